Source: an optimization exercise on an open RTL-to-GDS flow (aim: small area, a short achievable clock period and few clock cycles per item). Production flows keep margins and buffers that such runs may drop. Function was checked by simulation only, so behaviour that the tests miss may differ from the original. The runs stand in the order in which they began. Some may have run side by side, so a run need not build on the results above it, and the first need not be the original design. Not every run is shown, and edits may drop behaviour that the tests do not exercise.

File: flow/design.v
`timescale 1ns / 1ps
package lkv_pkg;
  localparam int unsigned KEY_W = 32;
  localparam int unsigned CAP_W = 5;
  localparam logic [CAP_W-1:0] CAP_RESET  = 5'd16;
  localparam logic [KEY_W-1:0] MISS_VALUE = 32'hFFFF_FFFF;
  localparam logic OP_GET = 1'b0;
  localparam logic OP_PUT = 1'b1;
  typedef enum logic [1:0] {
    ST_IDLE,
    ST_LOOK,
    ST_COMMIT
  } lkv_state_e;
  typedef struct packed {
    logic ready;    
    logic look;     
    logic commit;   
    logic shift;    
    logic evict;    
  } lkv_ctl_t;
endpackage
`timescale 1ns / 1ps
module lkv_cell (
  input  logic             clk_i,
  input  logic             shift_i,
  input  logic             live_i,
  input  logic [lkv_pkg::KEY_W-1:0] probe_i,
  input  logic [lkv_pkg::KEY_W-1:0] key_i,
  input  logic [lkv_pkg::KEY_W-1:0] value_i,
  output logic [lkv_pkg::KEY_W-1:0] key_o,
  output logic [lkv_pkg::KEY_W-1:0] value_o,
  output logic             match_o
);
  logic [lkv_pkg::KEY_W-1:0] key_q;
  logic [lkv_pkg::KEY_W-1:0] value_q;
  always_ff @(posedge clk_i) begin
    if (shift_i) begin
      key_q   <= key_i;
      value_q <= value_i;
    end
  end
  assign match_o = live_i && (key_q == probe_i);
  assign key_o   = key_q;
  assign value_o = value_q;
endmodule
`timescale 1ns / 1ps
module lkv_ctrl #(
  parameter int unsigned MAX_ENTRIES = 16,
  parameter int unsigned IW = (MAX_ENTRIES > 1) ? $clog2(MAX_ENTRIES) : 1,
  parameter int unsigned CW = $clog2(MAX_ENTRIES + 1)
) (
  input  logic             clk_i,
  input  logic             rst_ni,
  input  logic             req_fire_i,
  input  logic             op_i,
  input  logic             hit_i,
  input  logic [IW-1:0]    hit_idx_i,
  input  logic             out_free_i,
  input  logic             cfg_we_i,
  input  logic [lkv_pkg::CAP_W-1:0] cfg_data_i,
  output lkv_pkg::lkv_ctl_t         ctl_o,
  output logic [IW-1:0]    limit_o,
  output logic [CW-1:0]    count_o
);
  lkv_pkg::lkv_state_e       state_q, state_d;
  logic [lkv_pkg::CAP_W-1:0] cap_q;
  logic [CW-1:0]    count_q, count_d;
  logic [CW-1:0]    ecap;
  logic             full;
  always_comb begin
    if (cap_q == '0) begin
      ecap = CW'(1);
    end else if (32'(cap_q) > MAX_ENTRIES) begin
      ecap = CW'(MAX_ENTRIES);
    end else begin
      ecap = CW'(cap_q);
    end
  end
  assign full = (count_q >= ecap);
  always_comb begin
    state_d = state_q;
    ctl_o   = '0;
    limit_o = hit_idx_i;
    count_d = count_q;
    case (state_q)
      lkv_pkg::ST_IDLE: begin
        ctl_o.ready = 1'b1;
        if (req_fire_i) begin
          state_d = lkv_pkg::ST_LOOK;
        end
      end
      lkv_pkg::ST_LOOK: begin
        ctl_o.look = 1'b1;
        state_d    = lkv_pkg::ST_COMMIT;
      end
      lkv_pkg::ST_COMMIT: begin
        if (out_free_i) begin
          ctl_o.commit = 1'b1;
          state_d      = lkv_pkg::ST_IDLE;
          if (hit_i) begin
            ctl_o.shift = 1'b1;
          end else if (op_i == lkv_pkg::OP_PUT) begin
            ctl_o.shift = 1'b1;
            if (full) begin
              ctl_o.evict = 1'b1;
              limit_o     = IW'(ecap - CW'(1));
            end else begin
              limit_o = IW'(count_q);
              count_d = count_q + CW'(1);
            end
          end
        end
      end
      default: begin
        state_d = lkv_pkg::ST_IDLE;
      end
    endcase
    if (cfg_we_i) begin
      count_d = '0;
    end
  end
  always_ff @(posedge clk_i or negedge rst_ni) begin
    if (!rst_ni) begin
      state_q <= lkv_pkg::ST_IDLE;
      cap_q   <= lkv_pkg::CAP_RESET;
      count_q <= '0;
    end else begin
      state_q <= state_d;
      count_q <= count_d;
      if (cfg_we_i) begin
        cap_q <= cfg_data_i;
      end
    end
  end
  assign count_o = count_q;
endmodule
`timescale 1ns / 1ps
module lru_key_value_cache #(
  parameter int unsigned MAX_ENTRIES = 16
) (
  input  logic             clk_i,
  input  logic             rst_ni,
  input  logic             req_valid_i,
  output logic             req_ready_o,
  input  logic             req_op_i,
  input  logic [lkv_pkg::KEY_W-1:0] req_key_i,
  input  logic [lkv_pkg::KEY_W-1:0] req_value_i,
  output logic             rsp_valid_o,
  input  logic             rsp_ready_i,
  output logic             rsp_hit_o,
  output logic [lkv_pkg::KEY_W-1:0] rsp_read_value_o,
  output logic             rsp_evicted_o,
  output logic [lkv_pkg::KEY_W-1:0] rsp_evicted_key_o,
  input  logic             cfg_we_i,
  input  logic [lkv_pkg::CAP_W-1:0] cfg_data_i
);
  localparam int unsigned IW = (MAX_ENTRIES > 1) ? $clog2(MAX_ENTRIES) : 1;
  localparam int unsigned CW = $clog2(MAX_ENTRIES + 1);
  lkv_pkg::lkv_ctl_t         ctl;
  logic [IW-1:0]    limit;
  logic [CW-1:0]    count;
  logic             req_fire;
  logic             out_free;
  logic             op_q;
  logic [lkv_pkg::KEY_W-1:0] key_q;
  logic [lkv_pkg::KEY_W-1:0] val_q;
  logic             hit_q;
  logic [IW-1:0]    hit_idx_q;
  logic [lkv_pkg::KEY_W-1:0] hit_val_q;
  logic [lkv_pkg::KEY_W-1:0] lru_key_q;
  logic [MAX_ENTRIES-1:0] match;
  logic [lkv_pkg::KEY_W-1:0]       cell_key [MAX_ENTRIES];
  logic [lkv_pkg::KEY_W-1:0]       cell_val [MAX_ENTRIES];
  logic [IW-1:0]          enc;
  logic [lkv_pkg::KEY_W-1:0]       orv;
  logic [lkv_pkg::KEY_W-1:0]       head_val;
  logic             out_valid_q;
  logic             out_hit_q;
  logic [lkv_pkg::KEY_W-1:0] out_rd_q;
  logic             out_ev_q;
  logic [lkv_pkg::KEY_W-1:0] out_evk_q;
  assign req_fire    = req_valid_i && req_ready_o;
  assign out_free    = !out_valid_q || rsp_ready_i;
  assign req_ready_o = ctl.ready;
  lkv_ctrl #(
    .MAX_ENTRIES (MAX_ENTRIES),
    .IW          (IW),
    .CW          (CW)
  ) u_ctrl (
    .clk_i      (clk_i),
    .rst_ni     (rst_ni),
    .req_fire_i (req_fire),
    .op_i       (op_q),
    .hit_i      (hit_q),
    .hit_idx_i  (hit_idx_q),
    .out_free_i (out_free),
    .cfg_we_i   (cfg_we_i),
    .cfg_data_i (cfg_data_i),
    .ctl_o      (ctl),
    .limit_o    (limit),
    .count_o    (count)
  );
  always_ff @(posedge clk_i) begin
    if (req_fire) begin
      op_q  <= req_op_i;
      key_q <= req_key_i;
      val_q <= req_value_i;
    end
  end
  assign head_val = (op_q == lkv_pkg::OP_PUT) ? val_q : hit_val_q;
  for (genvar i = 0; i < MAX_ENTRIES; i++) begin : g_cell
    logic             live;
    logic             shift;
    logic [lkv_pkg::KEY_W-1:0] nb_key;
    logic [lkv_pkg::KEY_W-1:0] nb_val;
    assign live  = (CW'(i) < count);
    assign shift = ctl.shift && (IW'(i) <= limit);
    if (i == 0) begin : g_head
      assign nb_key = key_q;
      assign nb_val = head_val;
    end else begin : g_body
      assign nb_key = cell_key[i-1];
      assign nb_val = cell_val[i-1];
    end
    lkv_cell u_cell (
      .clk_i   (clk_i),
      .shift_i (shift),
      .live_i  (live),
      .probe_i (key_q),
      .key_i   (nb_key),
      .value_i (nb_val),
      .key_o   (cell_key[i]),
      .value_o (cell_val[i]),
      .match_o (match[i])
    );
  end
  always_comb begin
    enc = '0;
    orv = '0;
    for (int i = 0; i < MAX_ENTRIES; i++) begin
      if (match[i]) begin
        enc = enc | IW'(i);
        orv = orv | cell_val[i];
      end
    end
  end
  always_ff @(posedge clk_i) begin
    if (ctl.look) begin
      hit_q     <= |match;
      hit_idx_q <= enc;
      hit_val_q <= orv;
      lru_key_q <= cell_key[IW'(count - CW'(1))];
    end
  end
  always_ff @(posedge clk_i or negedge rst_ni) begin
    if (!rst_ni) begin
      out_valid_q <= 1'b0;
    end else if (ctl.commit) begin
      out_valid_q <= 1'b1;
    end else if (rsp_ready_i) begin
      out_valid_q <= 1'b0;
    end
  end
  always_ff @(posedge clk_i) begin
    if (ctl.commit) begin
      out_hit_q <= hit_q;
      out_ev_q  <= ctl.evict;
      out_evk_q <= ctl.evict ? lru_key_q : '0;
      if (op_q == lkv_pkg::OP_PUT) begin
        out_rd_q <= '0;
      end else begin
        out_rd_q <= hit_q ? hit_val_q : lkv_pkg::MISS_VALUE;
      end
    end
  end
  assign rsp_valid_o       = out_valid_q;
  assign rsp_hit_o         = out_hit_q;
  assign rsp_read_value_o  = out_rd_q;
  assign rsp_evicted_o     = out_ev_q;
  assign rsp_evicted_key_o = out_evk_q;
endmodule
File: flow/run.sh
#!/bin/bash
# synth_recipe.tcl (not shown) runs the flow's synth.tcl, then flattens the netlist and writes it again
# the make line also repeats each setting of config.mk as NAME=value (left out here)
make -C /OpenROAD-flow-scripts/flow DESIGN_CONFIG=/design/flow/config.mk WORK_HOME=/design/flow/orfs CLKGATE_MAP_FILE= SYNTH_SCRIPT=/design/flow/synth_recipe.tcl finish
File: flow/config.mk
export PLATFORM = sky130hd
export DESIGN_NAME = lru_key_value_cache
export DESIGN_NICKNAME = lru_key_value_cache
export VERILOG_FILES = /design/flow/design.v
export SDC_FILE = /design/flow/constraint.sdc
export NUM_CORES = 4
export LEC_CHECK = 0
export CAP_MARGIN = 20
export CORE_MARGIN = 2
export CORE_UTILIZATION = 40
export SLEW_MARGIN = 20
File: flow/constraint.sdc
create_clock -name core_clock -period 8.0 [get_ports {clk_i}]
set_input_delay 1.6000 -clock core_clock [delete_from_list [all_inputs] [get_ports {clk_i}]]
set_output_delay 1.6000 -clock core_clock [all_outputs]
set_load 0.01 [all_outputs]
==> impl_metrics.tcl, run 1 <==
set metrics [dict create \
    cap_violations 0 \
    yosysMostFrequentCell "edfxtp_1" \
    path_max_fanout 45 \
    tightest_slew_ns 1.31 \
    crit_path_max_incr_delay_ns 0.93 \
    avgSynthCellArea_sq_um 16.2 \
    synth_area_leaders "edfxtp_1, xor2_1, a22oi_1, xnor2_1, nand4_1" \
    status "timing/DRC/antenna clean" \
    clkLatencyLatePin_ns 0.79 \
    hpwl_microns 115000 \
    route.detailed.drc 0 \
    drive_gt1_frac 0.0965 \
    synthArstFlopShare 0.0105 \
    path_cells "clkdlybuf4s50_1 -> nand2b_1 -> nor2b_4 -> buf_4 -> and3b_2 -> mux2i_1 -> or2_2 -> a21oi_4 -> buf_12" \
    grt_overflow 0 \
    syn_nets 3211 \
    grt_pass1_vias 30500 \
    rsz0062_at_grt "false" \
    timing.fmax_mhz 179 \
    dieArea_sq_um 130000 \
    period_needed_ns 5.58 \
    worstPathArrival_ns 6.00 \
    hold_slack_ns 0.441 \
    rr_worst_depth 10 \
    skew_ns 0.0266 \
    crit_required_ns 8.42 \
    synthTopCellsByCount "edfxtp_1, xor2_1, a22oi_1" \
    final_hold_viol_count 0 \
    synth_cells 3124 \
    drtPass1Iterations 9 \
    fin_crit_sh 0.698 \
    dr.first_iter.drc_count 5643 \
    holdBufCountCts 0 \
    gp_congestion 1.06 \
    wire_per_inst_microns 35.6 \
    path_class "primary input to flop" \
    initial_core_util 0.404 \
    path_buf_inv 3 \
    crit_path_start_kind "primary input" \
    critPathTopFamily "simple AND/OR/NAND/NOR gates" \
    die_y_microns 360 \
    critPathSlowestCell "a21oi_4" \
    grt_pass1_wl_microns 247000 \
    cts_sinks 1237 \
    path_clk_slew_ns 0.06 \
    antenna_found_initial 9 \
    cts_root_buffer "clkbuf_16" \
    slew_violations 0 \
    maxSlewHeadroom 0.122 \
    synth_top_area_share 0.724 \
    syn2layout_area_growth_pct 15.2 \
    post_cts_resized 0 \
    min_path_type "flop to flop" \
    ys_ff_latch 1237 \
    viasPerCell 6.39 \
    fill_cells 10700 \
    final_core_util 0.465 \
    port_buffers 142 \
    cts_tree "done" \
    setup_viol 0 \
    rows 130 \
    yosysUniqueCellTypes 58 \
    ys_warn_count 5 \
    die_x_microns 360 \
    antenna_left 0 \
    ios 143 \
    synth_top_area_cell "edfxtp_1" \
    hold_depth 0 \
    ys.flop_type "edfxtp_1" \
    core_area_sq_um 126000 \
    synth-edff-count 1224 \
    grt_max_degree 81 \
    fin_nets 3370 \
    finalWirelength_microns 179000 \
    grtUsageTotal 0.271 \
    setup.worst_path.end_class "flop" \
    syn-cell-area_sq_um 50700 \
    cts_buffer_depth 3 \
    place_inst 4797 \
    cts_setup_buffers 0 \
    vias 32200 \
    layoutNonFillerInstCount 5038 \
    cts_htree_levels 4 \
    cp.depth 9 \
    seq_area_frac_synth 0.731 \
    numCtsBuffers 132 \
    tns_ns 0 \
]
-- worst reg2reg max path, stage by stage, from the launching register on --
cell	delay, ns
dfrtp_1	0.63
inv_1	0.20
ha_1	0.32
nand2b_1	0.09
a21oi_1	0.12
o21ai_4	0.74
mux2_2	0.43
mux2i_2	0.87
and2_1	0.64
a21oi_4	0.43
buf_12	0.39
-- routing by layer --
metal  global-route usage  share of wire
met4                0.111          0.044
met5                    0        0.00048
met1                0.382           0.39
met2                0.384           0.42
met3               0.0926           0.15
-- state kept, by name (all words and copies together), names as in the netlist --
name	count
key_q	32
u_ctrl.state_q	2
g_cell.u_cell.value_q	512
val_q	32
out_hit_q	1
u_ctrl.cap_q	5
op_q	1
hit_idx_q	4
lru_key_q	32
g_cell.u_cell.key_q	512
out_ev_q	1
out_evk_q	32
out_rd_q	32
u_ctrl.count_q	5
hit_q	1
hit_val_q	32
out_valid_q	1
-- per-stage QoR --
step / setup WS (ns) / area [sq um]
5_1_grt: 2.21 / 58500
4_1_cts: 2.48 / 58400
2_1_floorplan: 0.316 / 50800
3_5_place_dp: 1.68 / 54200
3_3_place_gp: 1.76 / 54200
6_report: 2.42 / 58500
-- final timing paths --
path                                           endpoint  slack (ns)                          from
max                          g_cell[3].u_cell.key_q[17]        2.42                   rsp_ready_i
min                        g_cell[5].u_cell.value_q[30]        0.44  g_cell[4].u_cell.value_q[30]
max reg2reg                  g_cell[3].u_cell.key_q[17]        2.73             u_ctrl.count_q[0]
min reg2reg                g_cell[5].u_cell.value_q[30]        0.44  g_cell[4].u_cell.value_q[30]
max in group asynchronous             u_ctrl.count_q[2]        6.39                        rst_ni
min in group asynchronous               u_ctrl.cap_q[3]        1.21                        rst_ni
-- final cells by class --
class                      count  area [sq um]  share of cell area
tap                         1650          2060              0.0353
sequential                  1237         37100               0.634
clock buffer                 172          3600              0.0616
antenna                        1          2.50           0.0000428
timing repair buffer         225          2160              0.0369
inverter                      39           151             0.00259
multi-input combinational   1648         12800               0.219
clock inverter                66           638              0.0109
-- placed cells by master (no fill, tap or decap), types with 32 or more instances in the layout --
master           netlist  routed
a22oi_1              272     272
a22o_1                71      71
inv_1                 39      37
a221oi_1              67      67
nand3_1               41      41
a21oi_1               59      54
clkbuf_1              71      32
nand2_1               87      87
xor2_1               429     429
nor2_1                42      39
nor4_1               106     104
nand4_1              115     115
edfxtp_1            1224    1224
and3_1                34      33
xnor2_1               88      88
a222oi_1              41      41
buf_4                 24      75
clkdlybuf4s50_1        0     142
o21ai_0               36      35
clkbuf_16              0     138
-- logic make-up after synthesis --
family,Yosys count,share of synthesized area
mux,12,0.00249
simple gates,500,0.0575
buf+inv,239,0.0249
compound gates,607,0.0921
xor+xnor,517,0.0892
flops,1237,0.731
fa+ha+maj,12,0.00296
Testbench counts, summed over its fixed seeds: cycles 28,808, items 9,600.
Power of run 1 is not shown: the default activity estimate is doubtful for this run.
==> run 2: changes to the inputs <==
==> flow/design.v (replaced) <==
`timescale 1ns / 1ps
package lkv_pkg;
  localparam int unsigned KEY_W = 32;
  localparam int unsigned CAP_W = 5;
  localparam logic [CAP_W-1:0] CAP_RESET  = 5'd16;
  localparam logic [KEY_W-1:0] MISS_VALUE = 32'hFFFF_FFFF;
  localparam logic OP_GET = 1'b0;
  localparam logic OP_PUT = 1'b1;
  typedef enum logic [1:0] {
    ST_IDLE,
    ST_LOOK,
    ST_COMMIT
  } lkv_state_e;
  typedef struct packed {
    logic ready;    
    logic look;     
    logic commit;   
    logic shift;    
    logic evict;    
  } lkv_ctl_t;
endpackage
`timescale 1ns / 1ps
module lkv_cell (
  input  logic             clk_i,
  input  logic             shift_i,
  input  logic             live_i,
  input  logic [lkv_pkg::KEY_W-1:0] probe_i,
  input  logic [lkv_pkg::KEY_W-1:0] key_i,
  input  logic [lkv_pkg::KEY_W-1:0] value_i,
  output logic [lkv_pkg::KEY_W-1:0] key_o,
  output logic [lkv_pkg::KEY_W-1:0] value_o,
  output logic             match_o
);
  logic [lkv_pkg::KEY_W-1:0] key_q;
  logic [lkv_pkg::KEY_W-1:0] value_q;
  always_ff @(posedge clk_i) begin
    if (shift_i) begin
      key_q   <= key_i;
      value_q <= value_i;
    end
  end
  assign match_o = live_i && (key_q == probe_i);
  assign key_o   = key_q;
  assign value_o = value_q;
endmodule
`timescale 1ns / 1ps
module lkv_ctrl #(
  parameter int unsigned MAX_ENTRIES = 16
) (
  input  logic                      clk_i,
  input  logic                      rst_ni,
  input  logic                      ins_i,       
  input  logic                      cfg_we_i,
  input  logic [lkv_pkg::CAP_W-1:0] cfg_data_i,
  output logic [MAX_ENTRIES-1:0]    live_o,      
  output logic [MAX_ENTRIES-1:0]    ins_mask_o,  
  output logic [MAX_ENTRIES-1:0]    tail_o,      
  output logic                      full_o
);
  logic [lkv_pkg::CAP_W-1:0] cap_q;
  logic [MAX_ENTRIES-1:0]    live_q;
  always_comb begin
    tail_o = '0;
    if (cap_q == '0) begin
      tail_o[0] = 1'b1;
    end else if (32'(cap_q) > MAX_ENTRIES) begin
      tail_o[MAX_ENTRIES-1] = 1'b1;
    end else begin
      for (int i = 0; i < MAX_ENTRIES; i++) begin
        if (32'(cap_q) == i + 1) tail_o[i] = 1'b1;
      end
    end
  end
  assign full_o     = |(live_q & tail_o);
  assign ins_mask_o = full_o ? live_q : {live_q[MAX_ENTRIES-2:0], 1'b1};
  assign live_o     = live_q;
  always_ff @(posedge clk_i or negedge rst_ni) begin
    if (!rst_ni) begin
      cap_q  <= lkv_pkg::CAP_RESET;
      live_q <= '0;
    end else if (cfg_we_i) begin
      cap_q  <= cfg_data_i;
      live_q <= '0;
    end else if (ins_i) begin
      live_q <= ins_mask_o;
    end
  end
endmodule
`timescale 1ns / 1ps
module lru_key_value_cache #(
  parameter int unsigned MAX_ENTRIES = 16
) (
  input  logic             clk_i,
  input  logic             rst_ni,
  input  logic             req_valid_i,
  output logic             req_ready_o,
  input  logic             req_op_i,
  input  logic [lkv_pkg::KEY_W-1:0] req_key_i,
  input  logic [lkv_pkg::KEY_W-1:0] req_value_i,
  output logic             rsp_valid_o,
  input  logic             rsp_ready_i,
  output logic             rsp_hit_o,
  output logic [lkv_pkg::KEY_W-1:0] rsp_read_value_o,
  output logic             rsp_evicted_o,
  output logic [lkv_pkg::KEY_W-1:0] rsp_evicted_key_o,
  input  logic             cfg_we_i,
  input  logic [lkv_pkg::CAP_W-1:0] cfg_data_i
);
  localparam int unsigned W = lkv_pkg::KEY_W;
  logic          a_valid_q;
  logic          a_op_q;
  logic [W-1:0]  a_key_q;
  logic [W-1:0]  a_val_q;
  logic          commit;
  logic          o_valid_q;
  logic          o_hit_q;
  logic [W-1:0]  o_rd_q;
  logic          o_ev_q;
  logic [W-1:0]  o_evk_q;
  logic          s_valid_q;
  logic          s_hit_q;
  logic          s_op_q;
  logic          s_ev_q;
  logic [W-1:0]  s_data_q;
  logic          pop;
  logic [MAX_ENTRIES-1:0] live;
  logic [MAX_ENTRIES-1:0] ins_mask;
  logic [MAX_ENTRIES-1:0] tail;
  logic                   full;
  logic [MAX_ENTRIES-1:0] match;
  logic [MAX_ENTRIES-1:0] upto;
  logic [MAX_ENTRIES-1:0] shift;
  logic [W-1:0]           cell_key [MAX_ENTRIES];
  logic [W-1:0]           cell_val [MAX_ENTRIES];
  logic [W-1:0]           hit_val;
  logic [W-1:0]           lru_key;
  logic [W-1:0]           head_val;
  logic                   hit;
  logic                   put;
  logic                   ins;
  logic                   evict;
  logic [W-1:0]  n_rd;
  logic [W-1:0]  n_evk;
  logic [W-1:0]  n_data;
  assign commit      = a_valid_q && !s_valid_q;
  assign req_ready_o = !a_valid_q || !s_valid_q;
  always_ff @(posedge clk_i or negedge rst_ni) begin
    if (!rst_ni) begin
      a_valid_q <= 1'b0;
    end else if (req_ready_o) begin
      a_valid_q <= req_valid_i;
    end
  end
  always_ff @(posedge clk_i) begin
    if (req_ready_o) begin
      a_op_q  <= req_op_i;
      a_key_q <= req_key_i;
      a_val_q <= req_value_i;
    end
  end
  lkv_ctrl #(
    .MAX_ENTRIES (MAX_ENTRIES)
  ) u_ctrl (
    .clk_i      (clk_i),
    .rst_ni     (rst_ni),
    .ins_i      (ins),
    .cfg_we_i   (cfg_we_i),
    .cfg_data_i (cfg_data_i),
    .live_o     (live),
    .ins_mask_o (ins_mask),
    .tail_o     (tail),
    .full_o     (full)
  );
  assign put      = (a_op_q == lkv_pkg::OP_PUT);
  assign hit      = |match;
  assign ins      = commit && put && !hit;
  assign evict    = put && !hit && full;
  assign head_val = put ? a_val_q : hit_val;
  always_comb begin
    upto[MAX_ENTRIES-1] = match[MAX_ENTRIES-1];
    for (int i = MAX_ENTRIES - 2; i >= 0; i--) begin
      upto[i] = upto[i+1] | match[i];
    end
  end
  for (genvar i = 0; i < MAX_ENTRIES; i++) begin : g_cell
    logic [W-1:0] nb_key;
    logic [W-1:0] nb_val;
    assign shift[i] = commit && (upto[i] || (put && !hit && ins_mask[i]));
    if (i == 0) begin : g_head
      assign nb_key = a_key_q;
      assign nb_val = head_val;
    end else begin : g_body
      assign nb_key = cell_key[i-1];
      assign nb_val = cell_val[i-1];
    end
    lkv_cell u_cell (
      .clk_i   (clk_i),
      .shift_i (shift[i]),
      .live_i  (live[i]),
      .probe_i (a_key_q),
      .key_i   (nb_key),
      .value_i (nb_val),
      .key_o   (cell_key[i]),
      .value_o (cell_val[i]),
      .match_o (match[i])
    );
  end
  always_comb begin
    hit_val = '0;
    lru_key = '0;
    for (int i = 0; i < MAX_ENTRIES; i++) begin
      hit_val = hit_val | (cell_val[i] & {W{match[i]}});
      lru_key = lru_key | (cell_key[i] & {W{tail[i]}});
    end
  end
  assign n_rd   = put ? '0 : (hit ? hit_val : lkv_pkg::MISS_VALUE);
  assign n_evk  = evict ? lru_key : '0;
  assign n_data = put ? n_evk : n_rd;
  assign pop = o_valid_q && rsp_ready_i;
  always_ff @(posedge clk_i or negedge rst_ni) begin
    if (!rst_ni) begin
      o_valid_q <= 1'b0;
      s_valid_q <= 1'b0;
    end else begin
      if (pop || !o_valid_q) begin
        o_valid_q <= s_valid_q || commit;
        s_valid_q <= 1'b0;
      end else if (commit) begin
        s_valid_q <= 1'b1;
      end
    end
  end
  always_ff @(posedge clk_i) begin
    if (pop || !o_valid_q) begin
      if (s_valid_q) begin
        o_hit_q <= s_hit_q;
        o_rd_q  <= s_op_q ? '0 : s_data_q;
        o_ev_q  <= s_ev_q;
        o_evk_q <= s_op_q ? s_data_q : '0;
      end else begin
        o_hit_q <= hit;
        o_rd_q  <= n_rd;
        o_ev_q  <= evict;
        o_evk_q <= n_evk;
      end
    end
    if (commit) begin
      s_hit_q  <= hit;
      s_op_q   <= put;
      s_ev_q   <= evict;
      s_data_q <= n_data;
    end
  end
  assign rsp_valid_o       = o_valid_q;
  assign rsp_hit_o         = o_hit_q;
  assign rsp_read_value_o  = o_rd_q;
  assign rsp_evicted_o     = o_ev_q;
  assign rsp_evicted_key_o = o_evk_q;
endmodule
==> impl_metrics.tcl, run 2 <==
set metrics [dict create \
    hold_slack_ns 0.437 \
    drive_gt1_frac 0.117 \
    hpwl_microns 150000 \
    rsz0062_at_grt "false" \
    ios 143 \
    path_buf_inv 4 \
    initial_core_util 0.403 \
    synth_cells 3422 \
    numCtsBuffers 130 \
    grt_pass1_wl_microns 299000 \
    cts_htree_levels 4 \
    critical_path.most_common_cell "buf_4" \
    grt_pass1_vias 34600 \
    final_cell_mix "edfxtp_1, xnor2_1, nand4_1" \
    cap_violations 0 \
    synth_area_leaders "edfxtp_1, xnor2_1, nand4_1, a22oi_1, a22o_1" \
    die_y_microns 365 \
    viasPerCell 6.88 \
    die_x_microns 365 \
    synth-edff-count 1190 \
    critPathSlowestCell "edfxtp_1" \
    antenna_found_initial 12 \
    path_cells "xnor2_1 -> nand4_1 -> nor4_4 -> buf_4 -> and3_1 -> buf_4 -> nor4_1 -> and4_4 -> nand3_1 -> buf_4 -> o21ai_4 -> buf_12" \
    period_needed_ns 6.50 \
    cts_buffer_depth 3 \
    fin_nets 3661 \
    clkLatencyLatePin_ns 0.81 \
    syn2layout_area_growth_pct 15.3 \
    post_cts_resized 0 \
    dieArea_sq_um 134000 \
    gp_congestion 1.14 \
    slew_violations 0 \
    synthTopCellsByCount "edfxtp_1, xnor2_1, nand4_1" \
    setup.worst_path.end_class "flop" \
    yosysUniqueCellTypes 76 \
    yosysMostFrequentCell "edfxtp_1" \
    dr.first_iter.drc_count 8202 \
    seq_area_frac_synth 0.695 \
    grt_overflow 0 \
    antenna_left 0 \
    cts_root_buffer "clkbuf_16" \
    maxSlewHeadroom 0.102 \
    syn_nets 3497 \
    ys.flop_type "edfxtp_1" \
    fill_cells 11200 \
    synth_top_area_cell "edfxtp_1" \
    crit_required_ns 8.42 \
    core_area_sq_um 130000 \
    worstPathArrival_ns 6.92 \
    port_buffers 142 \
    grtUsageTotal 0.329 \
    cts_sinks 1214 \
    timing.fmax_mhz 154 \
    skew_ns 0.0369 \
    avgSynthCellArea_sq_um 15.3 \
    path_class "flop to flop" \
    setup_viol 0 \
    critPathTopFamily "simple AND/OR/NAND/NOR gates" \
    ys_warn_count 5 \
    wire_per_inst_microns 41.0 \
    final_hold_viol_count 0 \
    multi_input_area_sq_um 14800 \
    path_clk_slew_ns 0.06 \
    tightest_slew_ns 1.34 \
    route.detailed.drc 0 \
    synthArstFlopShare 0.0198 \
    path_max_fanout 46 \
    tns_ns 0 \
    layout.area.seq_sq_um 36300 \
    final_common_cell "edfxtp_1" \
    cts_setup_buffers 0 \
    fin_crit_sh 0.812 \
    status "timing/DRC/antenna clean" \
    ys_ff_latch 1214 \
    crit_path_max_incr_delay_ns 1.17 \
    crit_path_start_kind "flop" \
    grt_max_degree 65 \
    final_core_util 0.465 \
    reg.largest.list "g_cell.u_cell.key_q x512, g_cell.u_cell.value_q x512" \
    holdBufCountCts 0 \
    rows 132 \
    vias 37400 \
    min_path_type "flop to flop" \
    synth_top_area_share 0.684 \
    finalWirelength_microns 223000 \
    worst-r2r-setup-slack_ns 1.50 \
    drtPass1Iterations 9 \
    cts_tree "done" \
    syn-cell-area_sq_um 52300 \
]
## run 2: cell count changes in the layout (fill, tap and decap cells not counted), moves of 44 or more
cell,before,now
buf_4,75,126
a21oi_1,54,10
xor2_1,429,101
a22o_1,71,130
xnor2_1,88,393
a22oi_1,272,201
nor4_1,104,37
nand4_1,115,254
## run 2: stage by stage
| stage | instances | worst slack [ns] | area [sq um] |
|---|---|---|---|
| 2_1_floorplan | 3422 | 0.466 | 52300 |
| 3_3_place_gp | 5196 | 1.96 | 56000 |
| 3_5_place_dp | 5196 | 1.81 | 56000 |
| 4_1_cts | 5433 | 1.77 | 60200 |
| 5_1_grt | 5433 | 1.60 | 60200 |
| 6_report | 5438 | 1.50 | 60300 |
## run 2: final timing paths
kind / start / end / cells after the start
max in group asynchronous: rst_ni / u_ctrl.cap_q[3] / 1
max: a_key_q[31] / g_cell[4].u_cell.key_q[30] / 12
max reg2reg: a_key_q[31] / g_cell[4].u_cell.key_q[30] / 12
min: g_cell[12].u_cell.value_q[3] / g_cell[13].u_cell.value_q[3] / 0
min in group asynchronous: rst_ni / s_valid_q / 1
min reg2reg: g_cell[12].u_cell.value_q[3] / g_cell[13].u_cell.value_q[3] / 0
## run 2: cell type report
type                    count  share of cell area
clock buffers             155              0.0559
diodes                      5            0.000208
well taps                1742              0.0362
repair buffers            272              0.0405
multi-input cells        1911               0.246
clock inverters            82              0.0143
flip-flops and latches   1214               0.603
inverters                  57             0.00355
## run 2: layer usage
metal  vias to the layer above  share of wire  track usage
met5                         -        0.00099            0
met3                       736           0.16        0.122
met4                        14          0.067        0.176
li1                      14100              -            -
met1                     18700           0.37        0.448
met2                      3927           0.41        0.457
## run 2: worst register-to-register path: cells and delay by family, from the launching register on
family / cells / cell delay, ns
buffers and inverters: 4 / 1.36
XOR/XNOR: 1 / 0.19
AO/OA/AOI/OAI: 1 / 0.88
flip-flops: 1 / 1.17
AND/OR/NAND/NOR: 6 / 2.43
## run 2: cells by family (layout without fill, tap and decap cells)
kind of cell | Yosys count | count (layout) | share of synthesized area
AOI/OAI and AO/OA | 638 | 638 | 0.0992
xor gates and xnor gates | 494 | 494 | 0.0828
buffers and inverters | 297 | 566 | 0.0278
DFF | 1214 | 1214 | 0.695
muxes | 67 | 67 | 0.0137
other | 0 | 5 | 0
and+or+nand+nor | 712 | 712 | 0.0812
Testbench counts for the RTL of run 2, summed over its fixed seeds: cycles 9,616, items 9,600.
Power of run 2 is not shown: the default activity estimate is doubtful for this run.
==> run 3: changes to the inputs <==
--- a/flow/design.v
+++ b/flow/design.v
@@ -107,10 +107,19 @@
   input  logic [lkv_pkg::CAP_W-1:0] cfg_data_i
 );
   localparam int unsigned W = lkv_pkg::KEY_W;
+  localparam int unsigned N = MAX_ENTRIES;
   logic          a_valid_q;
   logic          a_op_q;
   logic [W-1:0]  a_key_q;
   logic [W-1:0]  a_val_q;
+  logic [N-1:0]  a_raw;
+  logic [N-1:0]  a_match;
+  logic          a_same;
+  logic          b_valid_q;
+  logic          b_op_q;
+  logic [W-1:0]  b_key_q;
+  logic [W-1:0]  b_val_q;
+  logic [N-1:0]  b_match_q;
   logic          commit;
   logic          o_valid_q;
   logic          o_hit_q;
@@ -123,43 +132,48 @@
   logic          s_ev_q;
   logic [W-1:0]  s_data_q;
   logic          pop;
-  logic [MAX_ENTRIES-1:0] live;
-  logic [MAX_ENTRIES-1:0] ins_mask;
-  logic [MAX_ENTRIES-1:0] tail;
-  logic                   full;
-  logic [MAX_ENTRIES-1:0] match;
-  logic [MAX_ENTRIES-1:0] upto;
-  logic [MAX_ENTRIES-1:0] shift;
-  logic [W-1:0]           cell_key [MAX_ENTRIES];
-  logic [W-1:0]           cell_val [MAX_ENTRIES];
-  logic [W-1:0]           hit_val;
-  logic [W-1:0]           lru_key;
-  logic [W-1:0]           head_val;
-  logic                   hit;
-  logic                   put;
-  logic                   ins;
-  logic                   evict;
+  logic [N-1:0]  live;
+  logic [N-1:0]  ins_mask;
+  logic [N-1:0]  tail;
+  logic          full;
+  logic [N-1:0]  upto;
+  logic [N-1:0]  shift;
+  logic [W-1:0]  cell_key [N];
+  logic [W-1:0]  cell_val [N];
+  logic [W-1:0]  hit_val;
+  logic [W-1:0]  lru_key;
+  logic [W-1:0]  head_val;
+  logic          hit;
+  logic          put;
+  logic          ins;
+  logic          evict;
   logic [W-1:0]  n_rd;
   logic [W-1:0]  n_evk;
   logic [W-1:0]  n_data;
-  assign commit      = a_valid_q && !s_valid_q;
-  assign req_ready_o = !a_valid_q || !s_valid_q;
+  assign commit      = !s_valid_q;
+  assign req_ready_o = commit;
   always_ff @(posedge clk_i or negedge rst_ni) begin
     if (!rst_ni) begin
       a_valid_q <= 1'b0;
-    end else if (req_ready_o) begin
+      b_valid_q <= 1'b0;
+    end else if (commit) begin
       a_valid_q <= req_valid_i;
+      b_valid_q <= a_valid_q;
     end
   end
   always_ff @(posedge clk_i) begin
-    if (req_ready_o) begin
-      a_op_q  <= req_op_i;
-      a_key_q <= req_key_i;
-      a_val_q <= req_value_i;
+    if (commit) begin
+      a_op_q    <= req_op_i;
+      a_key_q   <= req_key_i;
+      a_val_q   <= req_value_i;
+      b_op_q    <= a_op_q;
+      b_key_q   <= a_key_q;
+      b_val_q   <= a_val_q;
+      b_match_q <= a_match;
     end
   end
   lkv_ctrl #(
-    .MAX_ENTRIES (MAX_ENTRIES)
+    .MAX_ENTRIES (N)
   ) u_ctrl (
     .clk_i      (clk_i),
     .rst_ni     (rst_ni),
@@ -171,23 +185,23 @@
     .tail_o     (tail),
     .full_o     (full)
   );
-  assign put      = (a_op_q == lkv_pkg::OP_PUT);
-  assign hit      = |match;
-  assign ins      = commit && put && !hit;
+  assign put      = (b_op_q == lkv_pkg::OP_PUT);
+  assign hit      = |b_match_q;
+  assign ins      = b_valid_q && commit && put && !hit;
   assign evict    = put && !hit && full;
-  assign head_val = put ? a_val_q : hit_val;
+  assign head_val = put ? b_val_q : hit_val;
   always_comb begin
-    upto[MAX_ENTRIES-1] = match[MAX_ENTRIES-1];
-    for (int i = MAX_ENTRIES - 2; i >= 0; i--) begin
-      upto[i] = upto[i+1] | match[i];
-    end
-  end
-  for (genvar i = 0; i < MAX_ENTRIES; i++) begin : g_cell
+    upto[N-1] = b_match_q[N-1];
+    for (int i = N - 2; i >= 0; i--) begin
+      upto[i] = upto[i+1] | b_match_q[i];
+    end
+  end
+  for (genvar i = 0; i < N; i++) begin : g_cell
     logic [W-1:0] nb_key;
     logic [W-1:0] nb_val;
-    assign shift[i] = commit && (upto[i] || (put && !hit && ins_mask[i]));
+    assign shift[i] = b_valid_q && commit && (upto[i] || (put && !hit && ins_mask[i]));
     if (i == 0) begin : g_head
-      assign nb_key = a_key_q;
+      assign nb_key = b_key_q;
       assign nb_val = head_val;
     end else begin : g_body
       assign nb_key = cell_key[i-1];
@@ -202,30 +216,37 @@
       .value_i (nb_val),
       .key_o   (cell_key[i]),
       .value_o (cell_val[i]),
-      .match_o (match[i])
+      .match_o (a_raw[i])
     );
+  end
+  assign a_same = (a_key_q == b_key_q);
+  assign a_match[0] = shift[0] ? a_same : a_raw[0];
+  for (genvar i = 1; i < N; i++) begin : g_fix
+    assign a_match[i] = shift[i] ? a_raw[i-1] : a_raw[i];
   end
   always_comb begin
     hit_val = '0;
     lru_key = '0;
-    for (int i = 0; i < MAX_ENTRIES; i++) begin
-      hit_val = hit_val | (cell_val[i] & {W{match[i]}});
+    for (int i = 0; i < N; i++) begin
+      hit_val = hit_val | (cell_val[i] & {W{b_match_q[i]}});
       lru_key = lru_key | (cell_key[i] & {W{tail[i]}});
     end
   end
   assign n_rd   = put ? '0 : (hit ? hit_val : lkv_pkg::MISS_VALUE);
   assign n_evk  = evict ? lru_key : '0;
   assign n_data = put ? n_evk : n_rd;
-  assign pop = o_valid_q && rsp_ready_i;
+  logic push;
+  assign push = b_valid_q && commit;
+  assign pop  = o_valid_q && rsp_ready_i;
   always_ff @(posedge clk_i or negedge rst_ni) begin
     if (!rst_ni) begin
       o_valid_q <= 1'b0;
       s_valid_q <= 1'b0;
     end else begin
       if (pop || !o_valid_q) begin
-        o_valid_q <= s_valid_q || commit;
+        o_valid_q <= s_valid_q || push;
         s_valid_q <= 1'b0;
-      end else if (commit) begin
+      end else if (push) begin
         s_valid_q <= 1'b1;
       end
     end
@@ -244,7 +265,7 @@
         o_evk_q <= n_evk;
       end
     end
-    if (commit) begin
+    if (push) begin
       s_hit_q  <= hit;
       s_op_q   <= put;
       s_ev_q   <= evict;
==> impl_metrics.tcl, run 3 <==
set metrics [dict create \
    grt_max_degree 76 \
    vias 34000 \
    syn2layout_area_growth_pct 15.4 \
    wl_met1_microns 72700 \
    path_clk_slew_ns 0.06 \
    slew_violations 0 \
    crit_path_start_kind "flop" \
    fill_cells 11300 \
    antenna_left 0 \
    setup_viol 0 \
    synth_area_leaders "edfxtp_1, xnor2_1, a22oi_1, a22o_1, nand4_1" \
    top_layer_used "met5" \
    wl_met3_microns 25500 \
    fin_crit_sh 0.672 \
    route.detailed.drc 0 \
    skew_ns 0.0195 \
    numCtsBuffers 139 \
    rsz0062_at_grt "false" \
    setup.worst_path.end_class "flop" \
    synth-edff-count 1271 \
    viasPerCell 6.39 \
    ios 143 \
    critPathSlowestCell "a31oi_2" \
    yosysUniqueCellTypes 57 \
    core_area_sq_um 132000 \
    cts_buffer_depth 3 \
    met2WireLength_microns 86700 \
    syn_nets 3373 \
    multi_input_area_sq_um 13700 \
    drtPass1Iterations 10 \
    crit_path_max_incr_delay_ns 0.87 \
    ys.flop_type "edfxtp_1" \
    synth_top_area_cell "edfxtp_1" \
    syn-cell-area_sq_um 53200 \
    cts_tree "done" \
    reg.largest.list "g_cell.u_cell.key_q x512, g_cell.u_cell.value_q x512" \
    hpwl_microns 135000 \
    crit_required_ns 8.42 \
    critical_path.most_common_cell "nand2_1" \
    synthTopCellsByCount "edfxtp_1, xnor2_1, a22oi_1" \
    synth_cells 3298 \
    avgSynthCellArea_sq_um 16.1 \
    layout.area.seq_sq_um 38800 \
    holdBufCountCts 0 \
    final_hold_viol_count 0 \
    gp_congestion 1.05 \
    final_common_cell "edfxtp_1" \
    cap_violations 0 \
    grt_pass1_vias 32800 \
    path_class "flop to flop" \
    cts_htree_levels 4 \
    dieArea_sq_um 136000 \
    wire_per_inst_microns 36.9 \
    tns_ns 0 \
    critPathTopFamily "buffers and inverters" \
    initial_core_util 0.404 \
    ys_warn_count 5 \
    rows 133 \
    period_needed_ns 5.38 \
    path_max_fanout 41 \
    die_y_microns 369 \
    cts_root_buffer "clkbuf_16" \
    synth_top_area_share 0.718 \
    cts_sinks 1296 \
    ys_ff_latch 1296 \
    yosysMostFrequentCell "edfxtp_1" \
    maxSlewHeadroom 0.154 \
    synthArstFlopShare 0.0193 \
    antenna_found_initial 12 \
    finalWirelength_microns 196000 \
    tightest_slew_ns 1.26 \
    port_buffers 142 \
    path_buf_inv 4 \
    fin_nets 3528 \
    drive_gt1_frac 0.106 \
    post_cts_resized 0 \
    timing.fmax_mhz 186 \
    final_cell_mix "edfxtp_1, xnor2_1, a22oi_1" \
    min_path_type "flop to flop" \
    cts_setup_buffers 0 \
    status "timing/DRC/antenna clean" \
    grt_overflow 0 \
    grt_pass1_wl_microns 267000 \
    seq_area_frac_synth 0.730 \
    die_x_microns 369 \
    worstPathArrival_ns 5.80 \
    path_cells "inv_8 -> nand2_1 -> inv_2 -> nand2_1 -> or2_1 -> a31oi_2 -> a222oi_1 -> inv_4 -> buf_4" \
    clkLatencyLatePin_ns 0.79 \
    grtUsageTotal 0.284 \
    dr.first_iter.drc_count 6249 \
]
## run 3: changes by cell type after synthesis, moves of 37 or more
cell | before | now
a21oi_1 | 11 | 102
nand2_1 | 75 | 34
edfxtp_1 | 1190 | 1271
xor2_1 | 101 | 64
buf_4 | 47 | 3
inv_1 | 53 | 10
a222oi_1 | 28 | 65
xnor2_1 | 393 | 479
o2111ai_1 | 38 | 0
nor3_1 | 58 | 5
nand4_1 | 254 | 121
a22oi_1 | 201 | 282
nor2_1 | 44 | 88
## run 3: cell families (layout without fill, tap and decap cells)
| group | count (synthesis) | after routing | synth area share |
|---|---|---|---|
| other | 0 | 5 | 0 |
| buffers and inverters | 231 | 495 | 0.0178 |
| muxes | 29 | 29 | 0.00567 |
| AOI/OAI and AO/OA | 688 | 688 | 0.102 |
| xor gates and xnor gates | 543 | 543 | 0.0894 |
| and+or+nand+nor | 511 | 511 | 0.0557 |
| DFF | 1296 | 1296 | 0.730 |
## run 3: final cells by class
type                       count  area share
sequential                  1296       0.632
multi-input combinational   1771       0.223
clock buffer                 168      0.0603
tap                         1755      0.0358
timing repair buffer         235      0.0357
clock inverter                82      0.0118
inverter                      10    0.000775
antenna                        5    0.000204
## run 3: path summary, 6_finish.rpt
check	from	end	slack, ns	cells after the start
worst min-delay path	a_val_q[28]	b_val_q[28]	0.42	0
worst max register to register	s_valid_q	g_cell[15].u_cell.key_q[13]	2.62	9
worst max-delay path	s_valid_q	g_cell[15].u_cell.key_q[13]	2.62	9
min in group asynchronous	rst_ni	o_valid_q	1.20	2
worst min register to register	a_val_q[28]	b_val_q[28]	0.42	0
max in group asynchronous	rst_ni	u_ctrl.cap_q[4]	6.46	2
## run 3: metrics by stage
step / worst slack [ns] / instances / area, sq um / utilization / hold slack, ns
3_5_place_dp: 2.73 / 5064 / 56900 / 0.432 / 0.405
4_1_cts: 2.73 / 5314 / 61300 / 0.466 / 0.418
5_1_grt: 2.42 / 5317 / 61300 / 0.466 / 0.420
6_report: 2.62 / 5322 / 61300 / 0.466 / 0.419
2_1_floorplan: 1.61 / 3298 / 53200 / - / 0.400
3_3_place_gp: 2.88 / 5061 / 56800 / 0.431 / 0.403
## run 3: metal layers
metal / vias up / track usage
met1: 17300 / 0.379
met3: 428 / 0.0758
met5: - / 0
met4: 6 / 0.148
met2: 2757 / 0.426
li1: 13500 / -
Testbench counts for the RTL of run 3, summed over its fixed seeds: cycles 9,624, items 9,600.
Power of run 3 is not shown: the default activity estimate is doubtful for this run.
==> run 4: changes to the inputs <==
--- a/flow/config.mk
+++ b/flow/config.mk
@@ -5,7 +5,9 @@
 export SDC_FILE = /design/flow/constraint.sdc
 export NUM_CORES = 4
 export LEC_CHECK = 0
+export ABC_CLOCK_PERIOD_IN_PS = 3000
 export CAP_MARGIN = 20
 export CORE_MARGIN = 2
 export CORE_UTILIZATION = 40
+export SETUP_SLACK_MARGIN = 4.5
 export SLEW_MARGIN = 20
==> impl_metrics.tcl, run 4 <==
set metrics [dict create \
    status "timing/DRC/antenna clean" \
    vias 35800 \
    port_buffers 142 \
    grt_pass1_vias 33800 \
    synthArstFlopShare 0.0193 \
    dr.first_iter.drc_count 7287 \
    crit_end "b_match_q[13]" \
    skew_ns 0.0391 \
    final_cell_mix "edfxtp_1, xnor2_1, a22oi_1" \
    cts_htree_levels 4 \
    avgSynthCellArea_sq_um 16.1 \
    grt_max_degree 76 \
    reg.largest.list "g_cell.u_cell.key_q x512, g_cell.u_cell.value_q x512" \
    grt_overflow 0 \
    ys_ff_latch 1296 \
    cap_violations 0 \
    setup.worst_path.end_class "flop" \
    fin_crit_sh 0.454 \
    yosysUniqueCellTypes 57 \
    final_common_cell "edfxtp_1" \
    path_class "flop to flop" \
    finalWirelength_microns 214000 \
    r2r_start "a_key_q[23]" \
    ios 143 \
    cts_tree "done" \
    worst-r2r-setup-slack_ns 4.37 \
    syn-cell-area_sq_um 53200 \
    seq_area_frac_synth 0.730 \
    worstPathArrival_ns 4.27 \
    fill_cells 11200 \
    die_y_microns 369 \
    grt_pass1_wl_microns 288000 \
    antenna_left 0 \
    holdBufCountCts 0 \
    wl_met1_microns 75200 \
    gp_congestion 1.06 \
    maxSlewHeadroom 0.247 \
    wire_per_inst_microns 39.6 \
    initial_core_util 0.404 \
    synthTopCellsByCount "edfxtp_1, xnor2_1, a22oi_1" \
    drtPass1Iterations 12 \
    synth_area_leaders "edfxtp_1, xnor2_1, a22oi_1, a22o_1, nand4_1" \
    synth-edff-count 1271 \
    synth_top_area_cell "edfxtp_1" \
    multi_input_area_sq_um 14200 \
    layout.area.seq_sq_um 38800 \
    dieArea_sq_um 136000 \
    met2WireLength_microns 92600 \
    hold_slack_ns 0.419 \
    cts_root_buffer "clkbuf_16" \
    worstSetupStartpoint "a_key_q[23]" \
    rsz0062_at_grt "true" \
    cts_sinks 1296 \
    grtUsageTotal 0.309 \
    drive_gt1_frac 0.134 \
    viasPerCell 6.63 \
    setup_viol 0 \
    final_hold_viol_count 0 \
    rows 133 \
    antenna_found_initial 17 \
    path_clk_slew_ns 0.06 \
    crit_required_ns 8.64 \
    min_path_type "flop to flop" \
    core_area_sq_um 132000 \
    route.detailed.drc 0 \
    place_inst 5066 \
    yosysMostFrequentCell "edfxtp_1" \
    synth_cells 3298 \
    layoutNonFillerInstCount 5409 \
    ys_warn_count 5 \
    wl_met3_microns 30800 \
    path_max_fanout 18 \
    ys.flop_type "edfxtp_1" \
    synth_top_area_share 0.718 \
    tightest_slew_ns 1.12 \
    numCtsBuffers 139 \
    fin_nets 3602 \
    final_core_util 0.476 \
    tns_ns 0 \
    clkLatencyLatePin_ns 0.80 \
    r2r-end "b_match_q[13]" \
    die_x_microns 369 \
    syn2layout_area_growth_pct 17.8 \
    top_layer_used "met5" \
    syn_nets 3373 \
    rr_worst_depth 7 \
    hpwl_microns 135000 \
    period_needed_ns 3.63 \
    crit_path_start_kind "flop" \
    slew_violations 0 \
    cts_buffer_depth 3 \
    timing.fmax_mhz 275 \
]
## run 4: critical path: stages (launching register included)
cell      delay, ns
edfxtp_1       0.37
buf_4          0.26
xnor2_1        0.58
nand4_1        0.31
nor4_1         0.88
nand4_1        0.18
or4_1          0.69
mux2i_1        0.20
## run 4: cell families after synthesis
family          share of synthesized area
flops                               0.730
compound gates                      0.102
xor+xnor                           0.0894
simple gates                       0.0557
buf+inv                            0.0178
mux                               0.00567
## run 4: how the worst min path moves through the flow
| stage | to | from | cells after the start | slack [ns] |
|---|---|---|---|---|
| after global routing | b_val_q[22] | a_val_q[22] | 0 | 0.43 |
| after detailed placement | b_val_q[12] | a_val_q[12] | 0 | 0.40 |
| after CTS | b_val_q[8] | a_val_q[8] | 0 | 0.42 |
| after global placement | b_val_q[31] | a_val_q[31] | 0 | 0.40 |
| after floorplan | b_op_q | a_op_q | 0 | 0.40 |
| final | b_val_q[12] | a_val_q[12] | 0 | 0.42 |
## run 4: per-layer routing
metal,GRT usage,vias to the layer above
met5,0,-
met4,0.178,14
met3,0.111,684
met2,0.457,3285
met1,0.393,18100
li1,-,13800
## run 4: what timing repair did
item	in CTS	in global routing
pin swaps	21	6
setup endpoints to repair	1121	316
gates resized for setup	72	21
setup buffers	39	6
gates cloned	28	1
## run 4: cell type report
type | count | share of cell area
Antenna cell | 10 | 0.000399
Clock buffer | 166 | 0.0576
Clock inverter | 92 | 0.0153
Inverter | 10 | 0.000979
Multi-Input combinational cell | 1793 | 0.227
Sequential cell | 1296 | 0.619
Tap cell | 1755 | 0.0351
Timing Repair Buffer | 282 | 0.0435
Timing Repair inverter | 5 | 0.000599
## run 4: metrics by stage
| step | setup WS [ns] | area (sq um) |
|---|---|---|
| after CTS | 4.49 | 62400 |
| after floorplan | 4.24 | 53300 |
| after global routing | 4.45 | 62600 |
| after detailed placement | 3.05 | 56900 |
| final | 4.37 | 62600 |
| after global placement | 2.48 | 56900 |
Power of run 4 is not shown: the default activity estimate is doubtful for this run.
==> run 5: changes to the inputs <==
--- a/flow/design.v
+++ b/flow/design.v
@@ -59,6 +59,7 @@
 );
   logic [lkv_pkg::CAP_W-1:0] cap_q;
   logic [MAX_ENTRIES-1:0]    live_q;
+  logic                      full_q;
   always_comb begin
     tail_o = '0;
     if (cap_q == '0) begin
@@ -71,18 +72,21 @@
       end
     end
   end
-  assign full_o     = |(live_q & tail_o);
-  assign ins_mask_o = full_o ? live_q : {live_q[MAX_ENTRIES-2:0], 1'b1};
+  assign full_o     = full_q;
+  assign ins_mask_o = full_q ? live_q : {live_q[MAX_ENTRIES-2:0], 1'b1};
   assign live_o     = live_q;
   always_ff @(posedge clk_i or negedge rst_ni) begin
     if (!rst_ni) begin
       cap_q  <= lkv_pkg::CAP_RESET;
       live_q <= '0;
+      full_q <= 1'b0;
     end else if (cfg_we_i) begin
       cap_q  <= cfg_data_i;
       live_q <= '0;
+      full_q <= 1'b0;
     end else if (ins_i) begin
       live_q <= ins_mask_o;
+      full_q <= |(ins_mask_o & tail_o);
     end
   end
 endmodule
@@ -108,10 +112,6 @@
 );
   localparam int unsigned W = lkv_pkg::KEY_W;
   localparam int unsigned N = MAX_ENTRIES;
-  logic          a_valid_q;
-  logic          a_op_q;
-  logic [W-1:0]  a_key_q;
-  logic [W-1:0]  a_val_q;
   logic [N-1:0]  a_raw;
   logic [N-1:0]  a_match;
   logic          a_same;
@@ -127,6 +127,7 @@
   logic          o_ev_q;
   logic [W-1:0]  o_evk_q;
   logic          s_valid_q;
+  logic          ready_q;
   logic          s_hit_q;
   logic          s_op_q;
   logic          s_ev_q;
@@ -151,24 +152,19 @@
   logic [W-1:0]  n_evk;
   logic [W-1:0]  n_data;
   assign commit      = !s_valid_q;
-  assign req_ready_o = commit;
+  assign req_ready_o = ready_q;
   always_ff @(posedge clk_i or negedge rst_ni) begin
     if (!rst_ni) begin
-      a_valid_q <= 1'b0;
       b_valid_q <= 1'b0;
     end else if (commit) begin
-      a_valid_q <= req_valid_i;
-      b_valid_q <= a_valid_q;
+      b_valid_q <= req_valid_i;
     end
   end
   always_ff @(posedge clk_i) begin
     if (commit) begin
-      a_op_q    <= req_op_i;
-      a_key_q   <= req_key_i;
-      a_val_q   <= req_value_i;
-      b_op_q    <= a_op_q;
-      b_key_q   <= a_key_q;
-      b_val_q   <= a_val_q;
+      b_op_q    <= req_op_i;
+      b_key_q   <= req_key_i;
+      b_val_q   <= req_value_i;
       b_match_q <= a_match;
     end
   end
@@ -211,7 +207,7 @@
       .clk_i   (clk_i),
       .shift_i (shift[i]),
       .live_i  (live[i]),
-      .probe_i (a_key_q),
+      .probe_i (req_key_i),
       .key_i   (nb_key),
       .value_i (nb_val),
       .key_o   (cell_key[i]),
@@ -219,7 +215,7 @@
       .match_o (a_raw[i])
     );
   end
-  assign a_same = (a_key_q == b_key_q);
+  assign a_same = (req_key_i == b_key_q);
   assign a_match[0] = shift[0] ? a_same : a_raw[0];
   for (genvar i = 1; i < N; i++) begin : g_fix
     assign a_match[i] = shift[i] ? a_raw[i-1] : a_raw[i];
@@ -242,12 +238,15 @@
     if (!rst_ni) begin
       o_valid_q <= 1'b0;
       s_valid_q <= 1'b0;
+      ready_q   <= 1'b1;
     end else begin
       if (pop || !o_valid_q) begin
         o_valid_q <= s_valid_q || push;
         s_valid_q <= 1'b0;
+        ready_q   <= 1'b1;
       end else if (push) begin
         s_valid_q <= 1'b1;
+        ready_q   <= 1'b0;
       end
     end
   end
--- a/flow/config.mk
+++ b/flow/config.mk
@@ -5,9 +5,9 @@
 export SDC_FILE = /design/flow/constraint.sdc
 export NUM_CORES = 4
 export LEC_CHECK = 0
-export ABC_CLOCK_PERIOD_IN_PS = 3000
+export ABC_CLOCK_PERIOD_IN_PS = 2500
 export CAP_MARGIN = 20
 export CORE_MARGIN = 2
 export CORE_UTILIZATION = 40
-export SETUP_SLACK_MARGIN = 4.5
+export SETUP_SLACK_MARGIN = 5.0
 export SLEW_MARGIN = 20
==> impl_metrics.tcl, run 5 <==
set metrics [dict create \
    status "timing/DRC/antenna clean" \
    syn_nets 3268 \
    yosysMostFrequentCell "edfxtp_1" \
    vias 36300 \
    layoutNonFillerInstCount 5417 \
    synth_area_leaders "edfxtp_1, xnor2_1, a22oi_1, a22o_1, nand4_1" \
    fin_ws_ns 4.88 \
    design_area_sq_um 65900 \
    tightest_slew_ns 1.13 \
    port_buffers 142 \
    cts_tree "done" \
    syn-cell-area_sq_um 51300 \
    slew_violations 0 \
    worstPathArrival_ns 3.79 \
    synthArstFlopShare 0.0211 \
    fin_crit_sh 0.390 \
    synth_top_area_share 0.706 \
    ys.flop_type "edfxtp_1" \
    cap_violations 0 \
    setup.worst_path.end_class "flop" \
    wire_per_inst_microns 43.4 \
    grtUsageTotal 0.348 \
    syn2layout_area_growth_pct 28.4 \
    grt_pass1_wl_microns 308000 \
    seq_area_frac_synth 0.719 \
    ys_warn_count 5 \
    cts_sinks 1232 \
    timing.fmax_mhz 321 \
    synth-edff-count 1206 \
    setup_viol 0 \
    die_x_microns 362 \
    maxSlewHeadroom 0.226 \
    crit_path_start_kind "primary input" \
    period_needed_ns 3.12 \
    place_inst 4885 \
    gp_congestion 1.07 \
    fin_nets 3728 \
    core_area_sq_um 127000 \
    cts_buffer_depth 3 \
    drtPass1Iterations 12 \
    skew_ns 0.0546 \
    holdBufCountCts 0 \
    grt_overflow 0 \
    viasPerCell 6.70 \
    antenna_found_initial 14 \
    reg.largest.list "g_cell.u_cell.key_q x512, g_cell.u_cell.value_q x512" \
    die_y_microns 362 \
    path_class "primary input to flop" \
    route.detailed.drc 0 \
    finalWirelength_microns 235000 \
    final_cell_mix "edfxtp_1, xnor2_1, a22oi_1" \
    synthTopCellsByCount "edfxtp_1, xnor2_1, a22oi_1" \
    numCtsBuffers 134 \
    dieArea_sq_um 131000 \
    grt_max_degree 54 \
    min_path_type "flop to flop" \
    path_clk_slew_ns 0.07 \
    final_hold_viol_count 0 \
    ys_ff_latch 1232 \
    cts_htree_levels 4 \
    crit_required_ns 8.67 \
    pre_cts_slack_ns 3.28 \
    cts_root_buffer "clkbuf_16" \
    avgSynthCellArea_sq_um 16.1 \
    rows 131 \
    yosysUniqueCellTypes 55 \
    drive_gt1_frac 0.267 \
    dr.first_iter.drc_count 7258 \
    clkLatencyLatePin_ns 0.83 \
    hpwl_microns 145000 \
    ios 143 \
    path_max_fanout 6 \
    final_common_cell "edfxtp_1" \
    synth_top_area_cell "edfxtp_1" \
    grt_pass1_vias 34100 \
    rsz0062_at_grt "true" \
    antenna_left 0 \
    tns_ns 0 \
    initial_core_util 0.403 \
    synth_cells 3193 \
    placed_cell_area_sq_um 55100 \
]
[run 5: path summary, 6_finish.rpt]
path / start / to / slack (ns) / depth (start not counted)
worst max-delay path: req_key_i[16] / b_match_q[12] / 4.88 / 8
min in group asynchronous: rst_ni / b_valid_q / 0.87 / 1
worst min register to register: g_cell[1].u_cell.value_q[24] / g_cell[2].u_cell.value_q[24] / 0.43 / 0
max in group asynchronous: rst_ni / s_valid_q / 6.53 / 1
worst max register to register: b_match_q[12] / g_cell[3].u_cell.key_q[28] / 4.91 / 8
worst min-delay path: g_cell[1].u_cell.value_q[24] / g_cell[2].u_cell.value_q[24] / 0.43 / 0
[run 5: repair_timing]
item                        CTS  global route
setup buffers               190            55
pin swaps                    85            79
cloned                       34            15
setup endpoints to repair  1179           459
resized for setup           743           224
[run 5: per-layer routing]
layer  up-vias  global-route usage  routed length (microns)
met4        14               0.227                    20000
met5         -                   0                       95
met3       771              0.0880                    30200
li1      13800                   -                        -
met1     18500               0.449                    82800
met2      3281               0.521                   102000
[run 5: final cells by class]
type                            count  area [sq um]
Fill cell                       10300         61500
Tap cell                         1662          2080
Antenna cell                        2          5.00
Multi-Input combinational cell   1713         16300
Clock buffer                      164          3540
Inverter                           38           160
Timing Repair Buffer              534          5940
Sequential cell                  1232         36900
Clock inverter                     72           998
[run 5: critical path, cell delays in order]
cell	delay, ns
buf_12	0.11
buf_12	0.14
xnor2_4	0.31
nand4_1	0.37
nor4_1	0.28
nand4_1	0.22
or4_4	0.59
mux2i_1	0.15
[run 5: cells by family after synthesis]
| family | after synthesis | synth area share |
|---|---|---|
| xor gates and xnor gates | 543 | 0.0927 |
| DFF | 1232 | 0.719 |
| muxes | 76 | 0.0151 |
| and+or+nand+nor | 441 | 0.0511 |
| AOI/OAI and AO/OA | 648 | 0.102 |
| buffers and inverters | 253 | 0.0200 |
[run 5: per-stage QoR]
| stage | utilization | hold WS (ns) |
|---|---|---|
| 2_1_floorplan | - | 0.427 |
| 3_3_place_gp | 0.432 | 0.429 |
| 3_5_place_dp | 0.432 | 0.433 |
| 4_1_cts | 0.505 | 0.432 |
| 5_1_grt | 0.517 | 0.447 |
| 6_report | 0.517 | 0.434 |
Testbench counts for the RTL of run 5, summed over its fixed seeds: cycles 9,616, items 9,600.
Power of run 5 is not shown: the default activity estimate is doubtful for this run.
==> run 6: changes to the inputs <==
--- a/flow/config.mk
+++ b/flow/config.mk
@@ -8,6 +8,6 @@
 export ABC_CLOCK_PERIOD_IN_PS = 2500
 export CAP_MARGIN = 20
 export CORE_MARGIN = 2
-export CORE_UTILIZATION = 40
+export CORE_UTILIZATION = 55
 export SETUP_SLACK_MARGIN = 5.0
 export SLEW_MARGIN = 20
==> impl_metrics.tcl, run 6 <==
set metrics [dict create \
    grt_max_degree 70 \
    r2r-end "b_match_q[2]" \
    synthArstFlopShare 0.0211 \
    hpwl_microns 144000 \
    avgSynthCellArea_sq_um 16.1 \
    cap_violations 0 \
    finalWirelength_microns 237000 \
    synth_cells 3193 \
    core_area_sq_um 92900 \
    initial_core_util 0.552 \
    worst-r2r-setup-slack_ns 4.70 \
    holdBufCountCts 0 \
    worstSetupStartpoint "b_match_q[13]" \
    clkLatencyLatePin_ns 0.77 \
    dieArea_sq_um 95700 \
    fin_nets 3712 \
    tns_ns 0 \
    skew_ns 0.0244 \
    cts_buffer_depth 3 \
    syn-cell-area_sq_um 51300 \
    die_x_microns 309 \
    gp_congestion 1.17 \
    tightest_slew_ns 1.19 \
    die_y_microns 309 \
    synth_top_area_cell "edfxtp_1" \
    setup_viol 0 \
    rows 112 \
    layout.area.seq_sq_um 36900 \
    path_class "flop to flop" \
    grtUsageTotal 0.485 \
    final_cell_mix "edfxtp_1, xnor2_1, a22oi_1" \
    grt_pass1_vias 35500 \
    yosysUniqueCellTypes 55 \
    reg.largest.list "g_cell.u_cell.key_q x512, g_cell.u_cell.value_q x512" \
    synth_area_leaders "edfxtp_1, xnor2_1, a22oi_1, a22o_1, nand4_1" \
    ys_ff_latch 1232 \
    grt_pass1_wl_microns 308000 \
    grt_overflow 0 \
    crit_path_start_kind "flop" \
    status "timing/DRC/antenna clean" \
    setup.worst_path.end_class "flop" \
    final_core_util 0.701 \
    path_max_fanout 17 \
    multi_input_area_sq_um 16200 \
    cts_tree "done" \
    final_hold_viol_count 0 \
    rsz0062_at_grt "true" \
    cts_root_buffer "clkbuf_16" \
    syn_nets 3268 \
    synth-edff-count 1206 \
    ys.flop_type "edfxtp_1" \
    slew_violations 0 \
    cts_sinks 1232 \
    final_common_cell "edfxtp_1" \
    port_buffers 142 \
    antenna_found_initial 17 \
    crit_end "b_match_q[2]" \
    numCtsBuffers 131 \
    dr.first_iter.drc_count 8039 \
    route.detailed.drc 0 \
    min_path_type "flop to flop" \
    ios 143 \
    ys_warn_count 5 \
    fill_cells 6030 \
    yosysMostFrequentCell "edfxtp_1" \
    wire_per_inst_microns 47.2 \
    synth_top_area_share 0.706 \
    maxSlewHeadroom 0.204 \
    syn2layout_area_growth_pct 26.9 \
    r2r_start "b_match_q[13]" \
    synthTopCellsByCount "edfxtp_1, xnor2_1, a22oi_1" \
    seq_area_frac_synth 0.719 \
    drive_gt1_frac 0.257 \
    vias 37900 \
    worstPathArrival_ns 3.80 \
    timing.fmax_mhz 303 \
    cts_htree_levels 4 \
    period_needed_ns 3.30 \
    viasPerCell 7.57 \
    path_clk_slew_ns 0.06 \
    drtPass1Iterations 7 \
    rr_worst_depth 11 \
    antenna_left 0 \
    crit_required_ns 8.50 \
    fin_crit_sh 0.413 \
]
-- run 6: changes by cell type in the layout (fill, tap and decap cells not counted), moves of 12 or more --
cell,delta
clkinv_1,+14
xnor2_2,-17
xnor2_1,+16
buf_2,-25
clkdlybuf4s15_2,+12
buf_6,-13
-- run 6: worst max-delay path, stage by stage (launching register included) --
cell and delay (ns):
edfxtp_1 0.50, buf_12 0.18, or4_4 0.55, nor4b_4 0.41
nor4b_4 0.35, buf_4 0.20, buf_4 0.13, buf_12 0.09
a21oi_4 0.08, buf_12 0.19, buf_16 0.19, mux2i_1 0.15
-- run 6: final cells by class --
cell class / count / share of cell area
diodes: 10 / 0.000384
clock buffers: 159 / 0.0542
clock inverters: 80 / 0.0109
inverters: 38 / 0.00300
multi-input cells: 1716 / 0.249
flip-flops and latches: 1232 / 0.566
well taps: 1254 / 0.0241
repair buffers: 517 / 0.0923
repair inverters: 1 / 0.000135
-- run 6: cells by family after synthesis --
kind of cell,after synthesis,share of synthesized area
xor gates and xnor gates,543,0.0927
DFF,1232,0.719
AOI/OAI and AO/OA,648,0.102
and+or+nand+nor,441,0.0511
buffers and inverters,253,0.0200
muxes,76,0.0151
-- run 6: stage by stage --
| stage | area (sq um) | instances | worst slack, ns | hold WS [ns] |
|---|---|---|---|---|
| final | 65100 | 5007 | 4.70 | 0.442 |
| after global routing | 65100 | 4997 | 4.68 | 0.455 |
| after CTS | 63900 | 4936 | 4.92 | 0.439 |
| after detailed placement | 54600 | 4481 | 2.36 | 0.434 |
| after global placement | 54600 | 4480 | 2.53 | 0.429 |
| after floorplan | 52100 | 3193 | 4.39 | 0.427 |
-- run 6: routing by layer --
layer  part of all wire  wire (microns)  track usage
met3               0.15           36100        0.164
met4               0.11           26200        0.376
met1               0.32           74600        0.598
met2               0.42           99500        0.705
met5            0.00055             130      0.00506
-- run 6: worst min path at each step --
stage | startpoint | end | cells after the start
2_1_floorplan | g_cell[1].u_cell.value_q[12] | g_cell[2].u_cell.value_q[12] | 0
3_3_place_gp | g_cell[14].u_cell.value_q[23] | g_cell[15].u_cell.value_q[23] | 0
3_5_place_dp | g_cell[1].u_cell.value_q[29] | g_cell[2].u_cell.value_q[29] | 0
4_1_cts | g_cell[13].u_cell.value_q[18] | g_cell[14].u_cell.value_q[18] | 0
5_1_grt | g_cell[13].u_cell.value_q[24] | g_cell[14].u_cell.value_q[24] | 0
6_report | g_cell[0].u_cell.value_q[20] | g_cell[1].u_cell.value_q[20] | 0
-- run 6: what timing repair did --
item                                    CTS  global route
endpoints found under the hold margin     0             0
setup buffers                           177            47
resized for setup                       773           154
setup endpoints to repair              1259           539
pin swaps                               107            57
gates cloned                             39            14
Power of run 6 is not shown: the default activity estimate is doubtful for this run.
==> run 7: changes to the inputs <==
==> flow/flow/run.sh (new file) <==
#!/bin/bash
# Standard layout, with gate sizing free to change a cell's footprint.
set -euo pipefail
bash standard.sh MATCH_CELL_FOOTPRINT=0 finish > make_finish.log 2>&1
==> flow/standard.sh (new file) <==
#!/bin/bash
# synth_recipe.tcl (not shown) runs the flow's synth.tcl, then flattens the netlist and writes it again
# the make line also repeats each setting of config.mk as NAME=value (left out here)
make -C /OpenROAD-flow-scripts/flow DESIGN_CONFIG=/design/flow/config.mk WORK_HOME=/design/flow/orfs CLKGATE_MAP_FILE= SYNTH_SCRIPT=/design/flow/synth_recipe.tcl "${@:-finish}"
--- a/flow/config.mk
+++ b/flow/config.mk
@@ -8,6 +8,6 @@
 export ABC_CLOCK_PERIOD_IN_PS = 2500
 export CAP_MARGIN = 20
 export CORE_MARGIN = 2
-export CORE_UTILIZATION = 55
+export CORE_UTILIZATION = 40
 export SETUP_SLACK_MARGIN = 5.0
 export SLEW_MARGIN = 20
removed: flow/run.sh
==> impl_metrics.tcl, run 7 <==
set metrics [dict create \
    synth_top_area_cell "edfxtp_1" \
    route.detailed.drc 0 \
    path_cells "clkbuf_4 -> clkbuf_16 -> buf_4 -> xnor2_1 -> nand4_1 -> or4_1 -> mux2i_1" \
    grt_pass1_vias 34000 \
    ios 143 \
    clkLatencyLatePin_ns 0.81 \
    rsz0062_at_grt "true" \
    ys.flop_type "edfxtp_1" \
    worstPathArrival_ns 3.85 \
    skew_ns 0.0422 \
    yosysUniqueCellTypes 55 \
    numCtsBuffers 133 \
    synth_area_leaders "edfxtp_1, xnor2_1, a22oi_1, a22o_1, nand4_1" \
    rr_worst_depth 10 \
    crit_required_ns 8.63 \
    ys_ff_latch 1232 \
    dr.first_iter.drc_count 7127 \
    syn-cell-area_sq_um 51300 \
    final_common_cell "edfxtp_1" \
    cts_buffer_depth 3 \
    initial_core_util 0.403 \
    syn_nets 3268 \
    cp.depth 7 \
    timing.fmax_mhz 311 \
    gp_congestion 1.06 \
    fin_crit_sh 0.402 \
    drive_gt1_frac 0.241 \
    grt_max_degree 70 \
    fill_cells 10500 \
    status "timing/DRC/antenna clean" \
    grt_pass1_wl_microns 304000 \
    min_path_type "flop to flop" \
    maxSlewHeadroom 0.269 \
    finalWirelength_microns 231000 \
    reg.largest.list "g_cell.u_cell.key_q x512, g_cell.u_cell.value_q x512" \
    rows 131 \
    synth_cells 3193 \
    critPathTopFamily "simple AND/OR/NAND/NOR gates" \
    crit_end "b_match_q[15]" \
    yosysMostFrequentCell "edfxtp_1" \
    synth_top_area_share 0.706 \
    period_needed_ns 3.21 \
    dieArea_sq_um 131000 \
    worstSetupStartpoint "req_key_i[14]" \
    path_buf_inv 3 \
    hpwl_microns 140000 \
    avgSynthCellArea_sq_um 16.1 \
    critPathSlowestCell "xnor2_1" \
    wire_per_inst_microns 42.7 \
    cts_tree "done" \
    crit_path_start_kind "primary input" \
    slew_violations 0 \
    multi_input_area_sq_um 15800 \
    path_clk_slew_ns 0.06 \
    grt_overflow 0 \
    viasPerCell 6.70 \
    antenna_found_initial 10 \
    tightest_slew_ns 1.10 \
    die_y_microns 362 \
    path_class "primary input to flop" \
    vias 36300 \
    r2r-end "g_cell[14].u_cell.key_q[29]" \
    core_area_sq_um 127000 \
    setup.worst_path.end_class "flop" \
    path_max_fanout 4 \
    layout.area.seq_sq_um 36900 \
    cts_sinks 1232 \
    drtPass1Iterations 8 \
    die_x_microns 362 \
    setup_viol 0 \
    antenna_left 0 \
    synth-edff-count 1206 \
    synthTopCellsByCount "edfxtp_1, xnor2_1, a22oi_1" \
    tns_ns 0 \
    grtUsageTotal 0.343 \
    final_hold_viol_count 0 \
    r2r_start "b_match_q[8]" \
    cts_htree_levels 4 \
    ys_warn_count 5 \
    cap_violations 0 \
    final_cell_mix "edfxtp_1, xnor2_1, a22oi_1" \
    synthArstFlopShare 0.0211 \
    crit_path_max_incr_delay_ns 0.72 \
    fin_nets 3718 \
    seq_area_frac_synth 0.719 \
    syn2layout_area_growth_pct 27.3 \
    port_buffers 142 \
    cts_root_buffer "clkbuf_16" \
    holdBufCountCts 0 \
    worst-r2r-setup-slack_ns 4.96 \
]
==> run 7: cell counts after synthesis <==
Identical to the previous run, type by type.
==> run 7: logic make-up after synthesis <==
| group | count (synthesis) | synth area share |
|---|---|---|
| flip-flops | 1232 | 0.719 |
| AO/OA/AOI/OAI | 648 | 0.102 |
| XOR/XNOR | 543 | 0.0927 |
| AND/OR/NAND/NOR | 441 | 0.0511 |
| buffers and inverters | 253 | 0.0200 |
| multiplexers | 76 | 0.0151 |
==> run 7: routing by layer <==
metal,global-route usage,vias to the layer above,wire (microns)
li1,-,13800,-
met5,0,-,75
met2,0.515,3252,101000
met3,0.0899,688,30600
met4,0.185,12,16400
met1,0.454,18600,82700
==> run 7: layout make-up <==
class,count,share of cell area
flip-flops and latches,1232,0.565
multi-input cells,1711,0.243
repair buffers,527,0.0924
clock buffers,169,0.0540
well taps,1662,0.0319
clock inverters,74,0.0119
inverters,38,0.00236
diodes,1,0.0000383
==> run 7: how the worst min path moves through the flow <==
stage                                        startpoint                            end  slack (ns)  depth (start not counted)
after global routing       g_cell[12].u_cell.value_q[0]   g_cell[13].u_cell.value_q[0]        0.45                          0
after global placement    g_cell[10].u_cell.value_q[11]  g_cell[11].u_cell.value_q[11]        0.43                          0
after CTS                  g_cell[10].u_cell.value_q[0]   g_cell[11].u_cell.value_q[0]        0.44                          0
after floorplan            g_cell[1].u_cell.value_q[12]   g_cell[2].u_cell.value_q[12]        0.43                          0
after detailed placement    g_cell[5].u_cell.value_q[3]    g_cell[6].u_cell.value_q[3]        0.43                          0
final                     g_cell[11].u_cell.value_q[27]  g_cell[12].u_cell.value_q[27]        0.44                          0
==> run 7: what timing repair did <==
action,4_1_cts,5_1_grt
setup buffers,185,55
gates resized for setup,531,175
endpoints found under the setup margin,1195,501
gates cloned,36,6
pin swaps,82,71
==> run 7: through the flow <==
stage          worst slack [ns]   util  instance area [sq um]  std cells  hold WS [ns]
6_report                   4.79  0.513                  65300       5414         0.440
5_1_grt                    4.88  0.513                  65300       5413         0.452
4_1_cts                    4.90  0.503                  64000       5352         0.435
3_5_place_dp               3.09  0.433                  55100       4888         0.434
3_3_place_gp               2.82  0.433                  55100       4887         0.428
2_1_floorplan              4.39      -                  52000       3193         0.427
Power of run 7 is not shown: the default activity estimate is doubtful for this run.
==> run 8: changes to the inputs <==
==> flow/run.sh (new file) <==
#!/bin/bash
# synth_recipe.tcl (not shown) runs the flow's synth.tcl, then flattens the netlist and writes it again
# the make line also repeats each setting of config.mk as NAME=value (left out here)
make -C /OpenROAD-flow-scripts/flow DESIGN_CONFIG=/design/flow/config.mk WORK_HOME=/design/flow/orfs CLKGATE_MAP_FILE= SYNTH_SCRIPT=/design/flow/synth_recipe.tcl finish
--- a/flow/config.mk
+++ b/flow/config.mk
@@ -11,3 +11,4 @@
 export CORE_UTILIZATION = 40
 export SETUP_SLACK_MARGIN = 5.0
 export SLEW_MARGIN = 20
+export TNS_END_PERCENT = 5
removed: flow/flow/run.sh
removed: flow/standard.sh
==> impl_metrics.tcl, run 8 <==
set metrics [dict create \
    path_cells "buf_6 -> buf_12 -> xnor2_4 -> nand4_1 -> nor4_4 -> nand4_1 -> or4_4 -> mux2i_1" \
    path_max_fanout 5 \
    ys.flop_type "edfxtp_1" \
    avgSynthCellArea_sq_um 16.1 \
    skew_ns 0.0429 \
    synth_area_leaders "edfxtp_1, xnor2_1, a22oi_1, a22o_1, nand4_1" \
    critical_path.most_common_cell "nand4_1" \
    route.detailed.drc 0 \
    initial_core_util 0.403 \
    vias 35900 \
    grt_pass1_wl_microns 299000 \
    drtPass1Iterations 9 \
    grtUsageTotal 0.336 \
    die_x_microns 362 \
    antenna_found_initial 14 \
    grt_overflow 0 \
    path_buf_inv 2 \
    dieArea_sq_um 131000 \
    worstPathArrival_ns 3.91 \
    fill_cells 10400 \
    ios 143 \
    grt_max_degree 70 \
    synth_top_area_share 0.706 \
    setup_viol 0 \
    drive_gt1_frac 0.233 \
    cts_htree_levels 4 \
    gr-usage-met3 0.0893 \
    synth_cells 3193 \
    rows 131 \
    path_class "primary input to flop" \
    cts_root_buffer "clkbuf_16" \
    synth_top_area_cell "edfxtp_1" \
    wire_per_inst_microns 42.1 \
    numCtsBuffers 136 \
    grtUsageMet1 0.438 \
    maxSlewHeadroom 0.251 \
    synth-edff-count 1206 \
    cts_sinks 1232 \
    path_clk_slew_ns 0.06 \
    ys_ff_latch 1232 \
    syn-cell-area_sq_um 51300 \
    seq_area_frac_synth 0.719 \
    synthArstFlopShare 0.0211 \
    crit_path_start_kind "primary input" \
    die_y_microns 362 \
    slew_violations 0 \
    cts_buffer_depth 3 \
    dr.first_iter.drc_count 6350 \
    rsz0062_at_grt "true" \
    synthTopCellsByCount "edfxtp_1, xnor2_1, a22oi_1" \
    fin_crit_sh 0.408 \
    final_hold_viol_count 0 \
    critPathSlowestCell "or4_4" \
    finalWirelength_microns 226000 \
    viasPerCell 6.67 \
    use_met2 0.502 \
    critPathTopFamily "simple AND/OR/NAND/NOR gates" \
    clkLatencyLatePin_ns 0.81 \
    fin_ws_ns 4.74 \
    yosysMostFrequentCell "edfxtp_1" \
    min_path_type "flop to flop" \
    grt_pass1_vias 33600 \
    port_buffers 142 \
    top_usage_layer "met2" \
    gp_congestion 1.08 \
    setup.worst_path.end_class "flop" \
    status "timing/DRC/antenna clean" \
    cap_violations 0 \
    pre_cts_slack_ns 2.71 \
    yosysUniqueCellTypes 55 \
    syn2layout_area_growth_pct 26.5 \
    crit_required_ns 8.65 \
    reg.largest.list "g_cell.u_cell.key_q x512, g_cell.u_cell.value_q x512" \
    tns_ns 0 \
    timing.fmax_mhz 306 \
    tightest_slew_ns 1.12 \
    crit_path_max_incr_delay_ns 0.66 \
    core_area_sq_um 127000 \
    final_common_cell "edfxtp_1" \
    hpwl_microns 142000 \
    fin_nets 3675 \
    ys_warn_count 5 \
    final_cell_mix "edfxtp_1, xnor2_1, a22oi_1" \
    holdBufCountCts 0 \
    cts_tree "done" \
    period_needed_ns 3.26 \
    antenna_left 0 \
    syn_nets 3268 \
]
-- run 8: layer usage --
layer / part of all wire / vias to the layer above
li1: - / 13700
met1: 0.36 / 18300
met2: 0.44 / 3187
met3: 0.12 / 656
met4: 0.078 / 12
met5: 0.00057 / -
-- run 8: metrics by stage --
step	utilization	std cells	area (sq um)	hold slack [ns]
floorplan	-	3193	51400	0.427
global placement	0.433	4894	55100	0.428
detailed placement	0.432	4894	55100	0.434
CTS	0.499	5320	63500	0.435
global route	0.509	5365	64800	0.438
finish	0.509	5373	64900	0.434
-- run 8: cell type report --
class / count / area, sq um / area share
multi-input cells: 1711 / 16100 / 0.248
clock buffers: 166 / 3590 / 0.0553
inverters: 38 / 163 / 0.00251
clock inverters: 75 / 820 / 0.0126
flip-flops and latches: 1232 / 36900 / 0.568
well taps: 1662 / 2080 / 0.0321
repair buffers: 481 / 5260 / 0.0811
diodes: 8 / 20.0 / 0.000309
-- run 8: worst paths after layout --
check / from / to / slack [ns] / cells past startpoint
setup / recovery: req_key_i[0] / b_match_q[15] / 4.74 / 8
hold / removal: g_cell[14].u_cell.value_q[3] / g_cell[15].u_cell.value_q[3] / 0.43 / 0
setup reg to reg: b_match_q[1] / g_cell[8].u_cell.key_q[31] / 4.82 / 7
hold reg to reg: g_cell[14].u_cell.value_q[3] / g_cell[15].u_cell.value_q[3] / 0.43 / 0
max in group asynchronous: rst_ni / s_valid_q / 6.54 / 1
min in group asynchronous: rst_ni / u_ctrl.live_q[11] / 0.89 / 1
-- run 8: kinds of logic after synthesis --
kind of cell	synth area share
buf+inv	0.0200
compound gates	0.102
flops	0.719
mux	0.0151
xor+xnor	0.0927
simple gates	0.0511
-- run 8: worst reg2reg max path, cell delays in order (launching register included) --
cell and delay (ns):
edfxtp_1 0.39, buf_4 0.38, nor4b_4 0.49, nor3b_4 0.38, and3_4 0.40, nand2_1 0.28, nand2_8 0.19, buf_12 0.29
-- run 8: timing repair --
| action | 4_1_cts | 5_1_grt |
|---|---|---|
| pin swaps | 79 | 72 |
| setup endpoints to repair | 1115 | 879 |
| setup buffers | 165 | 37 |
| endpoints found under the hold margin | 0 | 0 |
| gates resized for setup | 498 | 174 |
| gates cloned | 20 | 8 |
Power of run 8 is not shown: the default activity estimate is doubtful for this run.
==> run 9: changes to the inputs <==
--- a/flow/config.mk
+++ b/flow/config.mk
@@ -9,6 +9,7 @@
 export CAP_MARGIN = 20
 export CORE_MARGIN = 2
 export CORE_UTILIZATION = 40
+export CTS_CLUSTER_DIAMETER = 80
+export CTS_CLUSTER_SIZE = 22
 export SETUP_SLACK_MARGIN = 5.0
 export SLEW_MARGIN = 20
-export TNS_END_PERCENT = 5
==> impl_metrics.tcl, run 9 <==
set metrics [dict create \
    status "timing/DRC/antenna clean" \
    critPathTopFamily "simple AND/OR/NAND/NOR gates" \
    seq_area_frac_synth 0.719 \
    grt_pass1_vias 33500 \
    drive_gt1_frac 0.246 \
    ys_ff_latch 1232 \
    drtPass1Iterations 10 \
    die_y_microns 362 \
    vias 35900 \
    crit_path_max_incr_delay_ns 0.55 \
    grt_max_degree 54 \
    yosysMostFrequentCell "edfxtp_1" \
    r2r_start "b_match_q[14]" \
    syn2layout_area_growth_pct 24.7 \
    crit_end "b_match_q[7]" \
    r2r-end "b_match_q[7]" \
    cts_root_buffer "clkbuf_16" \
    synth-simple-area-share 0.0511 \
    ios 143 \
    worstPathArrival_ns 3.62 \
    worst-r2r-setup-slack_ns 4.88 \
    synth_cells 3193 \
    synth.area.mux_share 0.0151 \
    final_cell_mix "edfxtp_1, xnor2_1, a22oi_1" \
    antenna_left 0 \
    finalWirelength_microns 231000 \
    final_hold_viol_count 0 \
    synth-compound-area-share 0.102 \
    initial_core_util 0.403 \
    antenna_found_initial 17 \
    grt_pass1_wl_microns 305000 \
    rr_worst_depth 9 \
    path_max_fanout 14 \
    path_cells "buf_12 -> or4_4 -> or2_4 -> or3_4 -> nor3_4 -> o22ai_4 -> buf_12 -> buf_12 -> mux2i_1" \
    cts_htree_levels 3 \
    grtUsageTotal 0.343 \
    worstSetupStartpoint "b_match_q[14]" \
    setup_viol 0 \
    yosysUniqueCellTypes 55 \
    synth_adder_area_share 0 \
    critPathSlowestCell "or4_4" \
    cap_violations 0 \
    cts_buffer_depth 3 \
    syn_nets 3268 \
    slew_violations 0 \
    ys_warn_count 5 \
    avgSynthCellArea_sq_um 16.1 \
    cp.depth 9 \
    rows 131 \
    synth_top_area_cell "edfxtp_1" \
    wire_per_inst_microns 43.6 \
    viasPerCell 6.76 \
    ys.flop_type "edfxtp_1" \
    period_needed_ns 3.12 \
    path_buf_inv 3 \
    route.detailed.drc 0 \
    tightest_slew_ns 1.16 \
    cts_tree "done" \
    critical_path.most_common_cell "buf_12" \
    tns_ns 0 \
    hpwl_microns 145000 \
    numCtsBuffers 74 \
    core_area_sq_um 127000 \
    synth_top_area_share 0.706 \
    setup.worst_path.end_class "flop" \
    fill_cells 10400 \
    synthArstFlopShare 0.0211 \
    dr.first_iter.drc_count 7201 \
    gp_congestion 1.07 \
    path_clk_slew_ns 0.09 \
    fin_crit_sh 0.390 \
    timing.fmax_mhz 320 \
    path_class "flop to flop" \
    synth_area_leaders "edfxtp_1, xnor2_1, a22oi_1, a22o_1, nand4_1" \
    clkLatencyLatePin_ns 0.75 \
    crit_path_start_kind "flop" \
    rsz0062_at_grt "true" \
    fin_nets 3659 \
    synth-xor-area-share 0.0927 \
    crit_required_ns 8.50 \
    reg.largest.list "g_cell.u_cell.key_q x512, g_cell.u_cell.value_q x512" \
    synth_comb_area_leader "compound AO/OA/AOI/OAI gates" \
    synth-edff-count 1206 \
    min_path_type "flop to flop" \
    die_x_microns 362 \
    maxSlewHeadroom 0.203 \
    cts_sinks 1232 \
    synthTopCellsByCount "edfxtp_1, xnor2_1, a22oi_1" \
    dieArea_sq_um 131000 \
    grt_overflow 0 \
    final_common_cell "edfxtp_1" \
    syn-cell-area_sq_um 51300 \
    port_buffers 142 \
    skew_ns 0.0561 \
]
## run 9: changes by cell type in the layout (fill, tap and decap cells not counted), moves of 15 or more
cell | before | now
a21oi_2 | 30 | 13
a21oi_4 | 6 | 23
buf_12 | 56 | 74
buf_2 | 14 | 49
buf_4 | 215 | 230
clkbuf_16 | 146 | 81
clkinv_1 | 24 | 1
clkinv_2 | 18 | 1
dlygate4sd2_1 | 69 | 0
## run 9: cell type report
class | instances | area, sq um | area share
diodes | 7 | 17.5 | 0.000274
clock buffers | 99 | 1970 | 0.0307
clock inverters | 30 | 403 | 0.00630
inverters | 38 | 160 | 0.00250
multi-input cells | 1713 | 16500 | 0.258
flip-flops and latches | 1232 | 36900 | 0.576
well taps | 1662 | 2080 | 0.0325
repair buffers | 525 | 6000 | 0.0938
## run 9: how the worst min path moves through the flow
stage                                  start                       endpoint  slack, ns  cells past startpoint
6_report       g_cell[13].u_cell.value_q[24]  g_cell[14].u_cell.value_q[24]       0.45                      0
3_5_place_dp    g_cell[8].u_cell.value_q[20]   g_cell[9].u_cell.value_q[20]       0.43                      0
2_1_floorplan   g_cell[1].u_cell.value_q[12]   g_cell[2].u_cell.value_q[12]       0.43                      0
3_3_place_gp     g_cell[5].u_cell.value_q[3]    g_cell[6].u_cell.value_q[3]       0.43                      0
5_1_grt         g_cell[3].u_cell.value_q[16]   g_cell[4].u_cell.value_q[16]       0.45                      0
4_1_cts         g_cell[5].u_cell.value_q[16]   g_cell[6].u_cell.value_q[16]       0.44                      0
## run 9: cells by family after synthesis
family | Yosys count
compound gates | 648
xor+xnor | 543
buf+inv | 253
flops | 1232
mux | 76
simple gates | 441
## run 9: what timing repair did
item	4_1_cts	5_1_grt
pin swaps	118	61
hold buffers	0	0
resized for setup	791	144
setup buffers	214	30
gates cloned	31	10
setup endpoints to repair	1185	461
## run 9: worst reg2reg max path, delay by kind of cell (launching register included)
family,cells,cell delay (ns)
and+or+nand+nor,4,1.46
muxes,1,0.19
buffers and inverters,3,0.57
DFF,1,0.51
AOI/OAI and AO/OA,1,0.14
## run 9: metal layers
| metal | global-route usage | share of wire | vias to the layer above |
|---|---|---|---|
| li1 | - | - | 13600 |
| met1 | 0.447 | 0.36 | 18200 |
| met2 | 0.520 | 0.44 | 3299 |
| met3 | 0.0818 | 0.12 | 747 |
| met4 | 0.211 | 0.084 | 16 |
| met5 | 0 | 0.00045 | - |
## run 9: per-stage QoR
stage	instances	utilization	setup WS (ns)	hold WS, ns	area, sq um
5_1_grt	5299	0.502	4.85	0.452	64000
3_3_place_gp	4884	0.432	2.83	0.429	55100
3_5_place_dp	4885	0.432	3.28	0.433	55100
4_1_cts	5259	0.494	4.93	0.442	62900
6_report	5306	0.502	4.88	0.449	64000
2_1_floorplan	3193	-	4.39	0.427	52100
Power of run 9 is not shown: the default activity estimate is doubtful for this run.
==> run 10: changes to the inputs <==
--- a/flow/config.mk
+++ b/flow/config.mk
@@ -9,7 +9,7 @@
 export CAP_MARGIN = 20
 export CORE_MARGIN = 2
 export CORE_UTILIZATION = 40
-export CTS_CLUSTER_DIAMETER = 80
-export CTS_CLUSTER_SIZE = 22
+export CTS_CLUSTER_DIAMETER = 60
+export CTS_CLUSTER_SIZE = 30
 export SETUP_SLACK_MARGIN = 5.0
 export SLEW_MARGIN = 20
==> impl_metrics.tcl, run 10 <==
set metrics [dict create \
    status "timing/DRC/antenna clean" \
    yosysMostFrequentCell "edfxtp_1" \
    wire_per_inst_microns 43.0 \
    grt_max_degree 54 \
    fin_crit_sh 0.390 \
    viasPerCell 6.69 \
    reg.largest.list "g_cell.u_cell.key_q x512, g_cell.u_cell.value_q x512" \
    vias 36000 \
    initial_core_util 0.403 \
    design_area_sq_um 65300 \
    final_hold_viol_count 0 \
    cts_root_buffer "clkbuf_16" \
    route.detailed.drc 0 \
    antenna_left 0 \
    place_inst 4885 \
    setup.worst_path.end_class "flop" \
    fill_cells 10300 \
    synthArstFlopShare 0.0211 \
    synth-edff-count 1206 \
    grt_pass1_vias 34000 \
    rsz0062_at_grt "true" \
    path_max_fanout 6 \
    hold_slack_ns 0.453 \
    drive_gt1_frac 0.270 \
    ys.flop_type "edfxtp_1" \
    fin_nets 3699 \
    drtPass1Iterations 13 \
    path_cells "buf_8 -> buf_12 -> buf_12 -> xnor2_4 -> nand4_1 -> nor4_1 -> nand4_1 -> or4_4 -> mux2i_1" \
    syn2layout_area_growth_pct 27.4 \
    placed_cell_area_sq_um 55100 \
    skew_ns 0.0608 \
    clkLatencyLatePin_ns 0.78 \
    critPathSlowestCell "or4_4" \
    synth_top_area_cell "edfxtp_1" \
    ys_ff_latch 1232 \
    crit_required_ns 8.62 \
    grt_overflow 0 \
    hpwl_microns 145000 \
    syn-cell-area_sq_um 51300 \
    core_area_sq_um 127000 \
    ios 143 \
    tightest_slew_ns 1.28 \
    port_buffers 142 \
    critPathTopFamily "simple AND/OR/NAND/NOR gates" \
    rows 131 \
    final_common_cell "edfxtp_1" \
    synthTopCellsByCount "edfxtp_1, xnor2_1, a22oi_1" \
    synth_cells 3193 \
    path_clk_slew_ns 0.08 \
    tns_ns 0 \
    cts_tree "done" \
    grtUsageTotal 0.344 \
    layoutNonFillerInstCount 5385 \
    maxSlewHeadroom 0.143 \
    cap_violations 0 \
    dr.first_iter.drc_count 7075 \
    gp_congestion 1.07 \
    period_needed_ns 3.12 \
    die_y_microns 362 \
    setup_viol 0 \
    multi_input_area_sq_um 16600 \
    synth_area_leaders "edfxtp_1, xnor2_1, a22oi_1, a22o_1, nand4_1" \
    numCtsBuffers 104 \
    synth_top_area_share 0.706 \
    worstPathArrival_ns 3.75 \
    path_class "primary input to flop" \
    slew_violations 0 \
    crit_path_max_incr_delay_ns 0.54 \
    crit_path_start_kind "primary input" \
    grt_pass1_wl_microns 306000 \
    dieArea_sq_um 131000 \
    finalWirelength_microns 232000 \
    seq_area_frac_synth 0.719 \
    yosysUniqueCellTypes 55 \
    die_x_microns 362 \
    cts_htree_levels 3 \
    antenna_found_initial 12 \
    path_buf_inv 3 \
    cts_sinks 1232 \
    min_path_type "flop to flop" \
    cts_buffer_depth 3 \
    syn_nets 3268 \
    avgSynthCellArea_sq_um 16.1 \
    ys_warn_count 5 \
    timing.fmax_mhz 320 \
    layout.area.seq_sq_um 36900 \
    final_cell_mix "edfxtp_1, xnor2_1, a22oi_1" \
]
run 10: cell types whose count changed in the layout (fill, tap and decap cells not counted), moves of 7 or more:
cell             change
buf_2               +24
buf_6                +9
bufinv_16            +7
clkbuf_1            -15
clkbuf_16           +28
clkdlybuf4s15_1     -13
inv_12              +10
inv_6               +19
xnor2_2              +8
run 10: worst paths after layout:
path	startpoint	endpoint	slack (ns)	cells after the start
hold reg to reg	g_cell[3].u_cell.value_q[16]	g_cell[4].u_cell.value_q[16]	0.45	0
setup reg to reg	b_match_q[12]	o_rd_q[30]	4.89	8
setup / recovery	req_key_i[3]	b_match_q[12]	4.88	9
hold / removal	g_cell[3].u_cell.value_q[16]	g_cell[4].u_cell.value_q[16]	0.45	0
min in group asynchronous	rst_ni	u_ctrl.live_q[0]	0.93	1
max in group asynchronous	rst_ni	s_valid_q	6.48	1
run 10: metrics by stage:
stage                      util  setup WS [ns]
after floorplan               -           4.39
after global placement    0.432           2.83
after detailed placement  0.432           3.28
after CTS                 0.502           4.94
after global routing      0.513           4.86
final                     0.513           4.88
run 10: kinds of logic after synthesis:
logic type	Yosys count	share of synthesized area
multiplexers	76	0.0151
XOR/XNOR	543	0.0927
AO/OA/AOI/OAI	648	0.102
flip-flops	1232	0.719
AND/OR/NAND/NOR	441	0.0511
buffers and inverters	253	0.0200
run 10: final cells by class:
| class | instances | area share |
|---|---|---|
| antenna | 9 | 0.000345 |
| clock buffer | 113 | 0.0405 |
| clock inverter | 83 | 0.0167 |
| inverter | 38 | 0.00245 |
| multi-input combinational | 1714 | 0.254 |
| sequential | 1232 | 0.564 |
| tap | 1662 | 0.0318 |
| timing repair buffer | 534 | 0.0902 |
run 10: per-layer routing:
metal,vias up,share of wire,track usage,wire [microns]
li1,13700,-,-,-
met2,3233,0.43,0.517,100000
met3,759,0.12,0.0878,28500
met1,18300,0.35,0.443,82000
met4,10,0.088,0.222,20500
met5,-,0.00046,0,106
run 10: timing repair:
item,CTS,global route
resized for setup,813,164
endpoints found under the setup margin,1200,258
setup buffers,209,48
cloned,29,9
hold buffers,0,0
pin swaps,114,66
Power of run 10 is not shown: the default activity estimate is doubtful for this run.
==> run 11: changes to the inputs <==
--- a/flow/config.mk
+++ b/flow/config.mk
@@ -8,8 +8,8 @@
 export ABC_CLOCK_PERIOD_IN_PS = 2500
 export CAP_MARGIN = 20
 export CORE_MARGIN = 2
-export CORE_UTILIZATION = 40
-export CTS_CLUSTER_DIAMETER = 60
-export CTS_CLUSTER_SIZE = 30
+export CORE_UTILIZATION = 50
+export CTS_CLUSTER_DIAMETER = 80
+export CTS_CLUSTER_SIZE = 22
 export SETUP_SLACK_MARGIN = 5.0
 export SLEW_MARGIN = 20
==> impl_metrics.tcl, run 11 <==
set metrics [dict create \
    status "timing/DRC/antenna clean" \
    path_max_fanout 3 \
    cts_buffer_depth 3 \
    avgSynthCellArea_sq_um 16.1 \
    period_needed_ns 3.47 \
    fin_ws_ns 4.53 \
    final_cell_mix "edfxtp_1, xnor2_1, a22oi_1" \
    wire_per_inst_microns 46.7 \
    rows 117 \
    cts_sinks 1232 \
    hpwl_microns 146000 \
    skew_ns 0.0306 \
    grt_overflow 0 \
    die_y_microns 324 \
    syn-cell-area_sq_um 51300 \
    fin_crit_sh 0.433 \
    synth-xor-area-share 0.0927 \
    tns_ns 0 \
    path_cells "buf_6 -> buf_12 -> buf_8 -> buf_8 -> xnor2_2 -> nand4_1 -> nor4_2 -> nand4_1 -> or4_4 -> mux2i_1" \
    numCtsBuffers 68 \
    fill_cells 7440 \
    vias 36300 \
    ys_ff_latch 1232 \
    design_area_sq_um 63400 \
    path_clk_slew_ns 0.09 \
    route.detailed.drc 0 \
    pre_cts_slack_ns 2.84 \
    cap_violations 0 \
    synthArstFlopShare 0.0211 \
    seq_area_frac_synth 0.719 \
    synth-edff-count 1206 \
    final_hold_viol_count 0 \
    ys.flop_type "edfxtp_1" \
    maxSlewHeadroom 0.265 \
    rsz0062_at_grt "true" \
    holdBufCountCts 0 \
    clkLatencyLatePin_ns 0.70 \
    ys_warn_count 5 \
    yosysMostFrequentCell "edfxtp_1" \
    synth_top_area_cell "edfxtp_1" \
    port_buffers 142 \
    setup.worst_path.end_class "flop" \
    cts_tree "done" \
    antenna_found_initial 5 \
    dieArea_sq_um 105000 \
    synthTopCellsByCount "edfxtp_1, xnor2_1, a22oi_1" \
    synth_area_leaders "edfxtp_1, xnor2_1, a22oi_1, a22o_1, nand4_1" \
    synth-simple-area-share 0.0511 \
    layout.area.seq_sq_um 36900 \
    placed_cell_area_sq_um 54700 \
    timing.fmax_mhz 288 \
    synth_adder_area_share 0 \
    initial_core_util 0.504 \
    grtUsageTotal 0.436 \
    die_x_microns 324 \
    worstPathArrival_ns 4.00 \
    reg.largest.list "g_cell.u_cell.key_q x512, g_cell.u_cell.value_q x512" \
    grt_pass1_vias 34100 \
    final_common_cell "edfxtp_1" \
    crit_path_start_kind "primary input" \
    min_path_type "flop to flop" \
    gp_congestion 1.09 \
    slew_violations 0 \
    syn_nets 3268 \
    grt_pass1_wl_microns 305000 \
    antenna_left 0 \
    syn2layout_area_growth_pct 23.7 \
    critPathSlowestCell "nand4_1" \
    ios 143 \
    crit_required_ns 8.53 \
    multi_input_area_sq_um 16600 \
    synth_top_area_share 0.706 \
    drtPass1Iterations 12 \
    fin_nets 3660 \
    crit_path_max_incr_delay_ns 0.61 \
    core_area_sq_um 102000 \
    path_class "primary input to flop" \
    tightest_slew_ns 1.10 \
    cts_root_buffer "clkbuf_16" \
    drive_gt1_frac 0.237 \
    synth_cells 3193 \
    dr.first_iter.drc_count 7698 \
    grt_max_degree 70 \
    viasPerCell 7.24 \
    synth-compound-area-share 0.102 \
    synth.area.mux_share 0.0151 \
    synth_comb_area_leader "compound AO/OA/AOI/OAI gates" \
    yosysUniqueCellTypes 55 \
    cts_htree_levels 3 \
    setup_viol 0 \
    finalWirelength_microns 234000 \
]
## run 11: repair_timing
item / 4_1_cts / 5_1_grt
hold endpoints to repair: 0 / 0
gates resized for setup: 757 / 126
cloned: 22 / 16
pin swaps: 130 / 63
setup buffers: 195 / 53
setup endpoints to repair: 1259 / 592
## run 11: layout make-up
cell class                      instances  area share
Sequential cell                      1232       0.581
Multi-Input combinational cell       1717       0.262
Timing Repair Buffer                  528      0.0944
Clock buffer                          101      0.0288
Tap cell                             1368      0.0270
Clock inverter                         16     0.00397
Inverter                               38     0.00256
Antenna cell                            6    0.000237
## run 11: layer usage
layer | vias up | global-route usage | wire length [microns]
met4 | 0 | 0.301 | 23200
met3 | 876 | 0.107 | 30000
met2 | 3579 | 0.665 | 103000
met1 | 18200 | 0.551 | 77800
li1 | 13600 | - | -
met5 | - | 0 | 0
## run 11: cells by family (layout without fill, tap and decap cells)
group / Yosys count / after routing
flip-flops: 1232 / 1232
AO/OA/AOI/OAI: 648 / 649
multiplexers: 76 / 76
other: 0 / 6
buffers and inverters: 253 / 683
XOR/XNOR: 543 / 543
AND/OR/NAND/NOR: 441 / 449
## run 11: final timing paths
check | cells past startpoint | end | from | slack [ns]
setup reg to reg | 8 | b_match_q[6] | b_match_q[0] | 4.90
hold reg to reg | 0 | g_cell[15].u_cell.value_q[2] | g_cell[14].u_cell.value_q[2] | 0.45
min in group asynchronous | 1 | o_valid_q | rst_ni | 1.00
max in group asynchronous | 1 | u_ctrl.full_q | rst_ni | 6.40
hold / removal | 0 | g_cell[15].u_cell.value_q[2] | g_cell[14].u_cell.value_q[2] | 0.45
setup / recovery | 10 | b_match_q[11] | req_key_i[21] | 4.53
## run 11: worst max-delay path: cells and delay by family
family / cells / cell delay [ns]
xor gates and xnor gates: 1 / 0.11
muxes: 1 / 0.16
buffers and inverters: 4 / 0.45
and+or+nand+nor: 4 / 1.67
## run 11: stage by stage
stage	utilization	hold slack, ns	std cells
after floorplan	-	0.427	3193
after global placement	0.538	0.429	4597
after detailed placement	0.538	0.434	4597
after CTS	0.610	0.451	4931
after global routing	0.623	0.451	5000
final	0.623	0.450	5006
Power of run 11 is not shown: the default activity estimate is doubtful for this run.
==> run 12: changes to the inputs <==
--- a/flow/config.mk
+++ b/flow/config.mk
@@ -5,10 +5,11 @@
 export SDC_FILE = /design/flow/constraint.sdc
 export NUM_CORES = 4
 export LEC_CHECK = 0
+export ABC_AREA = 1
 export ABC_CLOCK_PERIOD_IN_PS = 2500
 export CAP_MARGIN = 20
 export CORE_MARGIN = 2
-export CORE_UTILIZATION = 50
+export CORE_UTILIZATION = 40
 export CTS_CLUSTER_DIAMETER = 80
 export CTS_CLUSTER_SIZE = 22
 export SETUP_SLACK_MARGIN = 5.0
==> impl_metrics.tcl, run 12 <==
set metrics [dict create \
    hold_slack_ns 0.444 \
    period_needed_ns 3.11 \
    dr.first_iter.drc_count 7295 \
    die_y_microns 380 \
    dieArea_sq_um 145000 \
    cts_sinks 1232 \
    layoutNonFillerInstCount 8005 \
    synthTopCellsByCount "nand2_1, edfxtp_1, nor2_1" \
    crit_path_start_kind "flop" \
    ys_warn_count 5 \
    path_cells "inv_1 -> nor2_1 -> nand3_1 -> o211ai_1 -> nor2_1 -> nand2_1 -> nand3_1 -> nand2_1" \
    port_buffers 142 \
    pre_cts_slack_ns 2.35 \
    r2r_start "u_ctrl.cap_q[2]" \
    final_cell_mix "nand2_1, edfxtp_1, nor2_1" \
    grt_pass1_vias 42900 \
    tightest_slew_ns 1.13 \
    min-delay-start "g_cell[13].u_cell.value_q[27]" \
    wire_per_inst_microns 32.5 \
    fin_crit_sh 0.389 \
    holdBufCountCts 0 \
    syn2layout_area_growth_pct 16.5 \
    synth-edff-count 1206 \
    worstSetupStartpoint "u_ctrl.cap_q[2]" \
    setup.worst_path.end_class "flop" \
    yosysMostFrequentCell "nand2_1" \
    clkLatencyLatePin_ns 0.75 \
    min_path_type "flop to flop" \
    cap_violations 0 \
    status "timing/DRC/antenna clean" \
    finalWirelength_microns 260000 \
    skew_ns 0.0446 \
    drive_gt1_frac 0.115 \
    synthArstFlopShare 0.0211 \
    initial_core_util 0.401 \
    crit_path_max_incr_delay_ns 0.70 \
    maxSlewHeadroom 0.238 \
    core_area_sq_um 141000 \
    ys_ff_latch 1232 \
    top_usage_layer "met2" \
    use_met2 0.524 \
    place_inst 7689 \
    crit_required_ns 8.61 \
    die_x_microns 380 \
    ys.flop_type "edfxtp_1" \
    synth_area_leaders "edfxtp_1, nand2_1, nor2_1, inv_1, o21ai_0" \
    cts_buffer_depth 3 \
    grt_pass1_wl_microns 348000 \
    reg.largest.list "g_cell.u_cell.key_q x512, g_cell.u_cell.value_q x512" \
    worstPathArrival_ns 3.72 \
    antenna_found_initial 8 \
    synth_cells 5794 \
    yosysUniqueCellTypes 45 \
    worst-r2r-setup-slack_ns 4.89 \
    synth_top_area_share 0.640 \
    critPathSlowestCell "nand3_1" \
    antenna_left 0 \
    rsz0062_at_grt "true" \
    syn_nets 5869 \
    cts_root_buffer "clkbuf_16" \
    grtUsageMet1 0.453 \
    path_class "flop to flop" \
    cts_tree "done" \
    setup_viol 0 \
    timing.fmax_mhz 322 \
    fin_nets 6131 \
    numCtsBuffers 76 \
    tns_ns 0 \
    avgSynthCellArea_sq_um 9.77 \
    final_common_cell "nand2_1" \
    grtUsageTotal 0.349 \
    path_max_fanout 5 \
    vias 45700 \
    viasPerCell 5.71 \
    grt_overflow 0 \
    fin_ws_ns 4.89 \
    cts_htree_levels 3 \
    path_clk_slew_ns 0.11 \
    critPathTopFamily "simple AND/OR/NAND/NOR gates" \
    seq_area_frac_synth 0.651 \
    drtPass1Iterations 7 \
    syn-cell-area_sq_um 56600 \
    ios 143 \
    gp_congestion 1.04 \
    grt_max_degree 92 \
    hpwl_microns 179000 \
    synth_top_area_cell "edfxtp_1" \
    path_buf_inv 1 \
    route.detailed.drc 0 \
    final_hold_viol_count 0 \
    rows 138 \
    gr-usage-met3 0.0681 \
    slew_violations 0 \
]
[run 12: cell types whose count changed in the layout (fill, tap and decap cells not counted), sizes merged, moves of 66 or more]
cell,delta
inv,+404
nand2,+2247
xnor2,-370
a22oi,-289
nand3,+148
a22o,-127
o21ai,+312
nor2,+495
buf,-112
a221oi,-66
[run 12: cell families (layout without fill, tap and decap cells)]
group / Yosys count / after routing / synth area share
buffers and inverters: 710 / 1019 / 0.0499
and+or+nand+nor: 3245 / 3248 / 0.229
other: 0 / 8 / 0
DFF: 1232 / 1232 / 0.651
AOI/OAI and AO/OA: 406 / 407 / 0.0382
xor gates and xnor gates: 201 / 201 / 0.0311
[run 12: per-layer routing]
metal  wire length [microns]  up-vias
met5                      54        -
met4                   22500        8
met3                   27400      701
met2                  113000     3168
met1                   97200    22300
li1                        -    19500
[run 12: metrics by stage]
stage	util	cell area, sq um
finish	0.467	65900
floorplan	-	56700
global route	0.467	65900
global placement	0.427	60300
detailed placement	0.428	60300
CTS	0.459	64800
[run 12: area by class of cell]
| cell class | count | area, sq um |
|---|---|---|
| inverters | 470 | 1990 |
| flip-flops and latches | 1232 | 36900 |
| clock buffers | 94 | 2010 |
| multi-input cells | 3856 | 17800 |
| diodes | 8 | 20.0 |
| well taps | 1890 | 2360 |
| fillers | 13300 | 75200 |
| repair inverters | 6 | 38.8 |
| clock inverters | 35 | 463 |
| repair buffers | 414 | 4350 |
[run 12: what timing repair did]
action | in CTS | in global routing
pin swaps | 28 | 33
endpoints found under the setup margin | 1225 | 352
setup buffers | 110 | 47
gates cloned | 12 | 10
resized for setup | 520 | 167
[run 12: path summary, 6_finish.rpt]
check | end | cells past startpoint
worst max-delay path | o_evk_q[31] | 8
worst min-delay path | g_cell[14].u_cell.value_q[27] | 0
worst max register to register | o_evk_q[31] | 8
worst min register to register | g_cell[14].u_cell.value_q[27] | 0
max in group asynchronous | s_valid_q | 1
min in group asynchronous | o_valid_q | 1
[run 12: worst reg2reg max path, stage by stage, from the launching register on]
cell	delay, ns
dfrtp_1	0.49
inv_1	0.14
nor2_1	0.68
nand3_1	0.70
o211ai_1	0.37
nor2_1	0.08
nand2_1	0.26
nand3_1	0.15
nand2_1	0.10
Power of run 12 is not shown: the default activity estimate is doubtful for this run.
==> run 13: changes to the inputs <==
--- a/flow/config.mk
+++ b/flow/config.mk
@@ -5,11 +5,10 @@
 export SDC_FILE = /design/flow/constraint.sdc
 export NUM_CORES = 4
 export LEC_CHECK = 0
-export ABC_AREA = 1
 export ABC_CLOCK_PERIOD_IN_PS = 2500
 export CAP_MARGIN = 20
 export CORE_MARGIN = 2
-export CORE_UTILIZATION = 40
+export CORE_UTILIZATION = 30
 export CTS_CLUSTER_DIAMETER = 80
 export CTS_CLUSTER_SIZE = 22
 export SETUP_SLACK_MARGIN = 5.0
==> impl_metrics.tcl, run 13 <==
set metrics [dict create \
    ios 143 \
    rows 151 \
    path_clk_slew_ns 0.08 \
    final_common_cell "edfxtp_1" \
    finalWirelength_microns 229000 \
    setup.worst_path.end_class "flop" \
    cts_sinks 1232 \
    numCtsBuffers 81 \
    core_area_sq_um 170000 \
    path_class "flop to flop" \
    worstSetupStartpoint "b_match_q[6]" \
    final_cell_mix "edfxtp_1, a22oi_1, xnor2_1" \
    final_hold_viol_count 0 \
    clkLatencyLatePin_ns 0.75 \
    maxSlewHeadroom 0.278 \
    yosysMostFrequentCell "edfxtp_1" \
    port_buffers 142 \
    ys.flop_type "edfxtp_1" \
    cap_violations 0 \
    synth-edff-count 1206 \
    cts_buffer_depth 3 \
    grtUsageTotal 0.252 \
    viasPerCell 6.12 \
    skew_ns 0.0314 \
    design_area_sq_um 65600 \
    syn_nets 3268 \
    synthTopCellsByCount "edfxtp_1, xnor2_1, a22oi_1" \
    antenna_left 0 \
    reg.largest.list "g_cell.u_cell.key_q x512, g_cell.u_cell.value_q x512" \
    status "timing/DRC/antenna clean" \
    fin_crit_sh 0.393 \
    fin_nets 3669 \
    cts_tree "done" \
    synth_cells 3193 \
    min-delay-start "g_cell[13].u_cell.value_q[22]" \
    wl_met3_microns 29900 \
    antenna_found_initial 16 \
    hpwl_microns 142000 \
    drive_gt1_frac 0.265 \
    rsz0062_at_grt "true" \
    top_layer_used "met5" \
    fin_ws_ns 4.86 \
    crit_required_ns 8.38 \
    wire_per_inst_microns 39.0 \
    drtPass1Iterations 9 \
    gp_congestion 1.08 \
    seq_area_frac_synth 0.719 \
    timing.fmax_mhz 318 \
    wl_met1_microns 81500 \
    period_needed_ns 3.14 \
    dieArea_sq_um 174000 \
    synth_top_area_cell "edfxtp_1" \
    r2r_start "b_match_q[6]" \
    path_max_fanout 34 \
    grt_max_degree 70 \
    grt_pass1_wl_microns 300000 \
    pre_cts_slack_ns 3.14 \
    min_path_type "flop to flop" \
    slew_violations 0 \
    synthArstFlopShare 0.0211 \
    tightest_slew_ns 1.05 \
    avgSynthCellArea_sq_um 16.1 \
    synth_top_area_share 0.706 \
    met2WireLength_microns 100000 \
    placed_cell_area_sq_um 55900 \
    ys_warn_count 5 \
    ys_ff_latch 1232 \
    cts_root_buffer "clkbuf_16" \
    vias 35900 \
    crit_path_start_kind "flop" \
    worstPathArrival_ns 3.52 \
    synth_area_leaders "edfxtp_1, xnor2_1, a22oi_1, a22o_1, nand4_1" \
    dr.first_iter.drc_count 6584 \
    setup_viol 0 \
    die_y_microns 417 \
    grt_overflow 0 \
    grt_pass1_vias 33100 \
    tns_ns 0 \
    cts_htree_levels 3 \
    syn2layout_area_growth_pct 27.9 \
    initial_core_util 0.302 \
    syn-cell-area_sq_um 51300 \
    route.detailed.drc 0 \
    yosysUniqueCellTypes 55 \
    die_x_microns 417 \
]
-- run 13: changes by cell type after synthesis, moves of 64 or more --
cell	change
nand3_1	-146
a222oi_1	+64
o21ai_0	-313
nand2_1	-2254
a221oi_1	+66
a22oi_1	+289
mux2i_1	+64
inv_1	-424
xnor2_1	+370
nor2_1	-481
a22o_1	+126
-- run 13: critical path: stages, from the launching register on --
cell and delay, ns:
edfxtp_1 0.38, buf_4 0.52, nor2_1 0.12, nor4b_4 0.17
nor4b_4 0.18, buf_4 0.19, buf_4 0.17, a21oi_4 0.45
buf_4 0.55
-- run 13: routing by layer --
metal | up-vias | track usage
met4 | 12 | 0.141
met2 | 3176 | 0.380
li1 | 13600 | -
met1 | 18400 | 0.326
met5 | - | 0
met3 | 738 | 0.0687
-- run 13: layout make-up --
class	instances	area, sq um
antenna	10	25.0
clock buffer	92	2130
clock inverter	45	576
fill	15500	104000
inverter	38	153
multi-input combinational	1715	16800
sequential	1232	36900
tap	2218	2780
timing repair buffer	526	6290
-- run 13: final timing paths --
kind	end	slack [ns]	cells past startpoint
setup / recovery	g_cell[2].u_cell.value_q[10]	4.86	8
hold / removal	g_cell[14].u_cell.value_q[22]	0.44	0
setup reg to reg	g_cell[2].u_cell.value_q[10]	4.86	8
hold reg to reg	g_cell[14].u_cell.value_q[22]	0.44	0
max in group asynchronous	u_ctrl.cap_q[4]	6.44	2
min in group asynchronous	o_valid_q	1.23	2
-- run 13: cells by family after synthesis --
group | share of synthesized area
flops | 0.719
compound gates | 0.102
simple gates | 0.0511
mux | 0.0151
buf+inv | 0.0200
xor+xnor | 0.0927
-- run 13: stage by stage --
stage / cells / util / hold WS (ns)
2_1_floorplan: 3193 / - / 0.427
5_1_grt: 5866 / 0.387 / 0.454
3_5_place_dp: 5453 / 0.330 / 0.434
6_report: 5876 / 0.387 / 0.443
4_1_cts: 5798 / 0.378 / 0.446
3_3_place_gp: 5448 / 0.329 / 0.429
-- run 13: what timing repair did --
action                                  4_1_cts  5_1_grt
endpoints found under the setup margin     1144      505
cloned                                       40       13
hold buffers                                  0        0
gates resized for setup                     828      191
setup buffers                               168       55
pin swaps                                   111       58
Power of run 13 is not shown: the default activity estimate is doubtful for this run.
==> run 14: changes to the inputs <==
--- a/flow/config.mk
+++ b/flow/config.mk
@@ -5,10 +5,10 @@
 export SDC_FILE = /design/flow/constraint.sdc
 export NUM_CORES = 4
 export LEC_CHECK = 0
-export ABC_CLOCK_PERIOD_IN_PS = 2500
+export ABC_CLOCK_PERIOD_IN_PS = 1500
 export CAP_MARGIN = 20
 export CORE_MARGIN = 2
-export CORE_UTILIZATION = 30
+export CORE_UTILIZATION = 40
 export CTS_CLUSTER_DIAMETER = 80
 export CTS_CLUSTER_SIZE = 22
 export SETUP_SLACK_MARGIN = 5.0
==> impl_metrics.tcl, run 14 <==
set metrics [dict create \
    vias 35900 \
    tightest_slew_ns 1.16 \
    dr.first_iter.drc_count 7201 \
    port_buffers 142 \
    yosysUniqueCellTypes 55 \
    ios 143 \
    grtUsageTotal 0.343 \
    finalWirelength_microns 231000 \
    synthTopCellsByCount "edfxtp_1, xnor2_1, a22oi_1" \
    grt_pass1_wl_microns 305000 \
    die_x_microns 362 \
    path_clk_slew_ns 0.09 \
    skew_ns 0.0561 \
    path_cells "buf_12 -> or4_4 -> or2_4 -> or3_4 -> nor3_4 -> o22ai_4 -> buf_12 -> buf_12 -> mux2i_1" \
    core_area_sq_um 127000 \
    synth_top_area_share 0.706 \
    synthArstFlopShare 0.0211 \
    antenna_left 0 \
    synth_comb_area_leader "compound AO/OA/AOI/OAI gates" \
    grt_overflow 0 \
    ys.flop_type "edfxtp_1" \
    cts_tree "done" \
    crit_path_start_kind "flop" \
    grt_max_degree 54 \
    synth.area.mux_share 0.0151 \
    critPathSlowestCell "or4_4" \
    gp_congestion 1.07 \
    syn_nets 3268 \
    drive_gt1_frac 0.246 \
    cts_root_buffer "clkbuf_16" \
    die_y_microns 362 \
    hold_slack_ns 0.449 \
    path_max_fanout 14 \
    ys_warn_count 5 \
    crit_required_ns 8.50 \
    yosysMostFrequentCell "edfxtp_1" \
    seq_area_frac_synth 0.719 \
    worstPathArrival_ns 3.62 \
    rows 131 \
    grt_pass1_vias 33500 \
    min_path_type "flop to flop" \
    syn-cell-area_sq_um 51300 \
    cts_sinks 1232 \
    rsz0062_at_grt "true" \
    final_common_cell "edfxtp_1" \
    reg.largest.list "g_cell.u_cell.key_q x512, g_cell.u_cell.value_q x512" \
    antenna_found_initial 17 \
    fin_nets 3659 \
    wire_per_inst_microns 43.6 \
    crit_path_max_incr_delay_ns 0.55 \
    synth-xor-area-share 0.0927 \
    slew_violations 0 \
    drtPass1Iterations 10 \
    status "timing/DRC/antenna clean" \
    cts_buffer_depth 3 \
    fin_crit_sh 0.390 \
    pre_cts_slack_ns 3.28 \
    maxSlewHeadroom 0.203 \
    syn2layout_area_growth_pct 24.7 \
    cap_violations 0 \
    numCtsBuffers 74 \
    synth-edff-count 1206 \
    route.detailed.drc 0 \
    avgSynthCellArea_sq_um 16.1 \
    initial_core_util 0.403 \
    clkLatencyLatePin_ns 0.75 \
    critical_path.most_common_cell "buf_12" \
    setup.worst_path.end_class "flop" \
    cts_htree_levels 3 \
    worst-r2r-setup-slack_ns 4.88 \
    final_cell_mix "edfxtp_1, xnor2_1, a22oi_1" \
    synth-simple-area-share 0.0511 \
    hpwl_microns 145000 \
    timing.fmax_mhz 320 \
    period_needed_ns 3.12 \
    ys_ff_latch 1232 \
    path_class "flop to flop" \
    dieArea_sq_um 131000 \
    final_hold_viol_count 0 \
    tns_ns 0 \
    setup_viol 0 \
    synth_cells 3193 \
    synth_top_area_cell "edfxtp_1" \
    synth_area_leaders "edfxtp_1, xnor2_1, a22oi_1, a22o_1, nand4_1" \
    holdBufCountCts 0 \
    fin_ws_ns 4.88 \
    viasPerCell 6.76 \
    synth_adder_area_share 0 \
    synth-compound-area-share 0.102 \
]
run 14: path summary, 6_finish.rpt:
check | cells past startpoint | to | from
min reg2reg | 0 | g_cell[14].u_cell.value_q[24] | g_cell[13].u_cell.value_q[24]
max in group asynchronous | 1 | s_valid_q | rst_ni
max | 9 | b_match_q[7] | b_match_q[14]
min in group asynchronous | 1 | u_ctrl.live_q[14] | rst_ni
min | 0 | g_cell[14].u_cell.value_q[24] | g_cell[13].u_cell.value_q[24]
max reg2reg | 9 | b_match_q[7] | b_match_q[14]
run 14: kinds of logic after synthesis:
logic type                Yosys count
DFF                              1232
AOI/OAI and AO/OA                 648
xor gates and xnor gates          543
and+or+nand+nor                   441
buffers and inverters             253
muxes                              76
run 14: critical path, delay by kind of cell, from the launching register on:
family	cells	cell delay (ns)
compound gates	1	0.14
buf+inv	3	0.55
flops	1	0.51
mux	1	0.15
simple gates	4	1.46
run 14: metal layers:
layer	track usage	wire length, microns	vias to the layer above
met5	0	105	-
met4	0.211	19400	16
met3	0.0818	28400	747
met2	0.520	101000	3299
met1	0.447	82600	18200
li1	-	-	13600
run 14: through the flow:
stage | cells | utilization | instance area, sq um
after floorplan | 3193 | - | 52100
after global placement | 4884 | 0.432 | 55100
after detailed placement | 4885 | 0.432 | 55100
after CTS | 5259 | 0.494 | 62900
after global routing | 5299 | 0.502 | 64000
final | 5306 | 0.502 | 64000
run 14: layout make-up:
class / count / area, sq um
Tap cell: 1662 / 2080
Sequential cell: 1232 / 36900
Fill cell: 10400 / 63400
Inverter: 38 / 160
Clock inverter: 30 / 403
Multi-Input combinational cell: 1713 / 16500
Clock buffer: 99 / 1970
Antenna cell: 7 / 17.5
Timing Repair Buffer: 525 / 6000
run 14: what timing repair did:
action	in CTS	in global routing
resized for setup	791	144
pin swaps	118	61
endpoints found under the setup margin	1185	461
gates cloned	31	10
setup buffers	214	30
Power of run 14 is not shown: the default activity estimate is doubtful for this run.
==> run 15: changes to the inputs <==
--- a/flow/config.mk
+++ b/flow/config.mk
@@ -5,11 +5,11 @@
 export SDC_FILE = /design/flow/constraint.sdc
 export NUM_CORES = 4
 export LEC_CHECK = 0
-export ABC_CLOCK_PERIOD_IN_PS = 1500
+export ABC_CLOCK_PERIOD_IN_PS = 2500
 export CAP_MARGIN = 20
 export CORE_MARGIN = 2
 export CORE_UTILIZATION = 40
 export CTS_CLUSTER_DIAMETER = 80
 export CTS_CLUSTER_SIZE = 22
-export SETUP_SLACK_MARGIN = 5.0
+export SETUP_SLACK_MARGIN = 4.8
 export SLEW_MARGIN = 20
==> impl_metrics.tcl, run 15 <==
set metrics [dict create \
    cts_buffer_depth 3 \
    crit_path_start_kind "primary input" \
    layoutNonFillerInstCount 5241 \
    syn2layout_area_growth_pct 21.4 \
    viasPerCell 6.73 \
    final_common_cell "edfxtp_1" \
    synth-xor-area-share 0.0927 \
    fin_crit_sh 0.413 \
    rows 131 \
    final_hold_viol_count 0 \
    path_clk_slew_ns 0.10 \
    finalWirelength_microns 225000 \
    r2r-end "g_cell[2].u_cell.value_q[15]" \
    worstPathArrival_ns 3.86 \
    synth-simple-area-share 0.0511 \
    grt_overflow 0 \
    synth_comb_area_leader "compound AO/OA/AOI/OAI gates" \
    seq_area_frac_synth 0.719 \
    die_y_microns 362 \
    cts_htree_levels 3 \
    min_path_type "flop to flop" \
    grtUsageTotal 0.336 \
    path_class "primary input to flop" \
    gp_congestion 1.11 \
    crit_path_max_incr_delay_ns 0.61 \
    fin_ws_ns 4.69 \
    ios 143 \
    status "timing/DRC/antenna clean" \
    avgSynthCellArea_sq_um 16.1 \
    synthArstFlopShare 0.0211 \
    dr.first_iter.drc_count 6936 \
    core_area_sq_um 127000 \
    cts_root_buffer "clkbuf_16" \
    initial_core_util 0.403 \
    cts_tree "done" \
    die_x_microns 362 \
    grt_max_degree 70 \
    hold_depth 0 \
    synth_top_area_cell "edfxtp_1" \
    wire_per_inst_microns 42.9 \
    tightest_slew_ns 1.09 \
    vias 35300 \
    rr_worst_depth 8 \
    grt_pass1_wl_microns 300000 \
    yosysUniqueCellTypes 55 \
    slew_violations 0 \
    critPathSlowestCell "xnor2_1" \
    crit_required_ns 8.55 \
    yosysMostFrequentCell "edfxtp_1" \
    syn-cell-area_sq_um 51300 \
    path_buf_inv 2 \
    setup_viol 0 \
    synth_top_area_share 0.706 \
    synth_adder_area_share 0 \
    synth-compound-area-share 0.102 \
    dieArea_sq_um 131000 \
    r2r_start "b_match_q[13]" \
    period_needed_ns 3.31 \
    path_cells "clkbuf_2 -> bufbuf_16 -> xnor2_1 -> nand3_1 -> nor3_1 -> nand4_1 -> mux2i_1" \
    numCtsBuffers 72 \
    cap_violations 0 \
    maxSlewHeadroom 0.272 \
    reg.largest.list "g_cell.u_cell.key_q x512, g_cell.u_cell.value_q x512" \
    antenna_found_initial 6 \
    grt_pass1_vias 33100 \
    syn_nets 3268 \
    synth.area.mux_share 0.0151 \
    synth-edff-count 1206 \
    drtPass1Iterations 9 \
    timing.fmax_mhz 302 \
    clkLatencyLatePin_ns 0.72 \
    final_cell_mix "edfxtp_1, xnor2_1, a22oi_1" \
    tns_ns 0 \
    min_to "g_cell[12].u_cell.value_q[5]" \
    ys.flop_type "edfxtp_1" \
    min-delay-start "g_cell[11].u_cell.value_q[5]" \
    fin_nets 3603 \
    port_buffers 142 \
    worst-r2r-setup-slack_ns 4.80 \
    synth_area_leaders "edfxtp_1, xnor2_1, a22oi_1, a22o_1, nand4_1" \
    synth_cells 3193 \
    cts_sinks 1232 \
    rsz0062_at_grt "true" \
    critPathTopFamily "simple AND/OR/NAND/NOR gates" \
    pre_cts_slack_ns 2.84 \
    hpwl_microns 145000 \
    ys_ff_latch 1232 \
    synthTopCellsByCount "edfxtp_1, xnor2_1, a22oi_1" \
    antenna_left 0 \
    skew_ns 0.0528 \
    path_max_fanout 6 \
    drive_gt1_frac 0.201 \
    ys_warn_count 5 \
    setup.worst_path.end_class "flop" \
    route.detailed.drc 0 \
    place_inst 4892 \
]
## run 15: cell counts after synthesis
No cell type changed its count.
## run 15: layer usage
metal,track usage,vias up,share of wire
met2,0.514,3050,0.44
met1,0.456,18200,0.37
met5,0,-,0.00031
met4,0.173,10,0.068
met3,0.0673,545,0.12
li1,-,13500,-
## run 15: final cells by class
| cell class | instances | area, sq um |
|---|---|---|
| Fill cell | 10700 | 65100 |
| Sequential cell | 1232 | 36900 |
| Multi-Input combinational cell | 1711 | 15700 |
| Timing Repair Buffer | 473 | 5190 |
| Tap cell | 1662 | 2080 |
| Clock buffer | 96 | 1970 |
| Clock inverter | 26 | 342 |
| Inverter | 38 | 160 |
| Antenna cell | 3 | 7.51 |
## run 15: how the worst max path moves through the flow
stage                                to     startpoint  slack (ns)  cells after the start
after floorplan           b_match_q[14]  b_match_q[14]        4.40                      7
after global placement    b_match_q[11]      s_valid_q        2.97                      7
after detailed placement  b_match_q[11]      s_valid_q        2.84                      7
after CTS                 b_match_q[15]  req_key_i[14]        4.67                      7
after global routing      b_match_q[14]  req_key_i[11]        4.73                      9
final                     b_match_q[15]  req_key_i[14]        4.69                      7
## run 15: timing repair
action,CTS,global route
resized for setup,449,118
cloned,20,1
setup buffers,185,18
endpoints found under the setup margin,1163,207
pin swaps,77,42
hold buffers,0,0
## run 15: cells by family after synthesis
| group | Yosys count |
|---|---|
| XOR/XNOR | 543 |
| flip-flops | 1232 |
| AND/OR/NAND/NOR | 441 |
| multiplexers | 76 |
| buffers and inverters | 253 |
| AO/OA/AOI/OAI | 648 |
## run 15: through the flow
stage / cell area (sq um) / utilization / hold slack [ns]
6_report: 62300 / 0.489 / 0.446
5_1_grt: 62300 / 0.489 / 0.460
4_1_cts: 61600 / 0.483 / 0.447
3_5_place_dp: 55000 / 0.432 / 0.433
3_3_place_gp: 55000 / 0.432 / 0.429
2_1_floorplan: 51900 / - / 0.427
Power of run 15 is not shown: the default activity estimate is doubtful for this run.
==> run 16: changes to the inputs <==
--- a/flow/config.mk
+++ b/flow/config.mk
@@ -11,5 +11,6 @@
 export CORE_UTILIZATION = 40
 export CTS_CLUSTER_DIAMETER = 80
 export CTS_CLUSTER_SIZE = 22
-export SETUP_SLACK_MARGIN = 4.8
+export GPL_ROUTABILITY_DRIVEN = 0
+export SETUP_SLACK_MARGIN = 5.0
 export SLEW_MARGIN = 20
==> impl_metrics.tcl, run 16 <==
set metrics [dict create \
    crit_required_ns 8.58 \
    fin_ws_ns 4.72 \
    yosysUniqueCellTypes 55 \
    seq_area_frac_synth 0.719 \
    fill_cells 10400 \
    syn_nets 3268 \
    grt_max_degree 70 \
    fin_crit_sh 0.410 \
    min-delay-start "g_cell[11].u_cell.value_q[27]" \
    viasPerCell 6.81 \
    r2r_start "b_match_q[13]" \
    cts_htree_levels 3 \
    setup.worst_path.end_class "flop" \
    avgSynthCellArea_sq_um 16.1 \
    cts_root_buffer "clkbuf_16" \
    drive_gt1_frac 0.232 \
    core_area_sq_um 127000 \
    crit_path_max_incr_delay_ns 0.54 \
    synth_top_area_cell "edfxtp_1" \
    dr.first_iter.drc_count 7199 \
    crit_path_start_kind "primary input" \
    synthTopCellsByCount "edfxtp_1, xnor2_1, a22oi_1" \
    maxSlewHeadroom 0.127 \
    synth-xor-area-share 0.0927 \
    dieArea_sq_um 131000 \
    die_y_microns 362 \
    ys.flop_type "edfxtp_1" \
    synth.area.mux_share 0.0151 \
    cap_violations 0 \
    synth_top_area_share 0.706 \
    period_needed_ns 3.28 \
    ys_warn_count 5 \
    antenna_left 0 \
    route.detailed.drc 0 \
    timing.fmax_mhz 305 \
    status "timing/DRC/antenna clean" \
    synth-compound-area-share 0.102 \
    synth-edff-count 1206 \
    final_hold_viol_count 0 \
    synthArstFlopShare 0.0211 \
    setup_viol 0 \
    layout.area.seq_sq_um 36900 \
    path_buf_inv 6 \
    initial_core_util 0.403 \
    ys_ff_latch 1232 \
    cts_sinks 1232 \
    slew_violations 0 \
    final_cell_mix "edfxtp_1, xnor2_1, a22oi_1" \
    grtUsageTotal 0.327 \
    critical_path.most_common_cell "buf_4" \
    hpwl_microns 132000 \
    syn-cell-area_sq_um 51300 \
    synth_adder_area_share 0 \
    grt_pass1_wl_microns 293000 \
    port_buffers 142 \
    final_core_util 0.498 \
    fin_nets 3662 \
    rows 131 \
    holdBufCountCts 0 \
    wire_per_inst_microns 41.8 \
    rsz0062_at_grt "true" \
    drtPass1Iterations 10 \
    numCtsBuffers 69 \
    worstPathArrival_ns 3.86 \
    skew_ns 0.0460 \
    path_cells "clkbuf_2 -> buf_12 -> buf_4 -> buf_12 -> buf_4 -> buf_4 -> xnor2_2 -> nand4_1 -> or4_4 -> mux2i_1" \
    antenna_found_initial 14 \
    synth_area_leaders "edfxtp_1, xnor2_1, a22oi_1, a22o_1, nand4_1" \
    syn2layout_area_growth_pct 23.6 \
    pre_cts_slack_ns 3.15 \
    path_clk_slew_ns 0.10 \
    finalWirelength_microns 221000 \
    grt_overflow 0 \
    worstSetupStartpoint "req_key_i[8]" \
    tightest_slew_ns 1.30 \
    final_common_cell "edfxtp_1" \
    ios 143 \
    reg.largest.list "g_cell.u_cell.key_q x512, g_cell.u_cell.value_q x512" \
    synth-simple-area-share 0.0511 \
    grt_pass1_vias 33600 \
    path_class "primary input to flop" \
    critPathTopFamily "buffers and inverters" \
    yosysMostFrequentCell "edfxtp_1" \
    synth_comb_area_leader "compound AO/OA/AOI/OAI gates" \
    vias 36000 \
    clkLatencyLatePin_ns 0.73 \
    min_path_type "flop to flop" \
    path_max_fanout 6 \
    synth_cells 3193 \
    tns_ns 0 \
    cts_tree "done" \
    critPathSlowestCell "xnor2_2" \
    cts_buffer_depth 3 \
    die_x_microns 362 \
    multi_input_area_sq_um 16300 \
]
==> run 16: layout make-up <==
class | instances | area share
tap | 1662 | 0.0328
sequential | 1232 | 0.582
timing repair buffer | 530 | 0.0932
antenna | 8 | 0.000316
clock buffer | 81 | 0.0279
inverter | 38 | 0.00264
clock inverter | 22 | 0.00456
multi-input combinational | 1716 | 0.257
==> run 16: repair_timing <==
action,4_1_cts,5_1_grt
endpoints found under the setup margin,1137,405
endpoints found under the hold margin,0,0
pin swaps,115,79
cloned,22,13
setup buffers,216,48
gates resized for setup,712,160
==> run 16: metal layers <==
layer | up-vias | share of wire | GRT usage
met3 | 872 | 0.15 | 0.121
met5 | - | 0.0020 | 0.00481
li1 | 13600 | - | -
met4 | 28 | 0.084 | 0.200
met1 | 17900 | 0.34 | 0.414
met2 | 3575 | 0.42 | 0.475
==> run 16: final timing paths <==
path                       slack (ns)                            end  cells past startpoint
min reg2reg                      0.44  g_cell[12].u_cell.value_q[27]                      0
max in group asynchronous        6.42                      o_valid_q                      1
min in group asynchronous        0.98                  u_ctrl.full_q                      1
max reg2reg                      4.91                   b_match_q[2]                     10
max                              4.72                   b_match_q[7]                     10
min                              0.44  g_cell[12].u_cell.value_q[27]                      0
==> run 16: cell families after synthesis <==
group,Yosys count
compound gates,648
xor+xnor,543
buf+inv,253
flops,1232
mux,76
simple gates,441
==> run 16: metrics by stage <==
step	area [sq um]	hold slack, ns	std cells
floorplan	52100	0.427	3193
global placement	55000	0.428	4879
detailed placement	55000	0.434	4879
CTS	62000	0.444	5220
global route	63400	0.450	5284
finish	63400	0.443	5289
Power of run 16 is not shown: the default activity estimate is doubtful for this run.
==> run 17: changes to the inputs <==
--- a/flow/config.mk
+++ b/flow/config.mk
@@ -11,6 +11,6 @@
 export CORE_UTILIZATION = 40
 export CTS_CLUSTER_DIAMETER = 80
 export CTS_CLUSTER_SIZE = 22
-export GPL_ROUTABILITY_DRIVEN = 0
+export PLACE_DENSITY = 0.75
 export SETUP_SLACK_MARGIN = 5.0
 export SLEW_MARGIN = 20
==> impl_metrics.tcl, run 17 <==
set metrics [dict create \
    status "timing/DRC/antenna clean" \
    synth_area_leaders "edfxtp_1, xnor2_1, a22oi_1, a22o_1, nand4_1" \
    path_clk_slew_ns 0.10 \
    final_hold_viol_count 0 \
    min_path_type "flop to flop" \
    path_class "primary input to flop" \
    core_area_sq_um 127000 \
    die_y_microns 362 \
    ys_ff_latch 1232 \
    antenna_left 0 \
    seq_area_frac_synth 0.719 \
    tns_ns 0 \
    synthTopCellsByCount "edfxtp_1, xnor2_1, a22oi_1" \
    tightest_slew_ns 1.15 \
    min_to "g_cell[1].u_cell.value_q[15]" \
    avgSynthCellArea_sq_um 16.1 \
    initial_core_util 0.403 \
    layoutNonFillerInstCount 5331 \
    die_x_microns 362 \
    cts_buffer_depth 3 \
    cap_violations 0 \
    skew_ns 0.0350 \
    r2r-end "b_match_q[14]" \
    fin_crit_sh 0.399 \
    yosysUniqueCellTypes 55 \
    final_common_cell "edfxtp_1" \
    clkLatencyLatePin_ns 0.74 \
    synth_cells 3193 \
    setup_viol 0 \
    grt_max_degree 72 \
    vias 36300 \
    slew_violations 0 \
    path_max_fanout 5 \
    yosysMostFrequentCell "edfxtp_1" \
    setup.worst_path.end_class "flop" \
    ios 143 \
    drive_gt1_frac 0.243 \
    gp_congestion 1.06 \
    grt_overflow 0 \
    rsz0062_at_grt "true" \
    route.detailed.drc 0 \
    r2r_start "b_match_q[12]" \
    rr_worst_depth 10 \
    maxSlewHeadroom 0.229 \
    syn2layout_area_growth_pct 24.4 \
    antenna_found_initial 15 \
    final_core_util 0.501 \
    worstPathArrival_ns 3.76 \
    synth_top_area_cell "edfxtp_1" \
    min-delay-start "g_cell[0].u_cell.value_q[15]" \
    synthArstFlopShare 0.0211 \
    crit_path_start_kind "primary input" \
    place_inst 4888 \
    numCtsBuffers 69 \
    cts_sinks 1232 \
    ys.flop_type "edfxtp_1" \
    cts_root_buffer "clkbuf_16" \
    syn-cell-area_sq_um 51300 \
    finalWirelength_microns 219000 \
    worst-r2r-setup-slack_ns 4.93 \
    port_buffers 142 \
    cts_tree "done" \
    grtUsageTotal 0.322 \
    syn_nets 3268 \
    viasPerCell 6.81 \
    period_needed_ns 3.19 \
    reg.largest.list "g_cell.u_cell.key_q x512, g_cell.u_cell.value_q x512" \
    dieArea_sq_um 131000 \
    drtPass1Iterations 8 \
    synth_top_area_share 0.706 \
    final_cell_mix "edfxtp_1, xnor2_1, a22oi_1" \
    hold_depth 0 \
    grt_pass1_wl_microns 290000 \
    cts_htree_levels 3 \
    ys_warn_count 5 \
    hpwl_microns 136000 \
    fin_nets 3687 \
    synth-edff-count 1206 \
    grt_pass1_vias 34000 \
    wire_per_inst_microns 41.1 \
    dr.first_iter.drc_count 7429 \
    rows 131 \
    crit_required_ns 8.57 \
    timing.fmax_mhz 314 \
]
[run 17: worst max path at each step]
stage | startpoint | endpoint | slack (ns) | cells past startpoint
final | req_key_i[9] | b_match_q[15] | 4.81 | 9
after global routing | req_key_i[9] | b_match_q[15] | 4.84 | 9
after CTS | ready_q | req_ready_o | 4.88 | 1
after floorplan | b_match_q[14] | b_match_q[14] | 4.39 | 7
after detailed placement | s_valid_q | b_match_q[10] | 2.53 | 7
after global placement | s_valid_q | b_match_q[10] | 2.69 | 7
[run 17: cells by family after synthesis]
kind of cell,share of synthesized area
flops,0.719
mux,0.0151
compound gates,0.102
xor+xnor,0.0927
simple gates,0.0511
buf+inv,0.0200
[run 17: final cells by class]
cell class	count	area [sq um]
diodes	12	30.0
clock buffers	99	1840
clock inverters	17	300
fillers	10200	63600
inverters	38	195
multi-input cells	1715	16300
flip-flops and latches	1232	36900
well taps	1662	2080
repair buffers	556	6130
[run 17: through the flow]
step | cell area (sq um) | hold WS, ns | setup slack [ns]
finish | 63800 | 0.435 | 4.81
global route | 63800 | 0.456 | 4.84
CTS | 62400 | 0.440 | 4.88
detailed placement | 55100 | 0.434 | 2.53
global placement | 55100 | 0.428 | 2.69
floorplan | 52100 | 0.427 | 4.39
[run 17: what timing repair did]
item / in CTS / in global routing
setup buffers: 223 / 64
resized for setup: 799 / 177
hold buffers: 0 / 0
endpoints found under the setup margin: 1259 / 703
pin swaps: 113 / 69
gates cloned: 18 / 10
endpoints found under the hold margin: 0 / 0
[run 17: layer usage]
layer / GRT usage / part of all wire / vias to the layer above
met5: 0 / 0.00083 / -
met4: 0.182 / 0.078 / 16
met3: 0.114 / 0.16 / 856
met2: 0.478 / 0.43 / 3850
met1: 0.410 / 0.33 / 18000
li1: - / - / 13600
[run 17: worst max-delay path, stage by stage]
cell,delay (ns)
buf_2,0.11
buf_12,0.14
buf_4,0.15
xnor2_4,0.26
nand4_1,0.39
nor4_4,0.33
nand4_1,0.18
or4_1,0.42
mux2i_1,0.17
Power of run 17 is not shown: the default activity estimate is doubtful for this run.
==> run 18: changes to the inputs <==
--- a/flow/config.mk
+++ b/flow/config.mk
@@ -6,11 +6,10 @@
 export NUM_CORES = 4
 export LEC_CHECK = 0
 export ABC_CLOCK_PERIOD_IN_PS = 2500
-export CAP_MARGIN = 20
+export CAP_MARGIN = 10
 export CORE_MARGIN = 2
 export CORE_UTILIZATION = 40
 export CTS_CLUSTER_DIAMETER = 80
 export CTS_CLUSTER_SIZE = 22
-export PLACE_DENSITY = 0.75
 export SETUP_SLACK_MARGIN = 5.0
-export SLEW_MARGIN = 20
+export SLEW_MARGIN = 10
==> impl_metrics.tcl, run 18 <==
set metrics [dict create \
    status "timing/DRC/antenna clean" \
    fin_crit_sh 0.395 \
    tns_ns 0 \
    r2r_start "b_match_q[14]" \
    synth_adder_area_share 0 \
    hold_depth 0 \
    numCtsBuffers 74 \
    die_y_microns 362 \
    tightest_slew_ns 1.25 \
    cap_violations 0 \
    cts_buffer_depth 3 \
    r2r-end "g_cell[14].u_cell.value_q[10]" \
    final_hold_viol_count 0 \
    synth-xor-area-share 0.0927 \
    fill_cells 10600 \
    layout.area.seq_sq_um 36900 \
    dr.first_iter.drc_count 7135 \
    slew_violations 0 \
    syn-cell-area_sq_um 51300 \
    final_common_cell "edfxtp_1" \
    worstPathArrival_ns 3.74 \
    rr_worst_depth 11 \
    maxSlewHeadroom 0.160 \
    crit_required_ns 8.59 \
    cts_htree_levels 3 \
    path_clk_slew_ns 0.09 \
    rsz0062_at_grt "true" \
    antenna_found_initial 7 \
    min_path_type "flop to flop" \
    cts_tree "done" \
    port_buffers 142 \
    seq_area_frac_synth 0.719 \
    synth-simple-area-share 0.0511 \
    dieArea_sq_um 131000 \
    finalWirelength_microns 232000 \
    antenna_left 0 \
    synthTopCellsByCount "edfxtp_1, xnor2_1, a22oi_1" \
    worst-r2r-setup-slack_ns 4.92 \
    synth_cells 3193 \
    rows 131 \
    route.detailed.drc 0 \
    cts_sinks 1232 \
    yosysMostFrequentCell "edfxtp_1" \
    synth_top_area_share 0.706 \
    gp_congestion 1.07 \
    grtUsageTotal 0.344 \
    setup.worst_path.end_class "flop" \
    drive_gt1_frac 0.238 \
    core_area_sq_um 127000 \
    avgSynthCellArea_sq_um 16.1 \
    die_x_microns 362 \
    grt_pass1_vias 33500 \
    worstSetupStartpoint "req_key_i[16]" \
    synth-compound-area-share 0.102 \
    crit_path_start_kind "primary input" \
    synthArstFlopShare 0.0211 \
    clkLatencyLatePin_ns 0.76 \
    synth_top_area_cell "edfxtp_1" \
    holdBufCountCts 0 \
    final_cell_mix "edfxtp_1, xnor2_1, a22oi_1" \
    skew_ns 0.0657 \
    drtPass1Iterations 9 \
    grt_max_degree 54 \
    ys_warn_count 5 \
    hpwl_microns 144000 \
    multi_input_area_sq_um 16300 \
    period_needed_ns 3.16 \
    path_max_fanout 6 \
    vias 35700 \
    ys.flop_type "edfxtp_1" \
    syn_nets 3268 \
    initial_core_util 0.403 \
    grt_pass1_wl_microns 305000 \
    crit_end "b_match_q[12]" \
    timing.fmax_mhz 317 \
    ys_ff_latch 1232 \
    setup_viol 0 \
    yosysUniqueCellTypes 55 \
    synth.area.mux_share 0.0151 \
    synth_comb_area_leader "compound AO/OA/AOI/OAI gates" \
    synth-edff-count 1206 \
    wire_per_inst_microns 43.8 \
    syn2layout_area_growth_pct 23.7 \
    synth_area_leaders "edfxtp_1, xnor2_1, a22oi_1, a22o_1, nand4_1" \
    ios 143 \
    fin_nets 3639 \
    cts_root_buffer "clkbuf_16" \
    grt_overflow 0 \
    path_class "primary input to flop" \
    viasPerCell 6.75 \
    reg.largest.list "g_cell.u_cell.key_q x512, g_cell.u_cell.value_q x512" \
]
run 18: cell counts after synthesis:
Identical to the previous run, type by type.
run 18: routing by layer:
metal | global-route usage | share of wire | vias up
li1 | - | - | 13600
met1 | 0.450 | 0.36 | 18200
met2 | 0.518 | 0.43 | 3174
met3 | 0.0811 | 0.12 | 753
met4 | 0.216 | 0.087 | 4
met5 | 0 | 0.00011 | -
run 18: stage by stage:
stage | setup slack [ns] | area (sq um) | utilization | cells | hold slack (ns)
after detailed placement | 2.90 | 55000 | 0.432 | 4884 | 0.433
after global routing | 4.86 | 63500 | 0.498 | 5283 | 0.455
after CTS | 4.94 | 62400 | 0.490 | 5240 | 0.446
after floorplan | 4.39 | 52100 | - | 3193 | 0.427
after global placement | 2.83 | 55100 | 0.432 | 4884 | 0.429
final | 4.84 | 63500 | 0.498 | 5285 | 0.446
run 18: worst min path at each step:
stage	startpoint	endpoint	slack, ns
final	g_cell[2].u_cell.value_q[16]	g_cell[3].u_cell.value_q[16]	0.45
after global routing	g_cell[12].u_cell.value_q[15]	g_cell[13].u_cell.value_q[15]	0.45
after CTS	g_cell[12].u_cell.value_q[15]	g_cell[13].u_cell.value_q[15]	0.45
after detailed placement	g_cell[1].u_cell.value_q[20]	g_cell[2].u_cell.value_q[20]	0.43
after global placement	g_cell[5].u_cell.value_q[3]	g_cell[6].u_cell.value_q[3]	0.43
after floorplan	g_cell[1].u_cell.value_q[12]	g_cell[2].u_cell.value_q[12]	0.43
run 18: final cells by class:
cell class / count / share of cell area
Sequential cell: 1232 / 0.581
Multi-Input combinational cell: 1715 / 0.256
Timing Repair Buffer: 503 / 0.0898
Tap cell: 1662 / 0.0328
Clock buffer: 101 / 0.0313
Clock inverter: 31 / 0.00617
Inverter: 38 / 0.00252
Antenna cell: 3 / 0.000118
run 18: what timing repair did:
| item | CTS | global route |
|---|---|---|
| setup endpoints to repair | 1200 | 363 |
| setup buffers | 188 | 32 |
| pin swaps | 115 | 61 |
| cloned | 36 | 10 |
| gates resized for setup | 783 | 134 |
run 18: worst max-delay path, cell delays in order:
cell	delay, ns
buf_8	0.11
buf_12	0.14
xnor2_4	0.29
nand4_1	0.32
nor4_1	0.35
nand4_1	0.23
or4_4	0.54
mux2i_1	0.15
run 18: cells by family after synthesis:
group / count (synthesis)
AO/OA/AOI/OAI: 648
XOR/XNOR: 543
flip-flops: 1232
buffers and inverters: 253
AND/OR/NAND/NOR: 441
multiplexers: 76
Power of run 18 is not shown: the default activity estimate is doubtful for this run.
==> run 19: changes to the inputs <==
--- a/flow/config.mk
+++ b/flow/config.mk
@@ -6,10 +6,10 @@
 export NUM_CORES = 4
 export LEC_CHECK = 0
 export ABC_CLOCK_PERIOD_IN_PS = 2500
-export CAP_MARGIN = 10
+export CAP_MARGIN = 20
 export CORE_MARGIN = 2
-export CORE_UTILIZATION = 40
+export CORE_UTILIZATION = 35
 export CTS_CLUSTER_DIAMETER = 80
 export CTS_CLUSTER_SIZE = 22
 export SETUP_SLACK_MARGIN = 5.0
-export SLEW_MARGIN = 10
+export SLEW_MARGIN = 20
==> impl_metrics.tcl, run 19 <==
set metrics [dict create \
    period_needed_ns 3.26 \
    yosysMostFrequentCell "edfxtp_1" \
    drive_gt1_frac 0.231 \
    ys_ff_latch 1232 \
    antenna_left 0 \
    synth_area_leaders "edfxtp_1, xnor2_1, a22oi_1, a22o_1, nand4_1" \
    min_path_type "flop to flop" \
    cts_htree_levels 3 \
    hpwl_microns 136000 \
    final_core_util 0.439 \
    use_met2 0.417 \
    skew_ns 0.0333 \
    yosysUniqueCellTypes 55 \
    dr.first_iter.drc_count 6912 \
    reg.largest.list "g_cell.u_cell.key_q x512, g_cell.u_cell.value_q x512" \
    cts_tree "done" \
    pre_cts_slack_ns 2.82 \
    gp_congestion 1.11 \
    place_inst 5132 \
    wire_per_inst_microns 40.7 \
    route.detailed.drc 0 \
    slew_violations 0 \
    fin_crit_sh 0.408 \
    die_x_microns 387 \
    viasPerCell 6.53 \
    holdBufCountCts 0 \
    worst-r2r-setup-slack_ns 4.90 \
    setup_viol 0 \
    maxSlewHeadroom 0.288 \
    grt_overflow 0 \
    synth-edff-count 1206 \
    grtUsageTotal 0.288 \
    min-delay-start "g_cell[13].u_cell.value_q[5]" \
    ios 143 \
    finalWirelength_microns 225000 \
    numCtsBuffers 69 \
    tns_ns 0 \
    drtPass1Iterations 10 \
    r2r_start "b_match_q[14]" \
    synthArstFlopShare 0.0211 \
    die_y_microns 387 \
    ys_warn_count 5 \
    initial_core_util 0.352 \
    ys.flop_type "edfxtp_1" \
    rsz0062_at_grt "true" \
    rr_worst_depth 10 \
    rows 140 \
    worstPathArrival_ns 3.84 \
    synth_top_area_cell "edfxtp_1" \
    path_clk_slew_ns 0.09 \
    dieArea_sq_um 150000 \
    cap_violations 0 \
    synthTopCellsByCount "edfxtp_1, xnor2_1, a22oi_1" \
    fin_nets 3628 \
    final_common_cell "edfxtp_1" \
    cts_sinks 1232 \
    port_buffers 142 \
    final_cell_mix "edfxtp_1, xnor2_1, a22oi_1" \
    worstSetupStartpoint "req_key_i[3]" \
    syn_nets 3268 \
    synth_top_area_share 0.706 \
    crit_required_ns 8.57 \
    setup.worst_path.end_class "flop" \
    antenna_found_initial 17 \
    final_hold_viol_count 0 \
    timing.fmax_mhz 306 \
    core_area_sq_um 146000 \
    seq_area_frac_synth 0.719 \
    syn-cell-area_sq_um 51300 \
    layoutNonFillerInstCount 5524 \
    r2r-end "b_match_q[0]" \
    gr-usage-met3 0.0973 \
    syn2layout_area_growth_pct 24.5 \
    grt_pass1_wl_microns 297000 \
    path_class "primary input to flop" \
    clkLatencyLatePin_ns 0.73 \
    top_usage_layer "met2" \
    crit_path_start_kind "primary input" \
    cts_buffer_depth 3 \
    fin_ws_ns 4.74 \
    hold_depth 0 \
    crit_end "b_match_q[15]" \
    path_max_fanout 4 \
    grt_pass1_vias 33100 \
    grtUsageMet1 0.383 \
    synth_cells 3193 \
    cts_root_buffer "clkbuf_16" \
    avgSynthCellArea_sq_um 16.1 \
    status "timing/DRC/antenna clean" \
    grt_max_degree 74 \
    vias 36100 \
    tightest_slew_ns 1.04 \
]
run 19: cell types whose count changed in the layout (fill, tap and decap cells not counted), sizes merged, moves of 2 or more:
cell | before | now
clkdlybuf4s15 | 19 | 38
bufbuf | 22 | 15
diode | 3 | 16
clkbuf | 115 | 105
clkinv | 19 | 10
inv | 47 | 45
buf | 407 | 388
run 19: logic make-up after synthesis:
family	Yosys count	synth area share
mux	76	0.0151
xor+xnor	543	0.0927
buf+inv	253	0.0200
compound gates	648	0.102
simple gates	441	0.0511
flops	1232	0.719
run 19: per-layer routing:
metal | vias up | routed length, microns
met5 | - | 66
met4 | 10 | 15700
met3 | 713 | 33800
met2 | 3431 | 94900
met1 | 18400 | 80300
li1 | 13500 | -
run 19: final cells by class:
class                      count  area (sq um)
sequential                  1232         36900
antenna                       16          40.0
inverter                      38           175
clock inverter                20           238
clock buffer                  89          1840
timing repair buffer         499          5880
fill                       12700         81700
multi-input combinational   1713         16400
tap                         1917          2400
run 19: per-stage QoR:
stage	area (sq um)	hold slack, ns
finish	63800	0.446
global route	63800	0.458
CTS	62400	0.447
detailed placement	55300	0.434
global placement	55300	0.429
floorplan	52100	0.427
run 19: how the worst min path moves through the flow:
| stage | endpoint |
|---|---|
| after floorplan | g_cell[2].u_cell.value_q[12] |
| after global placement | g_cell[15].u_cell.value_q[14] |
| after detailed placement | g_cell[8].u_cell.value_q[12] |
| after CTS | g_cell[12].u_cell.value_q[27] |
| after global routing | g_cell[4].u_cell.value_q[26] |
| final | g_cell[14].u_cell.value_q[5] |
run 19: repair_timing:
action,4_1_cts,5_1_grt
resized for setup,741,151
gates cloned,29,9
endpoints found under the hold margin,0,0
endpoints found under the setup margin,1138,509
setup buffers,190,38
pin swaps,110,67
run 19: critical path, cell delays in order:
cell and delay, ns:
buf_12 0.11, buf_12 0.13, buf_12 0.12, buf_4 0.13, xnor2_1 0.80, nand4_1 0.31
nor3_1 0.25, nand4_1 0.17, mux2i_1 0.21
Power of run 19 is not shown: the default activity estimate is doubtful for this run.

-- re-timing with driven ports --
Ports are ideal in the flow. The routed layouts listed here were re-timed in OpenROAD.
Step 1, drivers: a clkbuf_16 drives clk_i and a buf_2 each remaining input, both assumed.
Step 2, shift: input delay + t, output delay - t, t = (earliest + latest rising clock arrival at the registers) / 2. This alone moves slack from input paths to output paths.
Three values: no drivers, after step 1, after step 2; two values: the first two.
run	t, ns	slack for setup (ns)	worst setup path after step 2	worst slew at a driven data input, ns
run 1	0.853	2.419 / 2.466 / 1.613	input to register	0.06
run 2	0.871	1.500 / 1.500 / 1.500	register to register	0.10
run 3	0.857	2.624 / 2.624 / 2.624	register to register	0.05
run 4	0.870	4.367 / 4.367 / 4.367	register to register	0.07
run 5	0.875	4.883 / 4.854 / 4.037	input to register	0.06
run 6	0.835	4.698 / 4.698 / 3.905	input to register	0.09
run 7	0.872	4.785 / 4.843 / 3.974	input to register	0.10
run 8	0.865	4.737 / 4.704 / 3.918	input to register	0.07
run 9	0.810	4.879 / 4.879 / 4.161	input to register	0.06
run 10	0.829	4.877 / 4.892 / 4.083	input to register	0.06
run 11	0.762	4.532 / 4.574 / 3.812	input to register	0.05
run 12	0.807	4.891 / 4.891 / 4.226	input to register	0.09
run 13	0.815	4.856 / 4.856 / 4.076	input to register	0.07
run 14	0.810	4.879 / 4.879 / 4.161	input to register	0.06
run 15	0.766	4.693 / 4.747 / 3.983	input to register	0.08
run 16	0.782	4.719 / 4.774 / 3.992	input to register	0.07
run 17	0.797	4.811 / 4.806 / 4.064	input to register	0.07
run 18	0.807	4.843 / 4.885 / 4.078	input to register	0.05
run 19	0.796	4.736 / 4.771 / 3.974	input to register	0.09
After both steps every run listed still meets setup and hold. The setup slack of run 5, which loses most, moves by -0.029 ns with the drivers and by -0.846 ns with both steps.
